Context: an optimization exercise on an open-source flow, tuned for small area, a short achievable clock period and few clock cycles per item. The choices shown serve that exercise and are no tape-out recipe. Function was checked by simulation only, so behaviour that the tests miss may differ from the original. Order is by start time. A run may have started before the one above it ended, and the first run may already hold edits. The series may have gaps, and a smaller design here may also do less where the tests do not look. No activity file was given, so power comes from the tool's default toggle rates.

==> design/flow/design.v <==
package bbd_pkg;
  localparam int MAX_DEGREE_DEF = 3;
  localparam int MAX_KNOTS_DEF  = 16;
  localparam logic signed [31:0] Q_ONE   = 32'sh0001_0000;
  localparam logic signed [31:0] Q_MAX   = 32'sh7FFF_FFFF;
  localparam logic signed [31:0] Q_MIN   = -32'sh8000_0000;
  localparam int SEARCH_STEPS = 8;
  localparam int DIV_BITS      = 48;
  localparam int DIV_PER_CYCLE = 2;
  localparam int DIV_CYCLES    = DIV_BITS / DIV_PER_CYCLE;
  localparam int DIV_CNT_W     = $clog2(DIV_CYCLES + 1);
  localparam int PADDR_W = 4;
  localparam logic [1:0] REG_DEGREE = 2'd0;
  localparam logic [1:0] REG_DERIV  = 2'd1;
  localparam logic [1:0] REG_BASIS  = 2'd2;
  localparam logic [1:0] DEGREE_RST = 2'd2;
  localparam logic [1:0] DERIV_RST  = 2'd2;
  localparam logic [3:0] BASIS_RST  = 4'd5;
  localparam logic ACT_WRITE = 1'b0;
  localparam logic ACT_EVAL  = 1'b1;
  typedef struct packed {
    logic               action;
    logic [3:0]         knot_index;
    logic signed [31:0] knot_value;
    logic signed [31:0] point;
  } in_word_t;
  typedef struct packed {
    logic [1:0]         deriv_order;
    logic [3:0]         basis_index;
    logic [3:0]         span_index;
    logic signed [31:0] value;
    logic               divide_flag;
    logic               last;
  } out_word_t;
  typedef struct packed {
    logic               done;
    logic               zero;
    logic signed [31:0] quot;
  } div_res_t;
  typedef enum logic [4:0] {
    ST_IDLE,
    ST_SRCH_N,
    ST_SRCH_P,
    ST_SRCH_PCHK,
    ST_MID_A,
    ST_MID_B,
    ST_MID_C,
    ST_BUILD_INIT,
    ST_LR_A,
    ST_LR_B,
    ST_LR_C,
    ST_R_A,
    ST_R_DIV,
    ST_R_M1,
    ST_R_M2,
    ST_R_M3,
    ST_COPY,
    ST_DV_R,
    ST_DV_INIT,
    ST_T_A,
    ST_T_B,
    ST_T_DIV,
    ST_T_M,
    ST_T_ACC,
    ST_EMIT
  } bbd_state_t;
  function automatic logic signed [31:0] sat_wide(input logic signed [63:0] v);
    logic signed [31:0] res;
    if (v > 64'sh0000_0000_7FFF_FFFF) begin
      res = Q_MAX;
    end else if (v < -64'sh0000_0000_8000_0000) begin
      res = Q_MIN;
    end else begin
      res = v[31:0];
    end
    sat_wide = res;
  endfunction
  function automatic logic signed [31:0] sat_add(input logic signed [31:0] a,
                                                 input logic signed [31:0] b);
    logic signed [32:0] s;
    logic signed [31:0] res;
    s = {a[31], a} + {b[31], b};
    if (s[32] != s[31]) begin
      res = s[32] ? Q_MIN : Q_MAX;
    end else begin
      res = s[31:0];
    end
    sat_add = res;
  endfunction
  function automatic logic signed [31:0] sat_sub(input logic signed [31:0] a,
                                                 input logic signed [31:0] b);
    logic signed [32:0] s;
    logic signed [31:0] res;
    s = {a[31], a} - {b[31], b};
    if (s[32] != s[31]) begin
      res = s[32] ? Q_MIN : Q_MAX;
    end else begin
      res = s[31:0];
    end
    sat_sub = res;
  endfunction
  function automatic logic signed [31:0] qmul_fix(input logic signed [63:0] prod);
    logic signed [63:0] t;
    t = prod[63] ? (prod + 64'sd65535) : prod;
    t = t >>> 16;
    qmul_fix = sat_wide(t);
  endfunction
endpackage
module bbd_ram #(
  parameter int WIDTH = 32,
  parameter int DEPTH = 16
) (
  input  logic                     clk,
  input  logic                     we,
  input  logic [$clog2(DEPTH)-1:0] waddr,
  input  logic [WIDTH-1:0]         wdata,
  input  logic [$clog2(DEPTH)-1:0] raddr,
  output logic [WIDTH-1:0]         rdata
);
  logic [WIDTH-1:0] mem [DEPTH];
  always_ff @(posedge clk) begin
    if (we) begin
      mem[waddr] <= wdata;
    end
    rdata <= mem[raddr];
  end
endmodule
module bbd_qdiv (
  input  logic                clk,
  input  logic                rst,
  input  logic                start,
  input  logic signed [31:0]  num,
  input  logic signed [31:0]  den,
  output bbd_pkg::div_res_t   res
);
  logic                 busy;
  logic [bbd_pkg::DIV_CNT_W-1:0] cnt;
  logic [32:0]          rem;
  logic [47:0]          dvd;
  logic [47:0]          quo;
  logic [31:0]          dmag;
  logic                 neg;
  logic [32:0]          rem_n;
  logic [47:0]          dvd_n;
  logic [47:0]          quo_n;
  logic [31:0]          num_mag;
  logic [31:0]          den_mag;
  logic signed [31:0]   qsat;
  assign num_mag = num[31] ? (32'd0 - num) : num;
  assign den_mag = den[31] ? (32'd0 - den) : den;
  always_comb begin
    rem_n = rem;
    dvd_n = dvd;
    quo_n = quo;
    for (int b = 0; b < bbd_pkg::DIV_PER_CYCLE; b++) begin
      rem_n = {rem_n[31:0], dvd_n[47]};
      dvd_n = {dvd_n[46:0], 1'b0};
      if (rem_n >= {1'b0, dmag}) begin
        rem_n = rem_n - {1'b0, dmag};
        quo_n = {quo_n[46:0], 1'b1};
      end else begin
        quo_n = {quo_n[46:0], 1'b0};
      end
    end
  end
  always_comb begin
    if (!neg) begin
      qsat = (quo > 48'h0000_7FFF_FFFF) ? bbd_pkg::Q_MAX : quo[31:0];
    end else begin
      qsat = (quo > 48'h0000_8000_0000) ? bbd_pkg::Q_MIN : (32'd0 - quo[31:0]);
    end
  end
  always_ff @(posedge clk) begin
    if (rst) begin
      busy     <= 1'b0;
      res.done <= 1'b0;
    end else begin
      res.done <= 1'b0;
      if (start) begin
        if (den == 32'sd0) begin
          res.done <= 1'b1;
          res.zero <= 1'b1;
          res.quot <= 32'sd0;
        end else begin
          busy     <= 1'b1;
          cnt      <= bbd_pkg::DIV_CNT_W'(bbd_pkg::DIV_CYCLES);
          rem      <= '0;
          dvd      <= {num_mag, 16'h0000};
          quo      <= '0;
          dmag     <= den_mag;
          neg      <= num[31] ^ den[31];
          res.zero <= 1'b0;
        end
      end else if (busy) begin
        if (cnt != '0) begin
          rem <= rem_n;
          dvd <= dvd_n;
          quo <= quo_n;
          cnt <= cnt - 1'b1;
        end else begin
          busy     <= 1'b0;
          res.done <= 1'b1;
          res.quot <= qsat;
        end
      end
    end
  end
endmodule
module bspline_basis_derivatives #(
  parameter int MAX_DEGREE = bbd_pkg::MAX_DEGREE_DEF,
  parameter int MAX_KNOTS  = bbd_pkg::MAX_KNOTS_DEF
) (
  input  logic                          clk,
  input  logic                          rst,
  input  logic                          in_valid,
  output logic                          in_stall,
  input  logic [68:0]                   in_item,
  output logic                          out_valid,
  input  logic                          out_stall,
  output logic [43:0]                   out_item,
  input  logic                          psel,
  input  logic                          penable,
  input  logic                          pwrite,
  input  logic [bbd_pkg::PADDR_W-1:0]   paddr,
  input  logic [31:0]                   pwdata,
  output logic [31:0]                   prdata,
  output logic                          pready
);
  bbd_pkg::in_word_t  in_w;
  bbd_pkg::out_word_t out_q;
  assign in_w     = in_item;
  assign out_item = out_q;
  localparam int ND = MAX_DEGREE + 1;
  localparam int CW = $clog2(MAX_DEGREE + 2);
  localparam int IW = $clog2(MAX_DEGREE + 1);
  localparam int AW = $clog2(MAX_KNOTS);
  bbd_pkg::bbd_state_t state, state_next;
  logic [1:0]    degree;
  logic [1:0]    max_deriv_order;
  logic [3:0]    basis_count;
  logic [CW-1:0] p_eff;
  logic [CW-1:0] k_eff;
  logic [3:0]    n_eff;
  logic signed [31:0] x;
  logic [3:0]         span;
  logic [3:0]         lo, hi, mid;
  logic [3:0]         lo2, hi2, mid2;
  logic [2:0]         step;
  logic signed [31:0] kmid;
  logic               hit;
  logic [CW-1:0]      j, r, i, c, cend;
  logic               s1;
  logic signed [31:0] saved, tmp, ta, tb, tq, d, dn;
  logic               flag;
  logic signed [63:0] prod;
  logic signed [31:0] qm;
  logic signed [31:0] ndu   [ND*ND];
  logic signed [31:0] lft   [ND];
  logic signed [31:0] rgt   [ND];
  logic signed [31:0] acoef [2*ND];
  logic signed [31:0] ders  [ND*ND];
  logic [CW-1:0] r_p1, j_mr, j_m1, c_m1, pi_p1, rk_c, p_mi;
  logic [CW-1:0]      oi, oj;
  logic [7:0]         mult;
  logic               emit_last;
  logic               slot_free;
  logic signed [63:0] scaled;
  bbd_pkg::out_word_t emit_word;
  logic [5:0]         kidx;
  logic [AW-1:0]      ram_raddr;
  logic [31:0]        ram_rdata;
  logic signed [31:0] knot_rd;
  logic               ram_we;
  logic [CW-1:0]      nrow, ncol;
  logic signed [31:0] ndu_rd;
  logic signed [31:0] ders_rd;
  logic signed [31:0] rsum;
  logic               div_start;
  logic signed [31:0] div_num, div_den;
  bbd_pkg::div_res_t  div_res;
  logic signed [31:0] mul_a, mul_b;
  always_comb begin
    p_eff = (int'(degree) > MAX_DEGREE) ? CW'(MAX_DEGREE) : CW'(degree);
    k_eff = (CW'(max_deriv_order) > p_eff) ? p_eff : CW'(max_deriv_order);
    n_eff = (basis_count < 4'(p_eff) + 4'd1) ? 4'(p_eff) + 4'd1 : basis_count;
  end
  assign pready = 1'b1;
  always_comb begin
    case (paddr[3:2])
      bbd_pkg::REG_DEGREE: prdata = {30'd0, degree};
      bbd_pkg::REG_DERIV:  prdata = {30'd0, max_deriv_order};
      bbd_pkg::REG_BASIS:  prdata = {28'd0, basis_count};
      default:    prdata = 32'd0;
    endcase
  end
  assign ram_we = (state == bbd_pkg::ST_IDLE) && in_valid && (in_w.action == bbd_pkg::ACT_WRITE) &&
                  (int'(in_w.knot_index) < MAX_KNOTS);
  assign knot_rd = ram_rdata;
  bbd_ram #(
    .WIDTH(32),
    .DEPTH(MAX_KNOTS)
  ) u_knots (
    .clk   (clk),
    .we    (ram_we),
    .waddr (AW'(in_w.knot_index)),
    .wdata (in_w.knot_value),
    .raddr (ram_raddr),
    .rdata (ram_rdata)
  );
  always_comb begin
    if (7'(kidx) > 7'(MAX_KNOTS - 1)) begin
      ram_raddr = AW'(MAX_KNOTS - 1);
    end else begin
      ram_raddr = AW'(kidx);
    end
  end
  bbd_qdiv u_div (
    .clk   (clk),
    .rst   (rst),
    .start (div_start),
    .num   (div_num),
    .den   (div_den),
    .res   (div_res)
  );
  always_comb begin
    r_p1  = r + 1'b1;
    j_mr  = j - r;
    j_m1  = j - 1'b1;
    c_m1  = c - 1'b1;
    pi_p1 = p_eff - i + 1'b1;
    rk_c  = r - i + c;
    p_mi  = p_eff - i;
  end
  assign ders_rd = ders[ND*int'(oi[IW-1:0]) + int'(oj[IW-1:0])];
  assign ndu_rd = ndu[ND*int'(nrow[IW-1:0]) + int'(ncol[IW-1:0])];
  assign rsum   = bbd_pkg::sat_add(rgt[r_p1[IW-1:0]], lft[j_mr[IW-1:0]]);
  assign qm     = bbd_pkg::qmul_fix(prod);
  assign dn     = bbd_pkg::sat_add(d, qm);
  assign tb     = (c == '0) ? 32'sd0 : acoef[ND*int'(s1) + int'(c_m1[IW-1:0])];
  always_comb begin
    hit  = (x >= kmid) && (x < knot_rd);
    lo2  = (x < kmid) ? lo : mid;
    hi2  = (x < kmid) ? mid : hi;
    mid2 = 4'(({1'b0, lo2} + {1'b0, hi2}) >> 1);
  end
  always_comb begin
    state_next = state;
    unique case (state)
      bbd_pkg::ST_IDLE:       if (in_valid && (in_w.action == bbd_pkg::ACT_EVAL)) state_next = bbd_pkg::ST_SRCH_N;
      bbd_pkg::ST_SRCH_N:     state_next = bbd_pkg::ST_SRCH_P;
      bbd_pkg::ST_SRCH_P:     state_next = (x >= knot_rd) ? bbd_pkg::ST_BUILD_INIT : bbd_pkg::ST_SRCH_PCHK;
      bbd_pkg::ST_SRCH_PCHK:  state_next = (x <= knot_rd) ? bbd_pkg::ST_BUILD_INIT : bbd_pkg::ST_MID_A;
      bbd_pkg::ST_MID_A:      state_next = bbd_pkg::ST_MID_B;
      bbd_pkg::ST_MID_B:      state_next = bbd_pkg::ST_MID_C;
      bbd_pkg::ST_MID_C: begin
        if (hit || (step == 3'(bbd_pkg::SEARCH_STEPS - 1))) state_next = bbd_pkg::ST_BUILD_INIT;
        else                                       state_next = bbd_pkg::ST_MID_A;
      end
      bbd_pkg::ST_BUILD_INIT: state_next = (p_eff == '0) ? bbd_pkg::ST_COPY : bbd_pkg::ST_LR_A;
      bbd_pkg::ST_LR_A:       state_next = bbd_pkg::ST_LR_B;
      bbd_pkg::ST_LR_B:       state_next = bbd_pkg::ST_LR_C;
      bbd_pkg::ST_LR_C:       state_next = bbd_pkg::ST_R_A;
      bbd_pkg::ST_R_A:        state_next = bbd_pkg::ST_R_DIV;
      bbd_pkg::ST_R_DIV:      if (div_res.done) state_next = bbd_pkg::ST_R_M1;
      bbd_pkg::ST_R_M1:       state_next = bbd_pkg::ST_R_M2;
      bbd_pkg::ST_R_M2:       state_next = bbd_pkg::ST_R_M3;
      bbd_pkg::ST_R_M3: begin
        if (r == j_m1) state_next = (j == p_eff) ? bbd_pkg::ST_COPY : bbd_pkg::ST_LR_A;
        else           state_next = bbd_pkg::ST_R_A;
      end
      bbd_pkg::ST_COPY: begin
        if (c == p_eff) state_next = (k_eff == '0) ? bbd_pkg::ST_EMIT : bbd_pkg::ST_DV_R;
      end
      bbd_pkg::ST_DV_R:       state_next = bbd_pkg::ST_DV_INIT;
      bbd_pkg::ST_DV_INIT:    state_next = bbd_pkg::ST_T_A;
      bbd_pkg::ST_T_A:        state_next = bbd_pkg::ST_T_B;
      bbd_pkg::ST_T_B:        state_next = bbd_pkg::ST_T_DIV;
      bbd_pkg::ST_T_DIV:      if (div_res.done) state_next = bbd_pkg::ST_T_M;
      bbd_pkg::ST_T_M:        state_next = bbd_pkg::ST_T_ACC;
      bbd_pkg::ST_T_ACC: begin
        if (c == cend) begin
          if (i == k_eff) state_next = (r == p_eff) ? bbd_pkg::ST_EMIT : bbd_pkg::ST_DV_R;
          else            state_next = bbd_pkg::ST_DV_INIT;
        end else begin
          state_next = bbd_pkg::ST_T_A;
        end
      end
      bbd_pkg::ST_EMIT:       if (slot_free && emit_last) state_next = bbd_pkg::ST_IDLE;
      default:       state_next = bbd_pkg::ST_IDLE;
    endcase
  end
  always_comb begin
    kidx      = '0;
    nrow      = '0;
    ncol      = '0;
    div_start = 1'b0;
    div_num   = ndu_rd;
    div_den   = rsum;
    mul_a     = tq;
    mul_b     = ndu_rd;
    unique case (state)
      bbd_pkg::ST_SRCH_N: kidx = 6'(n_eff);
      bbd_pkg::ST_SRCH_P: kidx = 6'(p_eff);
      bbd_pkg::ST_MID_A:  kidx = 6'(mid);
      bbd_pkg::ST_MID_B:  kidx = 6'(mid) + 6'd1;
      bbd_pkg::ST_LR_A:   kidx = 6'(span) + 6'd1 - 6'(j);
      bbd_pkg::ST_LR_B:   kidx = 6'(span) + 6'(j);
      bbd_pkg::ST_R_A: begin
        nrow      = r;
        ncol      = j_m1;
        div_start = 1'b1;
        div_num   = ndu_rd;
        div_den   = rsum;
      end
      bbd_pkg::ST_R_M1: begin
        mul_a = rgt[r_p1[IW-1:0]];
        mul_b = tmp;
      end
      bbd_pkg::ST_R_M2: begin
        mul_a = lft[j_mr[IW-1:0]];
        mul_b = tmp;
      end
      bbd_pkg::ST_COPY: begin
        nrow = c;
        ncol = p_eff;
      end
      bbd_pkg::ST_T_B: begin
        nrow      = pi_p1;
        ncol      = rk_c;
        div_start = 1'b1;
        div_num   = bbd_pkg::sat_sub(ta, tb);
        div_den   = ndu_rd;
      end
      bbd_pkg::ST_T_M: begin
        nrow  = rk_c;
        ncol  = p_mi;
        mul_a = tq;
        mul_b = ndu_rd;
      end
      default: ;
    endcase
  end
  always_ff @(posedge clk) begin
    prod <= mul_a * mul_b;
  end
  always_comb begin
    slot_free = !out_valid || !out_stall;
    emit_last = (oi == k_eff) && (oj == p_eff);
    scaled    = $signed({{32{ders_rd[31]}}, ders_rd}) * $signed({56'd0, mult});
    emit_word.deriv_order = 2'(oi);
    emit_word.basis_index = span + 4'(oj) - 4'(p_eff);
    emit_word.span_index  = span;
    emit_word.value       = bbd_pkg::sat_wide(scaled);
    emit_word.divide_flag = flag;
    emit_word.last        = emit_last;
  end
  always_ff @(posedge clk) begin
    if (rst) begin
      state           <= bbd_pkg::ST_IDLE;
      degree          <= bbd_pkg::DEGREE_RST;
      max_deriv_order <= bbd_pkg::DERIV_RST;
      basis_count     <= bbd_pkg::BASIS_RST;
      out_valid       <= 1'b0;
    end else begin
      state <= state_next;
      if (psel && penable && pwrite) begin
        case (paddr[3:2])
          bbd_pkg::REG_DEGREE: degree          <= pwdata[1:0];
          bbd_pkg::REG_DERIV:  max_deriv_order <= pwdata[1:0];
          bbd_pkg::REG_BASIS:  basis_count     <= pwdata[3:0];
          default: ;
        endcase
      end
      if ((state != bbd_pkg::ST_EMIT) && !out_stall) begin
        out_valid <= 1'b0;
      end
      unique case (state)
        bbd_pkg::ST_IDLE: begin
          if (in_valid && (in_w.action == bbd_pkg::ACT_EVAL)) begin
            x    <= in_w.point;
            flag <= 1'b0;
          end
        end
        bbd_pkg::ST_SRCH_P: begin
          if (x >= knot_rd) span <= n_eff - 4'd1;
        end
        bbd_pkg::ST_SRCH_PCHK: begin
          if (x <= knot_rd) begin
            span <= 4'(p_eff);
          end else begin
            lo   <= 4'(p_eff);
            hi   <= n_eff;
            mid  <= 4'(({1'b0, 4'(p_eff)} + {1'b0, n_eff}) >> 1);
            step <= '0;
          end
        end
        bbd_pkg::ST_MID_B: kmid <= knot_rd;
        bbd_pkg::ST_MID_C: begin
          if (hit) begin
            span <= mid;
          end else begin
            lo   <= lo2;
            hi   <= hi2;
            mid  <= mid2;
            step <= step + 3'd1;
            if (step == 3'(bbd_pkg::SEARCH_STEPS - 1)) span <= mid2;
          end
        end
        bbd_pkg::ST_BUILD_INIT: begin
          ndu[0] <= bbd_pkg::Q_ONE;
          j         <= CW'(1);
          c         <= '0;
          oi        <= '0;
          oj        <= '0;
          mult      <= 8'd1;
        end
        bbd_pkg::ST_LR_B: lft[j[IW-1:0]] <= bbd_pkg::sat_sub(x, knot_rd);
        bbd_pkg::ST_LR_C: begin
          rgt[j[IW-1:0]] <= bbd_pkg::sat_sub(knot_rd, x);
          r              <= '0;
          saved          <= 32'sd0;
        end
        bbd_pkg::ST_R_A: ndu[ND*int'(j[IW-1:0]) + int'(r[IW-1:0])] <= rsum;
        bbd_pkg::ST_R_DIV: begin
          if (div_res.done) begin
            tmp <= div_res.quot;
            if (div_res.zero) flag <= 1'b1;
          end
        end
        bbd_pkg::ST_R_M2: ndu[ND*int'(r[IW-1:0]) + int'(j[IW-1:0])] <= bbd_pkg::sat_add(saved, qm);
        bbd_pkg::ST_R_M3: begin
          c <= '0;
          if (r == j_m1) begin
            ndu[ND*int'(j[IW-1:0]) + int'(j[IW-1:0])] <= qm;
            j                         <= j + 1'b1;
          end else begin
            saved <= qm;
            r     <= r + 1'b1;
          end
        end
        bbd_pkg::ST_COPY: begin
          ders[int'(c[IW-1:0])] <= ndu_rd;
          c                  <= c + 1'b1;
          r                  <= '0;
        end
        bbd_pkg::ST_DV_R: begin
          for (int b = 0; b < 2; b++) begin
            for (int e = 0; e < ND; e++) begin
              acoef[ND*int'(b) + int'(e)] <= ((b == 0) && (e == 0)) ? bbd_pkg::Q_ONE : 32'sd0;
            end
          end
          s1 <= 1'b0;
          i  <= CW'(1);
        end
        bbd_pkg::ST_DV_INIT: begin
          c    <= (i > r) ? (i - r) : '0;
          cend <= (i < (p_eff - r)) ? i : (p_eff - r);
          d    <= 32'sd0;
        end
        bbd_pkg::ST_T_A: ta <= (c == i) ? 32'sd0 : acoef[ND*int'(s1) + int'(c[IW-1:0])];
        bbd_pkg::ST_T_DIV: begin
          if (div_res.done) begin
            acoef[ND*int'(!s1) + int'(c[IW-1:0])] <= div_res.quot;
            tq                    <= div_res.quot;
            if (div_res.zero) flag <= 1'b1;
          end
        end
        bbd_pkg::ST_T_ACC: begin
          if (c == cend) begin
            ders[ND*int'(i[IW-1:0]) + int'(r[IW-1:0])] <= dn;
            s1                         <= ~s1;
            if (i == k_eff) r <= r + 1'b1;
            else            i <= i + 1'b1;
          end else begin
            c <= c + 1'b1;
            d <= dn;
          end
        end
        bbd_pkg::ST_EMIT: begin
          if (slot_free) begin
            out_valid <= 1'b1;
            out_q     <= emit_word;
            if (oj == p_eff) begin
              oj   <= '0;
              oi   <= oi + 1'b1;
              mult <= 8'(mult * 8'(p_eff - oi));
            end else begin
              oj <= oj + 1'b1;
            end
          end
        end
        default: ;
      endcase
    end
  end
  assign in_stall = (state != bbd_pkg::ST_IDLE);
endmodule
==> design/flow/run.sh <==
#!/bin/bash
# synth_recipe.tcl (not shown) runs the flow's synth.tcl, then flattens the netlist and writes it again
# the make line also repeats each setting of config.mk as NAME=value (left out here)
make -C /OpenROAD-flow-scripts/flow DESIGN_CONFIG=/design/flow/config.mk WORK_HOME=/design/flow/orfs CLKGATE_MAP_FILE= SYNTH_SCRIPT=/design/flow/synth_recipe.tcl finish
==> design/flow/config.mk <==
export PLATFORM = sky130hd
export DESIGN_NAME = bspline_basis_derivatives
export DESIGN_NICKNAME = bspline_basis_derivatives
export VERILOG_FILES = /design/flow/design.v
export SDC_FILE = /design/flow/constraint.sdc
export NUM_CORES = 4
export LEC_CHECK = 0
export CAP_MARGIN = 20
export CORE_MARGIN = 2
export CORE_UTILIZATION = 30
export SLEW_MARGIN = 20
==> design/flow/constraint.sdc <==
create_clock -name core_clock -period 12.0 [get_ports {clk}]
set_input_delay 2.4000 -clock core_clock [delete_from_list [all_inputs] [get_ports {clk}]]
set_output_delay 2.4000 -clock core_clock [all_outputs]
set_load 0.01 [all_outputs]
==> impl_metrics.env, run 1 <==
export IMPL_synthMuxAreaShare_pct=6.91
export IMPL_multi_input_area_um2=84200
export IMPL_reg2reg_slack_ps=330
export IMPL_drc=0
export IMPL_overflow=0
export IMPL_grt_use_total_pct=17.7
export IMPL_slew_viol_final=0
export IMPL_hp_class="flip-flop to flip-flop"
export IMPL_setup_viol=0
export IMPL_critPathMostFrequentCell="fa_1"
export IMPL_initial_core_util_pct=30.2
export IMPL_dieHeight_um=758
export IMPL_timing_critical_path_to_type="flip-flop"
export IMPL_synth_comb_area_leader="adder cells"
export IMPL_die_w_um=758
export IMPL_clk_pin_slew_ps=60
export IMPL_ios=191
export IMPL_drive_above_1_share_pct=11.4
export IMPL_synth_xor_area_share_pct=2.34
export IMPL_rows=276
export IMPL_dp_hpwl_um=371000
export IMPL_crit_required_ps=12820
export IMPL_hold_viol=0
export IMPL_grt_first_pass_wirelength_um=764000
export IMPL_synth_compound_area_share_pct=8.09
export IMPL_endpoint="prod[59]"
export IMPL_seq_area_um2=78800
export IMPL_post_route_min_period_ps=11670
export IMPL_insertion_delay_ps=1000
export IMPL_vias_per_cell=5.11
export IMPL_netlist_cell_type_count=113
export IMPL_worstPathArrival_ps=12490
export IMPL_synth_common_cells="edfxtp_1, nand2_1, inv_1, fa_1, nor2_1"
export IMPL_avgSynthCellArea_um2=11.9
export IMPL_place_gp_congestion=0.954
export IMPL_slew_headroom_pct=20.5
export IMPL_cap_violations=0
export IMPL_yosys_warnings=3
export IMPL_first_global_vias=113978
export IMPL_ant_nets=0
export IMPL_cp_slowest_cell="fa_1"
export IMPL_worst_pin_slew_ps=1180
export IMPL_yosys_area_share_simple_pct=11.3
export IMPL_synth_fa_ha_area_share_pct=20.0
export IMPL_fin_ws_ps=334
export IMPL_startpoint_type="flip-flop"
export IMPL_synthTopCellsByArea="edfxtp_1, fa_1, mux4_2"
export IMPL_synth_edf_count=2549
export IMPL_core_um2=566000
export IMPL_async_flop_share_pct=0
export IMPL_syn_to_final_growth_pct=13.5
export IMPL_cts_buffers=286
export IMPL_hold_start="u_knots.rdata[18]"
export IMPL_cts_sinks=2661
export IMPL_cts_tree="done"
export IMPL_synth_area_um2=171000
export IMPL_skew_ps=107
export IMPL_pre_cts_slack_ps=61.4
export IMPL_setup_tns_ps=0
export IMPL_max_stage_delay_ps=560
export IMPL_post_drt_wl_per_cell_um=23.3
export IMPL_crit_type="flip-flop to flip-flop"
export IMPL_worstReg2RegStart="state[1]"
export IMPL_timing_fmax_mhz=85.7
export IMPL_vias=114338
export IMPL_numPortBuffers=131
export IMPL_yosysSeqAreaShare_pct=46.2
export IMPL_synth_cells=14329
export IMPL_drt_pass1_iterations=7
export IMPL_startpoint="state[1]"
export IMPL_nets=16653
export IMPL_clockRootBuffer="clkbuf_16"
export IMPL_status="timing/DRC/antenna clean"
export IMPL_clockBufferDepth=4
export IMPL_synth_most_common_cell="edfxtp_1"
export IMPL_yosysTopAreaCellShare_pct=44.9
export IMPL_synth_seq_cells=2661
export IMPL_worstReg2RegEnd="prod[59]"
export IMPL_drt_iter0_markers=11097
export IMPL_antenna_found_initial=42
export IMPL_dieArea_um2=575000
export IMPL_reg2reg_depth=42
export IMPL_min_period_over_period_pct=97.2
export IMPL_grt_start_max_net_pins=118
export IMPL_synth_top_area_cell="edfxtp_1"
export IMPL_routed_wl_um=521000
export IMPL_crit_fanout=21
export IMPL_fillCellCount=55556
export IMPL_cts_htree_levels=5
export IMPL_ys_flop_type="edfxtp_1"
-- through the flow --
step           hold slack (ps)  util, %  cells  area, um^2
2_1_floorplan              400        -  14356      171000
3_3_place_gp               467     32.5  21814      184000
3_5_place_dp               476     32.5  21815      184000
4_1_cts                    447     34.2  22328      193000
5_1_grt                    458     34.2  22340      194000
6_report                   444     34.2  22357      194000
-- kinds of logic (layout without fill, tap and decap cells) --
group / after synthesis / count (layout)
AND/OR/NAND/NOR: 4161 / 4161
flip-flops: 2661 / 2661
buffers and inverters: 2281 / 2758
AO/OA/AOI/OAI: 2118 / 2118
adder cells (fa/ha/maj): 1947 / 1947
multiplexers: 704 / 704
XOR/XNOR: 455 / 455
other: 2 / 47
-- worst max-delay path: cells and delay by family (launching register included) --
kind | cells | cell delay [ps]
buf+inv | 10 | 1780
simple gates | 12 | 2400
mux | 1 | 140
fa+ha+maj | 9 | 4330
flops | 1 | 540
compound gates | 10 | 2340
-- worst min-delay path by stage --
stage / endpoint / slack, ps / depth (start not counted)
finish: kmid[18] / 440 / 0
global route: kmid[18] / 460 / 0
CTS: kmid[18] / 450 / 0
detailed placement: kmid[30] / 480 / 0
global placement: kmid[30] / 470 / 0
floorplan: out_q[1] / 400 / 0
-- layer usage --
metal	global-route usage, %	wire length (um)	part of all wire (%)
met1	23.9	220000	42
met2	28.7	241000	46
met3	2.94	38400	7.4
met4	6.32	21600	4.1
met5	0	157	0.030
-- cell type report --
| class | count | area share (%) |
|---|---|---|
| antenna | 18 | 0.0233 |
| clock buffer | 366 | 3.92 |
| clock inverter | 147 | 0.821 |
| inverter | 1537 | 2.98 |
| multi-input combinational | 9414 | 43.5 |
| sequential | 2661 | 40.7 |
| tap | 7506 | 4.85 |
| timing repair buffer | 708 | 3.25 |
-- sequential cells by signal (all words and copies together), names as in the netlist, 5 cells and up --
| signal | flops |
|---|---|
| ders | 512 |
| ndu | 512 |
| u_knots.mem | 512 |
| acoef | 256 |
| lft | 128 |
| rgt | 128 |
| prod | 64 |
| u_div.quo | 48 |
| out_q | 44 |
| u_div.res | 34 |
| d | 32 |
| kmid | 32 |
| saved | 32 |
| ta | 32 |
| tmp | 32 |
| tq | 32 |
| u_div.dmag | 32 |
| u_div.dvd | 32 |
| u_div.rem | 32 |
| u_knots.rdata | 32 |
| x | 32 |
| mult | 8 |
| state | 5 |
| u_div.cnt | 5 |
-- layout by cell type (no fill, tap or decap), drive strengths merged, types with 59 or more instances in the layout --
cell type      netlist  layout
edfxtp            2549    2549
nand2             1639    1639
inv               1535    1545
fa                1307    1307
nor2              1028    1028
ha                 626     626
buf                189     577
a21oi              560     560
and2               545     545
o21ai              372     372
mux4               370     370
clkbuf             555     367
xnor2              286     286
mux2i              251     251
nand3              233     233
a21o               185     185
xor2               168     168
o22ai              159     159
nor3               141     141
a31oi              137     137
clkdlybuf4s50        0     130
and3               124     124
dfxtp              112     112
clkinv               2     111
a211oi              94      94
nand2b              91      91
a311oi              89      89
mux2                83      83
nor2b               81      81
nand4               72      72
o21bai              59      59
-- timing repair --
item | CTS | global route
hold endpoints to repair | 0 | 0
setup endpoints to repair | 0 | 10
hold buffers | 0 | 0
setup buffers | 0 | 8
gates resized for setup | 0 | 34
Testbench counts, summed over its fixed seeds: cycles 124,271, evals 240.
Power of run 1 is left out: the tool's default activity adds up to more than one toggle a clock period on the data nets, which glitch-free logic cannot reach.
==> run 2: changes to the inputs <==
==> design/flow/design.v (replaced) <==
package bbd_pkg;
  localparam logic signed [31:0] Q_ONE = 32'sh0001_0000;
  localparam logic signed [31:0] Q_MAX = 32'sh7FFF_FFFF;
  localparam logic signed [31:0] Q_MIN = -32'sh8000_0000;
  localparam logic [1:0] DEGREE_RST = 2'd2;
  localparam logic [1:0] DERIV_RST  = 2'd2;
  localparam logic [3:0] BASIS_RST  = 4'd5;
  function automatic logic signed [31:0] sat_add(input logic signed [31:0] a,
                                                 input logic signed [31:0] b);
    logic signed [32:0] s;
    logic signed [31:0] res;
    s = {a[31], a} + {b[31], b};
    if (s[32] != s[31]) begin
      res = s[32] ? Q_MIN : Q_MAX;
    end else begin
      res = s[31:0];
    end
    sat_add = res;
  endfunction
  function automatic logic signed [31:0] sat_sub(input logic signed [31:0] a,
                                                 input logic signed [31:0] b);
    logic signed [32:0] s;
    logic signed [31:0] res;
    s = {a[31], a} - {b[31], b};
    if (s[32] != s[31]) begin
      res = s[32] ? Q_MIN : Q_MAX;
    end else begin
      res = s[31:0];
    end
    sat_sub = res;
  endfunction
  function automatic logic [31:0] mag(input logic signed [31:0] a);
    mag = a[31] ? (32'd0 - a) : a;
  endfunction
endpackage
module bbd_ram #(
  parameter int WIDTH = 32,
  parameter int DEPTH = 16
) (
  input  logic                     clk,
  input  logic                     we,
  input  logic [$clog2(DEPTH)-1:0] waddr,
  input  logic [WIDTH-1:0]         wdata,
  output logic [WIDTH*DEPTH-1:0]   rdata
);
  logic [WIDTH-1:0] mem [DEPTH];
  always_ff @(posedge clk) begin
    if (we) begin
      mem[waddr] <= wdata;
    end
  end
  always_comb begin
    for (int w = 0; w < DEPTH; w++) begin
      rdata[w*WIDTH +: WIDTH] = mem[w];
    end
  end
endmodule
module bbd_qdiv #(
  parameter int BPC = 4
) (
  input  logic        clk,
  input  logic        rst,
  input  logic        start,
  input  logic [31:0] nmag,
  input  logic [31:0] dmag_in,
  input  logic        neg_in,
  input  logic        take,
  output logic        busy,
  output logic        q_valid,
  output logic [31:0] q_quo,
  output logic        q_neg,
  output logic        q_sat,
  output logic        q_zero
);
  localparam int NCYC = 32 / BPC;
  localparam int CW   = $clog2(NCYC + 1);
  logic [CW-1:0] cnt;
  logic [30:0]   rem;
  logic [31:0]   sh;
  logic [31:0]   dmag;
  logic          neg;
  logic          satq;
  logic [30:0]   rem_n;
  logic [31:0]   sh_n;
  logic          fin;
  always_comb begin
    logic [31:0] t;
    t     = 32'd0;
    rem_n = rem;
    sh_n  = sh;
    for (int b = 0; b < BPC; b++) begin
      t = {rem_n, sh_n[31]};
      if (t >= dmag) begin
        rem_n = 31'(t - dmag);
        sh_n  = {sh_n[30:0], 1'b1};
      end else begin
        rem_n = t[30:0];
        sh_n  = {sh_n[30:0], 1'b0};
      end
    end
  end
  assign fin = busy && (cnt == CW'(1)) && (!q_valid || take);
  always_ff @(posedge clk) begin
    if (rst) begin
      busy    <= 1'b0;
      q_valid <= 1'b0;
    end else begin
      if (take) q_valid <= 1'b0;
      if (start) begin
        busy <= 1'b1;
        cnt  <= CW'(NCYC);
        rem  <= {15'd0, nmag[31:16]};
        sh   <= {nmag[15:0], 16'd0};
        dmag <= dmag_in;
        neg  <= neg_in;
      end else if (busy) begin
        if (cnt == CW'(NCYC)) satq <= ({1'b0, rem} >= dmag);
        if (cnt != CW'(1)) begin
          rem <= rem_n;
          sh  <= sh_n;
          cnt <= cnt - 1'b1;
        end else if (fin) begin
          busy    <= 1'b0;
          q_valid <= 1'b1;
          q_quo   <= sh_n;
          q_neg   <= neg;
          q_sat   <= (cnt == CW'(NCYC)) ? ({1'b0, rem} >= dmag) : satq;
          q_zero  <= (dmag == 32'd0);
        end
      end
    end
  end
endmodule
module bspline_basis_derivatives #(
  parameter int BPC = 4,    
  parameter int MB  = 16,   
  parameter int SPC = 2     
) (
  input  logic                          clk,
  input  logic                          rst,
  input  logic                          in_valid,
  output logic                          in_stall,
  input  logic [68:0]                   in_item,
  output logic                          out_valid,
  input  logic                          out_stall,
  output logic [43:0]                   out_item,
  input  logic                          psel,
  input  logic                          penable,
  input  logic                          pwrite,
  input  logic [3:0]                    paddr,
  input  logic [31:0]                   pwdata,
  output logic [31:0]                   prdata,
  output logic                          pready
);
  localparam logic signed [31:0] ONE = bbd_pkg::Q_ONE;
  localparam logic signed [31:0] QMX = bbd_pkg::Q_MAX;
  localparam logic signed [31:0] QMN = bbd_pkg::Q_MIN;
  localparam logic [2:0] M_IDLE = 3'd0, M_GE = 3'd1, M_DEC = 3'd2, M_BIN = 3'd3, M_RUN = 3'd4;
  localparam logic [1:0] PH_ND = 2'd0, PH_DV = 2'd1, PH_DONE = 2'd2;
  localparam logic [1:0] PS_IDLE = 2'd0, PS_M1 = 2'd1, PS_M2 = 2'd2, PS_EMIT = 2'd3;
  localparam int MCYC = 32 / MB;
  localparam int MCW  = $clog2(MCYC + 1);
  logic               in_act;
  logic [3:0]         in_kidx;
  logic signed [31:0] in_kval, in_pt;
  assign in_act  = in_item[68];
  assign in_kidx = in_item[67:64];
  assign in_kval = in_item[63:32];
  assign in_pt   = in_item[31:0];
  logic [1:0] degree, max_deriv_order;
  logic [3:0] basis_count;
  logic [1:0] p_cfg, k_cfg;
  logic [3:0] n_cfg;
  assign pready = 1'b1;
  always_comb begin
    case (paddr[3:2])
      2'd0:    prdata = {30'd0, degree};
      2'd1:    prdata = {30'd0, max_deriv_order};
      2'd2:    prdata = {28'd0, basis_count};
      default: prdata = 32'd0;
    endcase
    p_cfg = degree;
    k_cfg = (max_deriv_order > p_cfg) ? p_cfg : max_deriv_order;
    n_cfg = (basis_count < {2'd0, p_cfg} + 4'd1) ? {2'd0, p_cfg} + 4'd1 : basis_count;
  end
  logic [2:0]         mst;
  logic [1:0]         pe, ke;
  logic [3:0]         ne;
  logic signed [31:0] x;
  logic [3:0]         span;
  logic [15:0]        ge;
  logic               lep;
  logic [3:0]         lo, hi, mid;
  logic [2:0]         step;
  logic               kwe;
  logic [511:0]       kflat;
  logic signed [31:0] knot [16];
  assign kwe = (mst == M_IDLE) && in_valid && !in_act;
  bbd_ram #(.WIDTH(32), .DEPTH(16)) u_knots (
    .clk(clk), .we(kwe), .waddr(in_kidx), .wdata(in_kval), .rdata(kflat)
  );
  always_comb begin
    for (int w = 0; w < 16; w++) knot[w] = kflat[w*32 +: 32];
  end
  logic       bin_done;
  logic [3:0] bin_span, lo_n, hi_n, mid_n;
  logic [2:0] step_n;
  always_comb begin
    logic hit;
    logic [3:0] l2, h2;
    hit = 1'b0;
    l2 = lo;
    h2 = hi;
    bin_done = 1'b0;
    bin_span = mid;
    lo_n = lo; hi_n = hi; mid_n = mid; step_n = step;
    for (int s = 0; s < SPC; s++) begin
      if (!bin_done) begin
        hit = ge[mid_n] && !ge[4'(mid_n + 4'd1)];
        if (hit) begin
          bin_done = 1'b1;
          bin_span = mid_n;
        end else begin
          l2 = ge[mid_n] ? mid_n : lo_n;
          h2 = ge[mid_n] ? hi_n : mid_n;
          lo_n = l2;
          hi_n = h2;
          mid_n = 4'(({1'b0, l2} + {1'b0, h2}) >> 1);
          if (step_n == 3'd7) begin
            bin_done = 1'b1;
            bin_span = mid_n;
          end
          step_n = step_n + 3'd1;
        end
      end
    end
  end
  logic signed [31:0] lft [3];
  logic signed [31:0] rgt [3];
  logic [2:0]         ld;
  logic [2:0]         pc;
  logic [2:0]         npairs;
  logic               lr1_ok, lr_all, pre_act, pre_done;
  logic               flag;
  logic [3:0]         ld_addr;
  logic signed [31:0] ld_knot;
  always_comb begin
    case (pe)
      2'd0: npairs = 3'd0;
      2'd1: npairs = 3'd1;
      2'd2: npairs = 3'd3;
      default: npairs = 3'd6;
    endcase
    lr1_ok   = (ld >= 3'd2);
    lr_all   = (ld == {pe, 1'b0});
    pre_act  = lr_all && (pc != npairs);
    pre_done = lr_all && (pc == npairs);
    if (!ld[0]) begin
      ld_addr = span - {2'd0, ld[2:1]};
    end else begin
      ld_addr = ({1'b0, span} + 5'd1 + {3'd0, ld[2:1]} > 5'd15) ? 4'd15
                : span + 4'd1 + {2'd0, ld[2:1]};
    end
    ld_knot = knot[ld_addr];
  end
  function automatic logic [1:0] clo(input logic [1:0] i, input logic [1:0] r);
    clo = (i > r) ? (i - r) : 2'd0;
  endfunction
  function automatic logic [1:0] chi(input logic [1:0] i, input logic [1:0] r,
                                     input logic [1:0] p);
    chi = (i < (p - r)) ? i : (p - r);
  endfunction
  function automatic logic [11:0] pos_next(input logic [11:0] ps, input logic [1:0] p,
                                           input logic [1:0] k);
    logic [1:0] ph, j, r, i, rr, c;
    {ph, j, r, i, rr, c} = ps;
    if (ph == PH_ND) begin
      if (r == j - 2'd1) begin
        if (j == p) begin
          if (k == 2'd0) begin
            ph = PH_DONE;
          end else begin
            ph = PH_DV; i = 2'd1; rr = 2'd0; c = 2'd1;
          end
        end else begin
          j = j + 2'd1; r = 2'd0;
        end
      end else begin
        r = r + 2'd1;
      end
    end else if (ph == PH_DV) begin
      if (c == chi(i, rr, p)) begin
        if (rr == p) begin
          if (i == k) begin
            ph = PH_DONE;
          end else begin
            i = i + 2'd1; rr = 2'd0; c = i;
          end
        end else begin
          rr = rr + 2'd1; c = clo(i, rr);
        end
      end else begin
        c = c + 2'd1;
      end
    end
    pos_next = {ph, j, r, i, rr, c};
  endfunction
  logic [11:0] ipos, ppos;
  logic [1:0]  iph, ij, ir, ii, irr, ic;
  logic [1:0]  pph, pj, pr, pi, prr, pcc;
  assign {iph, ij, ir, ii, irr, ic} = ipos;
  assign {pph, pj, pr, pi, prr, pcc} = ppos;
  logic signed [31:0] u01, u11, u02, u12, u22;
  logic signed [31:0] a0 [4];
  logic signed [31:0] a11, a12;
  function automatic logic signed [31:0] uread(input logic [1:0] row, input logic [1:0] col,
      input logic signed [31:0] v01, input logic signed [31:0] v11,
      input logic signed [31:0] v02, input logic signed [31:0] v12,
      input logic signed [31:0] v22);
    logic signed [31:0] v;
    case ({row, col})
      4'b00_01: v = v01;
      4'b01_01: v = v11;
      4'b00_10: v = v02;
      4'b01_10: v = v12;
      4'b10_10: v = v22;
      default:  v = ONE;
    endcase
    uread = v;
  endfunction
  logic        div_start, div_busy, q_valid, q_take;
  logic [31:0] q_quo;
  logic        q_neg, q_sat, q_zero;
  logic signed [31:0] div_num, div_den;
  bbd_qdiv #(.BPC(BPC)) u_div (
    .clk(clk), .rst(rst), .start(div_start),
    .nmag(bbd_pkg::mag(div_num)), .dmag_in(bbd_pkg::mag(div_den)),
    .neg_in(div_num[31] ^ div_den[31]), .take(q_take),
    .busy(div_busy), .q_valid(q_valid), .q_quo(q_quo), .q_neg(q_neg), .q_sat(q_sat),
    .q_zero(q_zero)
  );
  logic               q_sat_eff;
  logic signed [31:0] q_signed;
  logic [31:0]        q_mag;
  always_comb begin
    q_sat_eff = q_sat || (q_neg ? (q_quo > 32'h8000_0000) : q_quo[31]);
    if (q_zero) begin
      q_signed = 32'sd0;
      q_mag    = 32'd0;
    end else if (q_sat_eff) begin
      q_signed = q_neg ? QMN : QMX;
      q_mag    = q_neg ? 32'h8000_0000 : 32'h7FFF_FFFF;
    end else begin
      q_signed = q_neg ? -$signed(q_quo) : $signed(q_quo);
      q_mag    = q_quo;
    end
  end
  logic [1:0]         den_ri, den_li;
  logic signed [31:0] den_sum;
  assign den_sum = bbd_pkg::sat_add(rgt[den_ri - 2'd1], lft[den_li - 2'd1]);
  logic [2:0]         nd_done;
  logic [2:0]         need;
  logic               dep_ok;
  logic signed [31:0] ta, tb, ta_prev;
  logic [1:0]         i_clo, i_base;
  logic [3:0]         i_ri, i_li;
  always_comb begin
    case ({ij, ir})
      4'b10_00, 4'b10_01: need = 3'd1;
      4'b11_00:           need = 3'd2;
      default:            need = 3'd3;
    endcase
    if (iph == PH_ND) dep_ok = (ij == 2'd1) ? lr1_ok : (lr_all && (nd_done >= need));
    else              dep_ok = lr_all;
    i_clo  = clo(ii, irr);
    i_base = ({1'b0, ii} > {1'b0, irr} + 3'd1) ? (ii - irr - 2'd1) : 2'd0;
    if (ic == ii) begin
      ta = 32'sd0;
    end else if (ii == 2'd1) begin
      ta = (ic == 2'd0) ? ONE : 32'sd0;
    end else begin
      ta = ((ic - i_base) == 2'd0) ? a0[irr] : ((irr == 2'd1) ? a11 : a12);
    end
    if (ic == i_clo) begin
      tb = (ic == 2'd0) ? 32'sd0 : ((ii == 2'd1) ? ONE : a0[irr]);
    end else begin
      tb = ta_prev;
    end
    den_ri = 2'd0; den_li = 2'd0;
    div_num = 32'sd0;
    i_ri = {2'd0, irr} - {2'd0, ii} + {2'd0, ic} + 4'd1;
    i_li = {2'd0, pe} + 4'd1 - {2'd0, irr} - {2'd0, ic};
    div_start = 1'b0;
    if (pre_act) begin
      case (pc)
        3'd0: begin den_ri = 2'd1; den_li = 2'd1; end
        3'd1: begin den_ri = 2'd1; den_li = 2'd2; end
        3'd2: begin den_ri = 2'd2; den_li = 2'd1; end
        3'd3: begin den_ri = 2'd1; den_li = 2'd3; end
        3'd4: begin den_ri = 2'd2; den_li = 2'd2; end
        default: begin den_ri = 2'd3; den_li = 2'd1; end
      endcase
    end else if (iph == PH_ND) begin
      den_ri  = ir + 2'd1;
      den_li  = ij - ir;
      div_num = uread(ir, ij - 2'd1, u01, u11, u02, u12, u22);
    end else begin
      den_ri  = i_ri[1:0];
      den_li  = i_li[1:0];
      div_num = bbd_pkg::sat_sub(ta, tb);
    end
    div_den = den_sum;
    div_start = (mst == M_RUN) && (iph != PH_DONE) && !pre_act && !div_busy && dep_ok;
  end
  logic              m_start, m_busy;
  logic [MCW-1:0]    m_cnt;
  logic [31:0]       m_a, m_ain, m_bin;
  logic              m_sign, m_signin;
  logic [63:0]       m_p;
  logic              m_done, m_ack;
  logic [31+MB:0]    m_sum;
  logic signed [31:0] qm;
  assign m_done = m_busy && (m_cnt == '0);
  assign m_sum  = (32+MB)'(m_p[63:32]) + m_a * m_p[MB-1:0];
  always_comb begin
    if (m_p[63:47] != 17'd0) begin
      qm = m_sign ? QMN : QMX;
    end else begin
      qm = m_sign ? -$signed(m_p[47:16]) : $signed(m_p[47:16]);
    end
  end
  always_ff @(posedge clk) begin
    if (rst) begin
      m_busy <= 1'b0;
    end else if (m_start) begin
      m_busy <= 1'b1;
      m_cnt  <= MCW'(MCYC);
      m_a    <= m_ain;
      m_p    <= {32'd0, m_bin};
      m_sign <= m_signin;
    end else if (m_busy) begin
      if (m_cnt != '0) begin
        m_cnt <= m_cnt - 1'b1;
        m_p   <= {m_sum, m_p[31:MB]};
      end else if (m_ack) begin
        m_busy <= 1'b0;
      end
    end
  end
  logic [1:0]         pst;
  logic signed [31:0] saved, d;
  logic [31:0]        pq_mag;
  logic               pq_neg;
  logic               slot_free;
  logic signed [31:0] v_nd, dn;
  logic [1:0]         p_clo, p_chi, p_base;
  logic [3:0]         p_urow;
  logic signed [31:0] p_uval;
  logic signed [34:0] sc;
  logic signed [31:0] d_scaled;
  assign slot_free = !out_valid || !out_stall;
  always_comb begin
    v_nd   = bbd_pkg::sat_add(saved, qm);
    dn     = bbd_pkg::sat_add(d, qm);
    p_clo  = clo(pi, prr);
    p_chi  = chi(pi, prr, pe);
    p_base = p_clo;
    p_urow = {2'd0, prr} - {2'd0, pi} + {2'd0, pcc};
    p_uval = uread(p_urow[1:0], pe - pi, u01, u11, u02, u12, u22);
    case ({pe, pi})
      4'b10_01, 4'b10_10: sc = {{3{d[31]}}, d} <<< 1;
      4'b11_01:           sc = {{3{d[31]}}, d} + ({{3{d[31]}}, d} <<< 1);
      4'b11_10, 4'b11_11: sc = ({{3{d[31]}}, d} + ({{3{d[31]}}, d} <<< 1)) <<< 1;
      default:            sc = {{3{d[31]}}, d};
    endcase
    if (sc > 35'sd2147483647)       d_scaled = QMX;
    else if (sc < -35'sd2147483648) d_scaled = QMN;
    else                            d_scaled = sc[31:0];
  end
  logic        emit;
  logic [31:0] emit_val;
  logic [1:0]  emit_i, emit_j;
  logic        emit_last;
  always_comb begin
    q_take    = 1'b0;
    m_start   = 1'b0;
    m_ack     = 1'b0;
    m_ain     = 32'd0;
    m_bin     = pq_mag;
    m_signin  = 1'b0;
    emit      = 1'b0;
    emit_val  = v_nd;
    emit_i    = 2'd0;
    emit_j    = pr;
    emit_last = 1'b0;
    if (mst == M_RUN) begin
      case (pst)
        PS_IDLE: begin
          if (pe == 2'd0) begin
            emit      = slot_free;
            emit_val  = ONE;
            emit_j    = 2'd0;
            emit_last = 1'b1;
          end else if (pph != PH_DONE && q_valid) begin
            q_take  = 1'b1;
            m_start = 1'b1;
            m_bin   = q_mag;
            if (pph == PH_ND) begin
              m_ain    = bbd_pkg::mag(rgt[pr]);
              m_signin = rgt[pr][31] ^ q_neg;
            end else begin
              m_ain    = bbd_pkg::mag(p_uval);
              m_signin = p_uval[31] ^ q_neg;
            end
          end
        end
        PS_M1: begin
          if (m_done && pph != PH_ND) m_ack = 1'b1;
          if (m_done && pph == PH_ND) begin
            if (pj != pe || (slot_free && pre_done)) begin
              emit     = (pj == pe);
              emit_val = v_nd;
              emit_j   = pr;
              m_start  = 1'b1;
              m_ain    = bbd_pkg::mag(lft[pj - pr - 2'd1]);
              m_signin = lft[pj - pr - 2'd1][31] ^ pq_neg;
            end
          end
        end
        PS_M2: begin
          if (m_done && pj == pe && pr == pj - 2'd1) begin
            emit      = slot_free && pre_done;
            emit_val  = qm;
            emit_j    = pe;
            emit_last = (ke == 2'd0);
          end
          m_ack = m_done && (emit || !(pj == pe && pr == pj - 2'd1));
        end
        default: begin
          emit      = slot_free && pre_done;
          emit_val  = d_scaled;
          emit_i    = pi;
          emit_j    = prr;
          emit_last = (pi == ke) && (prr == pe);
        end
      endcase
    end
  end
  always_ff @(posedge clk) begin
    if (rst) begin
      mst             <= M_IDLE;
      degree          <= bbd_pkg::DEGREE_RST;
      max_deriv_order <= bbd_pkg::DERIV_RST;
      basis_count     <= bbd_pkg::BASIS_RST;
      out_valid       <= 1'b0;
      pst             <= PS_IDLE;
    end else begin
      if (psel && penable && pwrite) begin
        case (paddr[3:2])
          2'd0: degree          <= pwdata[1:0];
          2'd1: max_deriv_order <= pwdata[1:0];
          2'd2: basis_count     <= pwdata[3:0];
          default: ;
        endcase
      end
      if (emit) begin
        out_valid <= 1'b1;
        out_item  <= {emit_i, 4'(span + {2'd0, emit_j} - {2'd0, pe}), span, emit_val, flag,
                      emit_last};
      end else if (!out_stall) begin
        out_valid <= 1'b0;
      end
      case (mst)
        M_IDLE: begin
          if (in_valid && in_act) begin
            x   <= in_pt;
            pe  <= p_cfg;
            ke  <= k_cfg;
            ne  <= n_cfg;
            mst <= M_GE;
          end
        end
        M_GE: begin
          for (int w = 0; w < 16; w++) ge[w] <= (x >= knot[w]);
          lep <= (x <= knot[{2'd0, pe}]);
          mst <= M_DEC;
        end
        M_DEC: begin
          if (ge[ne]) begin
            span <= ne - 4'd1;
            mst  <= M_RUN;
          end else if (lep) begin
            span <= {2'd0, pe};
            mst  <= M_RUN;
          end else begin
            lo   <= {2'd0, pe};
            hi   <= ne;
            mid  <= 4'(({3'd0, pe} + {1'b0, ne}) >> 1);
            step <= 3'd0;
            mst  <= M_BIN;
          end
        end
        M_BIN: begin
          lo   <= lo_n;
          hi   <= hi_n;
          mid  <= mid_n;
          step <= step_n;
          if (bin_done) begin
            span <= bin_span;
            mst  <= M_RUN;
          end
        end
        default: begin
          if (emit && emit_last) mst <= M_IDLE;
        end
      endcase
      if (mst != M_RUN) begin
        ld      <= 3'd0;
        pc      <= 3'd0;
        flag    <= 1'b0;
        nd_done <= 3'd0;
        saved   <= 32'sd0;
        d       <= 32'sd0;
        ipos    <= {(pe == 2'd0) ? PH_DONE : PH_ND, 2'd1, 2'd0, 2'd0, 2'd0, 2'd0};
        ppos    <= {(pe == 2'd0) ? PH_DONE : PH_ND, 2'd1, 2'd0, 2'd0, 2'd0, 2'd0};
      end else begin
        if (!lr_all) begin
          if (!ld[0]) lft[ld[2:1]] <= bbd_pkg::sat_sub(x, ld_knot);
          else        rgt[ld[2:1]] <= bbd_pkg::sat_sub(ld_knot, x);
          ld <= ld + 3'd1;
        end
        if (pre_act) begin
          if (den_sum == 32'sd0) flag <= 1'b1;
          pc <= pc + 3'd1;
        end
        if (div_start) begin
          ipos    <= pos_next(ipos, pe, ke);
          ta_prev <= ta;
        end
      end
      if (mst == M_RUN) begin
        case (pst)
          PS_IDLE: begin
            if (q_take) begin
              pq_mag <= q_mag;
              pq_neg <= q_neg;
              pst    <= PS_M1;
              if (pph == PH_DV) begin
                if (pcc - p_base == 2'd0) a0[prr] <= q_signed;
                else if (prr == 2'd1)     a11 <= q_signed;
                else                      a12 <= q_signed;
              end
            end
          end
          PS_M1: begin
            if (m_done) begin
              if (pph == PH_ND) begin
                if (m_start) begin
                  pst <= PS_M2;
                  if (pj != pe) begin
                    case ({pr, pj})
                      4'b00_01: u01 <= v_nd;
                      4'b00_10: u02 <= v_nd;
                      default:  u12 <= v_nd;
                    endcase
                  end
                end
              end else begin
                d <= dn;
                if (pcc == p_chi) begin
                  pst <= PS_EMIT;
                end else begin
                  ppos <= pos_next(ppos, pe, ke);
                  pst  <= PS_IDLE;
                end
              end
            end
          end
          PS_M2: begin
            if (m_done && (emit || !(pj == pe && pr == pj - 2'd1))) begin
              if (pr == pj - 2'd1) begin
                saved <= 32'sd0;
                if (pj == 2'd1) u11 <= qm;
                if (pj == 2'd2 && pe != 2'd2) u22 <= qm;
              end else begin
                saved <= qm;
              end
              nd_done <= nd_done + 3'd1;
              ppos    <= pos_next(ppos, pe, ke);
              pst     <= PS_IDLE;
            end
          end
          default: begin
            if (emit) begin
              d    <= 32'sd0;
              ppos <= pos_next(ppos, pe, ke);
              pst  <= PS_IDLE;
            end
          end
        endcase
      end
    end
  end
  assign in_stall = (mst != M_IDLE);
endmodule
==> impl_metrics.env, run 2 <==
export IMPL_worstReg2RegEnd="u_div.rem[3]"
export IMPL_numPortBuffers=131
export IMPL_slew_viol_final=0
export IMPL_path_buf_inv=13
export IMPL_slew_headroom_pct=14.5
export IMPL_hold_viol=0
export IMPL_crit_fanout=30
export IMPL_critPathMostFrequentCell="buf_4"
export IMPL_regMostFlops="u_knots.mem"
export IMPL_netlist_cell_type_count=101
export IMPL_die_w_um=653
export IMPL_reg2reg_depth=59
export IMPL_yosys_warnings=4
export IMPL_min_period_over_period_pct=95.6
export IMPL_worst_pin_slew_ps=1270
export IMPL_nets=15133
export IMPL_cap_violations=0
export IMPL_peakVddDrop_mv=0.737
export IMPL_setup_viol=0
export IMPL_layout_commonest_cell="edfxtp_1"
export IMPL_placed_cell_area_um2=138000
export IMPL_yosysSeqAreaShare_pct=37.7
export IMPL_post_route_min_period_ps=11480
export IMPL_clockBufferDepth=4
export IMPL_post_drt_wl_per_cell_um=24.4
export IMPL_ys_flop_type="edfxtp_1"
export IMPL_seq_area_um2=47700
export IMPL_cts_htree_levels=4
export IMPL_crit_required_ps=12530
export IMPL_rows=238
export IMPL_drt_pass1_iterations=7
export IMPL_cp_top_family="compound AO/OA/AOI/OAI gates"
export IMPL_initial_core_util_pct=30.1
export IMPL_core_um2=420000
export IMPL_timing_critical_path_to_type="flip-flop"
export IMPL_final_cell_mix="edfxtp_1, inv_1, ha_1, nand2_1, a21oi_1"
export IMPL_skew_ps=109
export IMPL_status="timing/DRC/antenna clean"
export IMPL_p_leak_nw=59.8
export IMPL_pre_cts_slack_ps=-1140
export IMPL_worstPathArrival_ps=12010
export IMPL_yosysTopAreaCellShare_pct=37.4
export IMPL_final_area_um2=145000
export IMPL_vias=104901
export IMPL_synth_seq_cells=1595
export IMPL_syn_to_final_growth_pct=14.8
export IMPL_largest_reg_flops=512
export IMPL_postCtsHoldBufs=0
export IMPL_fin_ws_ps=524
export IMPL_dieHeight_um=653
export IMPL_max_stage_delay_ps=460
export IMPL_first_global_vias=100550
export IMPL_holdPathEnd="u_div.q_quo[18]"
export IMPL_avgSynthCellArea_um2=9.79
export IMPL_synth_most_common_cell="edfxtp_1"
export IMPL_dp_hpwl_um=351000
export IMPL_grt_first_pass_wirelength_um=676000
export IMPL_routed_wl_um=466000
export IMPL_hp_class="flip-flop to flip-flop"
export IMPL_cts_tree="done"
export IMPL_multi_input_area_um2=72300
export IMPL_startpoint_type="flip-flop"
export IMPL_cts_sinks=1595
export IMPL_dieArea_um2=427000
export IMPL_place_gp_congestion=0.991
export IMPL_clk_pin_slew_ps=70
export IMPL_cp_slowest_cell="fa_1"
export IMPL_worstReg2RegStart="u_div.sh[31]"
export IMPL_drc=0
export IMPL_overflow=0
export IMPL_clockRootBuffer="clkbuf_16"
export IMPL_drive_above_1_share_pct=10.2
export IMPL_antenna_found_initial=34
export IMPL_synth_cells=12917
export IMPL_synth_top_area_cell="edfxtp_1"
export IMPL_synth_area_um2=126000
export IMPL_fillCellCount=42469
export IMPL_drt_iter0_markers=11752
export IMPL_async_flop_share_pct=0
export IMPL_reg2reg_slack_ps=520
export IMPL_ios=191
export IMPL_grt_use_total_pct=21.1
export IMPL_ant_nets=0
export IMPL_cts_buffers=186
export IMPL_grt_start_max_net_pins=70
export IMPL_p_per_area_nw_per_um2=203
export IMPL_synth_common_cells="edfxtp_1, inv_1, ha_1, nand2_1, a21oi_1"
export IMPL_synthTopCellsByArea="edfxtp_1, ha_1, fa_1"
export IMPL_hold_path_depth=0
export IMPL_crit_type="flip-flop to flip-flop"
export IMPL_insertion_delay_ps=900
export IMPL_timing_fmax_mhz=87.1
export IMPL_synth_edf_count=1574
export IMPL_hold_start="u_div.sh[14]"
export IMPL_vias_per_cell=5.50
## run 2: stage by stage
| step | TNS, ps | util (%) | std cells | power, W | hold WS [ps] |
|---|---|---|---|---|---|
| finish | 0 | 34.6 | 19071 | 0.0294 | 381 |
| global route | -405 | 34.6 | 19066 | 0.0308 | 399 |
| CTS | 0 | 34.5 | 19045 | 0.0290 | 374 |
| detailed placement | -30380 | 32.9 | 18708 | 0.0228 | 422 |
| global placement | -34470 | 32.9 | 18708 | 0.0228 | 402 |
| floorplan | 0 | - | 12944 | 0.0173 | 400 |
## run 2: timing repair
action	in CTS	in global routing
endpoints found under the hold margin	0	0
setup endpoints to repair	33	34
gates cloned	1	1
pin swaps	7	13
setup buffers	6	7
resized for setup	36	40
## run 2: layer usage
layer	part of all wire, %	vias up	track usage (%)
met1	40	51748	27.2
met4	5.7	32	10.5
met5	0.045	-	0
met3	8.8	1010	3.98
li1	-	47516	-
met2	45	4595	33.9
## run 2: kinds of logic (layout without fill, tap and decap cells)
family	after synthesis	count (layout)	share of synthesized area, %
mux	389	389	3.71
flops	1595	1595	37.7
fa+ha+maj	1640	1640	19.0
buf+inv	1930	2523	5.84
compound gates	3341	3341	16.9
simple gates	3487	3487	13.1
xor+xnor	533	533	3.70
other cells	2	43	0.00594
## run 2: worst max-delay path by stage
stage | start | end | slack, ps | cells past startpoint
2_1_floorplan | u_div.dmag[0] | u_div.rem[29] | 440 | 55
3_3_place_gp | u_div.sh[31] | u_div.rem[27] | -1280 | 59
3_5_place_dp | u_div.sh[31] | u_div.rem[27] | -1140 | 59
4_1_cts | u_div.rem[16] | u_div.rem[26] | 1 | 57
5_1_grt | u_div.sh[31] | u_div.rem[27] | -60 | 59
6_report | u_div.sh[31] | u_div.rem[3] | 520 | 59
## run 2: worst register-to-register path, delay by kind of cell (launching register included)
| kind | cells | cell delay, ps |
|---|---|---|
| compound gates | 27 | 4720 |
| buf+inv | 13 | 1930 |
| fa+ha+maj | 5 | 1850 |
| simple gates | 13 | 1790 |
| mux | 1 | 460 |
| flops | 1 | 420 |
## run 2: cell type report
type | instances | area share, %
Inverter | 1336 | 3.46
Timing Repair Buffer | 857 | 4.74
Clock inverter | 123 | 1.03
Clock buffer | 207 | 3.33
Multi-Input combinational cell | 9419 | 49.8
Sequential cell | 1595 | 32.9
Tap cell | 5520 | 4.76
Antenna cell | 14 | 0.0241
## run 2: power by group
part / leakage (nW) / total (W) / switching, W / internal [W]
combinational: 42.4 / 0.0162 / 0.0105 / 0.00565
sequential: 14.3 / 0.00715 / 0.000127 / 0.00702
clock: 3.06 / 0.00607 / 0.00250 / 0.00357
Testbench counts for the RTL of run 2, summed over its fixed seeds: cycles 38,337, evals 240.
==> run 3: changes to the inputs <==
--- a/design/flow/design.v
+++ b/design/flow/design.v
@@ -58,3 +58,3 @@
 module bbd_qdiv #(
-  parameter int BPC = 4
+  parameter int NST = 2
 ) (
@@ -74,3 +74,3 @@
 );
-  localparam int NCYC = 32 / BPC;
+  localparam int NCYC = 16 / NST;
   localparam int CW   = $clog2(NCYC + 1);
@@ -80,2 +80,3 @@
   logic [31:0]   dmag;
+  logic [32:0]   d3;
   logic          neg;
@@ -85,15 +86,29 @@
   logic          fin;
+  logic          satc;
   always_comb begin
-    logic [31:0] t;
-    t     = 32'd0;
+    logic [32:0] t;
+    logic [33:0] s1, s2, s3;
+    t     = 33'd0;
+    s1    = 34'd0;
+    s2    = 34'd0;
+    s3    = 34'd0;
     rem_n = rem;
     sh_n  = sh;
-    for (int b = 0; b < BPC; b++) begin
-      t = {rem_n, sh_n[31]};
-      if (t >= dmag) begin
-        rem_n = 31'(t - dmag);
-        sh_n  = {sh_n[30:0], 1'b1};
+    for (int b = 0; b < NST; b++) begin
+      t  = {rem_n, sh_n[31:30]};
+      s1 = {1'b0, t} - {2'b0, dmag};
+      s2 = {1'b0, t} - {1'b0, dmag, 1'b0};
+      s3 = {1'b0, t} - {1'b0, d3};
+      if (!s3[33]) begin
+        rem_n = s3[30:0];
+        sh_n  = {sh_n[29:0], 2'd3};
+      end else if (!s2[33]) begin
+        rem_n = s2[30:0];
+        sh_n  = {sh_n[29:0], 2'd2};
+      end else if (!s1[33]) begin
+        rem_n = s1[30:0];
+        sh_n  = {sh_n[29:0], 2'd1};
       end else begin
         rem_n = t[30:0];
-        sh_n  = {sh_n[30:0], 1'b0};
+        sh_n  = {sh_n[29:0], 2'd0};
       end
@@ -101,3 +116,4 @@
   end
-  assign fin = busy && (cnt == CW'(1)) && (!q_valid || take);
+  assign satc = ({1'b0, rem} >= dmag);
+  assign fin  = busy && (cnt == CW'(1)) && (!q_valid || take);
   always_ff @(posedge clk) begin
@@ -114,5 +130,6 @@
         dmag <= dmag_in;
+        d3   <= {1'b0, dmag_in} + {dmag_in, 1'b0};
         neg  <= neg_in;
       end else if (busy) begin
-        if (cnt == CW'(NCYC)) satq <= ({1'b0, rem} >= dmag);
+        if (cnt == CW'(NCYC)) satq <= satc;
         if (cnt != CW'(1)) begin
@@ -126,3 +143,3 @@
           q_neg   <= neg;
-          q_sat   <= (cnt == CW'(NCYC)) ? ({1'b0, rem} >= dmag) : satq;
+          q_sat   <= (cnt == CW'(NCYC)) ? satc : satq;
           q_zero  <= (dmag == 32'd0);
@@ -134,3 +151,3 @@
 module bspline_basis_derivatives #(
-  parameter int BPC = 4,    
+  parameter int NST = 2,    
   parameter int MB  = 16,   
@@ -157,5 +174,5 @@
   localparam logic signed [31:0] QMN = bbd_pkg::Q_MIN;
-  localparam logic [2:0] M_IDLE = 3'd0, M_GE = 3'd1, M_DEC = 3'd2, M_BIN = 3'd3, M_RUN = 3'd4;
+  localparam logic [2:0] M_IDLE = 3'd0, M_S0 = 3'd1, M_S1 = 3'd2, M_SA = 3'd3, M_SB = 3'd5, M_RUN = 3'd4;
   localparam logic [1:0] PH_ND = 2'd0, PH_DV = 2'd1, PH_DONE = 2'd2;
-  localparam logic [1:0] PS_IDLE = 2'd0, PS_M1 = 2'd1, PS_M2 = 2'd2, PS_EMIT = 2'd3;
+  localparam logic [1:0] PS_IDLE = 2'd0, PS_M1 = 2'd1, PS_M2 = 2'd2;
   localparam int MCYC = 32 / MB;
@@ -190,4 +207,2 @@
   logic [3:0]         span;
-  logic [15:0]        ge;
-  logic               lep;
   logic [3:0]         lo, hi, mid;
@@ -204,35 +219,9 @@
   end
-  logic       bin_done;
-  logic [3:0] bin_span, lo_n, hi_n, mid_n;
-  logic [2:0] step_n;
-  always_comb begin
-    logic hit;
-    logic [3:0] l2, h2;
-    hit = 1'b0;
-    l2 = lo;
-    h2 = hi;
-    bin_done = 1'b0;
-    bin_span = mid;
-    lo_n = lo; hi_n = hi; mid_n = mid; step_n = step;
-    for (int s = 0; s < SPC; s++) begin
-      if (!bin_done) begin
-        hit = ge[mid_n] && !ge[4'(mid_n + 4'd1)];
-        if (hit) begin
-          bin_done = 1'b1;
-          bin_span = mid_n;
-        end else begin
-          l2 = ge[mid_n] ? mid_n : lo_n;
-          h2 = ge[mid_n] ? hi_n : mid_n;
-          lo_n = l2;
-          hi_n = h2;
-          mid_n = 4'(({1'b0, l2} + {1'b0, h2}) >> 1);
-          if (step_n == 3'd7) begin
-            bin_done = 1'b1;
-            bin_span = mid_n;
-          end
-          step_n = step_n + 3'd1;
-        end
-      end
-    end
-  end
+  logic       k_ge, k_le;
+  logic [3:0] mid_lo, mid_hi, mid1;
+  logic [3:0] lptr, rptr;
+  logic       go_run;
+  logic [3:0] span_nx;
+  assign mid_lo = 4'(({1'b0, lo} + {1'b0, mid}) >> 1);
+  assign mid_hi = 4'(({1'b0, mid} + {1'b0, hi}) >> 1);
   logic signed [31:0] lft [3];
@@ -246,2 +235,3 @@
   logic signed [31:0] ld_knot;
+  logic signed [32:0] xk, kx;
   always_comb begin
@@ -257,9 +247,40 @@
     pre_done = lr_all && (pc == npairs);
-    if (!ld[0]) begin
-      ld_addr = span - {2'd0, ld[2:1]};
+    if (mst == M_S0) begin
+      ld_addr = ne;
+    end else if (mst == M_S1) begin
+      ld_addr = {2'd0, pe};
+    end else if (mst == M_SA) begin
+      ld_addr = mid;
+    end else if (mst == M_SB) begin
+      ld_addr = mid1;
+    end else if (!ld[0]) begin
+      ld_addr = lptr;
     end else begin
-      ld_addr = ({1'b0, span} + 5'd1 + {3'd0, ld[2:1]} > 5'd15) ? 4'd15
-                : span + 4'd1 + {2'd0, ld[2:1]};
+      ld_addr = rptr;
     end
     ld_knot = knot[ld_addr];
+    xk      = {x[31], x} - {ld_knot[31], ld_knot};
+    kx      = {ld_knot[31], ld_knot} - {x[31], x};
+    k_ge    = !xk[32];
+    k_le    = !kx[32];
+  end
+  always_comb begin
+    go_run  = 1'b0;
+    span_nx = ne - 4'd1;
+    case (mst)
+      M_S0: go_run = k_ge;
+      M_S1: begin
+        go_run  = k_le;
+        span_nx = {2'd0, pe};
+      end
+      M_SA: begin
+        go_run  = !k_ge && (step == 3'd7);
+        span_nx = mid_lo;
+      end
+      M_SB: begin
+        go_run  = !k_ge || (step == 3'd7);
+        span_nx = !k_ge ? mid : mid_hi;
+      end
+      default: ;
+    endcase
   end
@@ -334,9 +355,26 @@
   logic signed [31:0] div_num, div_den;
-  bbd_qdiv #(.BPC(BPC)) u_div (
-    .clk(clk), .rst(rst), .start(div_start),
-    .nmag(bbd_pkg::mag(div_num)), .dmag_in(bbd_pkg::mag(div_den)),
-    .neg_in(div_num[31] ^ div_den[31]), .take(q_take),
-    .busy(div_busy), .q_valid(q_valid), .q_quo(q_quo), .q_neg(q_neg), .q_sat(q_sat),
-    .q_zero(q_zero)
-  );
+  logic               prep, pv;
+  logic signed [31:0] pnum, pden;
+  logic [4:0]         prep_cnt, cap_cnt;
+  logic       isel, qsel;
+  logic [1:0] d_start, d_busy, d_valid, d_take, d_neg, d_sat, d_zero;
+  logic [31:0] d_quo [2];
+  assign div_busy  = d_busy[isel];
+  assign div_start = (mst == M_RUN) && pv && !div_busy;
+  for (genvar g = 0; g < 2; g++) begin : g_div
+    assign d_start[g] = div_start && (isel == 1'(g));
+    assign d_take[g]  = q_take && (qsel == 1'(g));
+    bbd_qdiv #(.NST(NST)) u_div (
+      .clk(clk), .rst(rst), .start(d_start[g]),
+      .nmag(bbd_pkg::mag(pnum)), .dmag_in(bbd_pkg::mag(pden)),
+      .neg_in(pnum[31] ^ pden[31]), .take(d_take[g]),
+      .busy(d_busy[g]), .q_valid(d_valid[g]), .q_quo(d_quo[g]), .q_neg(d_neg[g]),
+      .q_sat(d_sat[g]), .q_zero(d_zero[g])
+    );
+  end
+  assign q_valid = d_valid[qsel];
+  assign q_quo   = d_quo[qsel];
+  assign q_neg   = d_neg[qsel];
+  assign q_sat   = d_sat[qsel];
+  assign q_zero  = d_zero[qsel];
   logic               q_sat_eff;
@@ -360,2 +398,26 @@
   assign den_sum = bbd_pkg::sat_add(rgt[den_ri - 2'd1], lft[den_li - 2'd1]);
+  function automatic logic [11:0] derive(input logic [11:0] ps, input logic [1:0] p);
+    logic [1:0] ph, j, r, i, rr, c;
+    logic [1:0] tas, tbs, dri, dli, nr, nc, lo_c, base;
+    {ph, j, r, i, rr, c} = ps;
+    lo_c = clo(i, rr);
+    base = ({1'b0, i} > {1'b0, rr} + 3'd1) ? (i - rr - 2'd1) : 2'd0;
+    if (c == i)          tas = 2'd0;
+    else if (i == 2'd1)  tas = (c == 2'd0) ? 2'd1 : 2'd0;
+    else                 tas = ((c - base) == 2'd0) ? 2'd2 : 2'd3;
+    if (c == lo_c)       tbs = (c == 2'd0) ? 2'd0 : ((i == 2'd1) ? 2'd1 : 2'd2);
+    else                 tbs = 2'd3;
+    if (ph == PH_ND) begin
+      dri = r + 2'd1;
+      dli = j - r;
+    end else begin
+      dri = rr - i + c + 2'd1;
+      dli = p + 2'd1 - rr - c;
+    end
+    nr = r;
+    nc = j - 2'd1;
+    derive = {tas, tbs, dri, dli, nr, nc};
+  endfunction
+  logic [11:0]        ipd;
+  logic [1:0]         i_tas, i_tbs, i_dri, i_dli, i_nr, i_nc;
   logic [2:0]         nd_done;
@@ -364,4 +426,2 @@
   logic signed [31:0] ta, tb, ta_prev;
-  logic [1:0]         i_clo, i_base;
-  logic [3:0]         i_ri, i_li;
   always_comb begin
@@ -374,21 +434,17 @@
     else              dep_ok = lr_all;
-    i_clo  = clo(ii, irr);
-    i_base = ({1'b0, ii} > {1'b0, irr} + 3'd1) ? (ii - irr - 2'd1) : 2'd0;
-    if (ic == ii) begin
-      ta = 32'sd0;
-    end else if (ii == 2'd1) begin
-      ta = (ic == 2'd0) ? ONE : 32'sd0;
-    end else begin
-      ta = ((ic - i_base) == 2'd0) ? a0[irr] : ((irr == 2'd1) ? a11 : a12);
-    end
-    if (ic == i_clo) begin
-      tb = (ic == 2'd0) ? 32'sd0 : ((ii == 2'd1) ? ONE : a0[irr]);
-    end else begin
-      tb = ta_prev;
-    end
+    {i_tas, i_tbs, i_dri, i_dli, i_nr, i_nc} = ipd;
+    case (i_tas)
+      2'd0:    ta = 32'sd0;
+      2'd1:    ta = ONE;
+      2'd2:    ta = a0[irr];
+      default: ta = (irr == 2'd1) ? a11 : a12;
+    endcase
+    case (i_tbs)
+      2'd0:    tb = 32'sd0;
+      2'd1:    tb = ONE;
+      2'd2:    tb = a0[irr];
+      default: tb = ta_prev;
+    endcase
     den_ri = 2'd0; den_li = 2'd0;
     div_num = 32'sd0;
-    i_ri = {2'd0, irr} - {2'd0, ii} + {2'd0, ic} + 4'd1;
-    i_li = {2'd0, pe} + 4'd1 - {2'd0, irr} - {2'd0, ic};
-    div_start = 1'b0;
     if (pre_act) begin
@@ -403,8 +459,8 @@
     end else if (iph == PH_ND) begin
-      den_ri  = ir + 2'd1;
-      den_li  = ij - ir;
-      div_num = uread(ir, ij - 2'd1, u01, u11, u02, u12, u22);
+      den_ri  = i_dri;
+      den_li  = i_dli;
+      div_num = uread(i_nr, i_nc, u01, u11, u02, u12, u22);
     end else begin
-      den_ri  = i_ri[1:0];
-      den_li  = i_li[1:0];
+      den_ri  = i_dri;
+      den_li  = i_dli;
       div_num = bbd_pkg::sat_sub(ta, tb);
@@ -412,3 +468,4 @@
     div_den = den_sum;
-    div_start = (mst == M_RUN) && (iph != PH_DONE) && !pre_act && !div_busy && dep_ok;
+    prep = (mst == M_RUN) && (iph != PH_DONE) && !pre_act && dep_ok && (!pv || div_start) &&
+           (cap_cnt + 5'd2 >= prep_cnt);
   end
@@ -450,2 +507,4 @@
   logic [1:0]         pst;
+  logic [1:0]         cph, cj, cr, ci, crr;
+  logic               clast;
   logic signed [31:0] saved, d;
@@ -455,7 +514,10 @@
   logic signed [31:0] v_nd, dn;
-  logic [1:0]         p_clo, p_chi, p_base;
+  logic [1:0]         p_base;
   logic [3:0]         p_urow;
   logic signed [31:0] p_uval;
+  logic               ev, ev_last;
+  logic signed [31:0] ev_val;
+  logic [1:0]         ev_i, ev_j;
   logic signed [34:0] sc;
-  logic signed [31:0] d_scaled;
+  logic signed [31:0] ev_scaled;
   assign slot_free = !out_valid || !out_stall;
@@ -464,84 +526,47 @@
     dn     = bbd_pkg::sat_add(d, qm);
-    p_clo  = clo(pi, prr);
-    p_chi  = chi(pi, prr, pe);
-    p_base = p_clo;
+    p_base = clo(pi, prr);
     p_urow = {2'd0, prr} - {2'd0, pi} + {2'd0, pcc};
     p_uval = uread(p_urow[1:0], pe - pi, u01, u11, u02, u12, u22);
-    case ({pe, pi})
-      4'b10_01, 4'b10_10: sc = {{3{d[31]}}, d} <<< 1;
-      4'b11_01:           sc = {{3{d[31]}}, d} + ({{3{d[31]}}, d} <<< 1);
-      4'b11_10, 4'b11_11: sc = ({{3{d[31]}}, d} + ({{3{d[31]}}, d} <<< 1)) <<< 1;
-      default:            sc = {{3{d[31]}}, d};
+    case ({pe, ev_i})
+      4'b10_01, 4'b10_10: sc = {{3{ev_val[31]}}, ev_val} <<< 1;
+      4'b11_01:           sc = {{3{ev_val[31]}}, ev_val} + ({{3{ev_val[31]}}, ev_val} <<< 1);
+      4'b11_10, 4'b11_11: sc = ({{3{ev_val[31]}}, ev_val} + ({{3{ev_val[31]}}, ev_val} <<< 1)) <<< 1;
+      default:            sc = {{3{ev_val[31]}}, ev_val};
     endcase
-    if (sc > 35'sd2147483647)       d_scaled = QMX;
-    else if (sc < -35'sd2147483648) d_scaled = QMN;
-    else                            d_scaled = sc[31:0];
-  end
-  logic        emit;
-  logic [31:0] emit_val;
-  logic [1:0]  emit_i, emit_j;
-  logic        emit_last;
+    if (sc > 35'sd2147483647)       ev_scaled = QMX;
+    else if (sc < -35'sd2147483648) ev_scaled = QMN;
+    else                            ev_scaled = sc[31:0];
+  end
+  logic [31:0] cap_amag;
+  logic        cap_asgn, cap_slot0;
+  always_ff @(posedge clk) begin
+    cap_amag  <= (pph == PH_ND) ? bbd_pkg::mag(rgt[pr]) : bbd_pkg::mag(p_uval);
+    cap_asgn  <= (pph == PH_ND) ? rgt[pr][31] : p_uval[31];
+    cap_slot0 <= (pcc - p_base) == 2'd0;
+  end
+  logic emit, ev_can, free, nd_m1, capture;
   always_comb begin
-    q_take    = 1'b0;
-    m_start   = 1'b0;
-    m_ack     = 1'b0;
-    m_ain     = 32'd0;
-    m_bin     = pq_mag;
-    m_signin  = 1'b0;
-    emit      = 1'b0;
-    emit_val  = v_nd;
-    emit_i    = 2'd0;
-    emit_j    = pr;
-    emit_last = 1'b0;
-    if (mst == M_RUN) begin
-      case (pst)
-        PS_IDLE: begin
-          if (pe == 2'd0) begin
-            emit      = slot_free;
-            emit_val  = ONE;
-            emit_j    = 2'd0;
-            emit_last = 1'b1;
-          end else if (pph != PH_DONE && q_valid) begin
-            q_take  = 1'b1;
-            m_start = 1'b1;
-            m_bin   = q_mag;
-            if (pph == PH_ND) begin
-              m_ain    = bbd_pkg::mag(rgt[pr]);
-              m_signin = rgt[pr][31] ^ q_neg;
-            end else begin
-              m_ain    = bbd_pkg::mag(p_uval);
-              m_signin = p_uval[31] ^ q_neg;
-            end
-          end
-        end
-        PS_M1: begin
-          if (m_done && pph != PH_ND) m_ack = 1'b1;
-          if (m_done && pph == PH_ND) begin
-            if (pj != pe || (slot_free && pre_done)) begin
-              emit     = (pj == pe);
-              emit_val = v_nd;
-              emit_j   = pr;
-              m_start  = 1'b1;
-              m_ain    = bbd_pkg::mag(lft[pj - pr - 2'd1]);
-              m_signin = lft[pj - pr - 2'd1][31] ^ pq_neg;
-            end
-          end
-        end
-        PS_M2: begin
-          if (m_done && pj == pe && pr == pj - 2'd1) begin
-            emit      = slot_free && pre_done;
-            emit_val  = qm;
-            emit_j    = pe;
-            emit_last = (ke == 2'd0);
-          end
-          m_ack = m_done && (emit || !(pj == pe && pr == pj - 2'd1));
-        end
-        default: begin
-          emit      = slot_free && pre_done;
-          emit_val  = d_scaled;
-          emit_i    = pi;
-          emit_j    = prr;
-          emit_last = (pi == ke) && (prr == pe);
-        end
-      endcase
+    emit   = (mst == M_RUN) && ev && slot_free && pre_done;
+    ev_can = !ev || emit;
+    nd_m1  = 1'b0;
+    free   = 1'b0;
+    case (pst)
+      PS_IDLE: free = 1'b1;
+      PS_M1: begin
+        if (cph == PH_ND) nd_m1 = m_done && ((cj != pe) || ev_can);
+        else              free  = m_done && (!clast || ev_can);
+      end
+      default: free = m_done && (!(cj == pe && cr == cj - 2'd1) || ev_can);
+    endcase
+    capture  = (mst == M_RUN) && free && (pph != PH_DONE) && q_valid;
+    q_take   = capture;
+    m_start  = capture || nd_m1;
+    m_ack    = free && (pst != PS_IDLE) && !capture;
+    m_bin    = capture ? q_mag : pq_mag;
+    if (nd_m1) begin
+      m_ain    = bbd_pkg::mag(lft[cj - cr - 2'd1]);
+      m_signin = lft[cj - cr - 2'd1][31] ^ pq_neg;
+    end else begin
+      m_ain    = cap_amag;
+      m_signin = cap_asgn ^ q_neg;
     end
@@ -555,3 +580,2 @@
       out_valid       <= 1'b0;
-      pst             <= PS_IDLE;
     end else begin
@@ -567,4 +591,4 @@
         out_valid <= 1'b1;
-        out_item  <= {emit_i, 4'(span + {2'd0, emit_j} - {2'd0, pe}), span, emit_val, flag,
-                      emit_last};
+        out_item  <= {ev_i, 4'(span + {2'd0, ev_j} - {2'd0, pe}), span, ev_scaled, flag,
+                      ev_last};
       end else if (!out_stall) begin
@@ -579,18 +603,10 @@
             ne  <= n_cfg;
-            mst <= M_GE;
+            mst <= M_S0;
           end
         end
-        M_GE: begin
-          for (int w = 0; w < 16; w++) ge[w] <= (x >= knot[w]);
-          lep <= (x <= knot[{2'd0, pe}]);
-          mst <= M_DEC;
-        end
-        M_DEC: begin
-          if (ge[ne]) begin
-            span <= ne - 4'd1;
-            mst  <= M_RUN;
-          end else if (lep) begin
-            span <= {2'd0, pe};
-            mst  <= M_RUN;
-          end else begin
+        M_S0: begin
+          if (!k_ge) mst <= M_S1;
+        end
+        M_S1: begin
+          if (!k_le) begin
             lo   <= {2'd0, pe};
@@ -598,14 +614,24 @@
             mid  <= 4'(({3'd0, pe} + {1'b0, ne}) >> 1);
+            mid1 <= 4'(({3'd0, pe} + {1'b0, ne}) >> 1) + 4'd1;
             step <= 3'd0;
-            mst  <= M_BIN;
+            mst  <= M_SA;
           end
         end
-        M_BIN: begin
-          lo   <= lo_n;
-          hi   <= hi_n;
-          mid  <= mid_n;
-          step <= step_n;
-          if (bin_done) begin
-            span <= bin_span;
-            mst  <= M_RUN;
+        M_SA: begin
+          if (!k_ge) begin
+            hi   <= mid;
+            mid  <= mid_lo;
+            mid1 <= mid_lo + 4'd1;
+            step <= step + 3'd1;
+          end else begin
+            mst <= M_SB;
+          end
+        end
+        M_SB: begin
+          if (k_ge) begin
+            lo   <= mid;
+            mid  <= mid_hi;
+            mid1 <= mid_hi + 4'd1;
+            step <= step + 3'd1;
+            mst  <= M_SA;
           end
@@ -613,5 +639,11 @@
         default: begin
-          if (emit && emit_last) mst <= M_IDLE;
+          if (emit && ev_last) mst <= M_IDLE;
         end
       endcase
+      if (go_run) begin
+        span <= span_nx;
+        lptr <= span_nx;
+        rptr <= span_nx + 4'd1;
+        mst  <= M_RUN;
+      end
       if (mst != M_RUN) begin
@@ -621,2 +653,7 @@
         nd_done <= 3'd0;
+        pv       <= 1'b0;
+        prep_cnt <= 5'd0;
+        cap_cnt  <= 5'd0;
+        isel     <= 1'b0;
+        qsel     <= 1'b0;
         saved   <= 32'sd0;
@@ -624,2 +661,3 @@
         ipos    <= {(pe == 2'd0) ? PH_DONE : PH_ND, 2'd1, 2'd0, 2'd0, 2'd0, 2'd0};
+        ipd     <= derive({PH_ND, 2'd1, 2'd0, 2'd0, 2'd0, 2'd0}, pe);
         ppos    <= {(pe == 2'd0) ? PH_DONE : PH_ND, 2'd1, 2'd0, 2'd0, 2'd0, 2'd0};
@@ -627,4 +665,9 @@
         if (!lr_all) begin
-          if (!ld[0]) lft[ld[2:1]] <= bbd_pkg::sat_sub(x, ld_knot);
-          else        rgt[ld[2:1]] <= bbd_pkg::sat_sub(ld_knot, x);
+          if (!ld[0]) begin
+            lft[ld[2:1]] <= (xk[32] != xk[31]) ? (xk[32] ? QMN : QMX) : xk[31:0];
+          end else begin
+            rgt[ld[2:1]] <= (kx[32] != kx[31]) ? (kx[32] ? QMN : QMX) : kx[31:0];
+            lptr <= lptr - 4'd1;
+            rptr <= (rptr == 4'd15) ? 4'd15 : rptr + 4'd1;
+          end
           ld <= ld + 3'd1;
@@ -635,67 +678,85 @@
         end
-        if (div_start) begin
-          ipos    <= pos_next(ipos, pe, ke);
-          ta_prev <= ta;
-        end
-      end
-      if (mst == M_RUN) begin
-        case (pst)
-          PS_IDLE: begin
-            if (q_take) begin
-              pq_mag <= q_mag;
-              pq_neg <= q_neg;
-              pst    <= PS_M1;
-              if (pph == PH_DV) begin
-                if (pcc - p_base == 2'd0) a0[prr] <= q_signed;
-                else if (prr == 2'd1)     a11 <= q_signed;
-                else                      a12 <= q_signed;
-              end
-            end
-          end
-          PS_M1: begin
-            if (m_done) begin
-              if (pph == PH_ND) begin
-                if (m_start) begin
-                  pst <= PS_M2;
-                  if (pj != pe) begin
-                    case ({pr, pj})
-                      4'b00_01: u01 <= v_nd;
-                      4'b00_10: u02 <= v_nd;
-                      default:  u12 <= v_nd;
-                    endcase
-                  end
-                end
-              end else begin
-                d <= dn;
-                if (pcc == p_chi) begin
-                  pst <= PS_EMIT;
-                end else begin
-                  ppos <= pos_next(ppos, pe, ke);
-                  pst  <= PS_IDLE;
-                end
-              end
-            end
+        if (div_start) pv <= 1'b0;
+        if (prep) begin
+          ipos     <= pos_next(ipos, pe, ke);
+          ipd      <= derive(pos_next(ipos, pe, ke), pe);
+          ta_prev  <= ta;
+          pv       <= 1'b1;
+          pnum     <= div_num;
+          pden     <= div_den;
+          prep_cnt <= prep_cnt + 5'd1;
+        end
+        if (q_take) cap_cnt <= cap_cnt + 5'd1;
+        if (div_start) isel <= ~isel;
+        if (q_take) qsel <= ~qsel;
+      end
+      if (emit) ev <= 1'b0;
+      if (mst != M_RUN) begin
+        pst     <= PS_IDLE;
+        ev      <= (pe == 2'd0);
+        ev_val  <= ONE;
+        ev_i    <= 2'd0;
+        ev_j    <= 2'd0;
+        ev_last <= 1'b1;
+      end else begin
+        if (capture) begin
+          {cph, cj, cr, ci, crr} <= ppos[11:2];
+          clast  <= (pcc == chi(pi, prr, pe));
+          ppos   <= pos_next(ppos, pe, ke);
+          pq_mag <= q_mag;
+          pq_neg <= q_neg;
+          if (pph == PH_DV) begin
+            if (cap_slot0)            a0[prr] <= q_signed;
+            else if (prr == 2'd1)     a11 <= q_signed;
+            else                      a12 <= q_signed;
+          end
+          pst <= PS_M1;
+        end else if (free) begin
+          pst <= PS_IDLE;
+        end
+        if (nd_m1) begin
+          pst <= PS_M2;
+          if (cj != pe) begin
+            case ({cr, cj})
+              4'b00_01: u01 <= v_nd;
+              4'b00_10: u02 <= v_nd;
+              default:  u12 <= v_nd;
+            endcase
+          end else begin
+            ev      <= 1'b1;
+            ev_val  <= v_nd;
+            ev_i    <= 2'd0;
+            ev_j    <= cr;
+            ev_last <= 1'b0;
           end
-          PS_M2: begin
-            if (m_done && (emit || !(pj == pe && pr == pj - 2'd1))) begin
-              if (pr == pj - 2'd1) begin
-                saved <= 32'sd0;
-                if (pj == 2'd1) u11 <= qm;
-                if (pj == 2'd2 && pe != 2'd2) u22 <= qm;
-              end else begin
-                saved <= qm;
-              end
-              nd_done <= nd_done + 3'd1;
-              ppos    <= pos_next(ppos, pe, ke);
-              pst     <= PS_IDLE;
-            end
+        end
+        if (free && pst == PS_M1) begin
+          if (clast) begin
+            ev      <= 1'b1;
+            ev_val  <= dn;
+            ev_i    <= ci;
+            ev_j    <= crr;
+            ev_last <= (ci == ke) && (crr == pe);
+            d       <= 32'sd0;
+          end else begin
+            d <= dn;
           end
-          default: begin
-            if (emit) begin
-              d    <= 32'sd0;
-              ppos <= pos_next(ppos, pe, ke);
-              pst  <= PS_IDLE;
+        end
+        if (free && pst == PS_M2) begin
+          if (cr == cj - 2'd1) begin
+            saved <= 32'sd0;
+            if (cj == 2'd1) u11 <= qm;
+            if (cj == 2'd2 && pe != 2'd2) u22 <= qm;
+            if (cj == pe) begin
+              ev      <= 1'b1;
+              ev_val  <= qm;
+              ev_i    <= 2'd0;
+              ev_j    <= pe;
+              ev_last <= (ke == 2'd0);
             end
+          end else begin
+            saved <= qm;
           end
-        endcase
+          nd_done <= nd_done + 3'd1;
+        end
       end
==> impl_metrics.env, run 3 <==
export IMPL_first_global_vias=106057
export IMPL_worst_pin_slew_ps=1270
export IMPL_cts_resized=0
export IMPL_post_route_min_period_ps=9410
export IMPL_die_w_um=689
export IMPL_drc=0
export IMPL_hold_path_depth=0
export IMPL_ios=191
export IMPL_insertion_delay_ps=960
export IMPL_async_flop_share_pct=0
export IMPL_min_period_over_period_pct=78.4
export IMPL_ys_flop_type="edfxtp_1"
export IMPL_crit_required_ps=12520
export IMPL_dp_cells=19887
export IMPL_critical_path_cell_chain="nor2b_1 -> o21ai_1 -> a221oi_1 -> a21oi_1 -> mux2_2 -> nand2_1 -> nor2_4 -> buf_4 -> a22oi_1 -> nand4_1 -> nor3_1 -> nor2_1 -> ha_1 -> o21a_1 -> o21ai_0 -> a21oi_1 -> o31ai_1 -> o21ai_0 -> a31oi_1 -> nor2_1 -> a211oi_1 -> nor2_4 -> o31ai_1"
export IMPL_layout_commonest_cell="edfxtp_1"
export IMPL_routed_wl_um=485000
export IMPL_rows=251
export IMPL_max_stage_delay_ps=820
export IMPL_rsz0062_at_grt="false"
export IMPL_grt_use_total_pct=19.7
export IMPL_avgSynthCellArea_um2=10.1
export IMPL_status="timing/DRC/antenna clean"
export IMPL_hp_class="flip-flop to flip-flop"
export IMPL_timing_fmax_mhz=106
export IMPL_final_util_pct=33.6
export IMPL_setup_tns_ps=0
export IMPL_netlist_cell_type_count=112
export IMPL_setup_viol=0
export IMPL_drive_above_1_share_pct=6.70
export IMPL_crit_fanout=29
export IMPL_synth_edf_count=1907
export IMPL_grt_first_pass_wirelength_um=708000
export IMPL_ant_nets=0
export IMPL_dp_hpwl_um=360000
export IMPL_syn_to_final_growth_pct=11.6
export IMPL_largest_reg_flops=512
export IMPL_synth_seq_cells=1962
export IMPL_yosysTopAreaCellShare_pct=40.7
export IMPL_skew_ps=133
export IMPL_p_total_w=0.0353
export IMPL_hold_start="g_div[0].u_div.neg"
export IMPL_final_cell_mix="edfxtp_1, nand2_1, a21oi_1, inv_1, ha_1"
export IMPL_clockRootBuffer="clkbuf_16"
export IMPL_p_leak_nw=60.3
export IMPL_clk_pin_slew_ps=70
export IMPL_slew_headroom_pct=14.7
export IMPL_p_per_area_nw_per_um2=225
export IMPL_antenna_found_initial=47
export IMPL_cts_buffers=215
export IMPL_worstReg2RegEnd="lft[2][16]"
export IMPL_crit_type="flip-flop to flip-flop"
export IMPL_dieArea_um2=474000
export IMPL_nets=15416
export IMPL_timing_critical_path_to_type="flip-flop"
export IMPL_cts_tree="done"
export IMPL_dieHeight_um=689
export IMPL_synth_top_area_cell="edfxtp_1"
export IMPL_yosysSeqAreaShare_pct=41.5
export IMPL_drt_pass1_iterations=7
export IMPL_holdPathEnd="g_div[0].u_div.q_neg"
export IMPL_synth_area_um2=141000
export IMPL_regMostFlops="u_knots.mem"
export IMPL_grt_start_max_net_pins=79
export IMPL_core_um2=467000
export IMPL_slew_viol_final=0
export IMPL_startpoint_type="flip-flop"
export IMPL_cap_violations=0
export IMPL_postCtsSetupBuffers=0
export IMPL_synthTopCellsByArea="edfxtp_1, ha_1, fa_1"
export IMPL_hold_viol=0
export IMPL_synth_cells=13914
export IMPL_numPortBuffers=131
export IMPL_fillCellCount=47049
export IMPL_post_drt_wl_per_cell_um=23.9
export IMPL_synth_common_cells="edfxtp_1, nand2_1, a21oi_1, inv_1, nor2_1"
export IMPL_place_gp_congestion=0.968
export IMPL_vias=112574
export IMPL_cp_slowest_cell="o31ai_1"
export IMPL_reg2reg_depth=23
export IMPL_postCtsHoldBufs=0
export IMPL_reg2reg_slack_ps=2590
export IMPL_cts_htree_levels=4
export IMPL_peakVddDrop_mv=0.452
export IMPL_yosys_warnings=6
export IMPL_drt_iter0_markers=13486
export IMPL_cts_sinks=1962
export IMPL_synth_most_common_cell="edfxtp_1"
export IMPL_initial_core_util_pct=30.1
export IMPL_startpoint="mst[1]"
export IMPL_final_cells=20298
export IMPL_clockBufferDepth=4
export IMPL_worstPathArrival_ps=9930
export IMPL_overflow=0
export IMPL_worstReg2RegStart="mst[1]"
export IMPL_vias_per_cell=5.55
==> run 3: cell count changes after synthesis, sizes merged, moves of 117 or more <==
cell    change
nand2     +332
ha        -236
inv       -356
o21ai     +117
xnor2     +155
edfxtp    +333
==> run 3: final cells by class <==
| class | instances | area [um^2] | area share (%) |
|---|---|---|---|
| Timing Repair Buffer | 385 | 3270 | 2.08 |
| Antenna cell | 25 | 62.6 | 0.0399 |
| Clock inverter | 134 | 1530 | 0.976 |
| Sequential cell | 1962 | 58400 | 37.2 |
| Tap cell | 6198 | 7750 | 4.94 |
| Inverter | 981 | 3690 | 2.35 |
| Clock buffer | 251 | 5620 | 3.58 |
| Multi-Input combinational cell | 10362 | 76600 | 48.8 |
==> run 3: worst max-delay path, delay by kind of cell, from the launching register on <==
family | cells | cell delay [ps]
buf+inv | 1 | 280
fa+ha+maj | 1 | 410
flops | 1 | 610
simple gates | 8 | 2600
compound gates | 12 | 4750
mux | 1 | 300
==> run 3: worst max path at each step <==
stage | to | slack (ps) | cells past startpoint
3_5_place_dp | step[1] | 2840 | 28
6_report | lft[2][16] | 2590 | 23
5_1_grt | lft[2][16] | 2070 | 23
3_3_place_gp | step[2] | 2860 | 28
2_1_floorplan | lft[1][0] | 2850 | 6
4_1_cts | lft[0][16] | 2790 | 23
==> run 3: cells by family after synthesis <==
logic type | after synthesis | share of synthesized area [%]
AO/OA/AOI/OAI | 3907 | 18.2
AND/OR/NAND/NOR | 3881 | 12.9
flip-flops | 1962 | 41.5
buffers and inverters | 1617 | 4.46
adder cells (fa/ha/maj) | 1432 | 15.2
XOR/XNOR | 761 | 4.80
multiplexers | 352 | 2.87
other | 2 | 0.00534
==> run 3: stage by stage <==
step / instance area, um^2 / worst slack, ps / hold WS [ps]
floorplan: 141000 / 2850 / 400
global placement: 150000 / 2860 / 406
detailed placement: 150000 / 2840 / 411
CTS: 157000 / 2790 / 423
global route: 157000 / 2070 / 425
finish: 157000 / 2590 / 426
==> run 3: power breakdown <==
part	internal, W	total, W	switching (W)
Clock	0.00399	0.00691	0.00292
Combinational	0.00574	0.0184	0.0126
Sequential	0.00973	0.00997	0.000237
Total	0.0195	0.0353	0.0158
==> run 3: metal layers <==
| layer | global-route usage [%] | routed length [um] |
|---|---|---|
| met4 | 7.14 | 19700 |
| met5 | 0 | 111 |
| met3 | 3.12 | 43200 |
| met1 | 28.1 | 211000 |
| met2 | 30.2 | 211000 |
Testbench counts for the RTL of run 3, summed over its fixed seeds: cycles 26,428, evals 240.
==> run 4: changes to the inputs <==
--- a/design/flow/design.v
+++ b/design/flow/design.v
@@ -152,4 +152,3 @@
   parameter int NST = 2,    
-  parameter int MB  = 16,   
-  parameter int SPC = 2     
+  parameter int MB  = 16    
 ) (
@@ -174,3 +173,5 @@
   localparam logic signed [31:0] QMN = bbd_pkg::Q_MIN;
-  localparam logic [2:0] M_IDLE = 3'd0, M_S0 = 3'd1, M_S1 = 3'd2, M_SA = 3'd3, M_SB = 3'd5, M_RUN = 3'd4;
+  localparam logic [2:0] S_IDLE = 3'd0, S_0 = 3'd1, S_1 = 3'd2, S_A = 3'd3, S_B = 3'd5,
+                         S_DONE = 3'd4;
+  localparam logic       M_IDLE = 1'b0, M_RUN = 1'b1;
   localparam logic [1:0] PH_ND = 2'd0, PH_DV = 2'd1, PH_DONE = 2'd2;
@@ -202,9 +203,16 @@
   end
-  logic [2:0]         mst;
+  logic [2:0]         sst;
+  logic [1:0]         pe_s, ke_s;
+  logic [3:0]         ne_s, span_s;
+  logic signed [31:0] x_s;
+  logic [3:0]         lo, hi, mid, mid1;
+  logic [2:0]         step;
+  logic               mst;
+  logic               fahead;     
   logic [1:0]         pe, ke;
-  logic [3:0]         ne;
   logic signed [31:0] x;
   logic [3:0]         span;
-  logic [3:0]         lo, hi, mid;
-  logic [2:0]         step;
+  logic               accept, i_take, i_loading;
+  assign in_stall = (sst != S_IDLE) || i_loading;
+  assign accept   = !in_stall && in_valid && in_act;
   logic               kwe;
@@ -212,3 +220,3 @@
   logic signed [31:0] knot [16];
-  assign kwe = (mst == M_IDLE) && in_valid && !in_act;
+  assign kwe = !in_stall && in_valid && !in_act;
   bbd_ram #(.WIDTH(32), .DEPTH(16)) u_knots (
@@ -220,3 +228,3 @@
   logic       k_ge, k_le;
-  logic [3:0] mid_lo, mid_hi, mid1;
+  logic [3:0] mid_lo, mid_hi;
   logic [3:0] lptr, rptr;
@@ -231,3 +239,3 @@
   logic [2:0]         npairs;
-  logic               lr1_ok, lr_all, pre_act, pre_done;
+  logic               lr1_ok, lr_all, pre_act, pre_done, ld_go;
   logic               flag;
@@ -236,2 +244,4 @@
   logic signed [32:0] xk, kx;
+  logic               post_lr;    
+  logic signed [31:0] xr;
   always_comb begin
@@ -247,18 +257,18 @@
     pre_done = lr_all && (pc == npairs);
-    if (mst == M_S0) begin
-      ld_addr = ne;
-    end else if (mst == M_S1) begin
-      ld_addr = {2'd0, pe};
-    end else if (mst == M_SA) begin
-      ld_addr = mid;
-    end else if (mst == M_SB) begin
-      ld_addr = mid1;
-    end else if (!ld[0]) begin
-      ld_addr = lptr;
+    i_loading = (mst == M_RUN) && !lr_all;
+    ld_go    = i_loading && !(fahead && post_lr);
+    if (ld_go) begin
+      ld_addr = ld[0] ? rptr : lptr;
     end else begin
-      ld_addr = rptr;
+      case (sst)
+        S_0:     ld_addr = ne_s;
+        S_1:     ld_addr = {2'd0, pe_s};
+        S_A:     ld_addr = mid;
+        default: ld_addr = mid1;
+      endcase
     end
+    xr      = ld_go ? x : x_s;
     ld_knot = knot[ld_addr];
-    xk      = {x[31], x} - {ld_knot[31], ld_knot};
-    kx      = {ld_knot[31], ld_knot} - {x[31], x};
+    xk      = {xr[31], xr} - {ld_knot[31], ld_knot};
+    kx      = {ld_knot[31], ld_knot} - {xr[31], xr};
     k_ge    = !xk[32];
@@ -268,19 +278,22 @@
     go_run  = 1'b0;
-    span_nx = ne - 4'd1;
-    case (mst)
-      M_S0: go_run = k_ge;
-      M_S1: begin
-        go_run  = k_le;
-        span_nx = {2'd0, pe};
-      end
-      M_SA: begin
-        go_run  = !k_ge && (step == 3'd7);
-        span_nx = mid_lo;
-      end
-      M_SB: begin
-        go_run  = !k_ge || (step == 3'd7);
-        span_nx = !k_ge ? mid : mid_hi;
-      end
-      default: ;
-    endcase
+    span_nx = ne_s - 4'd1;
+    if (!ld_go) begin
+      case (sst)
+        S_0: go_run = k_ge;
+        S_1: begin
+          go_run  = k_le;
+          span_nx = {2'd0, pe_s};
+        end
+        S_A: begin
+          go_run  = !k_ge && (step == 3'd7);
+          span_nx = mid_lo;
+        end
+        S_B: begin
+          go_run  = !k_ge || (step == 3'd7);
+          span_nx = !k_ge ? mid : mid_hi;
+        end
+        default: ;
+      endcase
+    end
+    i_take = (sst == S_DONE) && (mst == M_IDLE) && !fahead;
   end
@@ -328,2 +341,27 @@
   endfunction
+  function automatic logic [11:0] pos_start(input logic [1:0] p);
+    pos_start = {(p == 2'd0) ? PH_DONE : PH_ND, 2'd1, 2'd0, 2'd0, 2'd0, 2'd0};
+  endfunction
+  function automatic logic [11:0] derive(input logic [11:0] ps, input logic [1:0] p);
+    logic [1:0] ph, j, r, i, rr, c;
+    logic [1:0] tas, tbs, dri, dli, nr, nc, lo_c, base;
+    {ph, j, r, i, rr, c} = ps;
+    lo_c = clo(i, rr);
+    base = ({1'b0, i} > {1'b0, rr} + 3'd1) ? (i - rr - 2'd1) : 2'd0;
+    if (c == i)          tas = 2'd0;
+    else if (i == 2'd1)  tas = (c == 2'd0) ? 2'd1 : 2'd0;
+    else                 tas = ((c - base) == 2'd0) ? 2'd2 : 2'd3;
+    if (c == lo_c)       tbs = (c == 2'd0) ? 2'd0 : ((i == 2'd1) ? 2'd1 : 2'd2);
+    else                 tbs = 2'd3;
+    if (ph == PH_ND) begin
+      dri = r + 2'd1;
+      dli = j - r;
+    end else begin
+      dri = rr - i + c + 2'd1;
+      dli = p + 2'd1 - rr - c;
+    end
+    nr = r;
+    nc = j - 2'd1;
+    derive = {tas, tbs, dri, dli, nr, nc};
+  endfunction
   logic [11:0] ipos, ppos;
@@ -351,5 +389,5 @@
   endfunction
-  logic        div_start, div_busy, q_valid, q_take;
-  logic [31:0] q_quo;
-  logic        q_neg, q_sat, q_zero;
+  logic               div_start, div_busy, q_valid, q_take;
+  logic [31:0]        q_quo;
+  logic               q_neg, q_sat, q_zero;
   logic signed [31:0] div_num, div_den;
@@ -357,8 +395,8 @@
   logic signed [31:0] pnum, pden;
-  logic [4:0]         prep_cnt, cap_cnt;
-  logic       isel, qsel;
-  logic [1:0] d_start, d_busy, d_valid, d_take, d_neg, d_sat, d_zero;
+  logic [2:0]         outst;      
+  logic        isel, qsel;
+  logic [1:0]  d_start, d_busy, d_valid, d_take, d_neg, d_sat, d_zero;
   logic [31:0] d_quo [2];
   assign div_busy  = d_busy[isel];
-  assign div_start = (mst == M_RUN) && pv && !div_busy;
+  assign div_start = pv && !div_busy;
   for (genvar g = 0; g < 2; g++) begin : g_div
@@ -398,37 +436,20 @@
   assign den_sum = bbd_pkg::sat_add(rgt[den_ri - 2'd1], lft[den_li - 2'd1]);
-  function automatic logic [11:0] derive(input logic [11:0] ps, input logic [1:0] p);
-    logic [1:0] ph, j, r, i, rr, c;
-    logic [1:0] tas, tbs, dri, dli, nr, nc, lo_c, base;
-    {ph, j, r, i, rr, c} = ps;
-    lo_c = clo(i, rr);
-    base = ({1'b0, i} > {1'b0, rr} + 3'd1) ? (i - rr - 2'd1) : 2'd0;
-    if (c == i)          tas = 2'd0;
-    else if (i == 2'd1)  tas = (c == 2'd0) ? 2'd1 : 2'd0;
-    else                 tas = ((c - base) == 2'd0) ? 2'd2 : 2'd3;
-    if (c == lo_c)       tbs = (c == 2'd0) ? 2'd0 : ((i == 2'd1) ? 2'd1 : 2'd2);
-    else                 tbs = 2'd3;
-    if (ph == PH_ND) begin
-      dri = r + 2'd1;
-      dli = j - r;
-    end else begin
-      dri = rr - i + c + 2'd1;
-      dli = p + 2'd1 - rr - c;
-    end
-    nr = r;
-    nc = j - 2'd1;
-    derive = {tas, tbs, dri, dli, nr, nc};
-  endfunction
   logic [11:0]        ipd;
   logic [1:0]         i_tas, i_tbs, i_dri, i_dli, i_nr, i_nc;
-  logic [2:0]         nd_done;
+  logic [2:0]         nd_done, m1_done;
   logic [2:0]         need;
+  logic               need_m2;
   logic               dep_ok;
   logic signed [31:0] ta, tb, ta_prev;
+  logic               f_done;
   always_comb begin
     case ({ij, ir})
-      4'b10_00, 4'b10_01: need = 3'd1;
-      4'b11_00:           need = 3'd2;
-      default:            need = 3'd3;
+      4'b10_00: begin need = 3'd1; need_m2 = 1'b0; end
+      4'b10_01: begin need = 3'd1; need_m2 = 1'b1; end
+      4'b11_00: begin need = 3'd2; need_m2 = 1'b0; end
+      4'b11_01: begin need = 3'd3; need_m2 = 1'b0; end
+      default:  begin need = 3'd3; need_m2 = 1'b1; end
     endcase
-    if (iph == PH_ND) dep_ok = (ij == 2'd1) ? lr1_ok : (lr_all && (nd_done >= need));
+    if (iph == PH_ND) dep_ok = (ij == 2'd1) ? lr1_ok :
+                               (lr_all && !fahead && ((need_m2 ? nd_done : m1_done) >= need));
     else              dep_ok = lr_all;
@@ -447,4 +468,5 @@
     endcase
-    den_ri = 2'd0; den_li = 2'd0;
-    div_num = 32'sd0;
+    den_ri  = i_dri;
+    den_li  = i_dli;
+    div_num = uread(i_nr, i_nc, u01, u11, u02, u12, u22);
     if (pre_act) begin
@@ -458,9 +480,3 @@
       endcase
-    end else if (iph == PH_ND) begin
-      den_ri  = i_dri;
-      den_li  = i_dli;
-      div_num = uread(i_nr, i_nc, u01, u11, u02, u12, u22);
-    end else begin
-      den_ri  = i_dri;
-      den_li  = i_dli;
+    end else if (iph != PH_ND) begin
       div_num = bbd_pkg::sat_sub(ta, tb);
@@ -469,11 +485,12 @@
     prep = (mst == M_RUN) && (iph != PH_DONE) && !pre_act && dep_ok && (!pv || div_start) &&
-           (cap_cnt + 5'd2 >= prep_cnt);
+           (outst <= 3'd2);
+    f_done = (mst == M_RUN) && (iph == PH_DONE) && (!pv || div_start);
   end
-  logic              m_start, m_busy;
-  logic [MCW-1:0]    m_cnt;
-  logic [31:0]       m_a, m_ain, m_bin;
-  logic              m_sign, m_signin;
-  logic [63:0]       m_p;
-  logic              m_done, m_ack;
-  logic [31+MB:0]    m_sum;
+  logic               m_start, m_busy;
+  logic [MCW-1:0]     m_cnt;
+  logic [31:0]        m_a, m_ain, m_bin;
+  logic               m_sign, m_signin;
+  logic [63:0]        m_p;
+  logic               m_done, m_ack;
+  logic [31+MB:0]     m_sum;
   logic signed [31:0] qm;
@@ -507,2 +524,5 @@
   logic [1:0]         pst;
+  logic [1:0]         p_pe, p_ke;
+  logic [3:0]         p_span;
+  logic               p_flag;
   logic [1:0]         cph, cj, cr, ci, crr;
@@ -522,2 +542,3 @@
   logic signed [31:0] ev_scaled;
+  logic               p_idle, p_switch, p_fresh;
   assign slot_free = !out_valid || !out_stall;
@@ -528,4 +549,4 @@
     p_urow = {2'd0, prr} - {2'd0, pi} + {2'd0, pcc};
-    p_uval = uread(p_urow[1:0], pe - pi, u01, u11, u02, u12, u22);
-    case ({pe, ev_i})
+    p_uval = uread(p_urow[1:0], p_pe - pi, u01, u11, u02, u12, u22);
+    case ({p_pe, ev_i})
       4'b10_01, 4'b10_10: sc = {{3{ev_val[31]}}, ev_val} <<< 1;
@@ -538,2 +559,5 @@
     else                            ev_scaled = sc[31:0];
+    post_lr = (pph == PH_ND) || ((cph == PH_ND) && (pst != PS_IDLE));
+    p_idle   = (pph == PH_DONE) && (pst == PS_IDLE) && !ev;
+    p_switch = p_idle && fahead;
   end
@@ -548,3 +572,3 @@
   always_comb begin
-    emit   = (mst == M_RUN) && ev && slot_free && pre_done;
+    emit   = ev && slot_free && (fahead || pre_done);
     ev_can = !ev || emit;
@@ -555,8 +579,8 @@
       PS_M1: begin
-        if (cph == PH_ND) nd_m1 = m_done && ((cj != pe) || ev_can);
+        if (cph == PH_ND) nd_m1 = m_done && ((cj != p_pe) || ev_can);
         else              free  = m_done && (!clast || ev_can);
       end
-      default: free = m_done && (!(cj == pe && cr == cj - 2'd1) || ev_can);
+      default: free = m_done && (!(cj == p_pe && cr == cj - 2'd1) || ev_can);
     endcase
-    capture  = (mst == M_RUN) && free && (pph != PH_DONE) && q_valid;
+    capture  = free && (pph != PH_DONE) && q_valid && !p_fresh;
     q_take   = capture;
@@ -576,2 +600,4 @@
       mst             <= M_IDLE;
+      sst             <= S_IDLE;
+      fahead          <= 1'b0;
       degree          <= bbd_pkg::DEGREE_RST;
@@ -580,2 +606,10 @@
       out_valid       <= 1'b0;
+      pv              <= 1'b0;
+      outst           <= 3'd0;
+      isel            <= 1'b0;
+      qsel            <= 1'b0;
+      ppos            <= {PH_DONE, 10'd0};
+      p_fresh         <= 1'b0;
+      pst             <= PS_IDLE;
+      ev              <= 1'b0;
     end else begin
@@ -589,62 +623,61 @@
       end
-      if (emit) begin
-        out_valid <= 1'b1;
-        out_item  <= {ev_i, 4'(span + {2'd0, ev_j} - {2'd0, pe}), span, ev_scaled, flag,
-                      ev_last};
-      end else if (!out_stall) begin
-        out_valid <= 1'b0;
-      end
-      case (mst)
-        M_IDLE: begin
-          if (in_valid && in_act) begin
-            x   <= in_pt;
-            pe  <= p_cfg;
-            ke  <= k_cfg;
-            ne  <= n_cfg;
-            mst <= M_S0;
-          end
-        end
-        M_S0: begin
-          if (!k_ge) mst <= M_S1;
-        end
-        M_S1: begin
-          if (!k_le) begin
-            lo   <= {2'd0, pe};
-            hi   <= ne;
-            mid  <= 4'(({3'd0, pe} + {1'b0, ne}) >> 1);
-            mid1 <= 4'(({3'd0, pe} + {1'b0, ne}) >> 1) + 4'd1;
-            step <= 3'd0;
-            mst  <= M_SA;
+      if (accept) begin
+        x_s  <= in_pt;
+        pe_s <= p_cfg;
+        ke_s <= k_cfg;
+        ne_s <= n_cfg;
+        sst  <= S_0;
+      end
+      if (!ld_go) begin
+        case (sst)
+          S_0: begin
+            if (!k_ge) sst <= S_1;
+          end
+          S_1: begin
+            if (!k_le) begin
+              lo   <= {2'd0, pe_s};
+              hi   <= ne_s;
+              mid  <= 4'(({3'd0, pe_s} + {1'b0, ne_s}) >> 1);
+              mid1 <= 4'(({3'd0, pe_s} + {1'b0, ne_s}) >> 1) + 4'd1;
+              step <= 3'd0;
+              sst  <= S_A;
+            end
           end
-        end
-        M_SA: begin
-          if (!k_ge) begin
-            hi   <= mid;
-            mid  <= mid_lo;
-            mid1 <= mid_lo + 4'd1;
-            step <= step + 3'd1;
-          end else begin
-            mst <= M_SB;
+          S_A: begin
+            if (!k_ge) begin
+              hi   <= mid;
+              mid  <= mid_lo;
+              mid1 <= mid_lo + 4'd1;
+              step <= step + 3'd1;
+            end else begin
+              sst <= S_B;
+            end
           end
-        end
-        M_SB: begin
-          if (k_ge) begin
-            lo   <= mid;
-            mid  <= mid_hi;
-            mid1 <= mid_hi + 4'd1;
-            step <= step + 3'd1;
-            mst  <= M_SA;
+          S_B: begin
+            if (k_ge) begin
+              lo   <= mid;
+              mid  <= mid_hi;
+              mid1 <= mid_hi + 4'd1;
+              step <= step + 3'd1;
+              sst  <= S_A;
+            end
           end
-        end
-        default: begin
-          if (emit && ev_last) mst <= M_IDLE;
-        end
-      endcase
+          default: ;
+        endcase
+      end
       if (go_run) begin
-        span <= span_nx;
-        lptr <= span_nx;
-        rptr <= span_nx + 4'd1;
-        mst  <= M_RUN;
+        span_s <= span_nx;
+        sst    <= S_DONE;
       end
-      if (mst != M_RUN) begin
+      if (f_done) mst <= M_IDLE;
+      if (i_take) begin
+        sst     <= S_IDLE;
+        mst     <= M_RUN;
+        fahead  <= 1'b1;
+        x       <= x_s;
+        pe      <= pe_s;
+        ke      <= ke_s;
+        span    <= span_s;
+        lptr    <= span_s;
+        rptr    <= span_s + 4'd1;
         ld      <= 3'd0;
@@ -652,15 +685,7 @@
         flag    <= 1'b0;
-        nd_done <= 3'd0;
-        pv       <= 1'b0;
-        prep_cnt <= 5'd0;
-        cap_cnt  <= 5'd0;
-        isel     <= 1'b0;
-        qsel     <= 1'b0;
-        saved   <= 32'sd0;
-        d       <= 32'sd0;
-        ipos    <= {(pe == 2'd0) ? PH_DONE : PH_ND, 2'd1, 2'd0, 2'd0, 2'd0, 2'd0};
-        ipd     <= derive({PH_ND, 2'd1, 2'd0, 2'd0, 2'd0, 2'd0}, pe);
-        ppos    <= {(pe == 2'd0) ? PH_DONE : PH_ND, 2'd1, 2'd0, 2'd0, 2'd0, 2'd0};
-      end else begin
-        if (!lr_all) begin
+        ipos    <= pos_start(pe_s);
+        ipd     <= derive(pos_start(pe_s), pe_s);
+      end
+      if (mst == M_RUN) begin
+        if (ld_go) begin
           if (!ld[0]) begin
@@ -678,85 +703,103 @@
         end
-        if (div_start) pv <= 1'b0;
         if (prep) begin
-          ipos     <= pos_next(ipos, pe, ke);
-          ipd      <= derive(pos_next(ipos, pe, ke), pe);
-          ta_prev  <= ta;
-          pv       <= 1'b1;
-          pnum     <= div_num;
-          pden     <= div_den;
-          prep_cnt <= prep_cnt + 5'd1;
-        end
-        if (q_take) cap_cnt <= cap_cnt + 5'd1;
-        if (div_start) isel <= ~isel;
-        if (q_take) qsel <= ~qsel;
+          ipos    <= pos_next(ipos, pe, ke);
+          ipd     <= derive(pos_next(ipos, pe, ke), pe);
+          ta_prev <= ta;
+          pnum    <= div_num;
+          pden    <= div_den;
+        end
       end
+      if (prep)           pv <= 1'b1;
+      else if (div_start) pv <= 1'b0;
+      if (div_start) isel <= ~isel;
+      if (q_take)    qsel <= ~qsel;
+      outst <= outst + (prep ? 3'd1 : 3'd0) - (q_take ? 3'd1 : 3'd0);
+      if (emit) begin
+        out_valid <= 1'b1;
+        out_item  <= {ev_i, 4'(p_span + {2'd0, ev_j} - {2'd0, p_pe}), p_span, ev_scaled,
+                      fahead ? p_flag : flag, ev_last};
+      end else if (!out_stall) begin
+        out_valid <= 1'b0;
+      end
+      if (!fahead) p_flag <= flag;
       if (emit) ev <= 1'b0;
-      if (mst != M_RUN) begin
-        pst     <= PS_IDLE;
-        ev      <= (pe == 2'd0);
-        ev_val  <= ONE;
-        ev_i    <= 2'd0;
-        ev_j    <= 2'd0;
-        ev_last <= 1'b1;
-      end else begin
-        if (capture) begin
-          {cph, cj, cr, ci, crr} <= ppos[11:2];
-          clast  <= (pcc == chi(pi, prr, pe));
-          ppos   <= pos_next(ppos, pe, ke);
-          pq_mag <= q_mag;
-          pq_neg <= q_neg;
-          if (pph == PH_DV) begin
-            if (cap_slot0)            a0[prr] <= q_signed;
-            else if (prr == 2'd1)     a11 <= q_signed;
-            else                      a12 <= q_signed;
-          end
-          pst <= PS_M1;
-        end else if (free) begin
-          pst <= PS_IDLE;
-        end
-        if (nd_m1) begin
-          pst <= PS_M2;
-          if (cj != pe) begin
-            case ({cr, cj})
-              4'b00_01: u01 <= v_nd;
-              4'b00_10: u02 <= v_nd;
-              default:  u12 <= v_nd;
-            endcase
-          end else begin
-            ev      <= 1'b1;
-            ev_val  <= v_nd;
-            ev_i    <= 2'd0;
-            ev_j    <= cr;
-            ev_last <= 1'b0;
-          end
+      p_fresh <= p_switch;
+      if (p_switch) begin
+        fahead  <= 1'b0;
+        p_pe    <= pe;
+        p_ke    <= ke;
+        p_span  <= span;
+        ppos    <= pos_start(pe);
+        saved   <= 32'sd0;
+        d       <= 32'sd0;
+        nd_done <= 3'd0;
+        m1_done <= 3'd0;
+        if (pe == 2'd0) begin
+          ev      <= 1'b1;
+          ev_val  <= ONE;
+          ev_i    <= 2'd0;
+          ev_j    <= 2'd0;
+          ev_last <= 1'b1;
+        end
+      end
+      if (capture) begin
+        {cph, cj, cr, ci, crr} <= ppos[11:2];
+        clast  <= (pcc == chi(pi, prr, p_pe));
+        ppos   <= pos_next(ppos, p_pe, p_ke);
+        pq_mag <= q_mag;
+        pq_neg <= q_neg;
+        if (pph == PH_DV) begin
+          if (cap_slot0)        a0[prr] <= q_signed;
+          else if (prr == 2'd1) a11 <= q_signed;
+          else                  a12 <= q_signed;
+        end
+        pst <= PS_M1;
+      end else if (free) begin
+        pst <= PS_IDLE;
+      end
+      if (nd_m1) begin
+        pst     <= PS_M2;
+        m1_done <= m1_done + 3'd1;
+        if (cj != p_pe) begin
+          case ({cr, cj})
+            4'b00_01: u01 <= v_nd;
+            4'b00_10: u02 <= v_nd;
+            default:  u12 <= v_nd;
+          endcase
+        end else begin
+          ev      <= 1'b1;
+          ev_val  <= v_nd;
+          ev_i    <= 2'd0;
+          ev_j    <= cr;
+          ev_last <= 1'b0;
         end
-        if (free && pst == PS_M1) begin
-          if (clast) begin
-            ev      <= 1'b1;
-            ev_val  <= dn;
-            ev_i    <= ci;
-            ev_j    <= crr;
-            ev_last <= (ci == ke) && (crr == pe);
-            d       <= 32'sd0;
-          end else begin
-            d <= dn;
-          end
+      end
+      if (free && pst == PS_M1) begin
+        if (clast) begin
+          ev      <= 1'b1;
+          ev_val  <= dn;
+          ev_i    <= ci;
+          ev_j    <= crr;
+          ev_last <= (ci == p_ke) && (crr == p_pe);
+          d       <= 32'sd0;
+        end else begin
+          d <= dn;
         end
-        if (free && pst == PS_M2) begin
-          if (cr == cj - 2'd1) begin
-            saved <= 32'sd0;
-            if (cj == 2'd1) u11 <= qm;
-            if (cj == 2'd2 && pe != 2'd2) u22 <= qm;
-            if (cj == pe) begin
-              ev      <= 1'b1;
-              ev_val  <= qm;
-              ev_i    <= 2'd0;
-              ev_j    <= pe;
-              ev_last <= (ke == 2'd0);
-            end
-          end else begin
-            saved <= qm;
+      end
+      if (free && pst == PS_M2) begin
+        if (cr == cj - 2'd1) begin
+          saved <= 32'sd0;
+          if (cj == 2'd1) u11 <= qm;
+          if (cj == 2'd2 && p_pe != 2'd2) u22 <= qm;
+          if (cj == p_pe) begin
+            ev      <= 1'b1;
+            ev_val  <= qm;
+            ev_i    <= 2'd0;
+            ev_j    <= p_pe;
+            ev_last <= (p_ke == 2'd0);
           end
-          nd_done <= nd_done + 3'd1;
+        end else begin
+          saved <= qm;
         end
+        nd_done <= nd_done + 3'd1;
       end
@@ -764,3 +807,2 @@
   end
-  assign in_stall = (mst != M_IDLE);
 endmodule
--- a/design/flow/config.mk
+++ b/design/flow/config.mk
@@ -10,2 +10,4 @@
 export CORE_UTILIZATION = 30
+export SETUP_SLACK_MARGIN = 4
 export SLEW_MARGIN = 20
+export TNS_END_PERCENT = 100
==> impl_metrics.env, run 4 <==
export IMPL_final_cells=20235
export IMPL_hold_start="x_s[12]"
export IMPL_hold_path_depth=0
export IMPL_crit_required_ps=12620
export IMPL_seqPwrFrac_pct=30.3
export IMPL_synth_cells=13717
export IMPL_layout_commonest_cell="edfxtp_1"
export IMPL_drt_pass1_iterations=8
export IMPL_internal_power_w=0.0187
export IMPL_vias=110306
export IMPL_syn_to_final_growth_pct=12.8
export IMPL_synth_top_area_cell="edfxtp_1"
export IMPL_dp_hpwl_um=349000
export IMPL_critPathMostFrequentCell="a21oi_1"
export IMPL_post_route_min_period_ps=7800
export IMPL_initial_core_util_pct=30.1
export IMPL_cts_buffers=219
export IMPL_dieArea_um2=474000
export IMPL_drt_iter0_markers=12111
export IMPL_setup_viol=0
export IMPL_p_total_w=0.0324
export IMPL_dp_cells=19696
export IMPL_regMostFlops="u_knots.mem"
export IMPL_fillCellCount=46899
export IMPL_timing_fmax_mhz=128
export IMPL_worstReg2RegEnd="g_div[1].u_div.rem[0]"
export IMPL_worstReg2RegStart="g_div[1].u_div.rem[12]"
export IMPL_ant_nets=0
export IMPL_grt_start_max_net_pins=76
export IMPL_yosys_warnings=6
export IMPL_antenna_found_initial=46
export IMPL_crit_fanout=32
export IMPL_holdPathEnd="x[12]"
export IMPL_first_global_vias=105096
export IMPL_rsz0062_at_grt="true"
export IMPL_dieHeight_um=689
export IMPL_synth_most_common_cell="edfxtp_1"
export IMPL_drc=0
export IMPL_reg2reg_depth=24
export IMPL_post_drt_wl_per_cell_um=23.5
export IMPL_worst_pin_slew_ps=1290
export IMPL_cts_tree="done"
export IMPL_skew_ps=130
export IMPL_timing_critical_path_to_type="flip-flop"
export IMPL_timing_hold_ws_ps=404
export IMPL_crit_type="flip-flop to flip-flop"
export IMPL_startpoint_type="flip-flop"
export IMPL_ys_flop_type="edfxtp_1"
export IMPL_clockPowerShare_pct=21.1
export IMPL_setup_tns_ps=0
export IMPL_insertion_delay_ps=960
export IMPL_ios=191
export IMPL_netlist_cell_type_count=115
export IMPL_clk_pin_slew_ps=60
export IMPL_cp_slowest_cell="nor4_1"
export IMPL_p_sw_share_pct=42.4
export IMPL_worstPathArrival_ps=8420
export IMPL_switching_power_w=0.0137
export IMPL_hold_viol=0
export IMPL_final_util_pct=34.0
export IMPL_nets=15348
export IMPL_slew_headroom_pct=13.3
export IMPL_p_leak_nw=60.9
export IMPL_reg2reg_slack_ps=4200
export IMPL_status="timing/DRC/antenna clean"
export IMPL_place_gp_congestion=0.955
export IMPL_largest_reg_flops=512
export IMPL_avgSynthCellArea_um2=10.3
export IMPL_rows=251
export IMPL_async_flop_share_pct=0
export IMPL_postCtsHoldBufs=0
export IMPL_yosysSeqAreaShare_pct=42.4
export IMPL_synth_common_cells="edfxtp_1, nand2_1, inv_1, nor2_1, a21oi_1"
export IMPL_core_um2=467000
export IMPL_seq_area_um2=59600
export IMPL_peakVddDrop_mv=0.423
export IMPL_grt_first_pass_wirelength_um=699000
export IMPL_critical_path_cell_chain="ha_1 -> a21o_1 -> a31o_2 -> or4_1 -> a211oi_1 -> o21a_1 -> o211ai_1 -> and2_2 -> buf_4 -> a211oi_1 -> a21oi_1 -> ha_1 -> nand3_1 -> nor4_1 -> o311ai_2 -> a21oi_1 -> o211ai_1 -> a21oi_1 -> or2_2 -> a211oi_4 -> buf_4 -> o21ai_2 -> o21ai_0 -> o22a_1"
export IMPL_slew_viol_final=0
export IMPL_routed_wl_um=476000
export IMPL_p_per_area_nw_per_um2=204
export IMPL_cts_htree_levels=4
export IMPL_max_stage_delay_ps=530
export IMPL_min_period_over_period_pct=65.0
export IMPL_drive_above_1_share_pct=8.14
export IMPL_pwr_share_comb_pct=48.6
export IMPL_cts_sinks=2012
export IMPL_numPortBuffers=131
export IMPL_yosysTopAreaCellShare_pct=41.3
export IMPL_overflow=0
export IMPL_synth_edf_count=1933
export IMPL_vias_per_cell=5.45
export IMPL_synthTopCellsByArea="edfxtp_1, ha_1, fa_1"
export IMPL_multi_input_area_um2=75900
export IMPL_cap_violations=0
export IMPL_clockBufferDepth=4
export IMPL_synth_area_um2=141000
export IMPL_hp_class="flip-flop to flip-flop"
export IMPL_grt_use_total_pct=19.4
export IMPL_die_w_um=689
export IMPL_final_cell_mix="edfxtp_1, nand2_1, inv_1, nor2_1, a21oi_1"
export IMPL_clockRootBuffer="clkbuf_16"
export IMPL_synth_seq_cells=2012
[run 4: cell types whose count changed after synthesis, sizes merged, moves of 43 or more]
cell | before | now
nand2 | 1418 | 1237
clkbuf | 526 | 478
nor3 | 246 | 196
a22oi | 326 | 257
a21oi | 1010 | 967
inv | 977 | 1045
nor2 | 935 | 1032
o21ai | 814 | 751
[run 4: worst max-delay path by stage]
stage | start | endpoint | slack (ps) | cells after the start
global placement | ppos[10] | step[2] | 2320 | 24
global route | ld[1] | mid1[0] | 3910 | 29
finish | g_div[1].u_div.rem[12] | g_div[1].u_div.rem[0] | 4200 | 24
floorplan | rst | pden[0] | 4420 | 4
detailed placement | ppos[10] | step[0] | 2250 | 24
CTS | pe[1] | hi[1] | 3970 | 29
[run 4: what timing repair did]
action,CTS,global route
gates cloned,5,1
endpoints found under the setup margin,297,293
endpoints found under the hold margin,0,0
pin swaps,11,13
resized for setup,77,58
setup buffers,27,86
[run 4: area by class of cell]
type                    instances  share of cell area, %
diodes                         16                 0.0252
clock buffers                 261                   3.61
clock inverters               139                  0.883
inverters                    1050                   2.50
multi-input cells           10066                   47.8
flip-flops and latches       2012                   37.6
well taps                    6198                   4.89
repair buffers                493                   2.66
[run 4: worst max-delay path: cells and delay by family, from the launching register on]
| family | cells | cell delay, ps |
|---|---|---|
| simple gates | 5 | 1680 |
| fa+ha+maj | 2 | 890 |
| flops | 1 | 500 |
| compound gates | 15 | 3820 |
| buf+inv | 2 | 610 |
[run 4: through the flow]
| stage | worst slack (ps) | instance area [um^2] |
|---|---|---|
| after floorplan | 4420 | 141000 |
| after global placement | 2320 | 150000 |
| after detailed placement | 2250 | 150000 |
| after CTS | 3970 | 157000 |
| after global routing | 3910 | 159000 |
| final | 4200 | 159000 |
[run 4: power groups by stage]
stage / clock (W) / combinational [W] / sequential (W)
after global routing: 0.00716 / 0.0169 / 0.00984
after CTS: 0.00691 / 0.0152 / 0.00982
after floorplan: 0 / 0.00966 / 0.00983
after detailed placement: 0 / 0.0149 / 0.00997
final: 0.00684 / 0.0157 / 0.00981
after global placement: 0 / 0.0147 / 0.00996
[run 4: cell families (layout without fill, tap and decap cells)]
family / count (synthesis) / count (layout) / share of synthesized area [%]
other cells: 2 / 45 / 0.00534
compound gates: 3753 / 3753 / 17.6
xor+xnor: 775 / 775 / 4.88
flops: 2012 / 2012 / 42.4
simple gates: 3696 / 3702 / 12.2
buf+inv: 1672 / 1943 / 4.63
mux: 375 / 375 / 3.04
fa+ha+maj: 1432 / 1432 / 15.2
[run 4: per-layer routing]
layer  up-vias  track usage [%]  wire length (um)  share of wire [%]
li1      50374                -                 -                  -
met1     54434             26.2            199000                 42
met2      4666             31.6            218000                 46
met3       816             2.77             37700                7.9
met4        16             7.45             20900                4.4
met5         -                0               102              0.021
Testbench counts for the RTL of run 4, summed over its fixed seeds: cycles 21,433, evals 240.
==> run 5: changes to the inputs <==
--- a/design/flow/design.v
+++ b/design/flow/design.v
@@ -212,3 +212,2 @@
   logic [1:0]         pe, ke;
-  logic signed [31:0] x;
   logic [3:0]         span;
@@ -259,13 +258,10 @@
     ld_go    = i_loading && !(fahead && post_lr);
-    if (ld_go) begin
-      ld_addr = ld[0] ? rptr : lptr;
-    end else begin
-      case (sst)
-        S_0:     ld_addr = ne_s;
-        S_1:     ld_addr = {2'd0, pe_s};
-        S_A:     ld_addr = mid;
-        default: ld_addr = mid1;
-      endcase
-    end
-    xr      = ld_go ? x : x_s;
+    case (sst)
+      S_0:     ld_addr = ne_s;
+      S_1:     ld_addr = {2'd0, pe_s};
+      S_A:     ld_addr = mid;
+      S_B:     ld_addr = mid1;
+      default: ld_addr = ld[0] ? rptr : lptr;
+    endcase
+    xr      = x_s;
     ld_knot = knot[ld_addr];
@@ -279,3 +275,3 @@
     span_nx = ne_s - 4'd1;
-    if (!ld_go) begin
+    begin
       case (sst)
@@ -297,3 +293,3 @@
     end
-    i_take = (sst == S_DONE) && (mst == M_IDLE) && !fahead;
+    i_take = (sst == S_DONE) && ((mst == M_IDLE) || f_done) && !fahead;
   end
@@ -529,3 +525,3 @@
   logic               clast;
-  logic signed [31:0] saved, d;
+  logic signed [31:0] saved;      
   logic [31:0]        pq_mag;
@@ -533,3 +529,3 @@
   logic               slot_free;
-  logic signed [31:0] v_nd, dn;
+  logic signed [31:0] v_nd;
   logic [1:0]         p_base;
@@ -537,8 +533,10 @@
   logic signed [31:0] p_uval;
-  logic               ev, ev_last;
+  logic               ev, ev_last, ev_flag;
   logic signed [31:0] ev_val;
-  logic [1:0]         ev_i, ev_j;
+  logic [1:0]         ev_i, ev_j, ev_sc;
+  logic [3:0]         ev_span, ev_bidx;
+  logic               flag_ok, pre_done_r;
   logic signed [34:0] sc;
   logic signed [31:0] ev_scaled;
-  logic               p_idle, p_switch, p_fresh;
+  logic               p_idle, p_switch;
   assign slot_free = !out_valid || !out_stall;
@@ -546,3 +544,2 @@
     v_nd   = bbd_pkg::sat_add(saved, qm);
-    dn     = bbd_pkg::sat_add(d, qm);
     p_base = clo(pi, prr);
@@ -550,7 +547,7 @@
     p_uval = uread(p_urow[1:0], p_pe - pi, u01, u11, u02, u12, u22);
-    case ({p_pe, ev_i})
-      4'b10_01, 4'b10_10: sc = {{3{ev_val[31]}}, ev_val} <<< 1;
-      4'b11_01:           sc = {{3{ev_val[31]}}, ev_val} + ({{3{ev_val[31]}}, ev_val} <<< 1);
-      4'b11_10, 4'b11_11: sc = ({{3{ev_val[31]}}, ev_val} + ({{3{ev_val[31]}}, ev_val} <<< 1)) <<< 1;
-      default:            sc = {{3{ev_val[31]}}, ev_val};
+    case (ev_sc)
+      2'd1:    sc = {{3{ev_val[31]}}, ev_val} <<< 1;
+      2'd2:    sc = {{3{ev_val[31]}}, ev_val} + ({{3{ev_val[31]}}, ev_val} <<< 1);
+      2'd3:    sc = ({{3{ev_val[31]}}, ev_val} + ({{3{ev_val[31]}}, ev_val} <<< 1)) <<< 1;
+      default: sc = {{3{ev_val[31]}}, ev_val};
     endcase
@@ -560,16 +557,20 @@
     post_lr = (pph == PH_ND) || ((cph == PH_ND) && (pst != PS_IDLE));
-    p_idle   = (pph == PH_DONE) && (pst == PS_IDLE) && !ev;
+    p_idle   = (pph == PH_DONE) && (pst == PS_IDLE);
     p_switch = p_idle && fahead;
   end
-  logic [31:0] cap_amag;
-  logic        cap_asgn, cap_slot0;
-  always_ff @(posedge clk) begin
-    cap_amag  <= (pph == PH_ND) ? bbd_pkg::mag(rgt[pr]) : bbd_pkg::mag(p_uval);
-    cap_asgn  <= (pph == PH_ND) ? rgt[pr][31] : p_uval[31];
-    cap_slot0 <= (pcc - p_base) == 2'd0;
-  end
+  function automatic logic [1:0] sc_code(input logic [1:0] p, input logic [1:0] i);
+    case ({p, i})
+      4'b10_01, 4'b10_10: sc_code = 2'd1;
+      4'b11_01:           sc_code = 2'd2;
+      4'b11_10, 4'b11_11: sc_code = 2'd3;
+      default:            sc_code = 2'd0;
+    endcase
+  endfunction
+  logic ev_flag_now;
+  assign ev_flag_now = fahead ? p_flag : flag;
   logic emit, ev_can, free, nd_m1, capture;
   always_comb begin
-    emit   = ev && slot_free && (fahead || pre_done);
-    ev_can = !ev || emit;
+    flag_ok = fahead || pre_done_r;
+    emit   = ev && slot_free;
+    ev_can = !ev && flag_ok;
     nd_m1  = 1'b0;
@@ -584,3 +585,3 @@
     endcase
-    capture  = free && (pph != PH_DONE) && q_valid && !p_fresh;
+    capture  = free && (pph != PH_DONE) && q_valid;
     q_take   = capture;
@@ -592,5 +593,8 @@
       m_signin = lft[cj - cr - 2'd1][31] ^ pq_neg;
+    end else if (pph == PH_ND) begin
+      m_ain    = bbd_pkg::mag(rgt[pr]);
+      m_signin = rgt[pr][31] ^ q_neg;
     end else begin
-      m_ain    = cap_amag;
-      m_signin = cap_asgn ^ q_neg;
+      m_ain    = bbd_pkg::mag(p_uval);
+      m_signin = p_uval[31] ^ q_neg;
     end
@@ -611,3 +615,2 @@
       ppos            <= {PH_DONE, 10'd0};
-      p_fresh         <= 1'b0;
       pst             <= PS_IDLE;
@@ -630,3 +633,3 @@
       end
-      if (!ld_go) begin
+      begin
         case (sst)
@@ -676,3 +679,2 @@
         fahead  <= 1'b1;
-        x       <= x_s;
         pe      <= pe_s;
@@ -718,4 +720,3 @@
         out_valid <= 1'b1;
-        out_item  <= {ev_i, 4'(p_span + {2'd0, ev_j} - {2'd0, p_pe}), p_span, ev_scaled,
-                      fahead ? p_flag : flag, ev_last};
+        out_item  <= {ev_i, ev_bidx, ev_span, ev_scaled, ev_flag, ev_last};
       end else if (!out_stall) begin
@@ -723,5 +724,5 @@
       end
+      pre_done_r <= pre_done && !i_take;
       if (!fahead) p_flag <= flag;
       if (emit) ev <= 1'b0;
-      p_fresh <= p_switch;
       if (p_switch) begin
@@ -733,3 +734,2 @@
         saved   <= 32'sd0;
-        d       <= 32'sd0;
         nd_done <= 3'd0;
@@ -742,2 +742,6 @@
           ev_last <= 1'b1;
+          ev_flag <= 1'b0;
+          ev_span <= span;
+          ev_bidx <= span;
+          ev_sc   <= 2'd0;
         end
@@ -751,3 +755,3 @@
         if (pph == PH_DV) begin
-          if (cap_slot0)        a0[prr] <= q_signed;
+          if (pcc == p_base)    a0[prr] <= q_signed;
           else if (prr == 2'd1) a11 <= q_signed;
@@ -774,2 +778,6 @@
           ev_last <= 1'b0;
+          ev_flag <= ev_flag_now;
+          ev_span <= p_span;
+          ev_bidx <= p_span + {2'd0, cr} - {2'd0, p_pe};
+          ev_sc   <= 2'd0;
         end
@@ -779,3 +787,3 @@
           ev      <= 1'b1;
-          ev_val  <= dn;
+          ev_val  <= v_nd;
           ev_i    <= ci;
@@ -783,5 +791,9 @@
           ev_last <= (ci == p_ke) && (crr == p_pe);
-          d       <= 32'sd0;
+          ev_flag <= ev_flag_now;
+          ev_span <= p_span;
+          ev_bidx <= p_span + {2'd0, crr} - {2'd0, p_pe};
+          ev_sc   <= sc_code(p_pe, ci);
+          saved   <= 32'sd0;
         end else begin
-          d <= dn;
+          saved <= v_nd;
         end
@@ -799,2 +811,6 @@
             ev_last <= (p_ke == 2'd0);
+            ev_flag <= ev_flag_now;
+            ev_span <= p_span;
+            ev_bidx <= p_span;
+            ev_sc   <= 2'd0;
           end
--- a/design/flow/config.mk
+++ b/design/flow/config.mk
@@ -9,4 +9,4 @@
 export CORE_MARGIN = 2
-export CORE_UTILIZATION = 30
-export SETUP_SLACK_MARGIN = 4
+export CORE_UTILIZATION = 40
+export SETUP_SLACK_MARGIN = 5
 export SLEW_MARGIN = 20
==> impl_metrics.env, run 5 <==
export IMPL_status="timing/DRC/antenna clean"
export IMPL_synth_seq_cells=1923
export IMPL_hold_path_depth=0
export IMPL_vias_per_cell=5.81
export IMPL_worst_pin_slew_ps=1230
export IMPL_synthTopCellsByArea="edfxtp_1, ha_1, fa_1"
export IMPL_rsz0062_at_grt="true"
export IMPL_synth_xor_area_share_pct=5.16
export IMPL_cts_htree_levels=4
export IMPL_wl_met1_um=185000
export IMPL_clockRootBuffer="clkbuf_16"
export IMPL_ys_flop_type="edfxtp_1"
export IMPL_setup_tns_ps=0
export IMPL_final_cell_mix="edfxtp_1, nand2_1, inv_1, a21oi_1, nor2_1"
export IMPL_p_leak_nw=59.6
export IMPL_vias=105047
export IMPL_clk_pin_slew_ps=60
export IMPL_synth_cells=13180
export IMPL_post_route_min_period_ps=7090
export IMPL_numPortBuffers=131
export IMPL_slew_headroom_pct=18.0
export IMPL_postCtsHoldBufs=0
export IMPL_timing_critical_path_to_type="flip-flop"
export IMPL_drt_iter0_markers=11257
export IMPL_crit_required_ps=12590
export IMPL_wl_met3_um=34300
export IMPL_timing_fmax_mhz=141
export IMPL_yosys_area_share_simple_pct=12.1
export IMPL_drt_pass1_iterations=9
export IMPL_worstReg2RegEnd="m_p[60]"
export IMPL_dr_wl_met2_um=194000
export IMPL_place_gp_congestion=0.947
export IMPL_synth_comb_area_leader="compound AO/OA/AOI/OAI gates"
export IMPL_startpoint_type="flip-flop"
export IMPL_die_w_um=587
export IMPL_synthMuxAreaShare_pct=3.06
export IMPL_reg2reg_depth=25
export IMPL_first_global_vias=99387
export IMPL_async_flop_share_pct=0
export IMPL_netlist_cell_type_count=119
export IMPL_setup_viol=0
export IMPL_synth_area_um2=136000
export IMPL_routed_wl_um=435000
export IMPL_final_util_pct=45.6
export IMPL_cts_buffers=218
export IMPL_regMostFlops="u_knots.mem"
export IMPL_rows=213
export IMPL_p_per_area_nw_per_um2=221
export IMPL_crit_type="flip-flop to flip-flop"
export IMPL_insertion_delay_ps=970
export IMPL_cts_tree="done"
export IMPL_synth_edf_count=1879
export IMPL_overflow=0
export IMPL_avgSynthCellArea_um2=10.3
export IMPL_initial_core_util_pct=40.3
export IMPL_yosysTopAreaCellShare_pct=41.5
export IMPL_skew_ps=125
export IMPL_synth_compound_area_share_pct=17.1
export IMPL_layout_commonest_cell="edfxtp_1"
export IMPL_drive_above_1_share_pct=9.90
export IMPL_ant_nets=0
export IMPL_synth_common_cells="edfxtp_1, nand2_1, inv_1, nor2_1, a21oi_1"
export IMPL_crit_fanout=5
export IMPL_worstReg2RegStart="m_a[5]"
export IMPL_synth_fa_ha_area_share_pct=15.6
export IMPL_hold_viol=0
export IMPL_synth_most_common_cell="edfxtp_1"
export IMPL_dieHeight_um=587
export IMPL_holdPathEnd="ke[0]"
export IMPL_post_drt_wl_per_cell_um=24.1
export IMPL_drc=0
export IMPL_worstPathArrival_ps=7680
export IMPL_antenna_found_initial=17
export IMPL_hold_start="ke_s[0]"
export IMPL_hp_class="flip-flop to flip-flop"
export IMPL_cap_violations=0
export IMPL_core_um2=337000
export IMPL_top_layer="met5"
export IMPL_dieArea_um2=344000
export IMPL_min_period_over_period_pct=59.1
export IMPL_yosysSeqAreaShare_pct=42.2
export IMPL_slew_viol_final=0
export IMPL_cts_sinks=1923
export IMPL_grt_start_max_net_pins=74
export IMPL_reg2reg_slack_ps=4910
export IMPL_clockBufferDepth=4
export IMPL_ios=191
export IMPL_syn_to_final_growth_pct=13.2
export IMPL_dp_hpwl_um=311000
export IMPL_grt_first_pass_wirelength_um=640000
export IMPL_nets=14870
export IMPL_yosys_warnings=6
export IMPL_fillCellCount=31633
export IMPL_synth_top_area_cell="edfxtp_1"
export IMPL_peakVddDrop_mv=0.642
export IMPL_grt_use_total_pct=24.3
export IMPL_largest_reg_flops=512
## run 5: cell families (layout without fill, tap and decap cells)
family / after synthesis / after routing
xor gates and xnor gates: 790 / 790
AOI/OAI and AO/OA: 3512 / 3515
and+or+nand+nor: 3507 / 3511
adders and majority gates: 1413 / 1413
DFF: 1923 / 1923
muxes: 361 / 361
buffers and inverters: 1672 / 2030
other: 2 / 32
## run 5: area by class of cell
| cell class | count | area (um^2) | area share, % |
|---|---|---|---|
| clock buffers | 256 | 5640 | 3.67 |
| flip-flops and latches | 1923 | 57300 | 37.3 |
| clock inverters | 145 | 1630 | 1.06 |
| multi-input cells | 9619 | 74300 | 48.3 |
| repair buffers | 550 | 5150 | 3.35 |
| diodes | 3 | 7.51 | 0.00488 |
| inverters | 1079 | 4080 | 2.65 |
| well taps | 4515 | 5650 | 3.67 |
## run 5: report_power, final
part           leakage, nW  internal, W  total (W)  switching [W]
clock network         3.53      0.00400    0.00689        0.00289
registers             17.4      0.00944    0.00960       0.000164
logic                 38.7      0.00610     0.0175         0.0114
## run 5: critical path, stage by stage, from the launching register on
cell	delay, ps
edfxtp_1	560
buf_6	150
buf_6	110
nand2_2	60
fa_1	510
inv_1	50
fa_1	570
fa_1	470
fa_1	510
fa_1	500
inv_1	50
fa_1	520
inv_2	60
ha_4	270
and4_4	240
nand4_1	170
nor3b_4	240
a21boi_2	90
o31a_1	320
o31ai_2	210
buf_4	200
a31oi_4	130
o21ba_4	260
o211ai_1	230
xnor2_1	160
nor2_1	60
## run 5: metal layers
metal	vias to the layer above	track usage, %
met2	4124	38.1
met1	51670	33.5
met4	8	10.6
met5	-	0
met3	718	3.27
li1	48527	-
## run 5: worst max path at each step
| stage | from | endpoint | slack (ps) |
|---|---|---|---|
| after CTS | m_a[5] | m_p[61] | 4980 |
| after global placement | g_div[0].u_div.dmag[1] | g_div[0].u_div.rem[17] | 2590 |
| after floorplan | m_a[13] | m_p[61] | 5120 |
| final | m_a[5] | m_p[60] | 4910 |
| after global routing | m_a[5] | m_p[61] | 4710 |
| after detailed placement | g_div[0].u_div.dmag[1] | g_div[0].u_div.rem[17] | 2950 |
## run 5: repair_timing
action | 4_1_cts | 5_1_grt
endpoints found under the setup margin | 459 | 471
gates cloned | 4 | 8
gates resized for setup | 213 | 275
setup buffers | 108 | 81
pin swaps | 31 | 59
## run 5: through the flow
step	hold slack (ps)	setup WS [ps]	total power [W]	cells	cell area, um^2
after floorplan	400	5120	0.0203	13207	136000
after global placement	406	2590	0.0256	17482	143000
after detailed placement	407	2950	0.0257	17484	143000
after CTS	419	4980	0.0333	17997	152000
after global routing	421	4710	0.0357	18090	154000
final	420	4910	0.0340	18090	154000
Testbench counts for the RTL of run 5, summed over its fixed seeds: cycles 21,001, evals 240.
==> run 6: changes to the inputs <==
--- a/design/flow/design.v
+++ b/design/flow/design.v
@@ -436,3 +436,3 @@
   logic [2:0]         need;
-  logic               need_m2;
+  logic               need_m2, fwd_m1, fwd_m2, m2fin;
   logic               dep_ok;
@@ -448,4 +448,7 @@
     endcase
+    fwd_m1 = nd_m1 && (cj != p_pe) && !need_m2 && (m1_done + 3'd1 == need);
+    fwd_m2 = m2fin && (cr == cj - 2'd1) && (cj != p_pe) && need_m2 && (nd_done + 3'd1 == need);
     if (iph == PH_ND) dep_ok = (ij == 2'd1) ? lr1_ok :
-                               (lr_all && !fahead && ((need_m2 ? nd_done : m1_done) >= need));
+                               (lr_all && !fahead &&
+                                (((need_m2 ? nd_done : m1_done) >= need) || fwd_m1 || fwd_m2));
     else              dep_ok = lr_all;
@@ -466,3 +469,3 @@
     den_li  = i_dli;
-    div_num = uread(i_nr, i_nc, u01, u11, u02, u12, u22);
+    div_num = fwd_m1 ? v_nd : (fwd_m2 ? qm : uread(i_nr, i_nc, u01, u11, u02, u12, u22));
     if (pre_act) begin
@@ -585,2 +588,3 @@
     endcase
+    m2fin    = free && (pst == PS_M2);
     capture  = free && (pph != PH_DONE) && q_valid;
--- a/design/flow/config.mk
+++ b/design/flow/config.mk
@@ -9,3 +9,3 @@
 export CORE_MARGIN = 2
-export CORE_UTILIZATION = 40
+export CORE_UTILIZATION = 50
 export SETUP_SLACK_MARGIN = 5
==> impl_metrics.env, run 6 <==
export IMPL_status="timing/DRC/antenna clean"
export IMPL_rows=192
export IMPL_grt_start_max_net_pins=76
export IMPL_initial_core_util_pct=50.2
export IMPL_place_gp_congestion=0.964
export IMPL_cp_slowest_cell="fa_1"
export IMPL_worst_pin_slew_ps=1230
export IMPL_hp_class="flip-flop to flip-flop"
export IMPL_post_drt_wl_per_cell_um=27.9
export IMPL_insertion_delay_ps=970
export IMPL_largest_reg_flops=512
export IMPL_multi_input_area_um2=76100
export IMPL_async_flop_share_pct=0
export IMPL_avgSynthCellArea_um2=10.1
export IMPL_syn_to_final_growth_pct=13.5
export IMPL_drc=0
export IMPL_drt_iter0_markers=13149
export IMPL_postCtsHoldBufs=0
export IMPL_synth_most_common_cell="edfxtp_1"
export IMPL_yosysTopAreaCellShare_pct=41.2
export IMPL_min_period_over_period_pct=59.1
export IMPL_ios=191
export IMPL_netlist_cell_type_count=111
export IMPL_yosysSeqAreaShare_pct=41.9
export IMPL_synth_common_cells="edfxtp_1, nand2_1, inv_1, nor2_1, a21oi_1"
export IMPL_slew_viol_final=0
export IMPL_pre_cts_slack_ps=2530
export IMPL_post_route_min_period_ps=7090
export IMPL_crit_required_ps=12590
export IMPL_peakVddDrop_mv=0.264
export IMPL_drive_above_1_share_pct=11.4
export IMPL_worstPathArrival_ps=7690
export IMPL_core_um2=273000
export IMPL_seq_area_um2=57300
export IMPL_cts_sinks=1923
export IMPL_routed_wl_um=491000
export IMPL_first_global_vias=106939
export IMPL_dieHeight_um=527
export IMPL_die_w_um=527
export IMPL_cts_htree_levels=4
export IMPL_vias=111048
export IMPL_setup_viol=0
export IMPL_yosys_warnings=6
export IMPL_dr_wl_met2_um=223000
export IMPL_nets=15276
export IMPL_timing_fmax_mhz=141
export IMPL_grt_use_total_pct=34.1
export IMPL_skew_ps=137
export IMPL_cap_violations=0
export IMPL_crit_fanout=5
export IMPL_numPortBuffers=131
export IMPL_overflow=0
export IMPL_synth_cells=13495
export IMPL_rsz0062_at_grt="true"
export IMPL_fin_ws_ps=4910
export IMPL_p_leak_nw=60.6
export IMPL_timing_critical_path_to_type="flip-flop"
export IMPL_synth_area_um2=137000
export IMPL_ant_nets=0
export IMPL_clockBufferDepth=4
export IMPL_synth_seq_cells=1923
export IMPL_critPathMostFrequentCell="fa_1"
export IMPL_drt_pass1_iterations=10
export IMPL_crit_type="flip-flop to flip-flop"
export IMPL_slew_headroom_pct=16.9
export IMPL_fillCellCount=23429
export IMPL_synth_top_area_cell="edfxtp_1"
export IMPL_cts_buffers=220
export IMPL_timing_hold_ws_ps=417
export IMPL_vias_per_cell=6.32
export IMPL_reg2reg_slack_ps=4910
export IMPL_hold_viol=0
export IMPL_p_per_area_nw_per_um2=185
export IMPL_p_total_w=0.0287
export IMPL_antenna_found_initial=20
export IMPL_cts_tree="done"
export IMPL_max_stage_delay_ps=550
export IMPL_final_cell_mix="edfxtp_1, nand2_1, inv_1, nor2_1, a21oi_1"
export IMPL_layout_commonest_cell="edfxtp_1"
export IMPL_grt_first_pass_wirelength_um=708000
export IMPL_synth_edf_count=1879
export IMPL_wl_met1_um=203000
export IMPL_dieArea_um2=278000
export IMPL_clockRootBuffer="clkbuf_16"
export IMPL_synthTopCellsByArea="edfxtp_1, ha_1, fa_1"
export IMPL_clk_pin_slew_ps=70
export IMPL_setup_tns_ps=0
export IMPL_dp_hpwl_um=354000
export IMPL_ys_flop_type="edfxtp_1"
export IMPL_dp_cells=16871
export IMPL_regMostFlops="u_knots.mem"
export IMPL_startpoint_type="flip-flop"
export IMPL_top_layer="met5"
export IMPL_wl_met3_um=42400
export IMPL_final_cells=17571
run 6: cell count changes in the layout (fill, tap and decap cells not counted), sizes merged, moves of 30 or more:
cell    previous run  this run
xnor2            510       470
a221o             57        16
a21oi            920       964
a22o             113        79
o211ai            63        93
inv             1083      1116
nor2             938      1002
a22oi            163       237
o21ai            678       764
buf              412       527
o22ai            149       118
nand3            231       266
run 6: logic make-up (layout without fill, tap and decap cells):
kind of cell,after synthesis,count (layout),synth area share (%)
other,2,41,0.00549
AO/OA/AOI/OAI,3638,3639,17.2
multiplexers,387,387,3.23
XOR/XNOR,757,757,4.90
buffers and inverters,1718,2165,4.85
adder cells (fa/ha/maj),1398,1398,15.4
flip-flops,1923,1923,41.9
AND/OR/NAND/NOR,3672,3672,12.5
run 6: worst max-delay path: cells and delay by family, from the launching register on:
| family | cells | cell delay (ps) |
|---|---|---|
| buffers and inverters | 9 | 980 |
| DFF | 1 | 410 |
| and+or+nand+nor | 3 | 230 |
| AOI/OAI and AO/OA | 9 | 1700 |
| adders and majority gates | 7 | 3340 |
| xor gates and xnor gates | 1 | 140 |
run 6: power breakdown:
| group | leakage (nW) | internal (W) | switching (W) |
|---|---|---|---|
| registers | 17.4 | 0.00887 | 0.000169 |
| logic | 39.7 | 0.00417 | 0.00869 |
| clock network | 3.46 | 0.00387 | 0.00293 |
| total | 60.6 | 0.0169 | 0.0118 |
run 6: layout make-up:
cell class                 instances  area share, %
tap                             3589           2.89
clock inverter                   140          0.960
antenna                           12         0.0193
clock buffer                     255           3.65
sequential                      1923           36.9
timing repair buffer             664           3.92
multi-input combinational       9882           49.0
inverter                        1106           2.71
run 6: final timing paths:
kind,from,end,cells after the start
worst min-delay path,g_div[0].u_div.sh[20],g_div[0].u_div.q_quo[24],0
worst max-delay path,m_p[1],m_p[63],29
worst min register to register,g_div[0].u_div.sh[20],g_div[0].u_div.q_quo[24],0
worst max register to register,m_p[1],m_p[63],29
run 6: metrics by stage:
| step | utilization [%] | cell area [um^2] |
|---|---|---|
| 3_5_place_dp | 52.3 | 143000 |
| 4_1_cts | 56.2 | 153000 |
| 6_report | 57.0 | 155000 |
| 2_1_floorplan | - | 137000 |
| 3_3_place_gp | 52.3 | 143000 |
| 5_1_grt | 56.9 | 155000 |
run 6: routing by layer:
| metal | GRT usage (%) | vias up |
|---|---|---|
| met5 | 0 | - |
| met4 | 13.7 | 12 |
| met3 | 5.35 | 945 |
| met2 | 54.0 | 5036 |
| met1 | 46.9 | 55314 |
| li1 | - | 49741 |
run 6: timing repair:
item | CTS | global route
endpoints found under the setup margin | 368 | 385
endpoints found under the hold margin | 0 | 0
setup buffers | 189 | 95
cloned | 4 | 5
gates resized for setup | 357 | 303
pin swaps | 44 | 89
Testbench counts for the RTL of run 6, summed over its fixed seeds: cycles 20,601, evals 240.
==> run 7: changes to the inputs <==
--- a/design/flow/design.v
+++ b/design/flow/design.v
@@ -77,2 +77,3 @@
   logic [CW-1:0] cnt;
+  logic          busy_r;
   logic [30:0]   rem;
@@ -117,6 +118,7 @@
   assign satc = ({1'b0, rem} >= dmag);
-  assign fin  = busy && (cnt == CW'(1)) && (!q_valid || take);
+  assign fin  = busy_r && (cnt == CW'(1)) && (!q_valid || take);
+  assign busy = busy_r && !fin;
   always_ff @(posedge clk) begin
     if (rst) begin
-      busy    <= 1'b0;
+      busy_r  <= 1'b0;
       q_valid <= 1'b0;
@@ -124,11 +126,18 @@
       if (take) q_valid <= 1'b0;
+      if (fin) begin
+        q_valid <= 1'b1;
+        q_quo   <= sh_n;
+        q_neg   <= neg;
+        q_sat   <= (cnt == CW'(NCYC)) ? satc : satq;
+        q_zero  <= (dmag == 32'd0);
+      end
       if (start) begin
-        busy <= 1'b1;
-        cnt  <= CW'(NCYC);
-        rem  <= {15'd0, nmag[31:16]};
-        sh   <= {nmag[15:0], 16'd0};
-        dmag <= dmag_in;
-        d3   <= {1'b0, dmag_in} + {dmag_in, 1'b0};
-        neg  <= neg_in;
-      end else if (busy) begin
+        busy_r <= 1'b1;
+        cnt    <= CW'(NCYC);
+        rem    <= {15'd0, nmag[31:16]};
+        sh     <= {nmag[15:0], 16'd0};
+        dmag   <= dmag_in;
+        d3     <= {1'b0, dmag_in} + {dmag_in, 1'b0};
+        neg    <= neg_in;
+      end else if (busy_r) begin
         if (cnt == CW'(NCYC)) satq <= satc;
@@ -139,8 +148,3 @@
         end else if (fin) begin
-          busy    <= 1'b0;
-          q_valid <= 1'b1;
-          q_quo   <= sh_n;
-          q_neg   <= neg;
-          q_sat   <= (cnt == CW'(NCYC)) ? satc : satq;
-          q_zero  <= (dmag == 32'd0);
+          busy_r <= 1'b0;
         end
@@ -489,3 +493,4 @@
   logic [MCW-1:0]     m_cnt;
-  logic [31:0]        m_a, m_ain, m_bin;
+  logic [31:0]        m_a, m_bin;
+  logic signed [31:0] m_opnd;
   logic               m_sign, m_signin;
@@ -496,3 +501,25 @@
   assign m_done = m_busy && (m_cnt == '0);
-  assign m_sum  = (32+MB)'(m_p[63:32]) + m_a * m_p[MB-1:0];
+  logic [49:0] m_pp [9];
+  logic [49:0] m_acc;
+  always_comb begin
+    logic [17:0] b;
+    logic [2:0]  t;
+    logic [33:0] mm;
+    b = {2'b00, m_p[15:0]};
+    for (int k = 0; k < 9; k++) begin
+      t = {b[2*k+1], b[2*k], (k == 0) ? 1'b0 : b[2*k-1]};
+      case (t)
+        3'b001, 3'b010: mm = {2'b00, m_a};
+        3'b011:         mm = {1'b0, m_a, 1'b0};
+        3'b100:         mm = ~{1'b0, m_a, 1'b0};
+        3'b101, 3'b110: mm = ~{2'b00, m_a};
+        default:        mm = 34'd0;
+      endcase
+      m_pp[k] = (50'({{16{mm[33]}}, mm}) << (2*k)) +
+                ((t[2] && (t != 3'b111)) ? (50'd1 << (2*k)) : 50'd0);
+    end
+    m_acc = 50'(m_p[63:32]) + m_pp[0] + m_pp[1] + m_pp[2] + m_pp[3] + m_pp[4] + m_pp[5] +
+            m_pp[6] + m_pp[7] + m_pp[8];
+  end
+  assign m_sum  = m_acc[31+MB:0];
   always_comb begin
@@ -510,3 +537,3 @@
       m_cnt  <= MCW'(MCYC);
-      m_a    <= m_ain;
+      if (capture) m_a <= q_mag;
       m_p    <= {32'd0, m_bin};
@@ -529,3 +556,2 @@
   logic signed [31:0] saved;      
-  logic [31:0]        pq_mag;
   logic               pq_neg;
@@ -543,3 +569,5 @@
   logic signed [31:0] ev_scaled;
-  logic               p_idle, p_switch;
+  logic               p_switch;
+  logic [11:0]        qpos;       
+  logic [1:0]         qph, qj, qr, qi, qrr, qcc, q_pe, q_ke;
   assign slot_free = !out_valid || !out_stall;
@@ -560,4 +588,2 @@
     post_lr = (pph == PH_ND) || ((cph == PH_ND) && (pst != PS_IDLE));
-    p_idle   = (pph == PH_DONE) && (pst == PS_IDLE);
-    p_switch = p_idle && fahead;
   end
@@ -589,3 +615,9 @@
     m2fin    = free && (pst == PS_M2);
-    capture  = free && (pph != PH_DONE) && q_valid;
+    p_switch = fahead && (pph == PH_DONE) &&
+               ((pe != 2'd0) ? free : ((pst == PS_IDLE) && !ev));
+    qpos     = p_switch ? pos_start(pe) : ppos;
+    q_pe     = p_switch ? pe : p_pe;
+    q_ke     = p_switch ? ke : p_ke;
+    {qph, qj, qr, qi, qrr, qcc} = qpos;
+    capture  = free && (qph != PH_DONE) && q_valid;
     q_take   = capture;
@@ -593,13 +625,7 @@
     m_ack    = free && (pst != PS_IDLE) && !capture;
-    m_bin    = capture ? q_mag : pq_mag;
-    if (nd_m1) begin
-      m_ain    = bbd_pkg::mag(lft[cj - cr - 2'd1]);
-      m_signin = lft[cj - cr - 2'd1][31] ^ pq_neg;
-    end else if (pph == PH_ND) begin
-      m_ain    = bbd_pkg::mag(rgt[pr]);
-      m_signin = rgt[pr][31] ^ q_neg;
-    end else begin
-      m_ain    = bbd_pkg::mag(p_uval);
-      m_signin = p_uval[31] ^ q_neg;
-    end
+    if (nd_m1)              m_opnd = lft[cj - cr - 2'd1];
+    else if (qph == PH_ND)  m_opnd = rgt[qr];
+    else                    m_opnd = p_uval;
+    m_bin    = bbd_pkg::mag(m_opnd);
+    m_signin = m_opnd[31] ^ (nd_m1 ? pq_neg : q_neg);
   end
@@ -737,5 +763,2 @@
         ppos    <= pos_start(pe);
-        saved   <= 32'sd0;
-        nd_done <= 3'd0;
-        m1_done <= 3'd0;
         if (pe == 2'd0) begin
@@ -753,6 +776,5 @@
       if (capture) begin
-        {cph, cj, cr, ci, crr} <= ppos[11:2];
-        clast  <= (pcc == chi(pi, prr, p_pe));
-        ppos   <= pos_next(ppos, p_pe, p_ke);
-        pq_mag <= q_mag;
+        {cph, cj, cr, ci, crr} <= qpos[11:2];
+        clast  <= (qcc == chi(qi, qrr, q_pe));
+        ppos   <= pos_next(qpos, q_pe, q_ke);
         pq_neg <= q_neg;
@@ -825,2 +847,7 @@
       end
+      if (p_switch) begin
+        saved   <= 32'sd0;
+        nd_done <= 3'd0;
+        m1_done <= 3'd0;
+      end
     end
--- a/design/flow/config.mk
+++ b/design/flow/config.mk
@@ -9,3 +9,3 @@
 export CORE_MARGIN = 2
-export CORE_UTILIZATION = 50
+export CORE_UTILIZATION = 40
 export SETUP_SLACK_MARGIN = 5
==> impl_metrics.env, run 7 <==
export IMPL_status="timing/DRC/antenna clean"
export IMPL_rsz0062_at_grt="true"
export IMPL_clockRootBuffer="clkbuf_16"
export IMPL_crit_type="flip-flop to flip-flop"
export IMPL_cap_violations=0
export IMPL_crit_required_ps=12650
export IMPL_dieArea_um2=339000
export IMPL_cts_sinks=1889
export IMPL_clockBufferDepth=4
export IMPL_setup_tns_ps=0
export IMPL_cts_tree="done"
export IMPL_netlist_cell_type_count=105
export IMPL_cts_buffers=215
export IMPL_initial_core_util_pct=40.1
export IMPL_clk_pin_slew_ps=60
export IMPL_slew_headroom_pct=15.9
export IMPL_ios=191
export IMPL_timing_critical_path_to_type="flip-flop"
export IMPL_grt_use_total_pct=26.1
export IMPL_rows=212
export IMPL_antenna_found_initial=25
export IMPL_grt_first_pass_wirelength_um=673000
export IMPL_wl_met1_um=196000
export IMPL_regMostFlops="u_knots.mem"
export IMPL_post_route_min_period_ps=7020
export IMPL_synth_most_common_cell="edfxtp_1"
export IMPL_synth_top_area_cell="edfxtp_1"
export IMPL_core_um2=333000
export IMPL_yosysSeqAreaShare_pct=42.1
export IMPL_setup_viol=0
export IMPL_yosys_warnings=8
export IMPL_top_layer="met5"
export IMPL_timing_hold_ws_ps=416
export IMPL_max_stage_delay_ps=580
export IMPL_synthTopCellsByArea="edfxtp_1, ha_1, fa_1"
export IMPL_synth_seq_cells=1889
export IMPL_die_w_um=582
export IMPL_fillCellCount=30615
export IMPL_drt_iter0_markers=13247
export IMPL_timing_fmax_mhz=142
export IMPL_avgSynthCellArea_um2=10.2
export IMPL_synth_common_cells="edfxtp_1, a21oi_1, nor2_1, ha_1, nand2_1"
export IMPL_syn_to_final_growth_pct=15.3
export IMPL_slew_viol_final=0
export IMPL_critPathMostFrequentCell="fa_1"
export IMPL_grt_start_max_net_pins=89
export IMPL_insertion_delay_ps=1010
export IMPL_dieHeight_um=582
export IMPL_min_period_over_period_pct=58.5
export IMPL_drive_above_1_share_pct=12.2
export IMPL_yosysTopAreaCellShare_pct=41.5
export IMPL_startpoint_type="flip-flop"
export IMPL_drc=0
export IMPL_numPortBuffers=131
export IMPL_overflow=0
export IMPL_ant_nets=0
export IMPL_async_flop_share_pct=0
export IMPL_post_drt_wl_per_cell_um=25.9
export IMPL_layout_commonest_cell="edfxtp_1"
export IMPL_first_global_vias=101745
export IMPL_worstPathArrival_ps=7670
export IMPL_drt_pass1_iterations=9
export IMPL_place_gp_congestion=0.958
export IMPL_peakVddDrop_mv=0.754
export IMPL_skew_ps=133
export IMPL_cp_slowest_cell="fa_1"
export IMPL_synth_edf_count=1847
export IMPL_p_per_area_nw_per_um2=215
export IMPL_p_leak_nw=58.7
export IMPL_crit_fanout=5
export IMPL_cts_htree_levels=4
export IMPL_ys_flop_type="edfxtp_1"
export IMPL_dr_wl_met2_um=203000
export IMPL_vias_per_cell=6.10
export IMPL_nets=14679
export IMPL_largest_reg_flops=512
export IMPL_wl_met3_um=46400
export IMPL_synth_cells=13148
export IMPL_cp_top_family="adder cells"
export IMPL_hp_class="flip-flop to flip-flop"
export IMPL_routed_wl_um=466000
export IMPL_worst_pin_slew_ps=1250
export IMPL_synth_area_um2=134000
export IMPL_dp_hpwl_um=322000
export IMPL_hold_viol=0
export IMPL_path_buf_inv=10
export IMPL_vias=109630
export IMPL_final_cell_mix="edfxtp_1, a21oi_1, nor2_1, ha_1, nand2_1"
## run 7: changes by cell type after synthesis, moves of 76 or more
cell / before / now
a21oi_1: 964 / 1040
and2_1: 241 / 124
xor2_1: 282 / 397
nand2_1: 1199 / 825
inv_1: 1099 / 790
fa_1: 482 / 322
## run 7: timing repair
item,4_1_cts,5_1_grt
cloned,19,20
gates resized for setup,364,391
hold buffers,0,0
setup buffers,143,130
pin swaps,61,136
setup endpoints to repair,489,374
## run 7: worst register-to-register path: cells and delay by family, from the launching register on
family                   cells  cell delay [ps]
AO/OA/AOI/OAI               10             1460
multiplexers                 1              130
flip-flops                   1              420
AND/OR/NAND/NOR              3              770
buffers and inverters       10             1130
adder cells (fa/ha/maj)      6             2870
## run 7: cell families after synthesis
logic type	Yosys count	synth area share, %
simple gates	3146	11.1
xor+xnor	923	6.08
flops	1889	42.1
mux	339	2.98
other cells	2	0.00562
compound gates	4111	20.2
fa+ha+maj	1214	13.1
buf+inv	1524	4.39
## run 7: where the power goes
part / total, W / internal [W] / leakage, nW / switching (W)
Clock: 0.00673 / 0.00390 / 3.43 / 0.00283
Sequential: 0.00932 / 0.00914 / 17.0 / 0.000186
Combinational: 0.0171 / 0.00570 / 38.3 / 0.0114
Total: 0.0331 / 0.0187 / 58.7 / 0.0144
## run 7: metrics by stage
stage,utilization [%],total power (W),area (um^2),worst slack [ps],instances
after floorplan,-,0.0194,134000,5020,13175
after global placement,42.2,0.0249,141000,2290,17254
after detailed placement,42.2,0.0250,141000,2290,17256
after CTS,45.3,0.0323,151000,4980,17807
after global routing,46.3,0.0345,154000,4800,17958
final,46.3,0.0331,154000,4980,17970
## run 7: path summary, 6_finish.rpt
| kind | from | to | slack [ps] | depth (start not counted) |
|---|---|---|---|---|
| max reg2reg | m_p[11] | m_p[56] | 4980 | 30 |
| min | g_div[0].u_div.neg | g_div[0].u_div.q_neg | 420 | 0 |
| min reg2reg | g_div[0].u_div.neg | g_div[0].u_div.q_neg | 420 | 0 |
| max | m_p[11] | m_p[56] | 4980 | 30 |
## run 7: layout make-up
class	instances	area (um^2)	area share (%)
timing repair buffer	723	7080	4.59
sequential	1889	56300	36.5
clock inverter	128	1430	0.925
multi-input combinational	9773	75100	48.7
clock buffer	261	5660	3.67
antenna	13	32.5	0.0211
inverter	796	3020	1.96
tap	4387	5490	3.56
## run 7: layer usage
metal | track usage (%) | vias to the layer above
li1 | - | 49632
met3 | 4.88 | 973
met1 | 36.6 | 53505
met2 | 40.0 | 5504
met4 | 9.72 | 16
met5 | 0 | -
Testbench counts for the RTL of run 7, summed over its fixed seeds: cycles 19,585, evals 240.
==> run 8: changes to the inputs <==
--- a/design/flow/config.mk
+++ b/design/flow/config.mk
@@ -9,3 +9,3 @@
 export CORE_MARGIN = 2
-export CORE_UTILIZATION = 40
+export CORE_UTILIZATION = 33
 export SETUP_SLACK_MARGIN = 5
==> impl_metrics.env, run 8 <==
export IMPL_yosys_warnings=8
export IMPL_post_drt_wl_per_cell_um=24.5
export IMPL_cap_violations=0
export IMPL_min_period_over_period_pct=57.9
export IMPL_synth_area_um2=134000
export IMPL_synth_cells=13148
export IMPL_synth_seq_cells=1889
export IMPL_slew_headroom_pct=15.8
export IMPL_timing_fmax_mhz=144
export IMPL_final_cells=18940
export IMPL_skew_ps=114
export IMPL_synth_edf_count=1847
export IMPL_path_depth=25
export IMPL_antenna_found_initial=21
export IMPL_setup_viol=0
export IMPL_synth_xor_area_share_pct=6.08
export IMPL_worst_pin_slew_ps=1260
export IMPL_ys_flop_type="edfxtp_1"
export IMPL_hold_start="ke_s[1]"
export IMPL_p_leak_nw=58.4
export IMPL_synth_most_common_cell="edfxtp_1"
export IMPL_layout_commonest_cell="edfxtp_1"
export IMPL_dp_hpwl_um=324000
export IMPL_clockPowerShare_pct=20.2
export IMPL_p_sw_share_pct=43.1
export IMPL_rows=233
export IMPL_worstPathArrival_ps=7570
export IMPL_nets=14637
export IMPL_vias=108985
export IMPL_vias_per_cell=5.75
export IMPL_p_per_area_nw_per_um2=212
export IMPL_cts_sinks=1889
export IMPL_synth_comb_area_leader="compound AO/OA/AOI/OAI gates"
export IMPL_clockRootBuffer="clkbuf_16"
export IMPL_grt_use_total_pct=21.4
export IMPL_cp_slowest_cell="fa_1"
export IMPL_path_buf_inv=5
export IMPL_drc=0
export IMPL_holdPathEnd="ke[1]"
export IMPL_netlist_cell_type_count=105
export IMPL_synth_fa_ha_area_share_pct=13.1
export IMPL_worstReg2RegStart="m_p[3]"
export IMPL_synth_top_area_cell="edfxtp_1"
export IMPL_dieHeight_um=640
export IMPL_reg2reg_depth=25
export IMPL_seqPwrFrac_pct=28.5
export IMPL_crit_fanout=11
export IMPL_crit_type="flip-flop to flip-flop"
export IMPL_critPathMostFrequentCell="fa_1"
export IMPL_cts_htree_levels=4
export IMPL_rsz0062_at_grt="true"
export IMPL_first_global_vias=102128
export IMPL_setup_tns_ps=0
export IMPL_startpoint_type="flip-flop"
export IMPL_max_stage_delay_ps=540
export IMPL_die_w_um=640
export IMPL_drt_pass1_iterations=6
export IMPL_avgSynthCellArea_um2=10.2
export IMPL_hp_class="flip-flop to flip-flop"
export IMPL_synthMuxAreaShare_pct=2.98
export IMPL_drive_above_1_share_pct=11.8
export IMPL_grt_first_pass_wirelength_um=669000
export IMPL_insertion_delay_ps=970
export IMPL_yosysSeqAreaShare_pct=42.1
export IMPL_synthTopCellsByArea="edfxtp_1, ha_1, fa_1"
export IMPL_hold_viol=0
export IMPL_internal_power_w=0.0186
export IMPL_dieArea_um2=410000
export IMPL_status="timing/DRC/antenna clean"
export IMPL_numPortBuffers=131
export IMPL_ios=191
export IMPL_async_flop_share_pct=0
export IMPL_routed_wl_um=464000
export IMPL_yosys_area_share_simple_pct=11.1
export IMPL_slew_viol_final=0
export IMPL_dp_cells=18289
export IMPL_syn_to_final_growth_pct=15.5
export IMPL_clk_pin_slew_ps=60
export IMPL_yosysTopAreaCellShare_pct=41.5
export IMPL_switching_power_w=0.0141
export IMPL_seq_area_um2=56300
export IMPL_multi_input_area_um2=74700
export IMPL_pwr_share_comb_pct=51.3
export IMPL_largest_reg_flops=512
export IMPL_cp_top_family="adder cells"
export IMPL_regMostFlops="u_knots.mem"
export IMPL_cts_tree="done"
export IMPL_overflow=0
export IMPL_crit_required_ps=12620
export IMPL_synth_compound_area_share_pct=20.2
export IMPL_fillCellCount=39345
export IMPL_clockBufferDepth=4
export IMPL_core_um2=403000
export IMPL_grt_start_max_net_pins=88
export IMPL_timing_critical_path_to_type="flip-flop"
export IMPL_worstReg2RegEnd="m_p[60]"
export IMPL_hold_path_depth=0
export IMPL_final_cell_mix="edfxtp_1, a21oi_1, nor2_1, ha_1, nand2_1"
export IMPL_ant_nets=0
export IMPL_place_gp_congestion=0.973
export IMPL_synth_common_cells="edfxtp_1, a21oi_1, nor2_1, ha_1, nand2_1"
export IMPL_cts_buffers=206
export IMPL_initial_core_util_pct=33.2
export IMPL_drt_iter0_markers=12161
export IMPL_reg2reg_slack_ps=5050
export IMPL_peakVddDrop_mv=0.529
export IMPL_post_route_min_period_ps=6950
==> run 8: worst max-delay path by stage <==
stage                                      start                      to  slack [ps]
final                                     m_p[3]                 m_p[60]        5050
after floorplan                          m_p[11]                 m_p[56]        5020
after global routing      g_div[1].u_div.dmag[1]   g_div[1].u_div.rem[3]        4770
after CTS                                m_p[11]                 m_p[60]        4990
after global placement    g_div[1].u_div.dmag[1]  g_div[1].u_div.rem[30]        2840
after detailed placement  g_div[1].u_div.dmag[1]  g_div[1].u_div.rem[30]        2790
==> run 8: per-stage QoR <==
| step | utilization, % | power (W) | setup slack, ps | area (um^2) | hold WS, ps |
|---|---|---|---|---|---|
| CTS | 37.6 | 0.0322 | 4990 | 152000 | 418 |
| detailed placement | 35.2 | 0.0250 | 2790 | 142000 | 405 |
| floorplan | - | 0.0194 | 5020 | 134000 | 400 |
| finish | 38.3 | 0.0328 | 5050 | 154000 | 417 |
| global route | 38.3 | 0.0342 | 4770 | 154000 | 420 |
| global placement | 35.2 | 0.0249 | 2840 | 142000 | 405 |
==> run 8: cells by family (layout without fill, tap and decap cells) <==
group / after synthesis / after routing
compound gates: 4111 / 4111
simple gates: 3146 / 3154
flops: 1889 / 1889
buf+inv: 1524 / 1864
fa+ha+maj: 1214 / 1214
xor+xnor: 923 / 923
mux: 339 / 339
other cells: 2 / 41
==> run 8: timing repair <==
item | 4_1_cts | 5_1_grt
gates resized for setup | 321 | 344
gates cloned | 13 | 17
pin swaps | 63 | 112
hold endpoints to repair | 0 | 0
setup endpoints to repair | 530 | 434
hold buffers | 0 | 0
setup buffers | 117 | 115
==> run 8: final cells by class <==
| type | instances | share of cell area (%) |
|---|---|---|
| inverters | 796 | 1.95 |
| well taps | 5405 | 4.38 |
| clock buffers | 252 | 3.54 |
| diodes | 12 | 0.0195 |
| repair buffers | 693 | 4.28 |
| multi-input cells | 9770 | 48.4 |
| flip-flops and latches | 1889 | 36.5 |
| clock inverters | 123 | 0.961 |
==> run 8: metal layers <==
layer	track usage, %	wire [um]	up-vias
met4	7.64	19200	20
met5	0	124	-
met2	33.2	205000	5206
li1	-	-	49425
met3	4.16	45400	913
met1	29.7	194000	53421
==> run 8: power groups by stage <==
stage | Clock, W | Combinational (W) | Sequential [W]
5_1_grt | 0.00695 | 0.0179 | 0.00935
3_3_place_gp | 0 | 0.0154 | 0.00948
2_1_floorplan | 0 | 0.0100 | 0.00934
6_report | 0.00663 | 0.0168 | 0.00933
4_1_cts | 0.00671 | 0.0162 | 0.00933
3_5_place_dp | 0 | 0.0155 | 0.00948

## re-timing with driven ports
No port has a modelled driver above. Below, the same layouts with a new extraction and two added sets of constraints. Step 1: set_driving_cell puts a clkbuf_16 on clk and a buf_2 on each other input, an assumption about the parent block. Step 2, shift: input delay + t, output delay - t, t = (earliest + latest rising clock arrival at the registers) / 2. This alone moves slack from input paths to output paths. Three values: ideal ports, drivers, drivers and shift; two values: the first two.
| run | shift t [ns] | slack for setup (ns) | hold slack, ns | worst setup path at the end |
|---|---|---|---|---|
| run 1 | 1.082 | 0.334 / 0.334 / 0.334 | 0.444 / 0.444 / 0.444 | register to register |
| run 2 | 0.957 | 0.524 / 0.524 / 0.524 | 0.381 / 0.381 / 0.381 | register to register |
| run 3 | 1.034 | 2.593 / 2.593 / 2.593 | 0.426 / 0.426 / 0.426 | register to register |
| run 4 | 1.012 | 4.201 / 4.201 / 4.201 | 0.404 / 0.404 / 0.404 | register to register |
| run 5 | 1.035 | 4.911 / 4.911 / 4.911 | 0.420 / 0.420 / 0.420 | register to register |
| run 6 | 1.004 | 4.906 / 4.906 / 4.906 | 0.417 / 0.417 / 0.417 | register to register |
| run 7 | 1.010 | 4.982 / 4.982 / 4.982 | 0.416 / 0.416 / 0.416 | register to register |
| run 8 | 1.002 | 5.050 / 5.050 / 5.050 | 0.417 / 0.417 / 0.417 | register to register |
After both steps setup and hold are still met in every run listed.
